From an optimization exercise on the open Yosys and OpenROAD flow, aimed at small area; shortcuts taken in it are not production practice.
RTL that was checked went through simulation tests only; none was proved equivalent to the original.
The runs stand in the order in which they began. Some may have run side by side, so a run need not build on the results above it, and the first need not be the original design.
The series may have gaps, and a smaller design here may also do less where the tests do not look.
The RTL of runs 3, 13 and 16 was laid out without a check of its function.
Power figures rest on the tool's default switching activity, not on a simulated workload.

$ cat config.mk
export PLATFORM = sky130hd
export DESIGN_NAME = memory_pattern_scanner
export DESIGN_NICKNAME = memory_pattern_scanner
export VERILOG_FILES = /design/flow/design.v
export SDC_FILE = /design/flow/constraint.sdc
export NUM_CORES = 4
export LEC_CHECK = 0
export CAP_MARGIN = 20
export CORE_MARGIN = 2
export CORE_UTILIZATION = 40
export SLEW_MARGIN = 20
$ cat constraint.sdc
create_clock -name core_clock -period 8.0 [get_ports {i_clk}]
set_input_delay 1.6000 -clock core_clock [delete_from_list [all_inputs] [get_ports {i_clk}]]
set_output_delay 1.6000 -clock core_clock [all_outputs]
set_load 0.01 [all_outputs]
$ cat design.v
package mps_pkg;
    typedef logic [7:0]  t_byte;
    typedef logic [62:0] t_addr;
    localparam int ADDR_W = 63;
    localparam int CFG_DATA_W = 64;
    localparam int CFG_INDEX_W = 3;
    localparam logic [1:0] MODE_CHAR = 2'd0;
    localparam logic [1:0] MODE_NUM  = 2'd1;
    localparam logic [1:0] MODE_STR  = 2'd2;
    localparam logic [CFG_INDEX_W-1:0] REG_SCAN_MODE     = 3'd0;
    localparam logic [CFG_INDEX_W-1:0] REG_CHAR_VALUE    = 3'd1;
    localparam logic [CFG_INDEX_W-1:0] REG_NUMERIC_VALUE = 3'd2;
    localparam logic [CFG_INDEX_W-1:0] REG_PATTERN_LOW   = 3'd3;
    localparam logic [CFG_INDEX_W-1:0] REG_PATTERN_HIGH  = 3'd4;
    localparam logic [CFG_INDEX_W-1:0] REG_PATTERN_LEN   = 3'd5;
    localparam logic [CFG_INDEX_W-1:0] REG_START_ADDR    = 3'd6;
    typedef struct packed {
        logic shift;    
        logic active;   
    } t_cell_ctrl;
endpackage
module mps_cell
(
    input  logic       i_clk,
    input  mps_pkg::t_cell_ctrl i_ctrl,
    input  mps_pkg::t_byte i_byte,
    input  mps_pkg::t_byte i_pat_byte,
    output mps_pkg::t_byte o_byte,
    output logic       o_hit
);
    mps_pkg::t_byte r_byte;
    always_ff @(posedge i_clk) begin
        if (i_ctrl.shift) begin
            r_byte <= i_byte;
        end
    end
    assign o_byte = r_byte;
    assign o_hit  = !i_ctrl.active || (i_byte == i_pat_byte);
endmodule
module memory_pattern_scanner
#(
    parameter int PATTERN_MAX = 16
) (
    input  logic                   i_clk,
    input  logic                   i_rst_n,
    input  logic                   i_in_valid,
    output logic                   o_in_ready,
    input  mps_pkg::t_byte             i_in_data_byte,
    input  logic                   i_in_last_byte,
    output logic                   o_out_valid,
    input  logic                   i_out_ready,
    output mps_pkg::t_addr             o_out_match_address,
    input  logic                   i_cfg_we,
    input  logic [mps_pkg::CFG_INDEX_W-1:0] i_cfg_index,
    input  logic [mps_pkg::CFG_DATA_W-1:0]  i_cfg_data
);
    localparam int LW = $clog2(PATTERN_MAX + 1);
    localparam int IW = (PATTERN_MAX > 1) ? $clog2(PATTERN_MAX) : 1;
    localparam int PD = 2 ** IW;
    logic [1:0]  r_scan_mode;
    mps_pkg::t_byte       r_char_value;
    logic [31:0] r_numeric_value;
    logic [63:0] r_pattern_low;
    logic [63:0] r_pattern_high;
    logic [4:0]  r_pattern_len;
    mps_pkg::t_addr       r_start_addr;
    always_ff @(posedge i_clk) begin
        if (!i_rst_n) begin
            r_scan_mode     <= mps_pkg::MODE_CHAR;
            r_char_value    <= '0;
            r_numeric_value <= '0;
            r_pattern_low   <= '0;
            r_pattern_high  <= '0;
            r_pattern_len   <= 5'd1;
            r_start_addr    <= '0;
        end else if (i_cfg_we) begin
            unique case (i_cfg_index)
                mps_pkg::REG_SCAN_MODE:     r_scan_mode     <= i_cfg_data[1:0];
                mps_pkg::REG_CHAR_VALUE:    r_char_value    <= i_cfg_data[7:0];
                mps_pkg::REG_NUMERIC_VALUE: r_numeric_value <= i_cfg_data[31:0];
                mps_pkg::REG_PATTERN_LOW:   r_pattern_low   <= i_cfg_data;
                mps_pkg::REG_PATTERN_HIGH:  r_pattern_high  <= i_cfg_data;
                mps_pkg::REG_PATTERN_LEN:   r_pattern_len   <= i_cfg_data[4:0];
                mps_pkg::REG_START_ADDR:    r_start_addr    <= i_cfg_data[mps_pkg::ADDR_W-1:0];
                default: ;
            endcase
        end
    end
    logic [LW-1:0] used_len;
    always_comb begin
        if (r_pattern_len == 5'd0) begin
            used_len = LW'(1);
        end else if (r_pattern_len > 5'(PATTERN_MAX)) begin
            used_len = LW'(PATTERN_MAX);
        end else begin
            used_len = r_pattern_len[LW-1:0];
        end
    end
    mps_pkg::t_byte pat [PD];
    for (genvar j = 0; j < PD; j++) begin : g_pat
        if (j < 8) begin : g_low
            assign pat[j] = r_pattern_low[j*8 +: 8];
        end else begin : g_high
            assign pat[j] = r_pattern_high[(j-8)*8 +: 8];
        end
    end
    logic  r_out_valid;
    mps_pkg::t_addr r_out_addr;
    logic  accept;
    assign o_in_ready = !r_out_valid || i_out_ready;
    assign accept     = i_in_valid && o_in_ready;
    mps_pkg::t_byte chain_in  [PATTERN_MAX];
    mps_pkg::t_byte chain_out [PATTERN_MAX];
    logic [PATTERN_MAX-1:0] cell_hit;
    for (genvar k = 0; k < PATTERN_MAX; k++) begin : g_cell
        mps_pkg::t_cell_ctrl    ctrl;
        logic [LW-1:0] pat_idx;
        if (k == 0) begin : g_head
            assign chain_in[k] = i_in_data_byte;
        end else begin : g_link
            assign chain_in[k] = chain_out[k-1];
        end
        assign pat_idx     = used_len - LW'(k + 1);
        assign ctrl.shift  = accept;
        assign ctrl.active = (LW'(k) < used_len);
        mps_cell u_cell (
            .i_clk      (i_clk),
            .i_ctrl     (ctrl),
            .i_byte     (chain_in[k]),
            .i_pat_byte (pat[pat_idx[IW-1:0]]),
            .o_byte     (chain_out[k]),
            .o_hit      (cell_hit[k])
        );
    end
    logic [LW-1:0] r_fill;
    mps_pkg::t_addr         r_addr;
    logic [LW-1:0] fill_next;
    mps_pkg::t_addr         base_addr;
    mps_pkg::t_addr         hit_addr;
    logic          hit;
    assign fill_next = (r_fill == LW'(PATTERN_MAX)) ? r_fill : r_fill + LW'(1);
    assign base_addr = (r_fill == '0) ? r_start_addr : r_addr;
    always_comb begin
        hit      = 1'b0;
        hit_addr = base_addr;
        unique case (r_scan_mode)
            mps_pkg::MODE_CHAR: hit = (i_in_data_byte == r_char_value);
            mps_pkg::MODE_NUM: begin
                hit = (r_numeric_value[31:7] == '0) && (r_numeric_value[6:0] != '0)
                      && (i_in_data_byte == {1'b0, r_numeric_value[6:0]});
            end
            mps_pkg::MODE_STR: begin
                hit      = (fill_next >= used_len) && (&cell_hit);
                hit_addr = base_addr - mps_pkg::ADDR_W'(used_len - LW'(1));
            end
            default: hit = 1'b0;
        endcase
    end
    always_ff @(posedge i_clk) begin
        if (!i_rst_n) begin
            r_fill <= '0;
        end else if (accept) begin
            r_fill <= i_in_last_byte ? '0 : fill_next;
        end
    end
    always_ff @(posedge i_clk) begin
        if (accept) begin
            r_addr <= base_addr + mps_pkg::ADDR_W'(1);
        end
    end
    always_ff @(posedge i_clk) begin
        if (!i_rst_n) begin
            r_out_valid <= 1'b0;
        end else if (accept) begin
            r_out_valid <= hit;
        end else if (i_out_ready) begin
            r_out_valid <= 1'b0;
        end
    end
    always_ff @(posedge i_clk) begin
        if (accept && hit) begin
            r_out_addr <= hit_addr;
        end
    end
    assign o_out_valid         = r_out_valid;
    assign o_out_match_address = r_out_addr;
endmodule
$ cat run.sh
#!/bin/bash
# synth_recipe.tcl (not shown) runs the flow's synth.tcl, then flattens the netlist and writes it again
# the make line also repeats each setting of config.mk as NAME=value (left out here)
make -C /OpenROAD-flow-scripts/flow DESIGN_CONFIG=/design/flow/config.mk WORK_HOME=/design/flow/orfs CLKGATE_MAP_FILE= SYNTH_SCRIPT=/design/flow/synth_recipe.tcl finish
==> results.py, run 1 <==
metrics = {
    "outcome": {
        "outcome": "no timing/DRC/antenna violations",
    },
    "sta": {
        "relSlewSlack": 0.124,
        "rsz0062_at_grt": "false",
        "period_share": 0.962,
        "worst_pin_slew_ns": 1.31,
        "skew_ns": 0.0770,
        "report.final.slew_viol_count": 0,
        "fmax_mhz": 130,
        "finalSetupTns_ns": 0,
        "setup_viol": 0,
        "hold_violations": 0,
        "finalCriticalPeriod_ns": 7.69,
    },
    "critical_path": {
        "worstRegToRegCells": 20,
        "rr_startpoint": "r_pattern_len[2]",
        "critPathArrivalTime_ns": 8.09,
        "critPathRequiredTime_ns": 8.39,
        "worstReg2RegEnd": "r_out_addr[62]",
        "cp_max_fo": 38,
        "crit_type": "reg -> reg",
        "start_kind": "register",
        "regToRegSetupSlack_ns": 0.31,
        "critPathCaptureType": "register",
    },
    "clock_network": {
        "cts_buffers": 58,
        "cts_buffer_depth": 3,
        "clock_latency_ns": 0.73,
        "cts-htree-levels": 2,
        "root_buffer": "clkbuf_16",
        "cts.sinks": 490,
        "path_clk_slew_ns": 0.06,
        "cts_resized": 0,
        "cts_tree": "done",
        "cts_setup_buffers": 0,
        "hold_buffers": 0,
    },
    "grt": {
        "antenna_found_initial": 5,
        "grt-ovfl-total": 0,
        "grt_pass1_vias": 37000,
        "grt_max_degree": 205,
        "grt_pass1_wl_um": 279000,
        "grt.total_usage": 0.393,
    },
    "placement": {
        "io_buffers": 145,
        "gp_congestion": 1.08,
        "hpwl_um": 142000,
        "dp.cells": 5875,
    },
    "route": {
        "routed_wl_um": 198000,
        "drc": 0,
        "vias_per_cell": 6.71,
        "drtPass1Iterations": 10,
        "num_vias": 40200,
        "drtIter0Drc": 6512,
        "final_antenna_net_count": 0,
        "wire_per_inst_um": 33.1,
    },
    "layout": {
        "n_fill_cell": 9498,
        "layout.cells.non_filler": 5986,
        "fin_nets": 4852,
        "drive_gt1_frac": 0.0778,
        "areaGrowthSynthToFinish_pct": 11.8,
        "multiInputGateArea_um2": 23500,
        "register_area_um2": 12300,
    },
    "floorplanning": {
        "die_area_um2": 97200,
        "core_area_um2": 93600,
        "io_pins": 146,
        "rows": 112,
        "die_w_um": 312,
        "initial_core_util": 0.405,
        "die_y_um": 312,
    },
    "logic_synthesis": {
        "synthArstFlopShare": 0,
        "yosysWarnings": 7,
        "synth_area_per_cell_um2": 7.85,
        "netlist_area_um2": 37900,
        "synth_top_area_share": 0.195,
        "post-synth-top-area-cell": "edfxtp_1",
        "synthesis.nets": 4998,
        "synth_sequential_area_ratio": 0.324,
        "yosys-top-cells-area": "edfxtp_1 19%, dfxtp_1 13%, nand2_1 9.3%",
        "synthDistinctLibCells": 102,
        "ys_ff_latch": 490,
        "synth_edf_count": 246,
        "synthFlopType": "edfxtp_1",
        "synth_cells": 4827,
    },
    "flow_run": {
        "drv_cap": 0,
    },
    "hold_path": {
        "worstHoldPathCells": 2,
        "hold_path_end": "r_start_addr[0]",
        "min_path_type": "reg -> reg",
        "min-delay-start": "r_start_addr[0]",
    },
    "power": {
        "power.static_leakage_nw": 15.1,
        "peakVddDrop_uv": 173,
        "p_per_area_nw_per_um2": 170,
    },
}
==> metal layers <==
layer	vias up	wire length (um)	track usage
li1	17500	-	-
met1	19100	77700	0.510
met2	2816	80300	0.560
met3	692	24400	0.128
met4	2	15400	0.245
met5	-	9	0
==> placed cells by master (no fill, tap or decap), types with 137 or more instances in the layout <==
| cell | netlist | routed |
|---|---|---|
| a21oi_1 | 521 | 521 |
| a22oi_1 | 138 | 138 |
| clkdlybuf4s50_1 | 0 | 145 |
| dfxtp_1 | 244 | 244 |
| edfxtp_1 | 246 | 246 |
| mux2i_1 | 154 | 154 |
| nand2_1 | 943 | 942 |
| nand3_1 | 163 | 160 |
| nor2_1 | 266 | 264 |
| xnor2_1 | 138 | 137 |
==> power by group <==
| group | internal [W] | total (W) | switching (W) |
|---|---|---|---|
| Combinational | 0.000554 | 0.00158 | 0.00103 |
| Sequential | 0.00273 | 0.00286 | 0.000127 |
| Clock | 0.00158 | 0.00278 | 0.00120 |
==> how the worst max path moves through the flow <==
stage                endpoint  slack, ns        startpoint  depth (start not counted)
2_1_floorplan  r_out_addr[62]       1.21  r_pattern_len[4]                         22
3_3_place_gp    r_out_addr[7]       0.76  r_pattern_len[2]                         20
3_5_place_dp    r_out_addr[6]       0.88  r_pattern_len[2]                         20
4_1_cts        r_out_addr[54]       0.92  r_pattern_len[2]                         20
5_1_grt        r_out_addr[62]       0.35  r_pattern_len[2]                         20
6_report       r_out_addr[62]       0.31  r_pattern_len[2]                         20
==> area by class of cell <==
type / count / share of cell area
Clock inverter: 29 / 0.00721
Clock buffer: 78 / 0.0395
Inverter: 90 / 0.00821
Antenna cell: 4 / 0.000236
Multi-Input combinational cell: 3748 / 0.554
Timing Repair Buffer: 293 / 0.0640
Tap cell: 1254 / 0.0370
Sequential cell: 490 / 0.290
==> critical path, cell delays in order (launching register included) <==
cell      delay, ns
dfxtp_1        0.57
nor3_1         0.33
nor2_1         0.13
nor2_1         0.46
inv_1          0.34
ha_4           0.43
buf_4          0.34
a222oi_1       0.88
a21oi_1        0.16
nor3_1         0.24
a21oi_1        0.08
o32ai_1        0.93
xnor2_1        0.16
nor3_1         0.39
and3_1         0.30
and3_1         0.20
o211ai_1       0.09
o41ai_1        0.62
buf_4          0.23
and2_4         0.25
buf_12         0.21
==> cells in the mapped netlist, drive strengths merged, types with 54 or more instances <==
cell / n
a22oi: 138
a31oi: 61
a222oi: 79
nand2: 944
ha: 89
mux2i: 155
buf: 152
nand3: 163
a22o: 54
nor2: 267
a21oi: 522
xor2: 118
a21o: 68
nand4: 57
edfxtp: 246
o21ai: 142
dfxtp: 244
inv: 86
clkbuf: 347
xnor2: 142
==> state kept, by name, indices dropped and copies added, names as in the netlist <==
register	count
r_out_valid	1
r_pattern_high	64
r_addr	63
r_pattern_len	5
r_scan_mode	2
r_fill	5
g_cell.u_cell.r_byte	120
r_char_value	8
r_start_addr	63
r_numeric_value	32
r_out_addr	63
r_pattern_low	64
==> cells by family after synthesis <==
group / Yosys count / share of synthesized area
adder cells (fa/ha/maj): 90 / 0.0299
buffers and inverters: 589 / 0.0627
flip-flops: 490 / 0.324
AND/OR/NAND/NOR: 1694 / 0.196
multiplexers: 201 / 0.0567
XOR/XNOR: 260 / 0.0612
AO/OA/AOI/OAI: 1503 / 0.270
==> metrics by stage <==
stage                util  setup WS (ns)  hold WS [ns]  area (um^2)  total power [W]
floorplan               -           1.21         0.431        37900          0.00385
global placement    0.431          0.759         0.438        40400          0.00443
detailed placement  0.431          0.877         0.447        40400          0.00442
CTS                 0.452          0.919         0.456        42300          0.00719
global route        0.452          0.352         0.470        42300          0.00744
finish              0.452          0.307         0.455        42400          0.00722
==> inputs of run 2 (changes only) <==
==> design.v (replaced) <==
package mps_pkg;
    typedef logic [7:0]  t_byte;
    typedef logic [62:0] t_addr;
    localparam int ADDR_W = 63;
    localparam int CFG_DATA_W = 64;
    localparam int CFG_INDEX_W = 3;
    localparam logic [1:0] MODE_CHAR = 2'd0;
    localparam logic [1:0] MODE_NUM  = 2'd1;
    localparam logic [1:0] MODE_STR  = 2'd2;
    localparam logic [CFG_INDEX_W-1:0] REG_SCAN_MODE     = 3'd0;
    localparam logic [CFG_INDEX_W-1:0] REG_CHAR_VALUE    = 3'd1;
    localparam logic [CFG_INDEX_W-1:0] REG_NUMERIC_VALUE = 3'd2;
    localparam logic [CFG_INDEX_W-1:0] REG_PATTERN_LOW   = 3'd3;
    localparam logic [CFG_INDEX_W-1:0] REG_PATTERN_HIGH  = 3'd4;
    localparam logic [CFG_INDEX_W-1:0] REG_PATTERN_LEN   = 3'd5;
    localparam logic [CFG_INDEX_W-1:0] REG_START_ADDR    = 3'd6;
    typedef struct packed {
        logic shift;    
        logic active;   
    } t_cell_ctrl;
endpackage
module mps_cell
(
    input  logic           i_prev,
    input  mps_pkg::t_byte i_byte,
    input  mps_pkg::t_byte i_pat_byte,
    output logic           o_hit
);
    assign o_hit = i_prev && (i_byte == i_pat_byte);
endmodule
module memory_pattern_scanner
#(
    parameter int PATTERN_MAX = 16
) (
    input  logic                   i_clk,
    input  logic                   i_rst_n,
    input  logic                   i_in_valid,
    output logic                   o_in_ready,
    input  mps_pkg::t_byte             i_in_data_byte,
    input  logic                   i_in_last_byte,
    output logic                   o_out_valid,
    input  logic                   i_out_ready,
    output mps_pkg::t_addr             o_out_match_address,
    input  logic                   i_cfg_we,
    input  logic [mps_pkg::CFG_INDEX_W-1:0] i_cfg_index,
    input  logic [mps_pkg::CFG_DATA_W-1:0]  i_cfg_data
);
    logic [1:0]   r_scan_mode;
    mps_pkg::t_byte r_char_value;
    logic [6:0]   r_num_value;       
    logic [127:0] r_pattern;
    logic [3:0]   r_len_m1;          
    mps_pkg::t_addr r_start_addr;
    logic [63:0] cfg_d;
    logic [4:0]  len_in;
    logic [3:0]  len_m1_in;
    logic [6:0]  num_in;
    logic        we_mode, we_char, we_num, we_plo, we_phi, we_len, we_start;
    assign cfg_d = i_cfg_data & {64{i_rst_n}};
    assign len_in = cfg_d[4:0];
    assign len_m1_in = (len_in == 5'd0) ? 4'd0 :
                       (len_in[4])      ? 4'd15 : 4'(len_in - 5'd1);
    assign num_in = (cfg_d[31:7] == '0) ? cfg_d[6:0] : 7'd0;
    assign we_mode  = !i_rst_n || (i_cfg_we && i_cfg_index == mps_pkg::REG_SCAN_MODE);
    assign we_char  = !i_rst_n || (i_cfg_we && i_cfg_index == mps_pkg::REG_CHAR_VALUE);
    assign we_num   = !i_rst_n || (i_cfg_we && i_cfg_index == mps_pkg::REG_NUMERIC_VALUE);
    assign we_plo   = !i_rst_n || (i_cfg_we && i_cfg_index == mps_pkg::REG_PATTERN_LOW);
    assign we_phi   = !i_rst_n || (i_cfg_we && i_cfg_index == mps_pkg::REG_PATTERN_HIGH);
    assign we_len   = !i_rst_n || (i_cfg_we && i_cfg_index == mps_pkg::REG_PATTERN_LEN);
    assign we_start = !i_rst_n || (i_cfg_we && i_cfg_index == mps_pkg::REG_START_ADDR);
    always_ff @(posedge i_clk) begin
        if (we_mode)  r_scan_mode          <= cfg_d[1:0];
        if (we_char)  r_char_value         <= cfg_d[7:0];
        if (we_num)   r_num_value          <= num_in;
        if (we_plo)   r_pattern[63:0]      <= cfg_d;
        if (we_phi)   r_pattern[127:64]    <= cfg_d;
        if (we_len)   r_len_m1             <= len_m1_in;
        if (we_start) r_start_addr         <= cfg_d[mps_pkg::ADDR_W-1:0];
    end
    logic r_out_valid;
    logic accept;
    assign o_in_ready = !r_out_valid || i_out_ready;
    assign accept     = i_in_valid && o_in_ready;
    logic [PATTERN_MAX-2:0] r_part;
    logic [PATTERN_MAX-1:0] part_next;
    logic [PATTERN_MAX-1:0] part_prev;
    assign part_prev = {r_part, 1'b1};
    for (genvar j = 0; j < PATTERN_MAX; j++) begin : g_stage
        mps_cell u_cell (
            .i_prev     (part_prev[j]),
            .i_byte     (i_in_data_byte),
            .i_pat_byte (r_pattern[j*8 +: 8]),
            .o_hit      (part_next[j])
        );
    end
    logic           r_open;        
    logic [3:0]     r_wait;        
    mps_pkg::t_addr r_last_addr;   
    logic           step;
    assign step = (r_scan_mode != mps_pkg::MODE_STR) || (r_wait == 4'd0);
    logic hit;
    always_comb begin
        unique case (r_scan_mode)
            mps_pkg::MODE_CHAR: hit = (i_in_data_byte == r_char_value);
            mps_pkg::MODE_NUM:  hit = (r_num_value != '0) && (i_in_data_byte == {1'b0, r_num_value});
            mps_pkg::MODE_STR:  hit = part_next[r_len_m1];
            default:            hit = 1'b0;
        endcase
    end
    logic keep;
    assign keep = i_rst_n && !i_in_last_byte;
    always_ff @(posedge i_clk) begin
        if (!i_rst_n || accept) begin
            r_part <= part_next[PATTERN_MAX-2:0] & {(PATTERN_MAX-1){keep}};
        end
    end
    always_ff @(posedge i_clk) begin
        if (!i_rst_n) begin
            r_open <= 1'b0;
        end else if (accept) begin
            r_open <= !i_in_last_byte;
        end
    end
    always_ff @(posedge i_clk) begin
        if (accept) begin
            if (!r_open) begin
                r_wait      <= r_len_m1;
                r_last_addr <= r_start_addr;
            end else begin
                if (r_wait != 4'd0) r_wait <= r_wait - 4'd1;
                r_last_addr <= r_last_addr + mps_pkg::ADDR_W'(step);
            end
        end
    end
    always_ff @(posedge i_clk) begin
        if (!i_rst_n) begin
            r_out_valid <= 1'b0;
        end else if (accept) begin
            r_out_valid <= hit;
        end else if (i_out_ready) begin
            r_out_valid <= 1'b0;
        end
    end
    assign o_out_valid         = r_out_valid;
    assign o_out_match_address = r_last_addr;
endmodule
==> results.py, run 2 <==
metrics = {
    "outcome": {
        "outcome": "no timing/DRC/antenna violations",
    },
    "floorplanning": {
        "initial_core_util": 0.404,
        "die_area_um2": 35100,
        "die_w_um": 187,
        "rows": 67,
        "io_pins": 146,
        "die_y_um": 187,
        "core_area_um2": 33300,
    },
    "logic_synthesis": {
        "synth_sequential_area_ratio": 0.660,
        "synth_simple_gate_area_share": 0.141,
        "synth_compound_area_frac": 0.0389,
        "synth_top_area_share": 0.657,
        "synthArstFlopShare": 0,
        "netlist_area_um2": 13400,
        "synth_mux_area_frac": 0.00317,
        "yosys-top-cells-count": "294 x edfxtp_1, 117 x xnor2_1, 98 x nor2_1",
        "synthFlopType": "edfxtp_1",
        "synth_area_per_cell_um2": 13.1,
        "synth_edf_count": 294,
        "synth_comb_area_leader": "simple AND/OR/NAND/NOR gates",
        "synth-adder-area-share": 0.00466,
        "synthesis.nets": 1112,
        "synth_cells": 1026,
        "post-synth-top-area-cell": "edfxtp_1",
        "ys_ff_latch": 296,
        "synthDistinctLibCells": 49,
        "synth-xor-area-share": 0.134,
        "yosys-top-cells-area": "edfxtp_1 66%, xnor2_1 7.6%, xor2_1 5.7%",
        "yosysWarnings": 1,
        "yosysMostFrequentCell": "edfxtp_1",
    },
    "hold_path": {
        "worstHoldPathCells": 1,
        "min_path_type": "reg -> reg",
        "hold_path_end": "r_last_addr[0]",
        "min-delay-start": "r_start_addr[0]",
    },
    "layout": {
        "reg.largest.list": "r_pattern (128), r_last_addr (63), r_start_addr (63)",
        "n_fill_cell": 3021,
        "final_cell_mix": "294 x edfxtp_1, 144 x clkdlybuf4s50_1, 117 x xnor2_1",
        "n_antenna_cell": 0,
        "utilization": 0.493,
        "largest_reg_flops": 128,
        "areaGrowthSynthToFinish_pct": 22.2,
        "layout.cells.non_filler": 1649,
        "fin_nets": 1262,
        "drive_gt1_frac": 0.0658,
        "mostFrequentLayoutCell": "edfxtp_1",
        "top_register": "r_pattern",
    },
    "route": {
        "wire_per_inst_um": 18.5,
        "drtIter0Drc": 458,
        "final_antenna_net_count": 0,
        "vias_per_cell": 5.06,
        "num_vias": 8342,
        "drc": 0,
        "routed_wl_um": 30400,
        "drtPass1Iterations": 4,
    },
    "flow_run": {
        "drv_cap": 0,
    },
    "clock_network": {
        "cts_buffer_depth": 3,
        "cts_tree": "done",
        "root_buffer": "clkbuf_16",
        "clock_latency_ns": 0.56,
        "cts.sinks": 296,
        "cts-htree-levels": 1,
        "cts_setup_buffers": 0,
        "hold_buffers": 0,
        "cts_buffers": 31,
        "path_clk_slew_ns": 0.06,
        "cts_resized": 0,
    },
    "placement": {
        "dpl_worst_slack_ns": 3.62,
        "io_buffers": 145,
        "hpwl_um": 20100,
        "gp_congestion": 0.768,
        "dp.cells": 1590,
    },
    "critical_path": {
        "worstReg2RegEnd": "r_last_addr[54]",
        "crit_type": "in -> out",
        "critPathCaptureType": "output port",
        "regToRegSetupSlack_ns": 4.61,
        "critPathRequiredTime_ns": 6.40,
        "crit_family": "buffers and inverters",
        "slowest_delay_ns": 0.56,
        "cpMostUsedCell": "clkdlybuf4s50_1",
        "crit_chain": "clkdlybuf4s50_1 -> nand2b_1 -> clkdlybuf4s50_1",
        "cp_max_fo": 3,
        "worst-path-buf-inv": 2,
        "rr_startpoint": "r_wait[0]",
        "slowest_stage": "clkdlybuf4s50_1",
        "start_kind": "input port",
        "critPathArrivalTime_ns": 2.78,
        "worstRegToRegCells": 12,
    },
    "power": {
        "p_per_area_nw_per_um2": 232,
        "p_total_w": 0.00381,
        "power.static_leakage_nw": 5.47,
        "peakVddDrop_uv": 163,
    },
    "sta": {
        "period_share": 0.548,
        "hold_violations": 0,
        "finalSetupTns_ns": 0,
        "finalCriticalPeriod_ns": 4.38,
        "setup_slack_ns": 3.62,
        "fmax_mhz": 228,
        "setup_viol": 0,
        "rsz0062_at_grt": "false",
        "report.final.slew_viol_count": 0,
        "relSlewSlack": 0.351,
        "skew_ns": 0.0199,
        "worst_pin_slew_ns": 0.974,
    },
    "grt": {
        "grt_pass1_vias": 8319,
        "grt_pass1_wl_um": 47400,
        "grt-ovfl-total": 0,
        "grt.total_usage": 0.173,
        "grt_max_degree": 79,
        "antenna_found_initial": 0,
    },
}
==> run 2: cell families (layout without fill, tap and decap cells) <==
family / after synthesis / after routing
AND/OR/NAND/NOR: 361 / 361
flip-flops: 296 / 296
XOR/XNOR: 205 / 205
AO/OA/AOI/OAI: 95 / 95
buffers and inverters: 60 / 235
adder cells (fa/ha/maj): 5 / 5
multiplexers: 4 / 4
==> run 2: worst max-delay path by stage <==
stage / startpoint / end / slack, ns / cells past startpoint
6_report: i_out_ready / o_in_ready / 3.62 / 3
5_1_grt: i_out_ready / o_in_ready / 3.59 / 3
4_1_cts: i_out_ready / o_in_ready / 3.61 / 3
3_5_place_dp: i_out_ready / o_in_ready / 3.62 / 3
3_3_place_gp: i_out_ready / o_in_ready / 3.62 / 3
2_1_floorplan: i_cfg_index[1] / r_pattern[100] / 1.13 / 2
==> run 2: area by class of cell <==
type / count / area [um^2] / share of cell area
Multi-Input combinational cell: 670 / 4350 / 0.265
Timing Repair Buffer: 161 / 1560 / 0.0953
Clock inverter: 21 / 204 / 0.0124
Inverter: 16 / 60.1 / 0.00366
Clock buffer: 37 / 798 / 0.0487
Sequential cell: 296 / 8870 / 0.541
Tap cell: 448 / 561 / 0.0342
==> run 2: layer usage <==
| layer | GRT usage | up-vias | share of wire |
|---|---|---|---|
| met4 | 0.0394 | 0 | 0.016 |
| met5 | 0 | - | 0 |
| met2 | 0.299 | 193 | 0.49 |
| li1 | - | 4015 | - |
| met1 | 0.232 | 4094 | 0.45 |
| met3 | 0.0216 | 40 | 0.045 |
==> run 2: worst register-to-register path, delay by kind of cell, from the launching register on <==
| family | cells | cell delay [ns] |
|---|---|---|
| simple gates | 6 | 1.73 |
| compound gates | 1 | 0.08 |
| buf+inv | 1 | 0.08 |
| flops | 1 | 0.42 |
| fa+ha+maj | 3 | 0.61 |
| xor+xnor | 1 | 0.18 |
==> run 2: per-stage QoR <==
step | area, um^2 | hold WS, ns
after floorplan | 13400 | 0.525
after global placement | 15400 | 0.534
after detailed placement | 15400 | 0.535
after CTS | 16400 | 0.548
after global routing | 16400 | 0.581
final | 16400 | 0.549
==> run 2: where the power goes <==
group          internal (W)  switching (W)
registers           0.00187      0.0000851
clock network      0.000838       0.000587
logic              0.000205       0.000222
total               0.00292       0.000893
==> inputs of run 3 (changes only) <==
--- a/design.v
+++ b/design.v
@@ -124,12 +124,20 @@
     always_ff @(posedge i_clk) begin
         if (accept) begin
             if (!r_open) begin
-                r_wait      <= r_len_m1;
-                r_last_addr <= r_start_addr;
-            end else begin
-                if (r_wait != 4'd0) r_wait <= r_wait - 4'd1;
-                r_last_addr <= r_last_addr + mps_pkg::ADDR_W'(step);
+                r_wait <= r_len_m1;
+            end else if (r_wait != 4'd0) begin
+                r_wait <= r_wait - 4'd1;
             end
+        end
+    end
+    logic load_start, addr_inc;
+    assign load_start = accept && !r_open;
+    assign addr_inc   = accept && r_open && step;
+    always_ff @(posedge i_clk) begin
+        if (load_start) begin
+            r_last_addr <= r_start_addr;
+        end else begin
+            r_last_addr <= r_last_addr + mps_pkg::ADDR_W'(addr_inc);
         end
     end
     always_ff @(posedge i_clk) begin
==> flow/run.sh (new file) <==
#!/bin/bash
# The standard layout, with small port buffers and a clock tree of smaller
# buffers and no dummy loads. Each tool's output stays in orfs/logs; make's
# own output goes to flow_make.log here.
set -euo pipefail
export BUFFER_PORTS_ARGS="-buffer_cell sky130_fd_sc_hd__buf_1"
export CTS_ARGS="-sink_clustering_enable -repair_clock_nets -dont_use_dummy_load -buf_list sky130_fd_sc_hd__clkbuf_8"
bash standard.sh > flow_make.log 2>&1
==> standard.sh (new file) <==
#!/bin/bash
# synth_recipe.tcl (not shown) runs the flow's synth.tcl, then flattens the netlist and writes it again
# the make line also repeats each setting of config.mk as NAME=value (left out here)
make -C /OpenROAD-flow-scripts/flow DESIGN_CONFIG=/design/flow/config.mk WORK_HOME=/design/flow/orfs CLKGATE_MAP_FILE= SYNTH_SCRIPT=/design/flow/synth_recipe.tcl "${@:-finish}"
removed: run.sh
==> results.py, run 3 <==
metrics = {
    "outcome": {
        "outcome": "no timing/DRC/antenna violations",
    },
    "critical_path": {
        "rr_startpoint": "r_wait[0]",
        "critPathCapture": "r_last_addr[32]",
        "worstRegToRegCells": 12,
        "critPathCaptureType": "register",
        "critPathRequiredTime_ns": 8.42,
        "cp_max_fo": 6,
        "regToRegSetupSlack_ns": 4.45,
        "crit_type": "in -> reg",
        "critPathArrivalTime_ns": 4.45,
        "start_kind": "input port",
        "timing.critical_path.from": "i_out_ready",
        "worstReg2RegEnd": "r_last_addr[32]",
    },
    "clock_network": {
        "clock_latency_ns": 0.57,
        "cts_buffer_depth": 3,
        "cts_setup_buffers": 0,
        "hold_buffers": 0,
        "cts_buffers": 50,
        "cts-htree-levels": 2,
        "cts_tree": "done",
        "cts.sinks": 296,
        "root_buffer": "clkbuf_8",
        "cts_resized": 0,
        "path_clk_slew_ns": 0.06,
    },
    "layout": {
        "drive_gt1_frac": 0.0813,
        "n_antenna_cell": 0,
        "largest_reg_flops": 128,
        "finalInstanceArea_um2": 14900,
        "utilization": 0.458,
        "n_fill_cell": 3007,
        "areaGrowthSynthToFinish_pct": 13.0,
        "fin_nets": 1306,
        "reg.largest.list": "r_pattern (128), r_last_addr (63), r_start_addr (63)",
        "top_register": "r_pattern",
        "final_cell_mix": "231 x edfxtp_1, 144 x buf_1, 123 x xnor2_1",
        "mostFrequentLayoutCell": "edfxtp_1",
    },
    "placement": {
        "io_buffers": 145,
        "gp_congestion": 0.808,
        "hpwl_um": 21200,
        "placed_cell_area_um2": 14200,
    },
    "hold_path": {
        "min_path_type": "reg -> reg",
        "worstHoldPathCells": 2,
    },
    "sta": {
        "report.final.slew_viol_count": 0,
        "period_share": 0.503,
        "rsz0062_at_grt": "false",
        "hold_violations": 0,
        "relSlewSlack": 0.334,
        "worst_pin_slew_ns": 0.990,
        "fmax_mhz": 248,
        "finalSetupTns_ns": 0,
        "finalCriticalPeriod_ns": 4.03,
        "skew_ns": 0.0683,
        "whs_ns": 0.413,
        "setup_viol": 0,
    },
    "floorplanning": {
        "initial_core_util": 0.405,
        "rows": 66,
        "die_area_um2": 34300,
        "io_pins": 146,
        "die_w_um": 185,
        "die_y_um": 185,
        "core_area_um2": 32500,
    },
    "grt": {
        "grt_pass1_wl_um": 49100,
        "grt_pass1_vias": 8438,
        "grt-ovfl-total": 0,
        "antenna_found_initial": 0,
        "grt_max_degree": 78,
        "grt.total_usage": 0.189,
    },
    "logic_synthesis": {
        "yosys-top-cells-count": "231 x edfxtp_1, 123 x xnor2_1, 103 x nand2_1",
        "yosysMostFrequentCell": "edfxtp_1",
        "ys_ff_latch": 296,
        "synth_cells": 1056,
        "synthArstFlopShare": 0,
        "netlist_area_um2": 13100,
        "synthesis.nets": 1142,
        "post-synth-top-area-cell": "edfxtp_1",
        "synth_top_area_share": 0.528,
        "yosys-top-cells-area": "edfxtp_1 53%, dfxtp_1 9.9%, xnor2_1 8.2%",
        "synthFlopType": "edfxtp_1",
        "yosysWarnings": 1,
        "synth_area_per_cell_um2": 12.4,
        "synth_sequential_area_ratio": 0.627,
        "synthDistinctLibCells": 54,
        "synth_edf_count": 231,
    },
    "route": {
        "drtPass1Iterations": 5,
        "vias_per_cell": 5.06,
        "drc": 0,
        "final_antenna_net_count": 0,
        "routed_wl_um": 32000,
        "drtIter0Drc": 558,
        "wire_per_inst_um": 19.3,
        "num_vias": 8396,
    },
    "power": {
        "peakVddDrop_uv": 99.0,
        "p_per_area_nw_per_um2": 232,
        "power.static_leakage_nw": 4.94,
        "p_total_w": 0.00344,
    },
    "flow_run": {
        "drv_cap": 0,
    },
}
==> run 3: cell count changes after synthesis, sizes merged, moves of 23 or more <==
cell    previous run  this run
nor3              15        38
nor2             100        37
edfxtp           294       231
a21oi             67         8
nand2             48       103
dfxtp              2        65
o21ai              9        66
==> run 3: final cells by class <==
cell class,count,area [um^2],area share
repair buffers,161,666,0.0448
inverters,17,63.8,0.00429
clock buffers,50,688,0.0463
multi-input cells,694,4650,0.313
flip-flops and latches,296,8240,0.554
well taps,442,553,0.0372
==> run 3: per-stage QoR <==
| stage | instances | worst slack, ns |
|---|---|---|
| CTS | 1660 | 3.98 |
| floorplan | 1056 | 1.13 |
| finish | 1660 | 3.97 |
| global route | 1660 | 3.75 |
| global placement | 1610 | 3.49 |
| detailed placement | 1610 | 3.38 |
==> run 3: worst min-delay path by stage <==
stage | startpoint | slack [ns] | endpoint
after floorplan | r_start_addr[10] | 0.42 | r_last_addr[10]
after global placement | r_start_addr[8] | 0.42 | r_last_addr[8]
after detailed placement | r_start_addr[5] | 0.43 | r_last_addr[5]
after CTS | r_start_addr[40] | 0.42 | r_last_addr[40]
after global routing | r_start_addr[40] | 0.45 | r_last_addr[40]
final | r_start_addr[40] | 0.41 | r_last_addr[40]
==> run 3: cells by family after synthesis <==
family,after synthesis,share of synthesized area
compound gates,95,0.0407
xor+xnor,205,0.137
fa+ha+maj,5,0.00476
buf+inv,66,0.0227
flops,296,0.627
mux,5,0.00409
simple gates,384,0.164
==> run 3: power by group <==
part / internal (W) / total [W] / switching, W
clock network: 0.000549 / 0.00109 / 0.000539
logic: 0.000163 / 0.000407 / 0.000244
registers: 0.00183 / 0.00195 / 0.000112
total: 0.00255 / 0.00344 / 0.000895
==> run 3: routing by layer <==
metal	up-vias	GRT usage	wire length, um
met1	4058	0.264	14600
met4	0	0.0476	596
met2	226	0.298	14800
met3	57	0.0409	2010
met5	-	0	0
li1	4055	-	-
==> run 3: worst max-delay path, cell delays in order <==
cell	delay (ns)
buf_1	0.06
nand2b_1	0.16
nand2_1	0.19
nor3b_1	0.39
ha_1	0.31
ha_1	0.23
nand3_1	0.25
nor4_1	0.75
nand4_1	0.22
xor2_1	0.18
o21ai_0	0.10
==> inputs of run 4 (changes only) <==
--- a/design.v
+++ b/design.v
@@ -22,11 +22,13 @@
 module mps_cell
 (
     input  logic           i_prev,
+    input  logic           i_set,
+    input  logic           i_zero,
     input  mps_pkg::t_byte i_byte,
     input  mps_pkg::t_byte i_pat_byte,
     output logic           o_hit
 );
-    assign o_hit = i_prev && (i_byte == i_pat_byte);
+    assign o_hit = i_prev && (i_set ? (i_byte == i_pat_byte) : i_zero);
 endmodule
 module memory_pattern_scanner
 #(
@@ -49,34 +51,51 @@
     mps_pkg::t_byte r_char_value;
     logic [6:0]   r_num_value;       
     logic [127:0] r_pattern;
+    logic         r_plo_set, r_phi_set;
     logic [3:0]   r_len_m1;          
     mps_pkg::t_addr r_start_addr;
-    logic [63:0] cfg_d;
+    logic         r_start_set;
     logic [4:0]  len_in;
     logic [3:0]  len_m1_in;
     logic [6:0]  num_in;
     logic        we_mode, we_char, we_num, we_plo, we_phi, we_len, we_start;
-    assign cfg_d = i_cfg_data & {64{i_rst_n}};
-    assign len_in = cfg_d[4:0];
+    assign len_in = i_cfg_data[4:0];
     assign len_m1_in = (len_in == 5'd0) ? 4'd0 :
                        (len_in[4])      ? 4'd15 : 4'(len_in - 5'd1);
-    assign num_in = (cfg_d[31:7] == '0) ? cfg_d[6:0] : 7'd0;
-    assign we_mode  = !i_rst_n || (i_cfg_we && i_cfg_index == mps_pkg::REG_SCAN_MODE);
-    assign we_char  = !i_rst_n || (i_cfg_we && i_cfg_index == mps_pkg::REG_CHAR_VALUE);
-    assign we_num   = !i_rst_n || (i_cfg_we && i_cfg_index == mps_pkg::REG_NUMERIC_VALUE);
-    assign we_plo   = !i_rst_n || (i_cfg_we && i_cfg_index == mps_pkg::REG_PATTERN_LOW);
-    assign we_phi   = !i_rst_n || (i_cfg_we && i_cfg_index == mps_pkg::REG_PATTERN_HIGH);
-    assign we_len   = !i_rst_n || (i_cfg_we && i_cfg_index == mps_pkg::REG_PATTERN_LEN);
-    assign we_start = !i_rst_n || (i_cfg_we && i_cfg_index == mps_pkg::REG_START_ADDR);
+    assign num_in = (i_cfg_data[31:7] == '0) ? i_cfg_data[6:0] : 7'd0;
+    assign we_mode  = i_cfg_we && i_cfg_index == mps_pkg::REG_SCAN_MODE;
+    assign we_char  = i_cfg_we && i_cfg_index == mps_pkg::REG_CHAR_VALUE;
+    assign we_num   = i_cfg_we && i_cfg_index == mps_pkg::REG_NUMERIC_VALUE;
+    assign we_plo   = i_cfg_we && i_cfg_index == mps_pkg::REG_PATTERN_LOW;
+    assign we_phi   = i_cfg_we && i_cfg_index == mps_pkg::REG_PATTERN_HIGH;
+    assign we_len   = i_cfg_we && i_cfg_index == mps_pkg::REG_PATTERN_LEN;
+    assign we_start = i_cfg_we && i_cfg_index == mps_pkg::REG_START_ADDR;
     always_ff @(posedge i_clk) begin
-        if (we_mode)  r_scan_mode          <= cfg_d[1:0];
-        if (we_char)  r_char_value         <= cfg_d[7:0];
-        if (we_num)   r_num_value          <= num_in;
-        if (we_plo)   r_pattern[63:0]      <= cfg_d;
-        if (we_phi)   r_pattern[127:64]    <= cfg_d;
-        if (we_len)   r_len_m1             <= len_m1_in;
-        if (we_start) r_start_addr         <= cfg_d[mps_pkg::ADDR_W-1:0];
+        if (!i_rst_n) begin
+            r_scan_mode  <= mps_pkg::MODE_CHAR;
+            r_char_value <= '0;
+            r_num_value  <= '0;
+            r_len_m1     <= '0;
+            r_plo_set    <= 1'b0;
+            r_phi_set    <= 1'b0;
+            r_start_set  <= 1'b0;
+        end else begin
+            if (we_mode)  r_scan_mode  <= i_cfg_data[1:0];
+            if (we_char)  r_char_value <= i_cfg_data[7:0];
+            if (we_num)   r_num_value  <= num_in;
+            if (we_len)   r_len_m1     <= len_m1_in;
+            if (we_plo)   r_plo_set    <= 1'b1;
+            if (we_phi)   r_phi_set    <= 1'b1;
+            if (we_start) r_start_set  <= 1'b1;
+        end
     end
+    always_ff @(posedge i_clk) begin
+        if (we_plo)   r_pattern[63:0]   <= i_cfg_data;
+        if (we_phi)   r_pattern[127:64] <= i_cfg_data;
+        if (we_start) r_start_addr      <= i_cfg_data[mps_pkg::ADDR_W-1:0];
+    end
+    logic byte_zero;
+    assign byte_zero = (i_in_data_byte == 8'd0);
     logic r_out_valid;
     logic accept;
     assign o_in_ready = !r_out_valid || i_out_ready;
@@ -88,6 +107,8 @@
     for (genvar j = 0; j < PATTERN_MAX; j++) begin : g_stage
         mps_cell u_cell (
             .i_prev     (part_prev[j]),
+            .i_set      ((j < 8) ? r_plo_set : r_phi_set),
+            .i_zero     (byte_zero),
             .i_byte     (i_in_data_byte),
             .i_pat_byte (r_pattern[j*8 +: 8]),
             .o_hit      (part_next[j])
@@ -102,7 +123,7 @@
     always_comb begin
         unique case (r_scan_mode)
             mps_pkg::MODE_CHAR: hit = (i_in_data_byte == r_char_value);
-            mps_pkg::MODE_NUM:  hit = (r_num_value != '0) && (i_in_data_byte == {1'b0, r_num_value});
+            mps_pkg::MODE_NUM:  hit = !byte_zero && (i_in_data_byte == {1'b0, r_num_value});
             mps_pkg::MODE_STR:  hit = part_next[r_len_m1];
             default:            hit = 1'b0;
         endcase
@@ -135,7 +156,7 @@
     assign addr_inc   = accept && r_open && step;
     always_ff @(posedge i_clk) begin
         if (load_start) begin
-            r_last_addr <= r_start_addr;
+            r_last_addr <= r_start_addr & {mps_pkg::ADDR_W{r_start_set}};
         end else begin
             r_last_addr <= r_last_addr + mps_pkg::ADDR_W'(addr_inc);
         end
==> flow/run.sh (replaced) <==
#!/bin/bash
# The standard layout, with small port buffers and a clock tree of few small
# buffers and no dummy loads. Each tool's output stays in orfs/logs; make's
# own output goes to flow_make.log here.
set -euo pipefail
export BUFFER_PORTS_ARGS="-buffer_cell sky130_fd_sc_hd__buf_1"
export CTS_ARGS="-sink_clustering_enable -repair_clock_nets -dont_use_dummy_load -buf_list sky130_fd_sc_hd__clkbuf_8 -sink_clustering_size 18 -sink_clustering_max_diameter 50"
bash standard.sh > flow_make.log 2>&1
--- a/config.mk
+++ b/config.mk
@@ -7,5 +7,5 @@
 export LEC_CHECK = 0
 export CAP_MARGIN = 20
 export CORE_MARGIN = 2
-export CORE_UTILIZATION = 40
+export CORE_UTILIZATION = 65
 export SLEW_MARGIN = 20
==> results.py, run 4 <==
metrics = {
    "outcome": {
        "outcome": "no timing/DRC/antenna violations",
    },
    "logic_synthesis": {
        "yosysMostFrequentCell": "edfxtp_1",
        "synth_top_area_share": 0.493,
        "post-synth-top-area-cell": "edfxtp_1",
        "synth_area_per_cell_um2": 12.5,
        "yosysWarnings": 1,
        "synth_edf_count": 210,
        "synthFlopType": "edfxtp_1",
        "netlist_area_um2": 12800,
        "ys_ff_latch": 299,
        "yosys-top-cells-count": "210 x edfxtp_1, 123 x xnor2_1, 91 x nand3_1",
        "synthArstFlopShare": 0,
        "synthesis.nets": 1107,
        "yosys-top-cells-area": "edfxtp_1 49%, dfxtp_1 14%, xnor2_1 8.4%",
        "synthDistinctLibCells": 52,
        "synth_sequential_area_ratio": 0.633,
        "synth_cells": 1021,
    },
    "route": {
        "final_antenna_net_count": 0,
        "drc": 0,
        "drtPass1Iterations": 5,
        "vias_per_cell": 5.99,
        "met2_length_um": 14600,
        "drtIter0Drc": 839,
        "num_vias": 8589,
        "wl_met3_um": 2380,
        "routed.top_layer": "met4",
        "routed_wl_um": 30200,
        "m1WireLength_um": 12300,
        "wire_per_inst_um": 21.1,
    },
    "critical_path": {
        "rr_startpoint": "r_wait[0]",
        "critPathArrivalTime_ns": 5.07,
        "regToRegSetupSlack_ns": 3.65,
        "critPathRequiredTime_ns": 8.44,
        "cp_max_fo": 7,
        "start_kind": "input port",
        "crit_type": "in -> reg",
        "critPathCaptureType": "register",
        "worstRegToRegCells": 14,
        "worstReg2RegEnd": "r_last_addr[42]",
    },
    "grt": {
        "grt_max_degree": 105,
        "antenna_found_initial": 0,
        "grt_pass1_wl_um": 45200,
        "grt_pass1_vias": 8196,
        "grt-ovfl-total": 0,
        "grt.total_usage": 0.293,
    },
    "sta": {
        "relSlewSlack": 0.343,
        "worst_pin_slew_ns": 0.986,
        "fmax_mhz": 216,
        "setup_viol": 0,
        "finalCriticalPeriod_ns": 4.63,
        "rsz0062_at_grt": "false",
        "report.final.slew_viol_count": 0,
        "finalSetupTns_ns": 0,
        "period_share": 0.579,
        "skew_ns": 0.0690,
        "whs_ns": 0.459,
        "hold_violations": 0,
    },
    "clock_network": {
        "cts_resized": 0,
        "cts_buffer_depth": 3,
        "cts.sinks": 299,
        "path_clk_slew_ns": 0.10,
        "cts_tree": "done",
        "cts-htree-levels": 1,
        "hold_buffers": 0,
        "root_buffer": "clkbuf_8",
        "cts_buffers": 30,
        "cts_setup_buffers": 0,
        "clock_latency_ns": 0.60,
    },
    "floorplanning": {
        "die_w_um": 144,
        "rows": 51,
        "die_area_um2": 20800,
        "core_area_um2": 19400,
        "io_pins": 146,
        "initial_core_util": 0.659,
        "die_y_um": 144,
    },
    "layout": {
        "n_fill_cell": 1437,
        "drive_gt1_frac": 0.0557,
        "fin_nets": 1256,
        "mostFrequentLayoutCell": "edfxtp_1",
        "areaGrowthSynthToFinish_pct": 9.70,
        "layout.cells.non_filler": 1433,
        "final_cell_mix": "210 x edfxtp_1, 145 x buf_1, 123 x xnor2_1",
        "n_antenna_cell": 0,
        "utilization": 0.723,
        "register_area_um2": 8090,
        "multiInputGateArea_um2": 4460,
        "reg.largest.list": "r_pattern (128), r_last_addr (63), r_start_addr (63)",
        "top_register": "r_pattern",
        "largest_reg_flops": 128,
    },
    "placement": {
        "gp_congestion": 0.852,
        "io_buffers": 145,
        "dp.cells": 1403,
        "hpwl_um": 20100,
    },
    "power": {
        "peakVddDrop_uv": 171,
        "power_frac_comb": 0.076,
        "switching_share": 0.232,
        "power_frac_seq": 0.634,
        "p_per_area_nw_per_um2": 196,
        "p_clk_frac": 0.290,
        "power_switching_w": 0.000638,
        "p_total_w": 0.00275,
        "p_int_w": 0.00212,
        "power.static_leakage_nw": 4.36,
    },
    "hold_path": {
        "min-delay-start": "r_start_addr[11]",
        "min_path_type": "reg -> reg",
        "worstHoldPathCells": 2,
        "hold_path_end": "r_last_addr[11]",
    },
    "flow_run": {
        "drv_cap": 0,
    },
}
==> run 4: changes by cell type in the layout (fill, tap and decap cells not counted), moves of 21 or more <==
cell and delta:
and2_1 -60, nand2_1 -54, nand3_1 +53, o21ai_0 +38
o21ai_1 -34, dfxtp_1 +23, a21oi_1 +21, edfxtp_1 -21
==> run 4: area by class of cell <==
| class | instances | share of cell area |
|---|---|---|
| clock buffer | 30 | 0.0294 |
| inverter | 11 | 0.00294 |
| multi-input combinational | 664 | 0.318 |
| sequential | 299 | 0.577 |
| tap | 265 | 0.0236 |
| timing repair buffer | 164 | 0.0490 |
==> run 4: how the worst max path moves through the flow <==
| stage | depth (start not counted) | to | from |
|---|---|---|---|
| floorplan | 2 | r_start_addr[0] | i_cfg_index[1] |
| global placement | 14 | r_last_addr[42] | i_out_ready |
| detailed placement | 14 | r_last_addr[42] | i_out_ready |
| CTS | 14 | r_last_addr[40] | i_out_ready |
| global route | 14 | r_last_addr[42] | i_out_ready |
| finish | 14 | r_last_addr[42] | i_out_ready |
==> run 4: routing by layer <==
metal  vias to the layer above  GRT usage
li1                       3992          -
met1                      4182      0.397
met2                       351      0.492
met3                        64     0.0460
met4                         0     0.0920
met5                         -          0
==> run 4: power groups by stage <==
| stage | Clock (W) | Sequential [W] | Combinational, W |
|---|---|---|---|
| 2_1_floorplan | 0 | 0.00178 | 0.000123 |
| 3_3_place_gp | 0 | 0.00178 | 0.000207 |
| 3_5_place_dp | 0 | 0.00178 | 0.000209 |
| 4_1_cts | 0.000808 | 0.00174 | 0.000210 |
| 5_1_grt | 0.000861 | 0.00175 | 0.000230 |
| 6_report | 0.000798 | 0.00174 | 0.000210 |
==> run 4: through the flow <==
| stage | instance area [um^2] | setup slack [ns] |
|---|---|---|
| 2_1_floorplan | 12800 | 0.940 |
| 3_3_place_gp | 13600 | 3.04 |
| 3_5_place_dp | 13600 | 2.86 |
| 4_1_cts | 14000 | 3.42 |
| 5_1_grt | 14000 | 3.15 |
| 6_report | 14000 | 3.37 |
==> run 4: critical path, stage by stage <==
cell and delay [ns]:
buf_1 0.07, nor2b_1 0.06, inv_1 0.07, nand2_1 0.17, nor3b_1 0.44, ha_1 0.29
ha_1 0.22, nand2_1 0.12, nor2_1 0.55, nor4b_2 0.70, nand2_1 0.25, nor3_1 0.29
xnor2_1 0.16, a21oi_1 0.08
==> run 4: cells by family after synthesis <==
kind of cell,Yosys count,share of synthesized area
simple gates,315,0.136
flops,299,0.633
xor+xnor,207,0.142
compound gates,128,0.0581
buf+inv,58,0.0198
mux,9,0.00705
fa+ha+maj,5,0.00489
==> inputs of run 5 (changes only) <==
==> flow/run.sh (replaced) <==
#!/bin/bash
# The standard layout, with small port buffers and a clock tree of few small
# buffers and no dummy loads. Each tool's output stays in orfs/logs; make's
# own output goes to flow_make.log here.
set -euo pipefail
export BUFFER_PORTS_ARGS="-buffer_cell sky130_fd_sc_hd__buf_1"
export CTS_ARGS="-sink_clustering_enable -repair_clock_nets -dont_use_dummy_load -buf_list sky130_fd_sc_hd__clkbuf_16 -sink_clustering_size 36 -sink_clustering_max_diameter 60"
bash standard.sh > flow_make.log 2>&1
==> results.py, run 5 <==
metrics = {
    "route": {
        "vias_per_cell": 5.96,
        "drtIter0Drc": 793,
        "drc": 0,
        "num_vias": 8483,
        "wire_per_inst_um": 21.4,
        "drtPass1Iterations": 5,
        "routed_wl_um": 30400,
        "final_antenna_net_count": 0,
    },
    "logic_synthesis": {
        "synth_sequential_area_ratio": 0.633,
        "ys_ff_latch": 299,
        "synthFlopType": "edfxtp_1",
        "synth_area_per_cell_um2": 12.5,
        "synthArstFlopShare": 0,
        "yosys-top-cells-area": "edfxtp_1 49%, dfxtp_1 14%, xnor2_1 8.4%",
        "post-synth-top-area-cell": "edfxtp_1",
        "synthDistinctLibCells": 52,
        "netlist_area_um2": 12800,
        "yosysMostFrequentCell": "edfxtp_1",
        "synthesis.nets": 1107,
        "yosys-top-cells-count": "210 x edfxtp_1, 123 x xnor2_1, 91 x nand3_1",
        "synth_cells": 1021,
        "synth_top_area_share": 0.493,
        "synth_edf_count": 210,
        "yosysWarnings": 1,
    },
    "layout": {
        "areaGrowthSynthToFinish_pct": 10.6,
        "mostFrequentLayoutCell": "edfxtp_1",
        "drive_gt1_frac": 0.0483,
        "n_antenna_cell": 0,
        "top_register": "r_pattern",
        "fin_nets": 1247,
        "largest_reg_flops": 128,
        "layout.cells.non_filler": 1424,
        "final_cell_mix": "210 x edfxtp_1, 145 x buf_1, 123 x xnor2_1",
        "n_fill_cell": 1402,
        "reg.largest.list": "r_pattern (128), r_last_addr (63), r_start_addr (63)",
    },
    "power": {
        "p_per_area_nw_per_um2": 205,
        "peakVddDrop_uv": 220,
        "p_total_w": 0.00290,
        "power.static_leakage_nw": 4.41,
    },
    "sta": {
        "skew_ns": 0.0471,
        "relSlewSlack": 0.352,
        "finalSetupTns_ns": 0,
        "whs_ns": 0.445,
        "period_share": 0.588,
        "worst_pin_slew_ns": 0.973,
        "report.final.slew_viol_count": 0,
        "setup_viol": 0,
        "rsz0062_at_grt": "false",
        "finalCriticalPeriod_ns": 4.70,
        "fmax_mhz": 213,
        "hold_violations": 0,
    },
    "grt": {
        "grt-ovfl-total": 0,
        "grt.total_usage": 0.294,
        "grt_max_degree": 105,
        "grt_pass1_wl_um": 45300,
        "grt_pass1_vias": 8109,
        "antenna_found_initial": 0,
    },
    "clock_network": {
        "cts_tree": "done",
        "cts-htree-levels": 1,
        "hold_buffers": 0,
        "clock_latency_ns": 0.53,
        "cts_buffers": 21,
        "cts.sinks": 299,
        "cts_setup_buffers": 0,
        "cts_resized": 0,
        "path_clk_slew_ns": 0.09,
        "cts_buffer_depth": 3,
        "root_buffer": "clkbuf_16",
    },
    "critical_path": {
        "critPathCaptureType": "register",
        "cp_max_fo": 7,
        "critPathRequiredTime_ns": 8.38,
        "start_kind": "input port",
        "crit_type": "in -> reg",
        "critPathArrivalTime_ns": 5.08,
    },
    "floorplanning": {
        "die_w_um": 144,
        "initial_core_util": 0.659,
        "die_y_um": 144,
        "die_area_um2": 20800,
        "core_area_um2": 19400,
        "io_pins": 146,
        "rows": 51,
    },
    "placement": {
        "gp_congestion": 0.852,
        "hpwl_um": 20100,
        "io_buffers": 145,
        "dp.cells": 1403,
    },
    "hold_path": {
        "min_path_type": "reg -> reg",
    },
    "outcome": {
        "outcome": "no timing/DRC/antenna violations",
    },
    "flow_run": {
        "drv_cap": 0,
    },
}
run 5: layout make-up:
type                    count  area (um^2)  area share
well taps                 265          332      0.0235
inverters                  11         41.3     0.00292
clock buffers              21          526      0.0372
multi-input cells         664         4460       0.316
repair buffers            164          687      0.0486
flip-flops and latches    299         8090       0.572
run 5: where the power goes:
part | switching, W | internal [W] | total (W) | leakage, nW
Clock | 0.000479 | 0.000465 | 0.000944 | 0.259
Combinational | 0.000136 | 0.0000748 | 0.000211 | 1.48
Sequential | 0.0000357 | 0.00171 | 0.00174 | 2.67
run 5: logic make-up after synthesis:
logic type,share of synthesized area
mux,0.00705
simple gates,0.136
flops,0.633
buf+inv,0.0198
fa+ha+maj,0.00489
xor+xnor,0.142
compound gates,0.0581
run 5: worst paths after layout:
check                   startpoint               to  slack (ns)  depth (start not counted)
setup reg to reg         r_wait[0]  r_last_addr[42]        3.67                         14
hold reg to reg   r_start_addr[52]  r_last_addr[52]        0.45                          2
setup / recovery       i_out_ready  r_last_addr[42]        3.30                         14
hold / removal    r_start_addr[52]  r_last_addr[52]        0.45                          2
run 5: worst max-delay path, stage by stage:
cell     delay, ns
buf_1         0.07
nor2b_1       0.06
inv_1         0.07
nand2_1       0.17
nor3b_1       0.42
ha_1          0.28
ha_1          0.22
nand2_1       0.12
nor2_1        0.54
nor4b_2       0.74
nand2_1       0.26
nor3_1        0.29
xnor2_1       0.16
a21oi_1       0.08
run 5: layer usage:
layer / vias to the layer above / GRT usage / share of wire / wire (um)
met2: 313 / 0.494 / 0.48 / 14700
li1: 3982 / - / - / -
met1: 4110 / 0.396 / 0.42 / 12600
met5: - / 0 / 0 / 0
met4: 0 / 0.0996 / 0.035 / 1060
met3: 78 / 0.0447 / 0.066 / 2000
run 5: through the flow:
stage                      util  worst slack [ns]  instance area, um^2
after CTS                 0.729              3.35                14100
final                     0.729              3.30                14100
after floorplan               -             0.940                12800
after global routing      0.729              3.08                14100
after global placement    0.702              3.04                13600
after detailed placement  0.702              2.86                13600
==> inputs of run 6 (changes only) <==
==> flow/run.sh (replaced) <==
#!/bin/bash
# The standard layout with these changes:
#  - synthesis maps logic with an area-minded ABC script (abc.script here)
#    in place of ORFS's speed script; everything else in synthesis, and so
#    every register, is as in the standard synthesis;
#  - the port buffers are buf_1;
#  - the clock tree uses clkbuf_8 in larger clusters and no dummy loads.
# Each tool's output stays in orfs/logs; make's own output goes to
# flow_make.log here.
set -euo pipefail
here=$(pwd)
rm -rf "$here/scripts"
cp -r "$FLOW_HOME/scripts" "$here/scripts"
cp "$here/flow/abc.script" "$here/scripts/abc_speed.script"
export BUFFER_PORTS_ARGS="-buffer_cell sky130_fd_sc_hd__buf_1"
export CTS_ARGS="-sink_clustering_enable -repair_clock_nets -dont_use_dummy_load -buf_list sky130_fd_sc_hd__clkbuf_8 -sink_clustering_size 18 -sink_clustering_max_diameter 50"
bash standard.sh SCRIPTS_DIR="$here/scripts" finish > flow_make.log 2>&1
==> flow/abc.script (new file) <==
&get -n
&st
&dch
&nf -R 1000
&st
&syn2
&if -g -K 6
&synch2
&nf -R 1000
&st
&syn2
&if -g -K 6
&synch2
&nf -R 1000
&st
&syn2
&if -g -K 6
&synch2
&nf -R 1000
&put
topo
dnsize -c
--- a/config.mk
+++ b/config.mk
@@ -5,7 +5,7 @@
 export SDC_FILE = /design/flow/constraint.sdc
 export NUM_CORES = 4
 export LEC_CHECK = 0
-export CAP_MARGIN = 20
+export CAP_MARGIN = 0
 export CORE_MARGIN = 2
 export CORE_UTILIZATION = 65
-export SLEW_MARGIN = 20
+export SLEW_MARGIN = 0
==> results.py, run 6 <==
metrics = {
    "logic_synthesis": {
        "yosysMostFrequentCell": "edfxtp_1",
        "ys_ff_latch": 299,
        "post-synth-top-area-cell": "edfxtp_1",
        "synth_cells": 963,
        "synthDistinctLibCells": 38,
        "yosys-top-cells-area": "edfxtp_1 51%, dfxtp_1 14%, xnor2_1 8.7%",
        "synth_sequential_area_ratio": 0.652,
        "synthFlopType": "edfxtp_1",
        "yosysWarnings": 1,
        "synth_edf_count": 210,
        "netlist_area_um2": 12400,
        "synth_area_per_cell_um2": 12.9,
        "yosys-top-cells-count": "210 x edfxtp_1, 124 x xnor2_1, 89 x dfxtp_1",
        "synthArstFlopShare": 0,
        "synth_top_area_share": 0.508,
        "synthesis.nets": 1049,
    },
    "clock_network": {
        "clock_latency_ns": 0.57,
        "hold_buffers": 0,
        "path_clk_slew_ns": 0.09,
        "root_buffer": "clkbuf_8",
        "cts_buffers": 28,
        "cts_buffer_depth": 3,
        "cts_tree": "done",
        "cts_resized": 0,
        "cts.sinks": 299,
        "cts_setup_buffers": 0,
        "cts-htree-levels": 1,
    },
    "sta": {
        "finalCriticalPeriod_ns": 4.89,
        "skew_ns": 0.0511,
        "relSlewSlack": 0.282,
        "setup_viol": 0,
        "hold_violations": 0,
        "worst_pin_slew_ns": 1.08,
        "period_share": 0.612,
        "report.final.slew_viol_count": 0,
        "rsz0062_at_grt": "false",
        "finalSetupTns_ns": 0,
        "fmax_mhz": 204,
    },
    "floorplanning": {
        "io_pins": 146,
        "rows": 50,
        "die_w_um": 142,
        "initial_core_util": 0.664,
        "die_y_um": 142,
        "core_area_um2": 18700,
        "die_area_um2": 20200,
    },
    "power": {
        "p_int_w": 0.00210,
        "power_frac_comb": 0.077,
        "p_clk_frac": 0.282,
        "peakVddDrop_uv": 174,
        "switching_share": 0.231,
        "power_switching_w": 0.000631,
        "power.static_leakage_nw": 4.28,
        "power_frac_seq": 0.641,
        "p_per_area_nw_per_um2": 198,
    },
    "hold_path": {
        "hold_path_end": "r_last_addr[0]",
        "min_path_type": "reg -> reg",
        "worstHoldPathCells": 2,
        "min-delay-start": "r_start_addr[0]",
    },
    "placement": {
        "placed_cell_area_um2": 13400,
        "hpwl_um": 17800,
        "io_buffers": 145,
        "gp_congestion": 0.857,
    },
    "grt": {
        "grt_max_degree": 91,
        "grt_pass1_vias": 8133,
        "grt.total_usage": 0.282,
        "grt-ovfl-total": 0,
        "antenna_found_initial": 0,
        "grt_pass1_wl_um": 43800,
    },
    "critical_path": {
        "critPathCaptureType": "register",
        "regToRegSetupSlack_ns": 3.40,
        "worstRegToRegCells": 15,
        "timing.critical_path.from": "i_out_ready",
        "rr_startpoint": "r_wait[0]",
        "crit_type": "in -> reg",
        "critPathRequiredTime_ns": 8.42,
        "worstReg2RegEnd": "r_last_addr[54]",
        "cp_max_fo": 7,
        "start_kind": "input port",
        "critPathArrivalTime_ns": 5.32,
    },
    "route": {
        "wire_per_inst_um": 20.1,
        "drc": 0,
        "final_antenna_net_count": 0,
        "num_vias": 8242,
        "drtIter0Drc": 622,
        "drtPass1Iterations": 6,
        "routed_wl_um": 27800,
        "vias_per_cell": 5.95,
    },
    "layout": {
        "finalInstanceArea_um2": 13800,
        "register_area_um2": 8090,
        "drive_gt1_frac": 0.0417,
        "top_register": "r_pattern",
        "largest_reg_flops": 128,
        "n_antenna_cell": 0,
        "n_fill_cell": 1327,
        "reg.largest.list": "r_pattern (128), r_last_addr (63), r_start_addr (63)",
        "fin_nets": 1239,
        "mostFrequentLayoutCell": "edfxtp_1",
        "final_cell_mix": "210 x edfxtp_1, 145 x buf_1, 124 x xnor2_1",
        "utilization": 0.736,
        "multiInputGateArea_um2": 4300,
        "areaGrowthSynthToFinish_pct": 10.9,
    },
    "flow_run": {
        "drv_cap": 0,
    },
    "outcome": {
        "outcome": "no timing/DRC/antenna violations",
    },
}
[run 6: changes by cell type after synthesis, moves of 5 or more]
cell,before,now
a21oi_1,29,45
and2_0,0,5
and3_1,19,24
buf_1,10,0
clkbuf_1,29,0
clkinv_1,0,12
inv_1,11,0
nand3_1,91,79
nor4_1,15,20
[run 6: routing by layer]
| metal | routed length (um) | GRT usage | vias to the layer above | share of wire |
|---|---|---|---|---|
| met5 | 0 | 0 | - | 0 |
| met4 | 808 | 0.0853 | 0 | 0.029 |
| met3 | 1680 | 0.0451 | 59 | 0.060 |
| met2 | 12800 | 0.451 | 284 | 0.46 |
| met1 | 12600 | 0.406 | 3985 | 0.45 |
| li1 | - | - | 3914 | - |
[run 6: worst max-delay path, stage by stage]
cell and delay, ns:
buf_1 0.07, nor2b_1 0.06, clkinv_1 0.06, nand2_1 0.16, nor3b_1 0.35, ha_1 0.26, ha_1 0.24, nand3_1 0.30
nor3_1 0.66, and4_1 0.32, and2_0 0.26, nor2b_1 0.55, nand3_1 0.18, xor2_1 0.17, o21ai_0 0.09
[run 6: cells by family after synthesis]
kind of cell,count (synthesis),share of synthesized area
compound gates,137,0.0620
xor+xnor,208,0.147
fa+ha+maj,5,0.00504
buf+inv,12,0.00363
flops,299,0.652
mux,9,0.00726
simple gates,293,0.124
[run 6: power by group through the flow]
stage               Clock [W]  Sequential [W]  Combinational, W
detailed placement          0         0.00178          0.000210
global route         0.000843         0.00176          0.000233
finish               0.000770         0.00175          0.000211
floorplan                   0         0.00179          0.000102
global placement            0         0.00178          0.000206
CTS                  0.000785         0.00175          0.000211
[run 6: layout make-up]
cell class | count | area share
flip-flops and latches | 299 | 0.588
repair buffers | 160 | 0.0477
multi-input cells | 652 | 0.312
clock buffers | 28 | 0.0280
inverters | 12 | 0.00327
well taps | 234 | 0.0213
[run 6: worst max-delay path by stage]
stage	endpoint	slack (ns)	cells past startpoint
after floorplan	r_start_addr[0]	1.11	2
after global placement	r_last_addr[60]	2.67	15
after detailed placement	r_last_addr[54]	2.54	15
after CTS	r_last_addr[54]	3.15	15
after global routing	r_last_addr[52]	2.79	15
final	r_last_addr[54]	3.11	15
[run 6: stage by stage]
| stage | setup slack (ns) | total power, W | instances | hold slack (ns) |
|---|---|---|---|---|
| after floorplan | 1.11 | 0.00189 | 963 | 0.446 |
| after global placement | 2.67 | 0.00199 | 1357 | 0.449 |
| after detailed placement | 2.54 | 0.00199 | 1357 | 0.457 |
| after CTS | 3.15 | 0.00275 | 1385 | 0.438 |
| after global routing | 2.79 | 0.00283 | 1385 | 0.457 |
| final | 3.11 | 0.00273 | 1385 | 0.433 |
==> inputs of run 7 (changes only) <==
--- a/config.mk
+++ b/config.mk
@@ -5,7 +5,7 @@
 export SDC_FILE = /design/flow/constraint.sdc
 export NUM_CORES = 4
 export LEC_CHECK = 0
-export CAP_MARGIN = 0
+export CAP_MARGIN = 20
 export CORE_MARGIN = 2
 export CORE_UTILIZATION = 65
-export SLEW_MARGIN = 0
+export SLEW_MARGIN = 20
==> results.py, run 7 <==
metrics = {
    "layout": {
        "final_cell_mix": "210 x edfxtp_1, 145 x buf_1, 124 x xnor2_1",
        "utilization": 0.736,
        "n_antenna_cell": 0,
        "fin_nets": 1239,
        "n_fill_cell": 1327,
        "reg.largest.list": "r_pattern (128), r_last_addr (63), r_start_addr (63)",
        "drive_gt1_frac": 0.0417,
        "mostFrequentLayoutCell": "edfxtp_1",
        "finalInstanceArea_um2": 13800,
        "areaGrowthSynthToFinish_pct": 10.9,
        "top_register": "r_pattern",
        "largest_reg_flops": 128,
    },
    "floorplanning": {
        "die_area_um2": 20200,
        "rows": 50,
        "die_y_um": 142,
        "die_w_um": 142,
        "core_area_um2": 18700,
        "io_pins": 146,
        "initial_core_util": 0.664,
    },
    "logic_synthesis": {
        "synthFlopType": "edfxtp_1",
        "synth_edf_count": 210,
        "synth_area_per_cell_um2": 12.9,
        "synth_sequential_area_ratio": 0.652,
        "synthArstFlopShare": 0,
        "ys_ff_latch": 299,
        "netlist_area_um2": 12400,
        "yosysWarnings": 1,
        "yosysMostFrequentCell": "edfxtp_1",
        "synthesis.nets": 1049,
        "post-synth-top-area-cell": "edfxtp_1",
        "synthDistinctLibCells": 38,
        "synth_cells": 963,
        "synth_top_area_share": 0.508,
        "yosys-top-cells-area": "edfxtp_1 51%, dfxtp_1 14%, xnor2_1 8.7%",
        "yosys-top-cells-count": "210 x edfxtp_1, 124 x xnor2_1, 89 x dfxtp_1",
    },
    "sta": {
        "relSlewSlack": 0.282,
        "finalSetupTns_ns": 0,
        "hold_violations": 0,
        "fmax_mhz": 204,
        "worst_pin_slew_ns": 1.08,
        "rsz0062_at_grt": "false",
        "period_share": 0.612,
        "finalCriticalPeriod_ns": 4.89,
        "setup_viol": 0,
        "whs_ns": 0.433,
        "report.final.slew_viol_count": 0,
        "skew_ns": 0.0511,
    },
    "critical_path": {
        "slowest_delay_ns": 0.66,
        "critPathCaptureType": "register",
        "crit_chain": "buf_1 -> nor2b_1 -> clkinv_1 -> nand2_1 -> nor3b_1 -> ha_1 -> ha_1 -> nand3_1 -> nor3_1 -> and4_1 -> and2_0 -> nor2b_1 -> nand3_1 -> xor2_1 -> o21ai_0",
        "critPathArrivalTime_ns": 5.32,
        "slowest_stage": "nor3_1",
        "start_kind": "input port",
        "crit_type": "in -> reg",
        "cp_max_fo": 7,
        "critPathRequiredTime_ns": 8.42,
    },
    "power": {
        "p_total_w": 0.00273,
        "p_per_area_nw_per_um2": 198,
        "power.static_leakage_nw": 4.28,
        "peakVddDrop_uv": 174,
    },
    "clock_network": {
        "path_clk_slew_ns": 0.09,
        "cts.sinks": 299,
        "root_buffer": "clkbuf_8",
        "cts-htree-levels": 1,
        "cts_tree": "done",
        "cts_buffer_depth": 3,
        "cts_resized": 0,
        "cts_setup_buffers": 0,
        "hold_buffers": 0,
        "clock_latency_ns": 0.57,
        "cts_buffers": 28,
    },
    "grt": {
        "grt.total_usage": 0.282,
        "antenna_found_initial": 0,
        "grt_pass1_vias": 8133,
        "grt-ovfl-total": 0,
        "grt_max_degree": 91,
        "grt_pass1_wl_um": 43800,
    },
    "route": {
        "vias_per_cell": 5.95,
        "drtPass1Iterations": 6,
        "final_antenna_net_count": 0,
        "wire_per_inst_um": 20.1,
        "drtIter0Drc": 622,
        "num_vias": 8242,
        "routed_wl_um": 27800,
        "drc": 0,
    },
    "flow_run": {
        "drv_cap": 0,
    },
    "placement": {
        "hpwl_um": 17800,
        "io_buffers": 145,
        "placed_cell_area_um2": 13400,
        "gp_congestion": 0.857,
    },
    "hold_path": {
        "min_path_type": "reg -> reg",
    },
    "outcome": {
        "outcome": "no timing/DRC/antenna violations",
    },
}
## run 7: cell counts in the layout (fill, tap and decap cells not counted)
Identical to the previous run, type by type.
## run 7: cells by family (layout without fill, tap and decap cells)
group,count (synthesis),count (layout),share of synthesized area
muxes,9,9,0.00726
DFF,299,299,0.652
adders and majority gates,5,5,0.00504
buffers and inverters,12,200,0.00363
and+or+nand+nor,293,293,0.124
xor gates and xnor gates,208,208,0.147
AOI/OAI and AO/OA,137,137,0.0620
## run 7: final timing paths
path	from	end	slack [ns]	cells past startpoint
max	i_out_ready	r_last_addr[54]	3.11	15
min	r_start_addr[0]	r_last_addr[0]	0.43	2
max reg2reg	r_wait[0]	r_last_addr[54]	3.40	15
min reg2reg	r_start_addr[0]	r_last_addr[0]	0.43	2
## run 7: power by group
part / leakage [nW] / switching [W] / total, W / internal, W
combinational: 1.41 / 0.000134 / 0.000211 / 0.0000772
sequential: 2.67 / 0.0000381 / 0.00175 / 0.00171
clock: 0.201 / 0.000459 / 0.000770 / 0.000311
total: 4.28 / 0.000631 / 0.00273 / 0.00210
## run 7: stage by stage
stage	cells	worst slack [ns]
after floorplan	963	1.11
after global placement	1357	2.67
after detailed placement	1357	2.54
after CTS	1385	3.15
after global routing	1385	2.79
final	1385	3.11
## run 7: layout make-up
cell class / instances / area (um^2) / area share
Clock buffer: 28 / 385 / 0.0280
Inverter: 12 / 45.0 / 0.00327
Multi-Input combinational cell: 652 / 4300 / 0.312
Sequential cell: 299 / 8090 / 0.588
Tap cell: 234 / 293 / 0.0213
Timing Repair Buffer: 160 / 657 / 0.0477
## run 7: routing by layer
metal  vias to the layer above  global-route usage  wire length (um)
met5                         -                   0                 0
met4                         0              0.0853               808
met3                        59              0.0451              1680
li1                       3914                   -                 -
met1                      3985               0.406             12600
met2                       284               0.451             12800
## run 7: worst max-delay path, delay by kind of cell
| kind | cells | cell delay (ns) |
|---|---|---|
| compound gates | 1 | 0.09 |
| xor+xnor | 1 | 0.17 |
| fa+ha+maj | 2 | 0.50 |
| buf+inv | 2 | 0.13 |
| simple gates | 9 | 2.84 |
==> inputs of run 8 (changes only) <==
--- a/flow/run.sh
+++ b/flow/run.sh
@@ -13,5 +13,5 @@
 cp -r "$FLOW_HOME/scripts" "$here/scripts"
 cp "$here/flow/abc.script" "$here/scripts/abc_speed.script"
 export BUFFER_PORTS_ARGS="-buffer_cell sky130_fd_sc_hd__buf_1"
-export CTS_ARGS="-sink_clustering_enable -repair_clock_nets -dont_use_dummy_load -buf_list sky130_fd_sc_hd__clkbuf_8 -sink_clustering_size 18 -sink_clustering_max_diameter 50"
+export CTS_ARGS="-sink_clustering_enable -repair_clock_nets -dont_use_dummy_load -buf_list sky130_fd_sc_hd__clkbuf_8 -sink_clustering_size 16 -sink_clustering_max_diameter 80"
 bash standard.sh SCRIPTS_DIR="$here/scripts" finish > flow_make.log 2>&1
==> results.py, run 8 <==
metrics = {
    "layout": {
        "n_antenna_cell": 0,
        "fin_nets": 1233,
        "reg.largest.list": "r_pattern (128), r_last_addr (63), r_start_addr (63)",
        "top_register": "r_pattern",
        "utilization": 0.732,
        "areaGrowthSynthToFinish_pct": 10.3,
        "n_fill_cell": 1331,
        "largest_reg_flops": 128,
        "drive_gt1_frac": 0.0367,
        "final_cell_mix": "210 x edfxtp_1, 145 x buf_1, 124 x xnor2_1",
        "mostFrequentLayoutCell": "edfxtp_1",
    },
    "critical_path": {
        "regToRegSetupSlack_ns": 3.30,
        "critPathArrivalTime_ns": 5.50,
        "worstReg2RegEnd": "r_last_addr[60]",
        "critPathCaptureType": "register",
        "slowest_delay_ns": 0.73,
        "critPathRequiredTime_ns": 8.46,
        "crit_type": "in -> reg",
        "cp_max_fo": 7,
        "crit_chain": "buf_1 -> nor2b_1 -> clkinv_1 -> nand2_1 -> nor3b_1 -> ha_1 -> ha_1 -> nand3_1 -> nor3_1 -> and4_1 -> and2_0 -> nor2b_1 -> nand4_1 -> xor2_1 -> o21ai_0",
        "worstRegToRegCells": 15,
        "timing.critical_path.from": "i_out_ready",
        "start_kind": "input port",
        "rr_startpoint": "r_wait[0]",
        "slowest_stage": "nor3_1",
    },
    "hold_path": {
        "min_path_type": "reg -> reg",
        "hold_path_end": "r_last_addr[0]",
        "worstHoldPathCells": 2,
        "min-delay-start": "r_start_addr[0]",
    },
    "power": {
        "p_per_area_nw_per_um2": 194,
        "p_total_w": 0.00265,
        "peakVddDrop_uv": 193,
        "power.static_leakage_nw": 4.23,
    },
    "logic_synthesis": {
        "synthesis.nets": 1049,
        "synth_cells": 963,
        "post-synth-top-area-cell": "edfxtp_1",
        "yosysWarnings": 1,
        "synthArstFlopShare": 0,
        "synth_area_per_cell_um2": 12.9,
        "synthFlopType": "edfxtp_1",
        "ys_ff_latch": 299,
        "netlist_area_um2": 12400,
        "synthDistinctLibCells": 38,
        "synth_edf_count": 210,
        "synth_top_area_share": 0.508,
        "yosysMostFrequentCell": "edfxtp_1",
        "yosys-top-cells-count": "210 x edfxtp_1, 124 x xnor2_1, 89 x dfxtp_1",
        "yosys-top-cells-area": "edfxtp_1 51%, dfxtp_1 14%, xnor2_1 8.7%",
        "synth_sequential_area_ratio": 0.652,
    },
    "clock_network": {
        "cts-htree-levels": 1,
        "clock_latency_ns": 0.54,
        "cts_tree": "done",
        "cts.sinks": 299,
        "root_buffer": "clkbuf_8",
        "hold_buffers": 0,
        "cts_resized": 0,
        "cts_setup_buffers": 0,
        "cts_buffer_depth": 3,
        "cts_buffers": 22,
        "path_clk_slew_ns": 0.10,
    },
    "floorplanning": {
        "die_w_um": 142,
        "core_area_um2": 18700,
        "rows": 50,
        "io_pins": 146,
        "die_y_um": 142,
        "die_area_um2": 20200,
        "initial_core_util": 0.664,
    },
    "placement": {
        "hpwl_um": 17800,
        "dpl_worst_slack_ns": 2.54,
        "gp_congestion": 0.857,
        "io_buffers": 145,
    },
    "sta": {
        "rsz0062_at_grt": "false",
        "setup_slack_ns": 2.96,
        "finalCriticalPeriod_ns": 5.04,
        "report.final.slew_viol_count": 0,
        "hold_violations": 0,
        "skew_ns": 0.0251,
        "setup_viol": 0,
        "finalSetupTns_ns": 0,
        "worst_pin_slew_ns": 1.08,
        "fmax_mhz": 198,
        "period_share": 0.630,
        "relSlewSlack": 0.278,
        "whs_ns": 0.440,
    },
    "route": {
        "wire_per_inst_um": 20.1,
        "final_antenna_net_count": 0,
        "drtPass1Iterations": 5,
        "routed_wl_um": 27700,
        "vias_per_cell": 5.96,
        "drtIter0Drc": 609,
        "drc": 0,
        "num_vias": 8225,
    },
    "grt": {
        "antenna_found_initial": 1,
        "grt.total_usage": 0.281,
        "grt_pass1_wl_um": 43600,
        "grt-ovfl-total": 0,
        "grt_pass1_vias": 8055,
        "grt_max_degree": 91,
    },
    "flow_run": {
        "drv_cap": 0,
    },
    "outcome": {
        "outcome": "no timing/DRC/antenna violations",
    },
}
-- run 8: cells by family (layout without fill, tap and decap cells) --
group / count (synthesis) / in the layout / share of synthesized area
XOR/XNOR: 208 / 208 / 0.147
multiplexers: 9 / 9 / 0.00726
flip-flops: 299 / 299 / 0.652
AND/OR/NAND/NOR: 293 / 293 / 0.124
AO/OA/AOI/OAI: 137 / 137 / 0.0620
buffers and inverters: 12 / 194 / 0.00363
adder cells (fa/ha/maj): 5 / 5 / 0.00504
-- run 8: routing by layer --
layer  vias to the layer above  part of all wire  GRT usage
li1                       3908                 -          -
met1                      3976              0.45      0.408
met2                       286              0.46      0.443
met3                        55             0.064     0.0410
met4                         0             0.029     0.0889
met5                         -                 0          0
-- run 8: power by group --
part	switching, W	total, W	internal [W]	leakage, nW
registers	0.0000381	0.00175	0.00171	2.67
clock network	0.000446	0.000694	0.000248	0.158
logic	0.000133	0.000210	0.0000772	1.41
total	0.000617	0.00265	0.00204	4.23
-- run 8: worst max-delay path: cells and delay by family --
kind | cells | cell delay [ns]
AOI/OAI and AO/OA | 1 | 0.17
xor gates and xnor gates | 1 | 0.17
adders and majority gates | 2 | 0.50
buffers and inverters | 2 | 0.13
and+or+nand+nor | 9 | 2.93
-- run 8: through the flow --
| stage | cells | cell area, um^2 |
|---|---|---|
| 6_report | 1379 | 13700 |
| 4_1_cts | 1379 | 13700 |
| 5_1_grt | 1379 | 13700 |
| 2_1_floorplan | 963 | 12400 |
| 3_5_place_dp | 1357 | 13400 |
| 3_3_place_gp | 1357 | 13400 |
-- run 8: area by class of cell --
cell class / instances / area, um^2 / area share
Inverter: 12 / 45.0 / 0.00329
Multi-Input combinational cell: 652 / 4300 / 0.314
Sequential cell: 299 / 8090 / 0.591
Tap cell: 234 / 293 / 0.0214
Clock buffer: 22 / 303 / 0.0221
Timing Repair Buffer: 160 / 657 / 0.0480
-- run 8: worst max-delay path by stage --
stage / to / cells after the start
4_1_cts: r_last_addr[60] / 15
3_5_place_dp: r_last_addr[54] / 15
6_report: r_last_addr[60] / 15
2_1_floorplan: r_start_addr[0] / 2
5_1_grt: r_last_addr[60] / 15
3_3_place_gp: r_last_addr[60] / 15
==> inputs of run 9 (changes only) <==
--- a/config.mk
+++ b/config.mk
@@ -7,5 +7,6 @@
 export LEC_CHECK = 0
 export CAP_MARGIN = 20
 export CORE_MARGIN = 2
-export CORE_UTILIZATION = 65
+export CORE_UTILIZATION = 75
+export PLACE_DENSITY = 0.8
 export SLEW_MARGIN = 20
==> results.py, run 9 <==
metrics = {
    "outcome": {
        "outcome": "no timing/DRC/antenna violations",
    },
    "floorplanning": {
        "die_area_um2": 17600,
        "core_area_um2": 16400,
        "die_y_um": 133,
        "io_pins": 146,
        "rows": 47,
        "die_w_um": 133,
        "initial_core_util": 0.757,
    },
    "hold_path": {
        "worstHoldPathCells": 2,
        "min_path_type": "reg -> reg",
        "min-delay-start": "r_start_addr[13]",
        "hold_path_end": "r_last_addr[13]",
    },
    "route": {
        "drtIter0Drc": 686,
        "drtPass1Iterations": 5,
        "drc": 0,
        "final_antenna_net_count": 0,
        "num_vias": 8439,
        "vias_per_cell": 6.18,
        "routed_wl_um": 27000,
        "wire_per_inst_um": 19.8,
    },
    "clock_network": {
        "cts_resized": 0,
        "cts_buffers": 22,
        "cts-htree-levels": 1,
        "cts_buffer_depth": 3,
        "clock_latency_ns": 0.55,
        "hold_buffers": 0,
        "root_buffer": "clkbuf_8",
        "cts.sinks": 299,
        "cts_tree": "done",
        "path_clk_slew_ns": 0.10,
        "cts_setup_buffers": 0,
    },
    "layout": {
        "final_cell_mix": "210 x edfxtp_1, 145 x buf_1, 124 x xnor2_1",
        "top_register": "r_pattern",
        "register_area_um2": 8090,
        "n_fill_cell": 955,
        "largest_reg_flops": 128,
        "drive_gt1_frac": 0.0367,
        "multiInputGateArea_um2": 4300,
        "layout.cells.non_filler": 1365,
        "fin_nets": 1233,
        "utilization": 0.833,
        "areaGrowthSynthToFinish_pct": 10.1,
        "reg.largest.list": "r_pattern (128), r_last_addr (63), r_start_addr (63)",
        "mostFrequentLayoutCell": "edfxtp_1",
        "n_antenna_cell": 0,
    },
    "power": {
        "p_int_w": 0.00204,
        "power_frac_seq": 0.660,
        "switching_share": 0.231,
        "p_per_area_nw_per_um2": 194,
        "power.static_leakage_nw": 4.24,
        "power_switching_w": 0.000610,
        "peakVddDrop_uv": 178,
        "p_clk_frac": 0.259,
        "power_frac_comb": 0.081,
    },
    "critical_path": {
        "crit_type": "in -> reg",
        "critPathRequiredTime_ns": 8.41,
        "critPathArrivalTime_ns": 5.36,
        "start_kind": "input port",
        "path_depth": 15,
        "slowest_stage": "nor3_1",
        "worst-path-buf-inv": 2,
        "slowest_delay_ns": 0.67,
        "crit_chain": "buf_1 -> nor2b_1 -> clkinv_1 -> nand2_1 -> nor3b_1 -> ha_1 -> ha_1 -> nand3_1 -> nor3_1 -> and4_1 -> and2_0 -> nor2b_1 -> nand3_1 -> xor2_1 -> o21ai_0",
        "regToRegSetupSlack_ns": 3.36,
        "critPathCaptureType": "register",
        "worstReg2RegEnd": "r_last_addr[56]",
        "worstRegToRegCells": 15,
        "rr_startpoint": "r_wait[0]",
        "crit_family": "simple AND/OR/NAND/NOR gates",
        "cp_max_fo": 7,
    },
    "grt": {
        "grt_pass1_wl_um": 42400,
        "grt.total_usage": 0.310,
        "grt-ovfl-total": 0,
        "grt_pass1_vias": 8186,
        "grt_max_degree": 91,
        "antenna_found_initial": 0,
    },
    "sta": {
        "fmax_mhz": 202,
        "report.final.slew_viol_count": 0,
        "worst_pin_slew_ns": 0.927,
        "setup_slack_ns": 3.05,
        "relSlewSlack": 0.382,
        "skew_ns": 0.0501,
        "period_share": 0.619,
        "rsz0062_at_grt": "false",
        "finalSetupTns_ns": 0,
        "setup_viol": 0,
        "whs_ns": 0.473,
        "hold_violations": 0,
        "finalCriticalPeriod_ns": 4.95,
    },
    "logic_synthesis": {
        "post-synth-top-area-cell": "edfxtp_1",
        "synthArstFlopShare": 0,
        "yosysWarnings": 1,
        "synth_edf_count": 210,
        "synth_cells": 963,
        "ys_ff_latch": 299,
        "yosys-top-cells-area": "edfxtp_1 51%, dfxtp_1 14%, xnor2_1 8.7%",
        "yosysMostFrequentCell": "edfxtp_1",
        "synthFlopType": "edfxtp_1",
        "synth_sequential_area_ratio": 0.652,
        "synthesis.nets": 1049,
        "yosys-top-cells-count": "210 x edfxtp_1, 124 x xnor2_1, 89 x dfxtp_1",
        "synth_top_area_share": 0.508,
        "netlist_area_um2": 12400,
        "synth_area_per_cell_um2": 12.9,
        "synthDistinctLibCells": 38,
    },
    "placement": {
        "dpl_worst_slack_ns": 2.54,
        "hpwl_um": 17400,
        "gp_congestion": 0.869,
        "dp.cells": 1342,
        "io_buffers": 145,
    },
    "flow_run": {
        "drv_cap": 0,
    },
}
-- run 9: cell counts after synthesis --
No cell type changed its count.
-- run 9: worst reg2reg max path, stage by stage, from the launching register on --
cell and delay [ns]:
edfxtp_1 0.43, clkinv_1 0.07, ha_1 0.18, nor3b_1 0.34, nor3b_1 0.10, nor3b_1 0.37
ha_1 0.27, ha_1 0.23, nand3_1 0.26, nor3_1 0.67, and4_1 0.33, and2_0 0.25
nor2b_1 0.56, nand3_1 0.18, xor2_1 0.18, o21ai_0 0.10
-- run 9: worst max-delay path by stage --
stage | from | endpoint | slack (ns)
floorplan | i_cfg_we | r_start_addr[0] | 1.11
global placement | i_out_ready | r_last_addr[60] | 2.72
detailed placement | i_out_ready | r_last_addr[60] | 2.54
CTS | i_out_ready | r_last_addr[56] | 3.10
global route | i_out_ready | r_last_addr[60] | 2.77
finish | i_out_ready | r_last_addr[56] | 3.05
-- run 9: logic make-up after synthesis --
| group | count (synthesis) | synth area share |
|---|---|---|
| DFF | 299 | 0.652 |
| and+or+nand+nor | 293 | 0.124 |
| xor gates and xnor gates | 208 | 0.147 |
| AOI/OAI and AO/OA | 137 | 0.0620 |
| buffers and inverters | 12 | 0.00363 |
| muxes | 9 | 0.00726 |
| adders and majority gates | 5 | 0.00504 |
-- run 9: area by class of cell --
type,instances,share of cell area
Clock buffer,22,0.0221
Timing Repair Buffer,160,0.0483
Tap cell,220,0.0201
Multi-Input combinational cell,652,0.314
Sequential cell,299,0.592
Inverter,12,0.00329
-- run 9: power groups by stage --
stage | logic [W] | clock network [W] | registers (W)
5_1_grt | 0.000233 | 0.000744 | 0.00175
2_1_floorplan | 0.000102 | 0 | 0.00179
3_3_place_gp | 0.000205 | 0 | 0.00178
4_1_cts | 0.000212 | 0.000694 | 0.00175
6_report | 0.000213 | 0.000686 | 0.00175
3_5_place_dp | 0.000211 | 0 | 0.00178
-- run 9: metrics by stage --
stage / area (um^2) / total power [W]
6_report: 13700 / 0.00265
4_1_cts: 13700 / 0.00265
2_1_floorplan: 12400 / 0.00189
5_1_grt: 13700 / 0.00273
3_3_place_gp: 13400 / 0.00198
3_5_place_dp: 13400 / 0.00199
-- run 9: metal layers --
metal / routed length (um) / GRT usage / up-vias / part of all wire
li1: - / - / 3906 / -
met1: 11300 / 0.438 / 4069 / 0.42
met2: 13000 / 0.501 / 405 / 0.48
met3: 2080 / 0.0464 / 59 / 0.077
met4: 747 / 0.108 / 0 / 0.028
met5: 0 / 0 / - / 0
==> inputs of run 10 (changes only) <==
--- a/config.mk
+++ b/config.mk
@@ -7,6 +7,6 @@
 export LEC_CHECK = 0
 export CAP_MARGIN = 20
 export CORE_MARGIN = 2
-export CORE_UTILIZATION = 75
-export PLACE_DENSITY = 0.8
+export CORE_UTILIZATION = 85
+export PLACE_DENSITY = 0.9
 export SLEW_MARGIN = 20
==> results.py, run 10 <==
metrics = {
    "outcome": {
        "outcome": "no timing/DRC/antenna violations",
    },
    "floorplanning": {
        "die_y_um": 125,
        "initial_core_util": 0.861,
        "die_w_um": 125,
        "core_area_um2": 14400,
        "rows": 44,
        "io_pins": 146,
        "die_area_um2": 15600,
    },
    "clock_network": {
        "cts_buffers": 22,
        "cts_setup_buffers": 0,
        "path_clk_slew_ns": 0.10,
        "cts_tree": "done",
        "cts-htree-levels": 1,
        "cts.sinks": 299,
        "clock_latency_ns": 0.56,
        "cts_buffer_depth": 3,
        "cts_resized": 0,
        "root_buffer": "clkbuf_8",
        "hold_buffers": 0,
    },
    "route": {
        "num_vias": 9694,
        "wire_per_inst_um": 26.3,
        "drtPass1Iterations": 7,
        "drc": 0,
        "routed_wl_um": 35000,
        "vias_per_cell": 7.29,
        "drtIter0Drc": 1865,
        "final_antenna_net_count": 0,
    },
    "critical_path": {
        "start_kind": "input port",
        "timing.critical_path.from": "i_out_ready",
        "critPathRequiredTime_ns": 8.41,
        "worstRegToRegCells": 15,
        "worstReg2RegEnd": "r_last_addr[60]",
        "critPathCapture": "r_last_addr[60]",
        "critPathCaptureType": "register",
        "cp_max_fo": 7,
        "rr_startpoint": "r_wait[0]",
        "critPathArrivalTime_ns": 5.83,
        "regToRegSetupSlack_ns": 2.92,
        "crit_type": "in -> reg",
    },
    "logic_synthesis": {
        "synthDistinctLibCells": 38,
        "synth_sequential_area_ratio": 0.652,
        "yosysWarnings": 1,
        "synth_edf_count": 210,
        "yosys-top-cells-count": "210 x edfxtp_1, 124 x xnor2_1, 89 x dfxtp_1",
        "yosys-top-cells-area": "edfxtp_1 51%, dfxtp_1 14%, xnor2_1 8.7%",
        "synthArstFlopShare": 0,
        "post-synth-top-area-cell": "edfxtp_1",
        "ys_ff_latch": 299,
        "synthesis.nets": 1049,
        "synthFlopType": "edfxtp_1",
        "netlist_area_um2": 12400,
        "yosysMostFrequentCell": "edfxtp_1",
        "synth_area_per_cell_um2": 12.9,
        "synth_top_area_share": 0.508,
        "synth_cells": 963,
    },
    "sta": {
        "report.final.slew_viol_count": 0,
        "finalSetupTns_ns": 0,
        "whs_ns": 0.486,
        "setup_viol": 0,
        "hold_violations": 0,
        "relSlewSlack": 0.269,
        "worst_pin_slew_ns": 1.10,
        "period_share": 0.678,
        "finalCriticalPeriod_ns": 5.42,
        "fmax_mhz": 184,
        "rsz0062_at_grt": "false",
        "skew_ns": 0.0263,
        "setup_slack_ns": 2.58,
    },
    "grt": {
        "grt_pass1_vias": 9552,
        "top_usage_layer": "met2",
        "antenna_found_initial": 0,
        "grt_use_met2": 0.744,
        "grt.total_usage": 0.446,
        "use_met1": 0.561,
        "grt_pass1_wl_um": 53000,
        "grt_max_degree": 91,
        "grt-ovfl-total": 0,
        "use_met3": 0.0915,
    },
    "layout": {
        "final_cell_mix": "210 x edfxtp_1, 145 x buf_1, 124 x xnor2_1",
        "reg.largest.list": "r_pattern (128), r_last_addr (63), r_start_addr (63)",
        "drive_gt1_frac": 0.0358,
        "layout.cells.non_filler": 1329,
        "areaGrowthSynthToFinish_pct": 9.71,
        "register_area_um2": 8090,
        "fin_nets": 1232,
        "largest_reg_flops": 128,
        "top_register": "r_pattern",
        "multiInputGateArea_um2": 4300,
        "mostFrequentLayoutCell": "edfxtp_1",
        "n_fill_cell": 416,
        "utilization": 0.944,
    },
    "power": {
        "peakVddDrop_uv": 194,
        "power.static_leakage_nw": 4.23,
        "p_per_area_nw_per_um2": 198,
    },
    "placement": {
        "dpl_worst_slack_ns": 2.33,
        "dp.cells": 1306,
        "io_buffers": 145,
        "hpwl_um": 21000,
        "gp_congestion": 0.881,
    },
    "hold_path": {
        "min_path_type": "reg -> reg",
    },
    "flow_run": {
        "drv_cap": 0,
    },
}
-- run 10: cell type report --
type,count,area share
Sequential cell,299,0.594
Multi-Input combinational cell,652,0.316
Timing Repair Buffer,159,0.0477
Clock buffer,22,0.0222
Tap cell,184,0.0169
Inverter,12,0.00331
Antenna cell,1,0.000184
-- run 10: how the worst min path moves through the flow --
stage	from	to	cells after the start
2_1_floorplan	r_start_addr[1]	r_last_addr[1]	2
3_3_place_gp	r_start_set	r_start_set	1
3_5_place_dp	r_start_addr[1]	r_last_addr[1]	2
4_1_cts	r_start_addr[5]	r_last_addr[5]	2
5_1_grt	r_start_addr[3]	r_last_addr[3]	2
6_report	r_start_addr[20]	r_last_addr[20]	2
-- run 10: layer usage --
layer	vias to the layer above	share of wire
li1	3908	-
met1	4465	0.31
met2	1066	0.49
met3	255	0.13
met4	0	0.065
met5	-	0
-- run 10: kinds of logic (layout without fill, tap and decap cells) --
family                   after synthesis  in the layout  synth area share
adder cells (fa/ha/maj)                5              5           0.00504
other                                  0              1                 0
AND/OR/NAND/NOR                      293            293             0.124
AO/OA/AOI/OAI                        137            137            0.0620
buffers and inverters                 12            193           0.00363
flip-flops                           299            299             0.652
multiplexers                           9              9           0.00726
XOR/XNOR                             208            208             0.147
-- run 10: where the power goes --
group | switching (W) | leakage [nW] | internal, W | total [W]
clock network | 0.000463 | 0.158 | 0.000248 | 0.000712
logic | 0.000157 | 1.40 | 0.0000774 | 0.000234
registers | 0.0000443 | 2.67 | 0.00171 | 0.00176
total | 0.000664 | 4.23 | 0.00204 | 0.00270
-- run 10: stage by stage --
step,cell area [um^2],power (W)
detailed placement,13300,0.00200
CTS,13600,0.00267
global placement,13300,0.00198
global route,13600,0.00274
floorplan,12400,0.00189
finish,13600,0.00270
-- run 10: worst max-delay path, stage by stage --
cell	delay, ns
buf_1	0.08
nor2b_1	0.07
clkinv_1	0.07
nand2_1	0.19
nor3b_1	0.51
ha_1	0.30
ha_1	0.25
nand3_1	0.29
nor3_1	0.72
and4_1	0.32
and2_0	0.25
nor2b_1	0.64
nand4_1	0.22
xor2_1	0.21
o21ai_0	0.11
==> inputs of run 11 (changes only) <==
==> flow/abc.script (replaced) <==
&get -n
&st
&dch
&nf -R 1000
&st
&syn4
&dch
&nf -R 1000
&st
&syn4
&dch
&nf -R 1000
&put
topo
dnsize -c
--- a/config.mk
+++ b/config.mk
@@ -7,6 +7,5 @@
 export LEC_CHECK = 0
 export CAP_MARGIN = 20
 export CORE_MARGIN = 2
-export CORE_UTILIZATION = 85
-export PLACE_DENSITY = 0.9
+export CORE_UTILIZATION = 65
 export SLEW_MARGIN = 20
==> results.py, run 11 <==
metrics = {
    "flow_run": {
        "drv_cap": 0,
    },
    "grt": {
        "grt_max_degree": 66,
        "grt-ovfl-total": 0,
        "antenna_found_initial": 0,
        "grt_pass1_vias": 8149,
        "grt.total_usage": 0.289,
        "grt_use_met2": 0.473,
        "grt_pass1_wl_um": 44200,
        "use_met1": 0.413,
        "use_met3": 0.0404,
        "top_usage_layer": "met2",
    },
    "logic_synthesis": {
        "yosys-top-cells-count": "210 x edfxtp_1, 102 x nand2_1, 89 x dfxtp_1",
        "synth_cells": 971,
        "ys_ff_latch": 299,
        "yosysWarnings": 1,
        "synth_area_per_cell_um2": 12.6,
        "synthesis.nets": 1057,
        "synth_top_area_share": 0.516,
        "synth_sequential_area_ratio": 0.661,
        "yosys-top-cells-area": "edfxtp_1 52%, dfxtp_1 15%, xnor2_1 5.4%",
        "synth_edf_count": 210,
        "post-synth-top-area-cell": "edfxtp_1",
        "synthDistinctLibCells": 45,
        "netlist_area_um2": 12200,
        "synthArstFlopShare": 0,
        "yosysMostFrequentCell": "edfxtp_1",
        "synthFlopType": "edfxtp_1",
    },
    "sta": {
        "worst_pin_slew_ns": 0.975,
        "fmax_mhz": 195,
        "whs_ns": 0.441,
        "setup_slack_ns": 2.88,
        "finalCriticalPeriod_ns": 5.12,
        "relSlewSlack": 0.344,
        "period_share": 0.639,
        "finalSetupTns_ns": 0,
        "skew_ns": 0.0308,
        "report.final.slew_viol_count": 0,
        "hold_violations": 0,
        "setup_viol": 0,
        "rsz0062_at_grt": "false",
    },
    "floorplanning": {
        "die_y_um": 141,
        "die_area_um2": 19900,
        "io_pins": 146,
        "die_w_um": 141,
        "initial_core_util": 0.658,
        "core_area_um2": 18600,
        "rows": 50,
    },
    "route": {
        "routed_wl_um": 28500,
        "drtIter0Drc": 743,
        "final_antenna_net_count": 0,
        "num_vias": 8576,
        "vias_per_cell": 6.19,
        "wire_per_inst_um": 20.6,
        "drtPass1Iterations": 5,
        "drc": 0,
    },
    "placement": {
        "dpl_worst_slack_ns": 2.39,
        "dp.cells": 1364,
        "hpwl_um": 18900,
        "gp_congestion": 0.854,
        "io_buffers": 145,
    },
    "critical_path": {
        "crit_chain": "buf_1 -> nand2b_1 -> nand2_1 -> nor2_1 -> ha_1 -> nand3_1 -> nor2_1 -> and3_1 -> and3_1 -> and3_1 -> nor2b_1 -> buf_4 -> nand2_1 -> nor2_1 -> nand4_1 -> or2_0 -> nor2_1 -> xnor2_1 -> o21ai_0",
        "cp_max_fo": 10,
        "critPathCaptureType": "register",
        "slowest_stage": "or2_0",
        "critPathRequiredTime_ns": 8.41,
        "critPathArrivalTime_ns": 5.52,
        "slowest_delay_ns": 0.40,
        "start_kind": "input port",
        "crit_type": "in -> reg",
        "cpMostUsedCell": "nor2_1",
    },
    "power": {
        "p_per_area_nw_per_um2": 193,
        "power.static_leakage_nw": 4.29,
        "peakVddDrop_uv": 162,
    },
    "layout": {
        "reg.largest.list": "r_pattern (128), r_last_addr (63), r_start_addr (63)",
        "largest_reg_flops": 128,
        "drive_gt1_frac": 0.0356,
        "n_fill_cell": 1305,
        "fin_nets": 1240,
        "final_cell_mix": "210 x edfxtp_1, 145 x buf_1, 102 x nand2_1",
        "areaGrowthSynthToFinish_pct": 10.4,
        "layout.cells.non_filler": 1386,
        "n_antenna_cell": 0,
        "mostFrequentLayoutCell": "edfxtp_1",
        "top_register": "r_pattern",
    },
    "clock_network": {
        "path_clk_slew_ns": 0.10,
        "cts_buffers": 22,
        "cts.sinks": 299,
        "cts_resized": 0,
        "clock_latency_ns": 0.54,
        "cts_buffer_depth": 3,
        "cts_setup_buffers": 0,
        "root_buffer": "clkbuf_8",
        "cts-htree-levels": 1,
        "cts_tree": "done",
        "hold_buffers": 0,
    },
    "outcome": {
        "outcome": "no timing/DRC/antenna violations",
    },
    "hold_path": {
        "min_path_type": "reg -> reg",
    },
}
-- run 11: cell type report --
| type | instances | area, um^2 | share of cell area |
|---|---|---|---|
| Clock buffer | 22 | 303 | 0.0224 |
| Inverter | 29 | 109 | 0.00806 |
| Multi-Input combinational cell | 643 | 4060 | 0.301 |
| Sequential cell | 299 | 8090 | 0.599 |
| Tap cell | 234 | 293 | 0.0217 |
| Timing Repair Buffer | 159 | 649 | 0.0481 |
-- run 11: cell families (layout without fill, tap and decap cells) --
group                    count (synthesis)  after routing  synth area share
multiplexers                             1              1          0.000818
XOR/XNOR                               137            137            0.0981
buffers and inverters                   29            210           0.00890
adder cells (fa/ha/maj)                  5              5           0.00511
AO/OA/AOI/OAI                          209            209             0.111
flip-flops                             299            299             0.661
AND/OR/NAND/NOR                        291            291             0.115
-- run 11: layer usage --
| layer | up-vias | wire length [um] |
|---|---|---|
| met2 | 362 | 13600 |
| met4 | 0 | 686 |
| met5 | - | 0 |
| li1 | 3999 | - |
| met3 | 51 | 2110 |
| met1 | 4164 | 12100 |
-- run 11: worst paths after layout --
check	end	slack (ns)	depth (start not counted)	start
max	r_last_addr[57]	2.88	19	i_out_ready
min	r_last_addr[20]	0.44	2	r_start_addr[20]
min reg2reg	r_last_addr[20]	0.44	2	r_start_addr[20]
max reg2reg	r_last_addr[57]	3.17	20	r_wait[0]
-- run 11: metrics by stage --
step	utilization	instance area [um^2]	power, W
2_1_floorplan	-	12200	0.00185
3_3_place_gp	0.710	13200	0.00194
3_5_place_dp	0.710	13200	0.00195
4_1_cts	0.727	13500	0.00262
5_1_grt	0.727	13500	0.00270
6_report	0.727	13500	0.00261
-- run 11: power by group --
group          internal (W)  total, W  switching (W)  leakage (nW)
combinational     0.0000622  0.000182       0.000119          1.47
sequential          0.00170   0.00173      0.0000294          2.66
clock              0.000248  0.000695       0.000447         0.158
-- run 11: worst max-delay path: cells and delay by family --
family,cells,cell delay [ns]
AO/OA/AOI/OAI,1,0.09
XOR/XNOR,1,0.13
adder cells (fa/ha/maj),1,0.20
buffers and inverters,2,0.23
AND/OR/NAND/NOR,14,3.26
==> inputs of run 12 (changes only) <==
--- a/design.v
+++ b/design.v
@@ -20,15 +20,16 @@
     } t_cell_ctrl;
 endpackage
 module mps_cell
-(
-    input  logic           i_prev,
-    input  logic           i_set,
-    input  logic           i_zero,
-    input  mps_pkg::t_byte i_byte,
-    input  mps_pkg::t_byte i_pat_byte,
-    output logic           o_hit
+#(
+    parameter int W = 1
+) (
+    input  logic         i_sel_a,
+    input  logic         i_sel_b,
+    input  logic [W-1:0] i_a,
+    input  logic [W-1:0] i_b,
+    output logic [W-1:0] o_y
 );
-    assign o_hit = i_prev && (i_set ? (i_byte == i_pat_byte) : i_zero);
+    assign o_y = ({W{i_sel_a}} & i_a) | ({W{i_sel_b}} & i_b);
 endmodule
 module memory_pattern_scanner
 #(
@@ -51,10 +52,8 @@
     mps_pkg::t_byte r_char_value;
     logic [6:0]   r_num_value;       
     logic [127:0] r_pattern;
-    logic         r_plo_set, r_phi_set;
     logic [3:0]   r_len_m1;          
     mps_pkg::t_addr r_start_addr;
-    logic         r_start_set;
     logic [4:0]  len_in;
     logic [3:0]  len_m1_in;
     logic [6:0]  num_in;
@@ -76,23 +75,30 @@
             r_char_value <= '0;
             r_num_value  <= '0;
             r_len_m1     <= '0;
-            r_plo_set    <= 1'b0;
-            r_phi_set    <= 1'b0;
-            r_start_set  <= 1'b0;
         end else begin
             if (we_mode)  r_scan_mode  <= i_cfg_data[1:0];
             if (we_char)  r_char_value <= i_cfg_data[7:0];
             if (we_num)   r_num_value  <= num_in;
             if (we_len)   r_len_m1     <= len_m1_in;
-            if (we_plo)   r_plo_set    <= 1'b1;
-            if (we_phi)   r_phi_set    <= 1'b1;
-            if (we_start) r_start_set  <= 1'b1;
         end
     end
+    logic [127:0]   pattern_d;
+    mps_pkg::t_addr start_d;
+    mps_cell #(.W(64)) u_hold_plo (
+        .i_sel_a (i_rst_n && we_plo), .i_sel_b (i_rst_n && !we_plo),
+        .i_a (i_cfg_data), .i_b (r_pattern[63:0]), .o_y (pattern_d[63:0])
+    );
+    mps_cell #(.W(64)) u_hold_phi (
+        .i_sel_a (i_rst_n && we_phi), .i_sel_b (i_rst_n && !we_phi),
+        .i_a (i_cfg_data), .i_b (r_pattern[127:64]), .o_y (pattern_d[127:64])
+    );
+    mps_cell #(.W(mps_pkg::ADDR_W)) u_hold_start (
+        .i_sel_a (i_rst_n && we_start), .i_sel_b (i_rst_n && !we_start),
+        .i_a (i_cfg_data[mps_pkg::ADDR_W-1:0]), .i_b (r_start_addr), .o_y (start_d)
+    );
     always_ff @(posedge i_clk) begin
-        if (we_plo)   r_pattern[63:0]   <= i_cfg_data;
-        if (we_phi)   r_pattern[127:64] <= i_cfg_data;
-        if (we_start) r_start_addr      <= i_cfg_data[mps_pkg::ADDR_W-1:0];
+        r_pattern    <= pattern_d;
+        r_start_addr <= start_d;
     end
     logic byte_zero;
     assign byte_zero = (i_in_data_byte == 8'd0);
@@ -105,14 +111,7 @@
     logic [PATTERN_MAX-1:0] part_prev;
     assign part_prev = {r_part, 1'b1};
     for (genvar j = 0; j < PATTERN_MAX; j++) begin : g_stage
-        mps_cell u_cell (
-            .i_prev     (part_prev[j]),
-            .i_set      ((j < 8) ? r_plo_set : r_phi_set),
-            .i_zero     (byte_zero),
-            .i_byte     (i_in_data_byte),
-            .i_pat_byte (r_pattern[j*8 +: 8]),
-            .o_hit      (part_next[j])
-        );
+        assign part_next[j] = part_prev[j] && (i_in_data_byte == r_pattern[j*8 +: 8]);
     end
     logic           r_open;        
     logic [3:0]     r_wait;        
@@ -130,10 +129,13 @@
     end
     logic keep;
     assign keep = i_rst_n && !i_in_last_byte;
+    logic [PATTERN_MAX-2:0] part_d;
+    mps_cell #(.W(PATTERN_MAX-1)) u_pick_part (
+        .i_sel_a (accept && keep), .i_sel_b (i_rst_n && !accept),
+        .i_a (part_next[PATTERN_MAX-2:0]), .i_b (r_part), .o_y (part_d)
+    );
     always_ff @(posedge i_clk) begin
-        if (!i_rst_n || accept) begin
-            r_part <= part_next[PATTERN_MAX-2:0] & {(PATTERN_MAX-1){keep}};
-        end
+        r_part <= part_d;
     end
     always_ff @(posedge i_clk) begin
         if (!i_rst_n) begin
@@ -154,12 +156,13 @@
     logic load_start, addr_inc;
     assign load_start = accept && !r_open;
     assign addr_inc   = accept && r_open && step;
+    mps_pkg::t_addr last_addr_d;
+    mps_cell #(.W(mps_pkg::ADDR_W)) u_pick_addr (
+        .i_sel_a (load_start), .i_sel_b (!load_start),
+        .i_a (r_start_addr), .i_b (r_last_addr + mps_pkg::ADDR_W'(addr_inc)), .o_y (last_addr_d)
+    );
     always_ff @(posedge i_clk) begin
-        if (load_start) begin
-            r_last_addr <= r_start_addr & {mps_pkg::ADDR_W{r_start_set}};
-        end else begin
-            r_last_addr <= r_last_addr + mps_pkg::ADDR_W'(addr_inc);
-        end
+        r_last_addr <= last_addr_d;
     end
     always_ff @(posedge i_clk) begin
         if (!i_rst_n) begin
--- a/config.mk
+++ b/config.mk
@@ -9,3 +9,4 @@
 export CORE_MARGIN = 2
 export CORE_UTILIZATION = 65
 export SLEW_MARGIN = 20
+export SYNTH_HIERARCHICAL = 1
==> results.py, run 12 <==
metrics = {
    "layout": {
        "final_cell_mix": "292 x dfxtp_1, 287 x a22o_1, 145 x buf_1",
        "n_antenna_cell": 0,
        "top_register": "r_pattern",
        "mostFrequentLayoutCell": "dfxtp_1",
        "layout.cells.non_filler": 1491,
        "fin_nets": 1350,
        "drive_gt1_frac": 0.0388,
        "reg.largest.list": "r_pattern (128), r_last_addr (63), r_start_addr (63)",
        "n_fill_cell": 1405,
        "areaGrowthSynthToFinish_pct": 11.2,
        "largest_reg_flops": 128,
        "utilization": 0.731,
        "multiInputGateArea_um2": 5630,
        "register_area_um2": 5970,
    },
    "grt": {
        "grt-ovfl-total": 0,
        "grt_pass1_vias": 9288,
        "grt_pass1_wl_um": 49000,
        "grt_max_degree": 65,
        "antenna_found_initial": 0,
        "grt.total_usage": 0.309,
    },
    "placement": {
        "dpl_worst_slack_ns": 1.28,
        "gp_congestion": 0.838,
        "hpwl_um": 20000,
        "dp.cells": 1469,
        "io_buffers": 145,
    },
    "clock_network": {
        "clock_latency_ns": 0.55,
        "cts_buffers": 22,
        "path_clk_slew_ns": 0.10,
        "cts.sinks": 296,
        "cts_buffer_depth": 3,
        "root_buffer": "clkbuf_8",
        "hold_buffers": 0,
        "cts_setup_buffers": 0,
        "cts_resized": 0,
        "cts-htree-levels": 1,
        "cts_tree": "done",
    },
    "hold_path": {
        "min-delay-start": "r_start_addr[16]",
        "worstHoldPathCells": 1,
        "hold_path_end": "r_last_addr[16]",
        "min_path_type": "reg -> reg",
    },
    "power": {
        "p_per_area_nw_per_um2": 193,
        "power.static_leakage_nw": 4.93,
        "peakVddDrop_uv": 148,
        "p_total_w": 0.00250,
    },
    "critical_path": {
        "rr_startpoint": "r_open",
        "critPathRequiredTime_ns": 8.44,
        "critPathArrivalTime_ns": 6.57,
        "crit_type": "in -> reg",
        "slowest_delay_ns": 0.48,
        "cp_max_fo": 5,
        "regToRegSetupSlack_ns": 2.23,
        "cpMostUsedCell": "and3_1",
        "slowest_stage": "nor3_1",
        "worstReg2RegEnd": "r_last_addr[60]",
        "start_kind": "input port",
        "worstRegToRegCells": 22,
        "crit_chain": "buf_1 -> nand2b_1 -> nand2_1 -> nor2_1 -> ha_1 -> ha_1 -> and3_1 -> and3_1 -> and3_1 -> and3_1 -> clkinv_1 -> nor2_1 -> clkinv_1 -> nor3_1 -> nand4_1 -> nor2_1 -> and4_1 -> nand4_1 -> nor3_1 -> nand3_1 -> xnor2_1 -> a22o_1",
        "critPathCaptureType": "register",
    },
    "route": {
        "final_antenna_net_count": 0,
        "drtIter0Drc": 908,
        "routed_wl_um": 30800,
        "drtPass1Iterations": 8,
        "wire_per_inst_um": 20.7,
        "drc": 0,
        "num_vias": 9863,
        "vias_per_cell": 6.62,
    },
    "logic_synthesis": {
        "yosysWarnings": 7,
        "synth_cells": 1077,
        "synthArstFlopShare": 0,
        "synth_area_per_cell_um2": 10.9,
        "yosys-top-cells-area": "dfxtp_1 50%, a22o_1 21%, xor2_1 5.5%",
        "synthDistinctLibCells": 46,
        "yosys-top-cells-count": "292 x dfxtp_1, 287 x a22o_1, 74 x xor2_1",
        "synth_sequential_area_ratio": 0.510,
        "ys_ff_latch": 296,
        "synth_top_area_share": 0.500,
        "post-synth-top-area-cell": "dfxtp_1",
        "yosysMostFrequentCell": "dfxtp_1",
        "netlist_area_um2": 11700,
        "synth_edf_count": 4,
        "synthesis.nets": 1163,
        "synthFlopType": "dfxtp_1",
    },
    "sta": {
        "report.final.slew_viol_count": 0,
        "period_share": 0.767,
        "relSlewSlack": 0.265,
        "finalSetupTns_ns": 0,
        "skew_ns": 0.0348,
        "finalCriticalPeriod_ns": 6.14,
        "setup_viol": 0,
        "worst_pin_slew_ns": 1.10,
        "setup_slack_ns": 1.86,
        "hold_violations": 0,
        "rsz0062_at_grt": "false",
        "fmax_mhz": 163,
    },
    "floorplanning": {
        "io_pins": 146,
        "die_area_um2": 19100,
        "initial_core_util": 0.658,
        "die_w_um": 138,
        "core_area_um2": 17800,
        "die_y_um": 138,
        "rows": 49,
    },
    "flow_run": {
        "drv_cap": 0,
    },
    "outcome": {
        "outcome": "no timing/DRC/antenna violations",
    },
}
## run 12: changes by cell type after synthesis, sizes merged, moves of 8 or more
cell and change:
dfxtp +203, nand3 -17, edfxtp -206, nor2 -9
xor2 +13, nand2 -45, a22o +269, and3 -8
o31ai -12, a21oi -12, o21ai -62, xnor2 -16
## run 12: logic make-up (layout without fill, tap and decap cells)
kind of cell	count (synthesis)	count (layout)	synth area share
AO/OA/AOI/OAI	392	392	0.279
buffers and inverters	35	220	0.0112
flip-flops	296	296	0.510
XOR/XNOR	134	134	0.100
AND/OR/NAND/NOR	215	215	0.0936
adder cells (fa/ha/maj)	5	5	0.00535
## run 12: routing by layer
layer  share of wire  track usage  routed length [um]  up-vias
li1                -            -                   -     4563
met1            0.44        0.437               13600     4831
met2            0.47        0.503               14400      413
met3           0.069       0.0374                2120       56
met4           0.022       0.0956                 673        0
met5               0            0                   0        -
## run 12: area by class of cell
type | instances | share of cell area
Sequential cell | 296 | 0.459
Multi-Input combinational cell | 746 | 0.433
Tap cell | 229 | 0.0220
Timing Repair Buffer | 163 | 0.0523
Clock buffer | 22 | 0.0233
Inverter | 35 | 0.0101
## run 12: per-stage QoR
step / hold WS [ns] / cell area, um^2
global route: 0.477 / 13000
CTS: 0.471 / 13000
global placement: 0.448 / 12700
finish: 0.466 / 13000
floorplan: 0.433 / 11700
detailed placement: 0.446 / 12700
## run 12: critical path: cells and delay by family
kind,cells,cell delay (ns)
xor+xnor,1,0.17
buf+inv,3,0.28
simple gates,15,3.93
fa+ha+maj,2,0.40
compound gates,1,0.18
## run 12: how the worst max path moves through the flow
stage,startpoint,endpoint,cells past startpoint
5_1_grt,i_out_ready,r_last_addr[60],22
4_1_cts,i_out_ready,r_last_addr[60],22
6_report,i_out_ready,r_last_addr[60],22
2_1_floorplan,i_out_ready,r_last_addr[61],5
3_5_place_dp,i_out_ready,r_last_addr[60],22
3_3_place_gp,i_out_ready,r_last_addr[62],22
## run 12: where the power goes
group / switching (W) / total, W / internal, W
clock network: 0.000450 / 0.000698 / 0.000248
registers: 0.0000410 / 0.00156 / 0.00152
logic: 0.000155 / 0.000242 / 0.0000873
==> inputs of run 13 (changes only) <==
--- a/design.v
+++ b/design.v
@@ -157,9 +157,18 @@
     assign load_start = accept && !r_open;
     assign addr_inc   = accept && r_open && step;
     mps_pkg::t_addr last_addr_d;
+    mps_pkg::t_addr addr_next;
+    always_comb begin
+        logic carry;
+        carry = addr_inc;
+        for (int i = 0; i < mps_pkg::ADDR_W; i++) begin
+            addr_next[i] = r_last_addr[i] ^ carry;
+            carry        = carry & r_last_addr[i];
+        end
+    end
     mps_cell #(.W(mps_pkg::ADDR_W)) u_pick_addr (
         .i_sel_a (load_start), .i_sel_b (!load_start),
-        .i_a (r_start_addr), .i_b (r_last_addr + mps_pkg::ADDR_W'(addr_inc)), .o_y (last_addr_d)
+        .i_a (r_start_addr), .i_b (addr_next), .o_y (last_addr_d)
     );
     always_ff @(posedge i_clk) begin
         r_last_addr <= last_addr_d;
==> results.py, run 13 <==
metrics = {
    "outcome": {
        "outcome": "finished with violations",
        "so.violations": "negative setup slack",
    },
    "route": {
        "vias_per_cell": 6.65,
        "wire_per_inst_um": 21.5,
        "final_antenna_net_count": 0,
        "drc": 0,
        "drtPass1Iterations": 5,
        "drtIter0Drc": 749,
        "routed_wl_um": 30200,
        "num_vias": 9353,
    },
    "placement": {
        "hpwl_um": 19600,
        "gp_congestion": 0.853,
        "dpl_worst_slack_ns": -4.08,
        "dp.cells": 1384,
        "io_buffers": 145,
    },
    "floorplanning": {
        "rows": 48,
        "die_y_um": 137,
        "initial_core_util": 0.663,
        "die_area_um2": 18700,
        "core_area_um2": 17300,
        "die_w_um": 137,
        "io_pins": 146,
    },
    "hold_path": {
        "worstHoldPathCells": 1,
        "min-delay-start": "r_part[12]",
        "hold_path_end": "r_part[12]",
        "min_path_type": "reg -> reg",
    },
    "logic_synthesis": {
        "netlist_area_um2": 11500,
        "ys_ff_latch": 296,
        "synthDistinctLibCells": 44,
        "post-synth-top-area-cell": "dfxtp_1",
        "synth_top_area_share": 0.510,
        "synthesis.nets": 1125,
        "yosysWarnings": 7,
        "yosys-top-cells-area": "dfxtp_1 51%, a22o_1 22%, ha_1 7.2%",
        "yosysMostFrequentCell": "dfxtp_1",
        "synth_area_per_cell_um2": 11.7,
        "synth_edf_count": 4,
        "synthArstFlopShare": 0,
        "synth_sequential_area_ratio": 0.520,
        "yosys-top-cells-count": "292 x dfxtp_1, 288 x a22o_1, 66 x ha_1",
        "synth_cells": 978,
        "synthFlopType": "dfxtp_1",
    },
    "sta": {
        "rsz0062_at_grt": "true",
        "skew_ns": 0.0307,
        "worst_pin_slew_ns": 0.953,
        "fmax_mhz": 87.2,
        "period_share": 1.43,
        "hold_violations": 0,
        "finalCriticalPeriod_ns": 11.46,
        "setup_slack_ns": -3.46,
        "report.final.slew_viol_count": 0,
        "setup_viol": 23,
        "relSlewSlack": 0.365,
    },
    "critical_path": {
        "regToRegSetupSlack_ns": -2.91,
        "start_kind": "input port",
        "crit_type": "in -> reg",
        "cp_max_fo": 2,
        "critPathArrivalTime_ns": 11.89,
        "slowest_stage": "a22o_1",
        "worstRegToRegCells": 68,
        "worstReg2RegEnd": "r_last_addr[62]",
        "critPathRequiredTime_ns": 8.43,
        "critPathCaptureType": "register",
        "slowest_delay_ns": 0.18,
        "rr_startpoint": "r_wait[0]",
        "cpMostUsedCell": "ha_4",
    },
    "layout": {
        "mostFrequentLayoutCell": "dfxtp_1",
        "register_area_um2": 5970,
        "drive_gt1_frac": 0.112,
        "largest_reg_flops": 128,
        "reg.largest.list": "r_pattern (128), r_last_addr (63), r_start_addr (63)",
        "multiInputGateArea_um2": 6260,
        "n_fill_cell": 1141,
        "layout.cells.non_filler": 1406,
        "areaGrowthSynthToFinish_pct": 19.8,
        "n_antenna_cell": 0,
        "fin_nets": 1330,
        "final_cell_mix": "292 x dfxtp_1, 288 x a22o_1, 145 x buf_1",
        "top_register": "r_pattern",
    },
    "clock_network": {
        "cts.sinks": 296,
        "cts_setup_buffers": 0,
        "cts_buffer_depth": 3,
        "cts-htree-levels": 1,
        "cts_buffers": 22,
        "path_clk_slew_ns": 0.10,
        "hold_buffers": 0,
        "cts_tree": "done",
        "clock_latency_ns": 0.55,
        "root_buffer": "clkbuf_8",
    },
    "grt": {
        "grt_max_degree": 65,
        "grt_pass1_wl_um": 47600,
        "antenna_found_initial": 0,
        "grt_pass1_vias": 9178,
        "grt-ovfl-total": 0,
        "grt.total_usage": 0.320,
    },
    "power": {
        "p_per_area_nw_per_um2": 179,
        "power.static_leakage_nw": 5.08,
        "peakVddDrop_uv": 142,
    },
    "flow_run": {
        "drv_cap": 0,
    },
}
==> run 13: how the worst max path moves through the flow <==
| stage | endpoint | from | cells after the start |
|---|---|---|---|
| final | r_last_addr[62] | i_out_ready | 68 |
| after floorplan | r_last_addr[62] | i_out_ready | 67 |
| after global placement | r_last_addr[62] | i_out_ready | 68 |
| after global routing | r_last_addr[62] | i_out_ready | 68 |
| after CTS | r_last_addr[62] | i_out_ready | 68 |
| after detailed placement | r_last_addr[62] | i_out_ready | 68 |
==> run 13: timing repair <==
action / CTS / global route
pin swaps: 0 / 3
resized for setup: 1 / 3
endpoints found under the setup margin: 23 / 24
cloned: 0 / 0
==> run 13: metal layers <==
| layer | vias to the layer above | global-route usage | routed length [um] | part of all wire |
|---|---|---|---|---|
| li1 | 4301 | - | - | - |
| met4 | 0 | 0.102 | 712 | 0.024 |
| met5 | - | 0 | 0 | 0 |
| met2 | 402 | 0.526 | 14100 | 0.47 |
| met3 | 58 | 0.0407 | 1950 | 0.064 |
| met1 | 4592 | 0.442 | 13400 | 0.44 |
==> run 13: power breakdown <==
group / leakage, nW / internal, W / switching [W]
clock: 0.158 / 0.000248 / 0.000446
sequential: 2.40 / 0.00151 / 0.0000290
combinational: 2.52 / 0.0000820 / 0.000149
==> run 13: kinds of logic after synthesis <==
family / after synthesis / share of synthesized area
adder cells (fa/ha/maj): 66 / 0.0720
AND/OR/NAND/NOR: 110 / 0.0521
AO/OA/AOI/OAI: 395 / 0.284
flip-flops: 296 / 0.520
XOR/XNOR: 82 / 0.0626
buffers and inverters: 29 / 0.00949
==> run 13: final cells by class <==
| type | instances | area share |
|---|---|---|
| Inverter | 29 | 0.00801 |
| Timing Repair Buffer | 181 | 0.0593 |
| Multi-Input combinational cell | 653 | 0.456 |
| Sequential cell | 296 | 0.434 |
| Tap cell | 225 | 0.0205 |
| Clock buffer | 22 | 0.0220 |
==> run 13: worst max-delay path: cells and delay by family <==
kind	cells	cell delay [ns]
AOI/OAI and AO/OA	2	0.22
xor gates and xnor gates	1	0.14
adders and majority gates	62	9.49
buffers and inverters	1	0.07
and+or+nand+nor	2	0.23
==> run 13: through the flow <==
step | total power (W) | setup TNS, ns | util | instance area [um^2] | hold WS [ns]
detailed placement | 0.00180 | -56.57 | 0.775 | 13400 | 0.454
CTS | 0.00247 | -42.13 | 0.793 | 13700 | 0.477
global route | 0.00255 | -45.16 | 0.794 | 13700 | 0.491
finish | 0.00246 | -41.35 | 0.794 | 13700 | 0.483
global placement | 0.00179 | -53.15 | 0.775 | 13400 | 0.448
floorplan | 0.00168 | -47.69 | - | 12300 | 0.433
==> inputs of run 14 (changes only) <==
--- a/design.v
+++ b/design.v
@@ -158,12 +158,21 @@
     assign addr_inc   = accept && r_open && step;
     mps_pkg::t_addr last_addr_d;
     mps_pkg::t_addr addr_next;
-    always_comb begin
-        logic carry;
-        carry = addr_inc;
-        for (int i = 0; i < mps_pkg::ADDR_W; i++) begin
-            addr_next[i] = r_last_addr[i] ^ carry;
-            carry        = carry & r_last_addr[i];
+    localparam int AB = 8;
+    localparam int NB = (mps_pkg::ADDR_W + AB - 1) / AB;
+    logic [NB:0] block_carry;
+    assign block_carry[0] = addr_inc;
+    for (genvar k = 0; k < NB; k++) begin : g_addr_block
+        localparam int LO = k * AB;
+        localparam int HI = (LO + AB < mps_pkg::ADDR_W) ? LO + AB : mps_pkg::ADDR_W;
+        assign block_carry[k+1] = block_carry[k] && (&r_last_addr[HI-1:LO]);
+        always_comb begin
+            logic carry;
+            carry = block_carry[k];
+            for (int i = LO; i < HI; i++) begin
+                addr_next[i] = r_last_addr[i] ^ carry;
+                carry        = carry & r_last_addr[i];
+            end
         end
     end
     mps_cell #(.W(mps_pkg::ADDR_W)) u_pick_addr (
--- a/flow/abc.script
+++ b/flow/abc.script
@@ -1,5 +1,9 @@
 &get -n
 &st
+&dch
+&nf -R 1000
+&st
+&syn4
 &dch
 &nf -R 1000
 &st
==> results.py, run 14 <==
metrics = {
    "outcome": {
        "outcome": "no timing/DRC/antenna violations",
    },
    "logic_synthesis": {
        "yosys-top-cells-count": "292 x dfxtp_1, 291 x a22o_1, 59 x ha_1",
        "synth_area_per_cell_um2": 11.5,
        "synthFlopType": "dfxtp_1",
        "yosysWarnings": 7,
        "synth_sequential_area_ratio": 0.514,
        "synthArstFlopShare": 0,
        "post-synth-top-area-cell": "dfxtp_1",
        "synth_cells": 1005,
        "synth_top_area_share": 0.504,
        "synth_edf_count": 4,
        "yosysMostFrequentCell": "dfxtp_1",
        "ys_ff_latch": 296,
        "synthesis.nets": 1145,
        "netlist_area_um2": 11600,
        "synthDistinctLibCells": 43,
        "yosys-top-cells-area": "dfxtp_1 50%, a22o_1 22%, ha_1 6.4%",
    },
    "sta": {
        "finalCriticalPeriod_ns": 5.33,
        "setup_slack_ns": 2.67,
        "setup_viol": 0,
        "finalSetupTns_ns": 0,
        "fmax_mhz": 188,
        "rsz0062_at_grt": "false",
        "hold_violations": 0,
        "relSlewSlack": 0.270,
        "period_share": 0.667,
        "report.final.slew_viol_count": 0,
        "skew_ns": 0.0480,
        "worst_pin_slew_ns": 1.09,
    },
    "critical_path": {
        "crit_type": "in -> reg",
        "cp_max_fo": 4,
        "worst-path-buf-inv": 1,
        "start_kind": "input port",
        "critPathRequiredTime_ns": 8.44,
        "slowest_delay_ns": 0.49,
        "slowest_stage": "or3_1",
        "cpMostUsedCell": "ha_1",
        "critPathCaptureType": "register",
        "crit_chain": "buf_1 -> nand2b_1 -> nand4_1 -> or3_1 -> or3_1 -> nor3_1 -> nand2_1 -> or3_1 -> nor3_1 -> and4_1 -> ha_1 -> ha_1 -> ha_1 -> ha_1 -> ha_1 -> ha_1 -> a22o_1",
        "crit_family": "simple AND/OR/NAND/NOR gates",
        "regToRegSetupSlack_ns": 3.12,
        "critPathArrivalTime_ns": 5.77,
    },
    "layout": {
        "utilization": 0.743,
        "drive_gt1_frac": 0.0396,
        "areaGrowthSynthToFinish_pct": 11.2,
        "top_register": "r_pattern",
        "reg.largest.list": "r_pattern (128), r_last_addr (63), r_start_addr (63)",
        "largest_reg_flops": 128,
        "mostFrequentLayoutCell": "dfxtp_1",
        "final_cell_mix": "292 x dfxtp_1, 291 x a22o_1, 145 x buf_1",
        "n_antenna_cell": 0,
        "layout.cells.non_filler": 1413,
        "fin_nets": 1330,
    },
    "placement": {
        "dpl_worst_slack_ns": 2.11,
        "gp_congestion": 0.804,
        "hpwl_um": 19300,
        "io_buffers": 145,
        "dp.cells": 1391,
    },
    "clock_network": {
        "root_buffer": "clkbuf_8",
        "cts_buffers": 22,
        "clock_latency_ns": 0.54,
        "cts_buffer_depth": 3,
        "hold_buffers": 0,
        "cts_setup_buffers": 0,
        "cts-htree-levels": 1,
        "cts_resized": 0,
        "cts.sinks": 296,
        "path_clk_slew_ns": 0.10,
        "cts_tree": "done",
    },
    "power": {
        "power.static_leakage_nw": 5.17,
        "p_per_area_nw_per_um2": 194,
        "power_switching_w": 0.000640,
        "p_clk_frac": 0.279,
        "peakVddDrop_uv": 168,
        "p_int_w": 0.00186,
        "power_frac_comb": 0.097,
        "power_frac_seq": 0.624,
        "switching_share": 0.256,
    },
    "route": {
        "final_antenna_net_count": 0,
        "drtPass1Iterations": 5,
        "drtIter0Drc": 763,
        "vias_per_cell": 6.59,
        "routed_wl_um": 30200,
        "wire_per_inst_um": 21.3,
        "num_vias": 9318,
        "drc": 0,
    },
    "floorplanning": {
        "core_area_um2": 17400,
        "io_pins": 146,
        "die_y_um": 138,
        "die_w_um": 138,
        "die_area_um2": 18900,
        "rows": 48,
        "initial_core_util": 0.668,
    },
    "grt": {
        "grt.total_usage": 0.314,
        "grt-ovfl-total": 0,
        "antenna_found_initial": 0,
        "grt_pass1_vias": 8767,
        "grt_pass1_wl_um": 46800,
        "grt_max_degree": 65,
    },
    "hold_path": {
        "min_path_type": "reg -> reg",
    },
    "flow_run": {
        "drv_cap": 0,
    },
}
[run 14: path summary, 6_finish.rpt]
kind | start | to | depth (start not counted)
worst max-delay path | i_out_ready | r_last_addr[61] | 17
worst min register to register | r_start_addr[18] | r_last_addr[18] | 1
worst max register to register | r_wait[0] | r_last_addr[61] | 19
worst min-delay path | r_start_addr[18] | r_last_addr[18] | 1
[run 14: power by group through the flow]
stage | combinational, W | clock, W | sequential [W]
after floorplan | 0.000126 | 0 | 0.00159
after global placement | 0.000232 | 0 | 0.00159
after detailed placement | 0.000238 | 0 | 0.00159
after CTS | 0.000239 | 0.000705 | 0.00156
after global routing | 0.000263 | 0.000753 | 0.00156
final | 0.000241 | 0.000697 | 0.00156
[run 14: through the flow]
step / hold slack (ns) / total power, W / instance area (um^2)
floorplan: 0.433 / 0.00171 / 11600
global placement: 0.445 / 0.00182 / 12600
detailed placement: 0.454 / 0.00183 / 12600
CTS: 0.454 / 0.00250 / 12900
global route: 0.485 / 0.00258 / 12900
finish: 0.467 / 0.00250 / 12900
[run 14: routing by layer]
layer / wire length (um) / global-route usage / vias to the layer above
met3: 1960 / 0.0427 / 45
met4: 635 / 0.0785 / 0
met2: 13700 / 0.501 / 344
li1: - / - / 4336
met5: 0 / 0 / -
met1: 13800 / 0.451 / 4593
[run 14: cells by family after synthesis]
group / Yosys count / synth area share
AO/OA/AOI/OAI: 384 / 0.276
flip-flops: 296 / 0.514
AND/OR/NAND/NOR: 145 / 0.0675
XOR/XNOR: 91 / 0.0687
adder cells (fa/ha/maj): 59 / 0.0636
buffers and inverters: 30 / 0.00971
[run 14: layout make-up]
type | instances | area [um^2]
flip-flops and latches | 296 | 5970
multi-input cells | 679 | 5560
fillers | 1297 | 4460
repair buffers | 161 | 677
clock buffers | 22 | 303
well taps | 225 | 282
inverters | 30 | 113
==> inputs of run 15 (changes only) <==
==> flow/abc.script (replaced) <==
&get -n
&st
&dch
&nf -R 1000
&st
&syn4
&dch
&nf -R 1000
&st
&syn4
&dch
&nf -R 1000
&put
topo
dnsize -c
==> results.py, run 15 <==
metrics = {
    "outcome": {
        "outcome": "no timing/DRC/antenna violations",
    },
    "logic_synthesis": {
        "synthArstFlopShare": 0,
        "synth_compound_area_frac": 0.276,
        "synthFlopType": "dfxtp_1",
        "synth_edf_count": 4,
        "synth_cells": 1011,
        "synth_area_per_cell_um2": 11.5,
        "synth_top_area_share": 0.504,
        "synth_comb_area_leader": "compound AO/OA/AOI/OAI gates",
        "post-synth-top-area-cell": "dfxtp_1",
        "yosysWarnings": 7,
        "netlist_area_um2": 11600,
        "ys_ff_latch": 296,
        "synth_simple_gate_area_share": 0.0687,
        "synth_sequential_area_ratio": 0.514,
        "synthesis.nets": 1151,
        "synth-adder-area-share": 0.0636,
        "synth-xor-area-share": 0.0657,
        "yosys-top-cells-count": "292 x dfxtp_1, 289 x a22o_1, 61 x xor2_1",
        "synthDistinctLibCells": 47,
        "yosys-top-cells-area": "dfxtp_1 50%, a22o_1 22%, ha_1 6.4%",
        "yosysMostFrequentCell": "dfxtp_1",
        "synth_mux_area_frac": 0,
    },
    "clock_network": {
        "cts_tree": "done",
        "path_clk_slew_ns": 0.10,
        "cts.sinks": 296,
        "cts_resized": 0,
        "cts_setup_buffers": 0,
        "cts_buffer_depth": 3,
        "cts_buffers": 22,
        "hold_buffers": 0,
        "clock_latency_ns": 0.56,
        "cts-htree-levels": 1,
        "root_buffer": "clkbuf_8",
    },
    "layout": {
        "fin_nets": 1336,
        "mostFrequentLayoutCell": "dfxtp_1",
        "largest_reg_flops": 128,
        "reg.largest.list": "r_pattern (128), r_last_addr (63), r_start_addr (63)",
        "top_register": "r_pattern",
        "n_fill_cell": 1304,
        "n_antenna_cell": 0,
        "layout.cells.non_filler": 1419,
        "final_cell_mix": "292 x dfxtp_1, 289 x a22o_1, 145 x buf_1",
        "areaGrowthSynthToFinish_pct": 11.1,
        "drive_gt1_frac": 0.0394,
    },
    "hold_path": {
        "min_path_type": "reg -> reg",
    },
    "placement": {
        "gp_congestion": 0.868,
        "hpwl_um": 19400,
        "dp.cells": 1397,
        "io_buffers": 145,
    },
    "critical_path": {
        "critPathRequiredTime_ns": 8.46,
        "start_kind": "input port",
        "slowest_stage": "or3_1",
        "cp_max_fo": 4,
        "crit_chain": "buf_1 -> nand2b_1 -> nand4_1 -> or3_1 -> or3_1 -> nor3_1 -> nand2_1 -> or3_1 -> nor3_1 -> and4_1 -> ha_1 -> ha_1 -> ha_1 -> ha_1 -> ha_1 -> ha_1 -> a22o_1",
        "critPathArrivalTime_ns": 5.77,
        "slowest_delay_ns": 0.52,
        "critPathCaptureType": "register",
        "crit_family": "simple AND/OR/NAND/NOR gates",
        "cpMostUsedCell": "ha_1",
        "crit_type": "in -> reg",
        "worst-path-buf-inv": 1,
    },
    "route": {
        "drc": 0,
        "num_vias": 9427,
        "vias_per_cell": 6.64,
        "routed_wl_um": 30500,
        "wire_per_inst_um": 21.5,
        "drtIter0Drc": 847,
        "drtPass1Iterations": 6,
        "final_antenna_net_count": 0,
    },
    "sta": {
        "period_share": 0.663,
        "hold_violations": 0,
        "report.final.slew_viol_count": 0,
        "skew_ns": 0.0587,
        "finalCriticalPeriod_ns": 5.31,
        "fmax_mhz": 188,
        "relSlewSlack": 0.311,
        "setup_viol": 0,
        "finalSetupTns_ns": 0,
        "rsz0062_at_grt": "false",
        "worst_pin_slew_ns": 1.03,
    },
    "grt": {
        "grt_max_degree": 65,
        "grt-ovfl-total": 0,
        "antenna_found_initial": 0,
        "grt.total_usage": 0.319,
        "grt_pass1_wl_um": 47100,
        "grt_pass1_vias": 8639,
    },
    "floorplanning": {
        "die_y_um": 138,
        "rows": 48,
        "core_area_um2": 17400,
        "io_pins": 146,
        "die_area_um2": 18900,
        "die_w_um": 138,
        "initial_core_util": 0.668,
    },
    "power": {
        "p_per_area_nw_per_um2": 194,
        "power.static_leakage_nw": 5.21,
        "peakVddDrop_uv": 168,
    },
    "flow_run": {
        "drv_cap": 0,
    },
}
==> run 15: cell type report <==
class / count / area (um^2) / area share
sequential: 296 / 5970 / 0.463
multi-input combinational: 678 / 5530 / 0.429
timing repair buffer: 161 / 664 / 0.0516
clock buffer: 22 / 303 / 0.0235
tap: 225 / 282 / 0.0218
inverter: 37 / 139 / 0.0108
==> run 15: metrics by stage <==
step / area (um^2) / hold WS [ns] / utilization / setup WS [ns] / total power (W)
2_1_floorplan: 11600 / 0.433 / - / 1.91 / 0.00171
3_3_place_gp: 12600 / 0.453 / 0.725 / 2.40 / 0.00182
3_5_place_dp: 12600 / 0.451 / 0.725 / 2.12 / 0.00183
4_1_cts: 12900 / 0.468 / 0.742 / 2.70 / 0.00250
5_1_grt: 12900 / 0.487 / 0.742 / 2.38 / 0.00258
6_report: 12900 / 0.477 / 0.742 / 2.69 / 0.00250
==> run 15: path summary, 6_finish.rpt <==
path,cells after the start,slack [ns],end,from
worst max-delay path,17,2.69,r_last_addr[61],i_out_ready
worst min-delay path,1,0.48,r_last_addr[39],r_start_addr[39]
worst max register to register,19,3.17,r_last_addr[61],r_wait[0]
worst min register to register,1,0.48,r_last_addr[39],r_start_addr[39]
==> run 15: cells by family (layout without fill, tap and decap cells) <==
logic type | Yosys count | count (layout)
AO/OA/AOI/OAI | 386 | 386
XOR/XNOR | 87 | 87
adder cells (fa/ha/maj) | 59 | 59
buffers and inverters | 37 | 220
flip-flops | 296 | 296
AND/OR/NAND/NOR | 146 | 146
==> run 15: worst reg2reg max path, delay by kind of cell (launching register included) <==
kind,cells,cell delay [ns]
and+or+nand+nor,10,2.91
AOI/OAI and AO/OA,1,0.19
buffers and inverters,1,0.08
DFF,1,0.43
adders and majority gates,7,1.15
==> run 15: layer usage <==
| layer | vias up | share of wire | global-route usage |
|---|---|---|---|
| met5 | - | 0 | 0 |
| met3 | 49 | 0.081 | 0.0489 |
| li1 | 4358 | - | - |
| met2 | 395 | 0.45 | 0.506 |
| met1 | 4625 | 0.45 | 0.462 |
| met4 | 0 | 0.021 | 0.0710 |
==> run 15: power by group <==
part	internal (W)	leakage, nW	switching (W)	total [W]
combinational	0.0000848	2.65	0.000156	0.000240
clock	0.000248	0.158	0.000450	0.000698
sequential	0.00152	2.41	0.0000362	0.00156
==> inputs of run 16 (changes only) <==
--- a/design.v
+++ b/design.v
@@ -144,14 +144,13 @@
             r_open <= !i_in_last_byte;
         end
     end
+    logic [3:0] wait_d;
+    mps_cell #(.W(4)) u_pick_wait (
+        .i_sel_a (accept && !r_open), .i_sel_b (!(accept && !r_open)),
+        .i_a (r_len_m1), .i_b (r_wait - 4'(accept && r_wait != 4'd0)), .o_y (wait_d)
+    );
     always_ff @(posedge i_clk) begin
-        if (accept) begin
-            if (!r_open) begin
-                r_wait <= r_len_m1;
-            end else if (r_wait != 4'd0) begin
-                r_wait <= r_wait - 4'd1;
-            end
-        end
+        r_wait <= wait_d;
     end
     logic load_start, addr_inc;
     assign load_start = accept && !r_open;
==> results.py, run 16 <==
metrics = {
    "outcome": {
        "outcome": "no timing/DRC/antenna violations",
    },
    "route": {
        "wire_per_inst_um": 21.4,
        "vias_per_cell": 6.65,
        "met2_length_um": 13900,
        "routed.top_layer": "met4",
        "m1WireLength_um": 13900,
        "wl_met3_um": 1960,
        "num_vias": 9420,
        "drtIter0Drc": 758,
        "final_antenna_net_count": 0,
        "routed_wl_um": 30300,
        "drtPass1Iterations": 5,
        "drc": 0,
    },
    "layout": {
        "n_fill_cell": 1292,
        "largest_reg_flops": 128,
        "n_antenna_cell": 0,
        "fin_nets": 1333,
        "utilization": 0.741,
        "multiInputGateArea_um2": 5530,
        "areaGrowthSynthToFinish_pct": 11.3,
        "drive_gt1_frac": 0.0420,
        "finalInstanceArea_um2": 12900,
        "reg.largest.list": "r_pattern (128), r_last_addr (63), r_start_addr (63)",
        "final_cell_mix": "296 x dfxtp_1, 294 x a22o_1, 145 x buf_1",
        "top_register": "r_pattern",
        "register_area_um2": 5930,
        "mostFrequentLayoutCell": "dfxtp_1",
    },
    "sta": {
        "relSlewSlack": 0.144,
        "fmax_mhz": 188,
        "period_share": 0.667,
        "setup_viol": 0,
        "finalSetupTns_ns": 0,
        "report.final.slew_viol_count": 0,
        "setup_slack_ns": 2.67,
        "worst_pin_slew_ns": 1.25,
        "rsz0062_at_grt": "false",
        "skew_ns": 0.0353,
        "hold_violations": 0,
        "finalCriticalPeriod_ns": 5.33,
    },
    "floorplanning": {
        "core_area_um2": 17400,
        "die_y_um": 137,
        "die_w_um": 137,
        "io_pins": 146,
        "rows": 48,
        "initial_core_util": 0.666,
        "die_area_um2": 18900,
    },
    "power": {
        "switching_share": 0.259,
        "power_frac_comb": 0.106,
        "p_per_area_nw_per_um2": 196,
        "power_frac_seq": 0.620,
        "power.static_leakage_nw": 5.23,
        "p_int_w": 0.00187,
        "peakVddDrop_uv": 175,
        "p_total_w": 0.00253,
        "power_switching_w": 0.000654,
        "p_clk_frac": 0.274,
    },
    "placement": {
        "dpl_worst_slack_ns": 2.17,
        "gp_congestion": 0.902,
        "placed_cell_area_um2": 12600,
        "hpwl_um": 19400,
        "io_buffers": 145,
    },
    "logic_synthesis": {
        "yosys-top-cells-count": "296 x dfxtp_1, 294 x a22o_1, 59 x ha_1",
        "synthArstFlopShare": 0,
        "yosys-top-cells-area": "dfxtp_1 51%, a22o_1 22%, ha_1 6.4%",
        "synthesis.nets": 1145,
        "synthFlopType": "dfxtp_1",
        "post-synth-top-area-cell": "dfxtp_1",
        "netlist_area_um2": 11600,
        "yosysWarnings": 7,
        "synth_area_per_cell_um2": 11.5,
        "synth_sequential_area_ratio": 0.513,
        "synth_cells": 1005,
        "yosysMostFrequentCell": "dfxtp_1",
        "synth_top_area_share": 0.513,
        "synthDistinctLibCells": 44,
        "synth_edf_count": 0,
        "ys_ff_latch": 296,
    },
    "critical_path": {
        "crit_family": "simple AND/OR/NAND/NOR gates",
        "cp_max_fo": 4,
        "critPathArrivalTime_ns": 5.74,
        "crit_type": "in -> reg",
        "critPathCaptureType": "register",
        "worst-path-buf-inv": 1,
        "start_kind": "input port",
        "critPathRequiredTime_ns": 8.41,
        "cpMostUsedCell": "ha_1",
        "slowest_stage": "or3_1",
        "slowest_delay_ns": 0.49,
        "crit_chain": "buf_1 -> nand2b_1 -> nand4_1 -> or3_1 -> or3_1 -> nor3_1 -> nand2_1 -> or3_1 -> nor3_1 -> and4_1 -> ha_1 -> ha_1 -> ha_1 -> ha_1 -> ha_1 -> ha_1 -> a22o_1",
    },
    "clock_network": {
        "cts_resized": 0,
        "cts_buffer_depth": 3,
        "cts-htree-levels": 1,
        "cts_tree": "done",
        "path_clk_slew_ns": 0.09,
        "cts_buffers": 22,
        "root_buffer": "clkbuf_8",
        "cts_setup_buffers": 0,
        "hold_buffers": 0,
        "clock_latency_ns": 0.55,
        "cts.sinks": 296,
    },
    "grt": {
        "antenna_found_initial": 0,
        "grt_pass1_vias": 8784,
        "grt_max_degree": 68,
        "grt.total_usage": 0.314,
        "grt_pass1_wl_um": 46700,
        "grt-ovfl-total": 0,
    },
    "flow_run": {
        "drv_cap": 0,
    },
    "hold_path": {
        "min_path_type": "reg -> reg",
    },
}
run 16: cell types whose count changed in the layout (fill, tap and decap cells not counted), sizes merged, moves of 4 or more:
cell,before,now
o21ai,19,23
edfxtp,4,0
nor2,21,16
xor2,61,52
o2bb2ai,4,10
a22o,289,294
dfxtp,292,296
run 16: worst paths after layout:
check	depth (start not counted)	slack (ns)	to	from
setup / recovery	17	2.67	r_last_addr[61]	i_out_ready
hold / removal	1	0.45	r_last_addr[62]	r_start_addr[62]
setup reg to reg	16	3.03	r_last_addr[61]	r_wait[3]
hold reg to reg	1	0.45	r_last_addr[62]	r_start_addr[62]
run 16: through the flow:
| stage | cells | hold WS, ns |
|---|---|---|
| 2_1_floorplan | 1005 | 0.433 |
| 3_3_place_gp | 1394 | 0.450 |
| 3_5_place_dp | 1394 | 0.451 |
| 4_1_cts | 1416 | 0.461 |
| 5_1_grt | 1416 | 0.478 |
| 6_report | 1416 | 0.454 |
run 16: worst reg2reg max path, cell delays in order, from the launching register on:
cell     delay (ns)
dfxtp_1        0.35
o41ai_1        0.49
nand4_1        0.20
or3_1          0.43
or3_1          0.47
nor3_1         0.45
nand2_1        0.20
or3_1          0.49
nor3_1         0.28
and4_1         0.31
ha_1           0.17
ha_1           0.15
ha_1           0.14
ha_1           0.14
ha_1           0.14
ha_1           0.22
a22o_1         0.19
run 16: logic make-up after synthesis:
group,synth area share
and+or+nand+nor,0.0651
adders and majority gates,0.0639
xor gates and xnor gates,0.0614
AOI/OAI and AO/OA,0.285
DFF,0.513
buffers and inverters,0.0114
run 16: per-layer routing:
layer | vias to the layer above | global-route usage
li1 | 4366 | -
met5 | - | 0
met1 | 4672 | 0.440
met4 | 0 | 0.0813
met2 | 342 | 0.513
met3 | 40 | 0.0442
run 16: power groups by stage:
stage / Combinational, W / Sequential [W] / Clock [W]
after floorplan: 0.000148 / 0.00159 / 0
after global placement: 0.000259 / 0.00160 / 0
after detailed placement: 0.000264 / 0.00160 / 0
after CTS: 0.000265 / 0.00156 / 0.000705
after global routing: 0.000295 / 0.00157 / 0.000751
final: 0.000268 / 0.00156 / 0.000693
run 16: final cells by class:
class,instances,area share
Sequential cell,296,0.461
Multi-Input combinational cell,674,0.430
Timing Repair Buffer,164,0.0534
Clock buffer,22,0.0235
Tap cell,225,0.0219
Inverter,35,0.0102
==> inputs of run 17 (changes only) <==
--- a/design.v
+++ b/design.v
@@ -84,15 +84,15 @@
     end
     logic [127:0]   pattern_d;
     mps_pkg::t_addr start_d;
-    mps_cell #(.W(64)) u_hold_plo (
+    mps_cell #(.W(64)) u_pick_plo (
         .i_sel_a (i_rst_n && we_plo), .i_sel_b (i_rst_n && !we_plo),
         .i_a (i_cfg_data), .i_b (r_pattern[63:0]), .o_y (pattern_d[63:0])
     );
-    mps_cell #(.W(64)) u_hold_phi (
+    mps_cell #(.W(64)) u_pick_phi (
         .i_sel_a (i_rst_n && we_phi), .i_sel_b (i_rst_n && !we_phi),
         .i_a (i_cfg_data), .i_b (r_pattern[127:64]), .o_y (pattern_d[127:64])
     );
-    mps_cell #(.W(mps_pkg::ADDR_W)) u_hold_start (
+    mps_cell #(.W(mps_pkg::ADDR_W)) u_pick_start (
         .i_sel_a (i_rst_n && we_start), .i_sel_b (i_rst_n && !we_start),
         .i_a (i_cfg_data[mps_pkg::ADDR_W-1:0]), .i_b (r_start_addr), .o_y (start_d)
     );
@@ -159,12 +159,14 @@
     mps_pkg::t_addr addr_next;
     localparam int AB = 8;
     localparam int NB = (mps_pkg::ADDR_W + AB - 1) / AB;
-    logic [NB:0] block_carry;
+    logic [NB-1:0] block_carry;
     assign block_carry[0] = addr_inc;
     for (genvar k = 0; k < NB; k++) begin : g_addr_block
         localparam int LO = k * AB;
         localparam int HI = (LO + AB < mps_pkg::ADDR_W) ? LO + AB : mps_pkg::ADDR_W;
-        assign block_carry[k+1] = block_carry[k] && (&r_last_addr[HI-1:LO]);
+        if (k + 1 < NB) begin : g_pass
+            assign block_carry[k+1] = block_carry[k] && (&r_last_addr[HI-1:LO]);
+        end
         always_comb begin
             logic carry;
             carry = block_carry[k];
--- a/config.mk
+++ b/config.mk
@@ -8,5 +8,6 @@
 export CAP_MARGIN = 20
 export CORE_MARGIN = 2
 export CORE_UTILIZATION = 65
+export GPL_TIMING_DRIVEN = 0
 export SLEW_MARGIN = 20
 export SYNTH_HIERARCHICAL = 1
==> results.py, run 17 <==
metrics = {
    "power": {
        "power.static_leakage_nw": 5.25,
        "power_frac_seq": 0.620,
        "power_switching_w": 0.000651,
        "power_frac_comb": 0.107,
        "p_total_w": 0.00252,
        "p_int_w": 0.00187,
        "switching_share": 0.258,
        "p_clk_frac": 0.274,
        "p_per_area_nw_per_um2": 195,
        "peakVddDrop_uv": 163,
    },
    "logic_synthesis": {
        "yosysWarnings": 7,
        "synth_edf_count": 0,
        "synthesis.nets": 1145,
        "synth_sequential_area_ratio": 0.513,
        "netlist_area_um2": 11600,
        "yosys-top-cells-area": "dfxtp_1 51%, a22o_1 22%, ha_1 6.4%",
        "yosys-top-cells-count": "296 x dfxtp_1, 294 x a22o_1, 59 x ha_1",
        "synthDistinctLibCells": 44,
        "synth_top_area_share": 0.513,
        "synth_cells": 1005,
        "ys_ff_latch": 296,
        "post-synth-top-area-cell": "dfxtp_1",
        "yosysMostFrequentCell": "dfxtp_1",
        "synthFlopType": "dfxtp_1",
        "synthArstFlopShare": 0,
        "synth_area_per_cell_um2": 11.5,
    },
    "sta": {
        "fmax_mhz": 181,
        "relSlewSlack": 0.248,
        "skew_ns": 0.0339,
        "hold_violations": 0,
        "worst_pin_slew_ns": 1.10,
        "rsz0062_at_grt": "false",
        "finalCriticalPeriod_ns": 5.53,
        "setup_viol": 0,
        "report.final.slew_viol_count": 0,
        "period_share": 0.692,
    },
    "layout": {
        "final_cell_mix": "296 x dfxtp_1, 294 x a22o_1, 140 x buf_1",
        "fin_nets": 1324,
        "reg.largest.list": "r_pattern (128), r_last_addr (63), r_start_addr (63)",
        "drive_gt1_frac": 0.0389,
        "finalInstanceArea_um2": 12900,
        "areaGrowthSynthToFinish_pct": 12.0,
        "largest_reg_flops": 128,
        "mostFrequentLayoutCell": "dfxtp_1",
        "n_antenna_cell": 0,
        "top_register": "r_pattern",
        "layout.cells.non_filler": 1407,
    },
    "route": {
        "drc": 0,
        "routed_wl_um": 29600,
        "vias_per_cell": 6.61,
        "routed.top_layer": "met5",
        "num_vias": 9306,
        "wire_per_inst_um": 21.0,
        "wl_met3_um": 1880,
        "met2_length_um": 13900,
        "m1WireLength_um": 13300,
        "drtIter0Drc": 696,
        "final_antenna_net_count": 0,
        "drtPass1Iterations": 5,
    },
    "hold_path": {
        "min_path_type": "reg -> reg",
    },
    "floorplanning": {
        "io_pins": 146,
        "die_y_um": 137,
        "core_area_um2": 17400,
        "rows": 48,
        "die_area_um2": 18900,
        "initial_core_util": 0.666,
        "die_w_um": 137,
    },
    "outcome": {
        "outcome": "no timing/DRC/antenna violations",
    },
    "grt": {
        "grt_pass1_vias": 8733,
        "grt.total_usage": 0.308,
        "grt-ovfl-total": 0,
        "grt_max_degree": 65,
        "grt_pass1_wl_um": 46000,
        "antenna_found_initial": 1,
    },
    "clock_network": {
        "root_buffer": "clkbuf_8",
        "cts_buffers": 22,
        "cts_tree": "done",
        "cts_setup_buffers": 0,
        "cts.sinks": 296,
        "path_clk_slew_ns": 0.09,
        "cts-htree-levels": 1,
        "cts_resized": 0,
        "hold_buffers": 0,
        "cts_buffer_depth": 3,
        "clock_latency_ns": 0.54,
    },
    "placement": {
        "io_buffers": 145,
        "dp.cells": 1385,
        "placed_cell_area_um2": 12600,
        "hpwl_um": 19700,
        "gp_congestion": 0.911,
    },
    "critical_path": {
        "critPathRequiredTime_ns": 8.48,
        "crit_type": "in -> reg",
        "start_kind": "input port",
        "critPathCaptureType": "register",
        "cp_max_fo": 4,
        "critPathArrivalTime_ns": 6.02,
    },
    "flow_run": {
        "drv_cap": 0,
    },
}
-- run 17: changes by cell type in the layout (fill, tap and decap cells not counted) --
cell / change
buf_1: -5
buf_16: +2
clkinv_2: +1
nand2_4: +3
or2_4: +1
inv_2: -1
buf_12: +7
clkbuf_2: +1
buf_2: +4
or2_2: -1
buf_4: -18
nand2_2: -3
-- run 17: final timing paths --
path / startpoint / end / slack (ns) / cells past startpoint
worst min-delay path: r_start_addr[59] / r_last_addr[59] / 0.46 / 1
worst max-delay path: i_out_ready / r_last_addr[62] / 2.47 / 18
worst max register to register: r_wait[2] / r_last_addr[62] / 2.88 / 17
worst min register to register: r_start_addr[59] / r_last_addr[59] / 0.46 / 1
-- run 17: cells by family after synthesis --
group	Yosys count	share of synthesized area
AO/OA/AOI/OAI	397	0.285
XOR/XNOR	81	0.0614
adder cells (fa/ha/maj)	59	0.0639
buffers and inverters	35	0.0114
flip-flops	296	0.513
AND/OR/NAND/NOR	137	0.0651
-- run 17: power by group through the flow --
stage | Clock, W | Combinational [W] | Sequential, W
CTS | 0.000698 | 0.000268 | 0.00156
detailed placement | 0 | 0.000267 | 0.00160
global placement | 0 | 0.000251 | 0.00160
global route | 0.000747 | 0.000293 | 0.00157
finish | 0.000690 | 0.000269 | 0.00156
floorplan | 0 | 0.000148 | 0.00159
-- run 17: worst max-delay path, cell delays in order --
cell and delay, ns:
buf_1 0.06, nand2b_1 0.19, nand4_1 0.18, or3_1 0.47, or3_1 0.45, nor3_1 0.42
nand2_1 0.19, or3_1 0.50, nor3_1 0.34, and4_1 0.34, ha_1 0.19, ha_1 0.14
ha_1 0.15, ha_1 0.14, ha_1 0.15, ha_1 0.16, xor2_1 0.17, a22o_1 0.15
-- run 17: area by class of cell --
type	count	area, um^2
Tap cell	225	282
Clock buffer	22	303
Sequential cell	296	5930
Multi-Input combinational cell	674	5550
Fill cell	1273	4410
Timing Repair Buffer	155	753
Inverter	35	133
-- run 17: per-layer routing --
layer | vias to the layer above | global-route usage
met5 | - | 0
met4 | 2 | 0.0653
met3 | 54 | 0.0416
met2 | 326 | 0.523
met1 | 4572 | 0.421
li1 | 4352 | -
-- run 17: per-stage QoR --
stage	setup TNS, ns	setup slack, ns	util	hold slack (ns)
CTS	0	2.46	0.746	0.460
floorplan	0	1.68	-	0.433
detailed placement	0	1.95	0.728	0.454
global placement	-80.86	-1.31	0.713	0.449
global route	0	2.28	0.746	0.473
finish	0	2.47	0.746	0.461
==> inputs of run 18 (changes only) <==
--- a/config.mk
+++ b/config.mk
@@ -8,6 +8,5 @@
 export CAP_MARGIN = 20
 export CORE_MARGIN = 2
 export CORE_UTILIZATION = 65
-export GPL_TIMING_DRIVEN = 0
 export SLEW_MARGIN = 20
 export SYNTH_HIERARCHICAL = 1
==> results.py, run 18 <==
metrics = {
    "outcome": {
        "outcome": "no timing/DRC/antenna violations",
    },
    "grt": {
        "grt_max_degree": 68,
        "grt_pass1_vias": 9170,
        "grt-ovfl-total": 0,
        "antenna_found_initial": 0,
        "grt.total_usage": 0.319,
        "grt_pass1_wl_um": 47500,
    },
    "placement": {
        "placed_cell_area_um2": 12600,
        "hpwl_um": 19600,
        "gp_congestion": 0.901,
        "io_buffers": 145,
        "dpl_worst_slack_ns": 2.06,
    },
    "route": {
        "drtPass1Iterations": 4,
        "vias_per_cell": 6.64,
        "num_vias": 9401,
        "wire_per_inst_um": 21.5,
        "drc": 0,
        "routed_wl_um": 30400,
        "drtIter0Drc": 762,
        "final_antenna_net_count": 0,
    },
    "critical_path": {
        "worstReg2RegEnd": "r_last_addr[62]",
        "critPathCaptureType": "register",
        "critPathRequiredTime_ns": 8.42,
        "start_kind": "input port",
        "crit_type": "in -> reg",
        "regToRegSetupSlack_ns": 2.92,
        "worstRegToRegCells": 17,
        "cp_max_fo": 4,
        "critPathArrivalTime_ns": 5.82,
        "rr_startpoint": "r_wait[3]",
    },
    "floorplanning": {
        "die_area_um2": 18900,
        "rows": 48,
        "core_area_um2": 17400,
        "die_w_um": 137,
        "initial_core_util": 0.666,
        "die_y_um": 137,
        "io_pins": 146,
    },
    "sta": {
        "report.final.slew_viol_count": 0,
        "rsz0062_at_grt": "false",
        "fmax_mhz": 185,
        "worst_pin_slew_ns": 1.10,
        "period_share": 0.675,
        "skew_ns": 0.0482,
        "finalCriticalPeriod_ns": 5.40,
        "hold_violations": 0,
        "relSlewSlack": 0.249,
        "setup_viol": 0,
        "finalSetupTns_ns": 0,
        "whs_ns": 0.474,
        "setup_slack_ns": 2.60,
    },
    "logic_synthesis": {
        "synth_sequential_area_ratio": 0.513,
        "synth_top_area_share": 0.513,
        "netlist_area_um2": 11600,
        "ys_ff_latch": 296,
        "yosysMostFrequentCell": "dfxtp_1",
        "synthesis.nets": 1145,
        "synthArstFlopShare": 0,
        "synth_cells": 1005,
        "post-synth-top-area-cell": "dfxtp_1",
        "synth_edf_count": 0,
        "synthFlopType": "dfxtp_1",
        "yosys-top-cells-area": "dfxtp_1 51%, a22o_1 22%, ha_1 6.4%",
        "yosysWarnings": 7,
        "synth_area_per_cell_um2": 11.5,
        "yosys-top-cells-count": "296 x dfxtp_1, 294 x a22o_1, 59 x ha_1",
        "synthDistinctLibCells": 44,
    },
    "layout": {
        "reg.largest.list": "r_pattern (128), r_last_addr (63), r_start_addr (63)",
        "n_fill_cell": 1320,
        "mostFrequentLayoutCell": "dfxtp_1",
        "drive_gt1_frac": 0.0412,
        "fin_nets": 1332,
        "largest_reg_flops": 128,
        "finalInstanceArea_um2": 12900,
        "areaGrowthSynthToFinish_pct": 11.3,
        "final_cell_mix": "296 x dfxtp_1, 294 x a22o_1, 145 x buf_1",
        "n_antenna_cell": 0,
        "top_register": "r_pattern",
    },
    "power": {
        "p_per_area_nw_per_um2": 196,
        "peakVddDrop_uv": 188,
        "power.static_leakage_nw": 5.23,
    },
    "clock_network": {
        "cts_tree": "done",
        "cts_resized": 0,
        "clock_latency_ns": 0.56,
        "hold_buffers": 0,
        "cts_buffers": 22,
        "root_buffer": "clkbuf_8",
        "cts_buffer_depth": 3,
        "cts-htree-levels": 1,
        "cts.sinks": 296,
        "path_clk_slew_ns": 0.09,
        "cts_setup_buffers": 0,
    },
    "hold_path": {
        "min_path_type": "reg -> reg",
        "min-delay-start": "r_start_addr[60]",
        "hold_path_end": "r_last_addr[60]",
        "worstHoldPathCells": 1,
    },
    "flow_run": {
        "drv_cap": 0,
    },
}
run 18: cells by family (layout without fill, tap and decap cells):
logic type               Yosys count  in the layout  share of synthesized area
XOR/XNOR                          81             81                     0.0614
buffers and inverters             35            220                     0.0114
AND/OR/NAND/NOR                  137            137                     0.0651
flip-flops                       296            296                      0.513
adder cells (fa/ha/maj)           59             59                     0.0639
AO/OA/AOI/OAI                    397            397                      0.285
run 18: critical path: stages:
cell and delay (ns):
buf_1 0.09, nand2b_1 0.17, nand4_1 0.13, or3_1 0.42
or3_1 0.48, nor3_1 0.43, nand2_1 0.20, or3_1 0.50
nor3_1 0.32, and4_1 0.34, ha_1 0.18, ha_1 0.14
ha_1 0.15, ha_1 0.14, ha_1 0.13, ha_1 0.15
xor2_1 0.06, a22o_1 0.17
run 18: worst max path at each step:
stage                     start  slack [ns]         endpoint  cells after the start
finish              i_out_ready        2.60  r_last_addr[62]                     18
global route        i_out_ready        2.37  r_last_addr[62]                     18
CTS                 i_out_ready        2.64  r_last_addr[62]                     18
detailed placement  i_out_ready        2.06  r_last_addr[61]                     17
global placement    i_out_ready        2.31  r_last_addr[61]                     17
floorplan           i_out_ready        1.68  r_last_addr[61]                      5
run 18: through the flow:
step	util	total power, W	instances
final	0.741	0.00253	1415
after global routing	0.741	0.00262	1415
after CTS	0.741	0.00253	1415
after detailed placement	0.723	0.00186	1393
after global placement	0.723	0.00185	1393
after floorplan	-	0.00174	1005
run 18: per-layer routing:
metal / global-route usage / vias up / part of all wire
met5: 0 / - / 0
li1: - / 4367 / -
met1: 0.430 / 4612 / 0.45
met4: 0.0779 / 0 / 0.019
met2: 0.541 / 373 / 0.47
met3: 0.0482 / 49 / 0.063
run 18: layout make-up:
type	instances	area [um^2]	share of cell area
timing repair buffer	163	679	0.0528
clock buffer	22	303	0.0235
inverter	35	131	0.0102
tap	225	282	0.0219
sequential	296	5930	0.461
multi-input combinational	674	5540	0.431
run 18: where the power goes:
part | internal [W] | switching (W) | total, W
logic | 0.0000991 | 0.000170 | 0.000269
clock network | 0.000248 | 0.000446 | 0.000694
registers | 0.00152 | 0.0000399 | 0.00156
==> inputs of run 19 (changes only) <==
--- a/flow/run.sh
+++ b/flow/run.sh
@@ -13,5 +13,5 @@
 cp -r "$FLOW_HOME/scripts" "$here/scripts"
 cp "$here/flow/abc.script" "$here/scripts/abc_speed.script"
 export BUFFER_PORTS_ARGS="-buffer_cell sky130_fd_sc_hd__buf_1"
-export CTS_ARGS="-sink_clustering_enable -repair_clock_nets -dont_use_dummy_load -buf_list sky130_fd_sc_hd__clkbuf_8 -sink_clustering_size 16 -sink_clustering_max_diameter 80"
+export CTS_ARGS="-sink_clustering_enable -repair_clock_nets -dont_use_dummy_load -buf_list sky130_fd_sc_hd__clkbuf_4 -sink_clustering_size 10 -sink_clustering_max_diameter 50"
 bash standard.sh SCRIPTS_DIR="$here/scripts" finish > flow_make.log 2>&1
==> results.py, run 19 <==
metrics = {
    "outcome": {
        "outcome": "no timing/DRC/antenna violations",
    },
    "layout": {
        "mostFrequentLayoutCell": "dfxtp_1",
        "final_cell_mix": "296 x dfxtp_1, 294 x a22o_1, 145 x buf_1",
        "top_register": "r_pattern",
        "finalInstanceArea_um2": 12800,
        "largest_reg_flops": 128,
        "areaGrowthSynthToFinish_pct": 10.9,
        "layout.cells.non_filler": 1429,
        "reg.largest.list": "r_pattern (128), r_last_addr (63), r_start_addr (63)",
        "drive_gt1_frac": 0.0515,
        "fin_nets": 1345,
    },
    "sta": {
        "finalCriticalPeriod_ns": 5.32,
        "skew_ns": 0.0267,
        "report.final.slew_viol_count": 0,
        "hold_violations": 0,
        "setup_slack_ns": 2.68,
        "worst_pin_slew_ns": 1.17,
        "fmax_mhz": 188,
        "period_share": 0.665,
        "rsz0062_at_grt": "false",
        "setup_viol": 0,
        "relSlewSlack": 0.218,
        "whs_ns": 0.480,
        "finalSetupTns_ns": 0,
    },
    "clock_network": {
        "root_buffer": "clkbuf_4",
        "hold_buffers": 0,
        "cts_buffers": 35,
        "cts_setup_buffers": 0,
        "clock_latency_ns": 0.63,
        "cts_tree": "done",
        "cts.sinks": 296,
        "cts_resized": 0,
        "cts-htree-levels": 2,
        "path_clk_slew_ns": 0.10,
        "cts_buffer_depth": 3,
    },
    "route": {
        "drc": 0,
        "final_antenna_net_count": 0,
        "vias_per_cell": 6.64,
        "routed_wl_um": 30700,
        "drtPass1Iterations": 5,
        "wire_per_inst_um": 21.5,
        "drtIter0Drc": 831,
        "num_vias": 9491,
    },
    "floorplanning": {
        "initial_core_util": 0.666,
        "die_y_um": 137,
        "io_pins": 146,
        "die_w_um": 137,
        "core_area_um2": 17400,
        "rows": 48,
        "die_area_um2": 18900,
    },
    "placement": {
        "dpl_worst_slack_ns": 2.06,
        "dp.cells": 1393,
        "placed_cell_area_um2": 12600,
        "gp_congestion": 0.901,
        "io_buffers": 145,
        "hpwl_um": 19600,
    },
    "power": {
        "peakVddDrop_uv": 152,
        "p_clk_frac": 0.263,
        "switching_share": 0.266,
        "power_frac_comb": 0.108,
        "p_int_w": 0.00183,
        "power_switching_w": 0.000661,
        "power.static_leakage_nw": 5.23,
        "p_per_area_nw_per_um2": 194,
        "power_frac_seq": 0.629,
    },
    "critical_path": {
        "worst-path-buf-inv": 1,
        "crit_type": "in -> reg",
        "slowest_stage": "or3_1",
        "cpMostUsedCell": "ha_1",
        "worstReg2RegEnd": "r_last_addr[61]",
        "critPathCaptureType": "register",
        "regToRegSetupSlack_ns": 2.89,
        "worstRegToRegCells": 16,
        "crit_family": "simple AND/OR/NAND/NOR gates",
        "path_depth": 17,
        "rr_startpoint": "r_wait[2]",
        "start_kind": "input port",
        "crit_chain": "buf_1 -> nand2b_1 -> nand4_1 -> or3_1 -> or3_1 -> nor3_1 -> nand2_1 -> or3_1 -> nor3_1 -> and4_1 -> ha_1 -> ha_1 -> ha_1 -> ha_1 -> ha_1 -> ha_1 -> a22o_1",
        "critPathArrivalTime_ns": 5.84,
        "critPathRequiredTime_ns": 8.52,
        "slowest_delay_ns": 0.50,
        "cp_max_fo": 4,
    },
    "logic_synthesis": {
        "synthesis.nets": 1145,
        "yosysWarnings": 7,
        "synthFlopType": "dfxtp_1",
        "post-synth-top-area-cell": "dfxtp_1",
        "synthDistinctLibCells": 44,
        "synth_sequential_area_ratio": 0.513,
        "yosysMostFrequentCell": "dfxtp_1",
        "synth_area_per_cell_um2": 11.5,
        "synthArstFlopShare": 0,
        "synth_top_area_share": 0.513,
        "yosys-top-cells-area": "dfxtp_1 51%, a22o_1 22%, ha_1 6.4%",
        "synth_cells": 1005,
        "synth_edf_count": 0,
        "netlist_area_um2": 11600,
        "ys_ff_latch": 296,
        "yosys-top-cells-count": "296 x dfxtp_1, 294 x a22o_1, 59 x ha_1",
    },
    "grt": {
        "grt-ovfl-total": 0,
        "grt_pass1_wl_um": 47800,
        "grt_max_degree": 68,
        "antenna_found_initial": 1,
        "grt.total_usage": 0.324,
        "grt_pass1_vias": 9292,
    },
    "hold_path": {
        "min-delay-start": "r_part[7]",
        "min_path_type": "reg -> reg",
        "worstHoldPathCells": 1,
        "hold_path_end": "r_part[7]",
    },
    "flow_run": {
        "drv_cap": 0,
    },
}
==> run 19: cell counts after synthesis <==
Identical to the previous run, type by type.
==> run 19: cell type report <==
| class | count | area (um^2) |
|---|---|---|
| Fill cell | 1335 | 4540 |
| Multi-Input combinational cell | 674 | 5530 |
| Sequential cell | 296 | 5930 |
| Tap cell | 225 | 282 |
| Antenna cell | 1 | 2.50 |
| Timing Repair Buffer | 163 | 679 |
| Clock buffer | 35 | 263 |
| Inverter | 35 | 131 |
==> run 19: cells by family (layout without fill, tap and decap cells) <==
group	Yosys count	in the layout	synth area share
other	0	1	0
flip-flops	296	296	0.513
AND/OR/NAND/NOR	137	137	0.0651
buffers and inverters	35	233	0.0114
adder cells (fa/ha/maj)	59	59	0.0639
AO/OA/AOI/OAI	397	397	0.285
XOR/XNOR	81	81	0.0614
==> run 19: stage by stage <==
| step | total power (W) | utilization |
|---|---|---|
| 3_3_place_gp | 0.00185 | 0.723 |
| 5_1_grt | 0.00259 | 0.738 |
| 2_1_floorplan | 0.00174 | - |
| 3_5_place_dp | 0.00186 | 0.723 |
| 4_1_cts | 0.00250 | 0.738 |
| 6_report | 0.00249 | 0.738 |
==> run 19: worst max path at each step <==
stage                      from              end
CTS                 i_out_ready  r_last_addr[61]
global route        i_out_ready  r_last_addr[61]
global placement    i_out_ready  r_last_addr[61]
floorplan           i_out_ready  r_last_addr[61]
detailed placement  i_out_ready  r_last_addr[61]
finish              i_out_ready  r_last_addr[61]
==> run 19: worst reg2reg max path, delay by kind of cell, from the launching register on <==
kind / cells / cell delay (ns)
fa+ha+maj: 6 / 0.96
flops: 1 / 0.35
simple gates: 8 / 2.89
compound gates: 2 / 0.81
==> run 19: metal layers <==
metal	GRT usage	vias to the layer above	wire length, um
met5	0	-	0
met1	0.429	4653	13600
met2	0.544	379	14400
met4	0.100	0	639
li1	-	4406	-
met3	0.0515	53	2070
==> run 19: power groups by stage <==
stage / clock network, W / registers [W] / logic, W
after floorplan: 0 / 0.00159 / 0.000148
after global placement: 0 / 0.00160 / 0.000259
after detailed placement: 0 / 0.00160 / 0.000264
after CTS: 0.000667 / 0.00156 / 0.000266
after global routing: 0.000723 / 0.00157 / 0.000293
final: 0.000654 / 0.00156 / 0.000269
==> inputs of run 20 (changes only) <==
==> flow/run.sh (replaced) <==
#!/bin/bash
# The standard layout with these changes:
#  - synthesis maps logic with an area-minded ABC script (abc.script here)
#    in place of ORFS's speed script; everything else in synthesis, and so
#    every register, is as in the standard synthesis;
#  - the port buffers are buf_1, but buf_4 on inputs with a fanout over 10
#    (flow/upsize_inputs.tcl, sourced after buffer_ports);
#  - the clock tree uses clkbuf_8 in larger clusters and no dummy loads.
# Each tool's output stays in orfs/logs; make's own output goes to
# flow_make.log here.
set -euo pipefail
here=$(pwd)
rm -rf "$here/scripts"
cp -r "$FLOW_HOME/scripts" "$here/scripts"
cp "$here/flow/abc.script" "$here/scripts/abc_speed.script"
sed -i 's|^\( *\)buffer_ports {\*}\[env_var_or_empty BUFFER_PORTS_ARGS\]|&\n\1source '"$here"'/flow/upsize_inputs.tcl|' "$here/scripts/global_place.tcl"
export BUFFER_PORTS_ARGS="-buffer_cell sky130_fd_sc_hd__buf_1"
export CTS_ARGS="-sink_clustering_enable -repair_clock_nets -dont_use_dummy_load -buf_list sky130_fd_sc_hd__clkbuf_8 -sink_clustering_size 16 -sink_clustering_max_diameter 80"
bash standard.sh SCRIPTS_DIR="$here/scripts" finish > flow_make.log 2>&1
==> flow/upsize_inputs.tcl (new file) <==
# After the port buffers go in: an input buffer whose net fans out to many
# pins becomes a buf_4 at once, in place of a buf_1 and a repair buffer.
foreach inst [get_cells input*] {
  set out [get_pins -of_objects $inst -filter "direction==output"]
  set net [get_nets -of_objects $out]
  set fo [llength [get_pins -of_objects $net -filter "direction==input"]]
  if { $fo > 10 } {
    puts "upsize_inputs: [get_full_name $inst] drives $fo pins"
    replace_cell $inst sky130_fd_sc_hd__buf_4
  }
}
==> results.py, run 20 <==
metrics = {
    "route": {
        "vias_per_cell": 6.69,
        "drtPass1Iterations": 5,
        "final_antenna_net_count": 0,
        "drc": 0,
        "drtIter0Drc": 891,
        "wire_per_inst_um": 21.5,
        "routed_wl_um": 30200,
        "num_vias": 9411,
    },
    "placement": {
        "io_buffers": 145,
        "placed_cell_area_um2": 12500,
        "gp_congestion": 0.881,
        "hpwl_um": 19000,
    },
    "grt": {
        "antenna_found_initial": 1,
        "grt_pass1_wl_um": 47100,
        "grt_max_degree": 69,
        "grt.total_usage": 0.317,
        "grt_pass1_vias": 8902,
        "grt-ovfl-total": 0,
    },
    "critical_path": {
        "slowest_stage": "or3_1",
        "worst-path-buf-inv": 1,
        "critPathArrivalTime_ns": 5.75,
        "start_kind": "input port",
        "crit_type": "in -> reg",
        "cpMostUsedCell": "ha_1",
        "crit_family": "simple AND/OR/NAND/NOR gates",
        "critPathRequiredTime_ns": 8.42,
        "cp_max_fo": 4,
        "critPathCaptureType": "register",
        "crit_chain": "buf_1 -> nand2b_1 -> nand4_1 -> or3_1 -> or3_1 -> nor3_1 -> nand2_1 -> or3_1 -> nor3_1 -> and4_1 -> ha_1 -> ha_1 -> ha_1 -> ha_1 -> ha_1 -> ha_1 -> a22o_1",
        "slowest_delay_ns": 0.49,
    },
    "logic_synthesis": {
        "post-synth-top-area-cell": "dfxtp_1",
        "synthArstFlopShare": 0,
        "synthesis.nets": 1145,
        "synth_sequential_area_ratio": 0.513,
        "yosys-top-cells-count": "296 x dfxtp_1, 294 x a22o_1, 59 x ha_1",
        "synth_area_per_cell_um2": 11.5,
        "yosysMostFrequentCell": "dfxtp_1",
        "synthDistinctLibCells": 44,
        "synth_top_area_share": 0.513,
        "yosysWarnings": 7,
        "yosys-top-cells-area": "dfxtp_1 51%, a22o_1 22%, ha_1 6.4%",
        "ys_ff_latch": 296,
        "synthFlopType": "dfxtp_1",
        "netlist_area_um2": 11600,
        "synth_edf_count": 0,
        "synth_cells": 1005,
    },
    "floorplanning": {
        "die_y_um": 137,
        "core_area_um2": 17400,
        "die_w_um": 137,
        "initial_core_util": 0.666,
        "die_area_um2": 18900,
        "io_pins": 146,
        "rows": 48,
    },
    "layout": {
        "areaGrowthSynthToFinish_pct": 10.9,
        "finalInstanceArea_um2": 12800,
        "final_cell_mix": "296 x dfxtp_1, 294 x a22o_1, 137 x buf_1",
        "register_area_um2": 5930,
        "n_fill_cell": 1326,
        "drive_gt1_frac": 0.0406,
        "fin_nets": 1323,
        "utilization": 0.738,
        "multiInputGateArea_um2": 5530,
        "top_register": "r_pattern",
        "mostFrequentLayoutCell": "dfxtp_1",
        "reg.largest.list": "r_pattern (128), r_last_addr (63), r_start_addr (63)",
        "n_antenna_cell": 0,
        "largest_reg_flops": 128,
    },
    "sta": {
        "worst_pin_slew_ns": 1.21,
        "report.final.slew_viol_count": 0,
        "rsz0062_at_grt": "false",
        "period_share": 0.666,
        "skew_ns": 0.0604,
        "setup_viol": 0,
        "finalSetupTns_ns": 0,
        "relSlewSlack": 0.188,
        "fmax_mhz": 188,
        "finalCriticalPeriod_ns": 5.33,
        "hold_violations": 0,
    },
    "power": {
        "p_per_area_nw_per_um2": 197,
        "peakVddDrop_uv": 194,
        "power.static_leakage_nw": 5.21,
    },
    "outcome": {
        "outcome": "no timing/DRC/antenna violations",
    },
    "clock_network": {
        "cts_tree": "done",
        "root_buffer": "clkbuf_8",
        "cts_setup_buffers": 0,
        "hold_buffers": 0,
        "cts.sinks": 296,
        "path_clk_slew_ns": 0.10,
        "cts_resized": 0,
        "clock_latency_ns": 0.55,
        "cts-htree-levels": 1,
        "cts_buffers": 22,
        "cts_buffer_depth": 3,
    },
    "flow_run": {
        "drv_cap": 0,
    },
    "hold_path": {
        "min_path_type": "reg -> reg",
    },
}
[run 20: cell counts after synthesis]
No cell type changed its count.
[run 20: cells by family (layout without fill, tap and decap cells)]
group / count (synthesis) / count (layout) / synth area share
compound gates: 397 / 397 / 0.285
flops: 296 / 296 / 0.513
simple gates: 137 / 137 / 0.0651
xor+xnor: 81 / 81 / 0.0614
fa+ha+maj: 59 / 59 / 0.0639
buf+inv: 35 / 211 / 0.0114
[run 20: layout make-up]
| cell class | instances | area share |
|---|---|---|
| sequential | 296 | 0.462 |
| multi-input combinational | 674 | 0.432 |
| timing repair buffer | 154 | 0.0501 |
| clock buffer | 22 | 0.0236 |
| tap | 225 | 0.0220 |
| inverter | 35 | 0.0103 |
[run 20: path summary, 6_finish.rpt]
kind,to,start,slack (ns),cells after the start
setup / recovery,r_last_addr[61],i_out_ready,2.67,17
hold / removal,r_last_addr[57],r_start_addr[57],0.45,1
setup reg to reg,r_last_addr[61],r_wait[2],3.03,16
hold reg to reg,r_last_addr[57],r_start_addr[57],0.45,1
[run 20: metal layers]
metal,wire length (um),vias up,GRT usage,share of wire
li1,-,4345,-,-
met1,13800,4668,0.447,0.46
met2,14000,350,0.514,0.46
met3,1930,46,0.0405,0.064
met4,570,2,0.0859,0.019
met5,13,-,0,0.00043
[run 20: through the flow]
step / hold WS, ns / setup WS [ns] / cells / total power [W]
2_1_floorplan: 0.433 / 1.68 / 1005 / 0.00174
3_3_place_gp: 0.449 / 2.32 / 1384 / 0.00185
3_5_place_dp: 0.452 / 2.12 / 1384 / 0.00186
4_1_cts: 0.451 / 2.67 / 1406 / 0.00253
5_1_grt: 0.476 / 2.52 / 1406 / 0.00262
6_report: 0.451 / 2.67 / 1406 / 0.00252
[run 20: where the power goes]
| part | internal (W) | leakage [nW] | switching (W) |
|---|---|---|---|
| Combinational | 0.0000976 | 2.65 | 0.000169 |
| Sequential | 0.00152 | 2.40 | 0.0000399 |
| Clock | 0.000248 | 0.158 | 0.000444 |
| Total | 0.00187 | 5.21 | 0.000653 |
==> inputs of run 21 (changes only) <==
==> flow/run.sh (replaced) <==
#!/bin/bash
# The standard layout with these changes:
#  - synthesis maps logic with an area-minded ABC script (abc.script here)
#    in place of ORFS's speed script; everything else in synthesis, and so
#    every register, is as in the standard synthesis;
#  - the port buffers are buf_1, but buf_4 on inputs with a fanout over 10
#    (flow/upsize_inputs.tcl, sourced after buffer_ports);
#  - the clock tree uses clkbuf_4 in small clusters and no dummy loads.
# Each tool's output stays in orfs/logs; make's own output goes to
# flow_make.log here.
set -euo pipefail
here=$(pwd)
rm -rf "$here/scripts"
cp -r "$FLOW_HOME/scripts" "$here/scripts"
cp "$here/flow/abc.script" "$here/scripts/abc_speed.script"
sed -i 's|^\( *\)buffer_ports {\*}\[env_var_or_empty BUFFER_PORTS_ARGS\]|&\n\1source '"$here"'/flow/upsize_inputs.tcl|' "$here/scripts/global_place.tcl"
export BUFFER_PORTS_ARGS="-buffer_cell sky130_fd_sc_hd__buf_1"
export CTS_ARGS="-sink_clustering_enable -repair_clock_nets -dont_use_dummy_load -buf_list sky130_fd_sc_hd__clkbuf_4 -sink_clustering_size 10 -sink_clustering_max_diameter 50"
bash standard.sh SCRIPTS_DIR="$here/scripts" finish > flow_make.log 2>&1
==> results.py, run 21 <==
metrics = {
    "outcome": {
        "outcome": "no timing/DRC/antenna violations",
    },
    "power": {
        "power_switching_w": 0.000667,
        "p_total_w": 0.00249,
        "p_clk_frac": 0.266,
        "p_per_area_nw_per_um2": 195,
        "power_frac_seq": 0.628,
        "power_frac_comb": 0.106,
        "switching_share": 0.268,
        "power.static_leakage_nw": 5.21,
        "p_int_w": 0.00183,
        "peakVddDrop_uv": 140,
    },
    "clock_network": {
        "clock_latency_ns": 0.65,
        "cts.sinks": 296,
        "cts_buffers": 35,
        "cts_tree": "done",
        "root_buffer": "clkbuf_4",
        "path_clk_slew_ns": 0.11,
        "cts-htree-levels": 2,
        "hold_buffers": 0,
        "cts_buffer_depth": 3,
        "cts_setup_buffers": 0,
        "cts_resized": 0,
    },
    "route": {
        "final_antenna_net_count": 0,
        "drc": 0,
        "num_vias": 9483,
        "drtIter0Drc": 812,
        "drtPass1Iterations": 5,
        "vias_per_cell": 6.68,
        "routed_wl_um": 30300,
        "wire_per_inst_um": 21.3,
    },
    "grt": {
        "grt_pass1_vias": 8923,
        "grt_use_met2": 0.508,
        "antenna_found_initial": 1,
        "grt-ovfl-total": 0,
        "use_met1": 0.441,
        "grt_pass1_wl_um": 47100,
        "top_usage_layer": "met2",
        "use_met3": 0.0478,
        "grt_max_degree": 69,
        "grt.total_usage": 0.318,
    },
    "sta": {
        "worst_pin_slew_ns": 1.12,
        "skew_ns": 0.0436,
        "setup_viol": 0,
        "whs_ns": 0.467,
        "hold_violations": 0,
        "relSlewSlack": 0.252,
        "fmax_mhz": 192,
        "report.final.slew_viol_count": 0,
        "finalSetupTns_ns": 0,
        "rsz0062_at_grt": "false",
        "finalCriticalPeriod_ns": 5.21,
        "period_share": 0.652,
        "setup_slack_ns": 2.79,
    },
    "logic_synthesis": {
        "synth_sequential_area_ratio": 0.513,
        "synth_edf_count": 0,
        "yosysWarnings": 7,
        "yosysMostFrequentCell": "dfxtp_1",
        "yosys-top-cells-count": "296 x dfxtp_1, 294 x a22o_1, 59 x ha_1",
        "netlist_area_um2": 11600,
        "synth_top_area_share": 0.513,
        "yosys-top-cells-area": "dfxtp_1 51%, a22o_1 22%, ha_1 6.4%",
        "ys_ff_latch": 296,
        "post-synth-top-area-cell": "dfxtp_1",
        "synthFlopType": "dfxtp_1",
        "synthArstFlopShare": 0,
        "synth_area_per_cell_um2": 11.5,
        "synth_cells": 1005,
        "synthDistinctLibCells": 44,
        "synthesis.nets": 1145,
    },
    "floorplanning": {
        "die_area_um2": 18900,
        "initial_core_util": 0.666,
        "core_area_um2": 17400,
        "die_w_um": 137,
        "io_pins": 146,
        "rows": 48,
        "die_y_um": 137,
    },
    "layout": {
        "finalInstanceArea_um2": 12800,
        "reg.largest.list": "r_pattern (128), r_last_addr (63), r_start_addr (63)",
        "drive_gt1_frac": 0.0511,
        "largest_reg_flops": 128,
        "final_cell_mix": "296 x dfxtp_1, 294 x a22o_1, 137 x buf_1",
        "top_register": "r_pattern",
        "mostFrequentLayoutCell": "dfxtp_1",
        "fin_nets": 1336,
        "areaGrowthSynthToFinish_pct": 10.6,
        "n_fill_cell": 1341,
    },
    "flow_run": {
        "drv_cap": 0,
    },
    "critical_path": {
        "crit_type": "in -> reg",
        "worstRegToRegCells": 16,
        "start_kind": "input port",
        "critPathCaptureType": "register",
        "cpMostUsedCell": "ha_1",
        "slowest_stage": "or3_1",
        "crit_chain": "buf_1 -> nand2b_1 -> nand4_1 -> or3_1 -> or3_1 -> nor3_1 -> nand2_1 -> or3_1 -> nor3_1 -> and4_1 -> ha_1 -> ha_1 -> ha_1 -> ha_1 -> ha_1 -> ha_1 -> a22o_1",
        "worst-path-buf-inv": 1,
        "critPathRequiredTime_ns": 8.54,
        "crit_family": "simple AND/OR/NAND/NOR gates",
        "slowest_delay_ns": 0.50,
        "critPathArrivalTime_ns": 5.75,
        "path_depth": 17,
        "cp_max_fo": 4,
    },
    "placement": {
        "placed_cell_area_um2": 12500,
        "io_buffers": 145,
        "gp_congestion": 0.881,
        "dpl_worst_slack_ns": 2.12,
        "hpwl_um": 19000,
    },
    "hold_path": {
        "min_path_type": "reg -> reg",
        "worstHoldPathCells": 1,
    },
}
[run 21: worst register-to-register path, cell delays in order, from the launching register on]
cell and delay [ns]:
dfxtp_1 0.35, o41ai_1 0.50, nand4_1 0.19, or3_1 0.43, or3_1 0.46, nor3_1 0.45
nand2_1 0.19, or3_1 0.50, nor3_1 0.30, and4_1 0.32, ha_1 0.18, ha_1 0.14
ha_1 0.14, ha_1 0.15, ha_1 0.14, ha_1 0.22, a22o_1 0.19
[run 21: layout make-up]
| type | count | area [um^2] | area share |
|---|---|---|---|
| flip-flops and latches | 296 | 5930 | 0.464 |
| multi-input cells | 674 | 5530 | 0.433 |
| repair buffers | 154 | 642 | 0.0502 |
| well taps | 225 | 282 | 0.0220 |
| clock buffers | 35 | 263 | 0.0206 |
| inverters | 35 | 131 | 0.0103 |
| diodes | 1 | 2.50 | 0.000196 |
[run 21: metal layers]
layer,part of all wire,vias to the layer above
met1,0.45,4670
li1,-,4383
met3,0.069,61
met5,0,-
met4,0.023,0
met2,0.46,369
[run 21: logic make-up after synthesis]
| family | count (synthesis) | share of synthesized area |
|---|---|---|
| buffers and inverters | 35 | 0.0114 |
| AND/OR/NAND/NOR | 137 | 0.0651 |
| flip-flops | 296 | 0.513 |
| adder cells (fa/ha/maj) | 59 | 0.0639 |
| XOR/XNOR | 81 | 0.0614 |
| AO/OA/AOI/OAI | 397 | 0.285 |
[run 21: final timing paths]
check / start / to / slack, ns
hold reg to reg: r_start_addr[45] / r_last_addr[45] / 0.47
setup / recovery: i_out_ready / r_last_addr[61] / 2.79
setup reg to reg: r_wait[2] / r_last_addr[61] / 3.05
hold / removal: r_start_addr[45] / r_last_addr[45] / 0.47
[run 21: power groups by stage]
stage / Sequential (W) / Combinational, W / Clock, W
finish: 0.00156 / 0.000265 / 0.000663
global route: 0.00157 / 0.000291 / 0.000729
CTS: 0.00156 / 0.000264 / 0.000674
detailed placement: 0.00160 / 0.000263 / 0
global placement: 0.00160 / 0.000257 / 0
floorplan: 0.00159 / 0.000148 / 0
[run 21: metrics by stage]
| stage | cells | utilization |
|---|---|---|
| final | 1420 | 0.736 |
| after floorplan | 1005 | - |
| after CTS | 1419 | 0.736 |
| after global routing | 1420 | 0.736 |
| after detailed placement | 1384 | 0.721 |
| after global placement | 1384 | 0.721 |
==> inputs of run 22 (changes only) <==
--- a/flow/run.sh
+++ b/flow/run.sh
@@ -15,5 +15,5 @@
 cp "$here/flow/abc.script" "$here/scripts/abc_speed.script"
 sed -i 's|^\( *\)buffer_ports {\*}\[env_var_or_empty BUFFER_PORTS_ARGS\]|&\n\1source '"$here"'/flow/upsize_inputs.tcl|' "$here/scripts/global_place.tcl"
 export BUFFER_PORTS_ARGS="-buffer_cell sky130_fd_sc_hd__buf_1"
-export CTS_ARGS="-sink_clustering_enable -repair_clock_nets -dont_use_dummy_load -buf_list sky130_fd_sc_hd__clkbuf_4 -sink_clustering_size 10 -sink_clustering_max_diameter 50"
+export CTS_ARGS="-sink_clustering_enable -repair_clock_nets -dont_use_dummy_load -buf_list sky130_fd_sc_hd__clkbuf_4 -sink_clustering_size 9 -sink_clustering_max_diameter 45"
 bash standard.sh SCRIPTS_DIR="$here/scripts" finish > flow_make.log 2>&1
==> results.py, run 22 <==
metrics = {
    "route": {
        "final_antenna_net_count": 0,
        "routed_wl_um": 30300,
        "wire_per_inst_um": 21.3,
        "vias_per_cell": 6.65,
        "num_vias": 9466,
        "drtIter0Drc": 864,
        "drtPass1Iterations": 7,
        "drc": 0,
    },
    "layout": {
        "drive_gt1_frac": 0.0543,
        "top_register": "r_pattern",
        "finalInstanceArea_um2": 12800,
        "largest_reg_flops": 128,
        "fin_nets": 1340,
        "mostFrequentLayoutCell": "dfxtp_1",
        "layout.cells.non_filler": 1423,
        "n_antenna_cell": 0,
        "final_cell_mix": "296 x dfxtp_1, 294 x a22o_1, 137 x buf_1",
        "reg.largest.list": "r_pattern (128), r_last_addr (63), r_start_addr (63)",
        "areaGrowthSynthToFinish_pct": 10.8,
    },
    "critical_path": {
        "critPathArrivalTime_ns": 5.75,
        "regToRegSetupSlack_ns": 3.08,
        "worstReg2RegEnd": "r_last_addr[61]",
        "crit_type": "in -> reg",
        "worstRegToRegCells": 16,
        "rr_startpoint": "r_wait[2]",
        "start_kind": "input port",
        "cp_max_fo": 4,
        "critPathRequiredTime_ns": 8.55,
        "critPathCaptureType": "register",
    },
    "sta": {
        "setup_slack_ns": 2.80,
        "fmax_mhz": 192,
        "finalCriticalPeriod_ns": 5.20,
        "finalSetupTns_ns": 0,
        "relSlewSlack": 0.229,
        "hold_violations": 0,
        "worst_pin_slew_ns": 1.15,
        "skew_ns": 0.0622,
        "period_share": 0.650,
        "rsz0062_at_grt": "false",
        "report.final.slew_viol_count": 0,
        "setup_viol": 0,
    },
    "grt": {
        "use_met3": 0.0475,
        "use_met1": 0.441,
        "top_usage_layer": "met2",
        "grt-ovfl-total": 0,
        "antenna_found_initial": 0,
        "grt_pass1_wl_um": 46900,
        "grt_max_degree": 69,
        "grt.total_usage": 0.317,
        "grt_pass1_vias": 8933,
        "grt_use_met2": 0.509,
    },
    "clock_network": {
        "cts_buffer_depth": 3,
        "cts-htree-levels": 2,
        "path_clk_slew_ns": 0.09,
        "cts_buffers": 39,
        "hold_buffers": 0,
        "cts_resized": 0,
        "root_buffer": "clkbuf_4",
        "cts.sinks": 296,
        "cts_setup_buffers": 0,
        "cts_tree": "done",
        "clock_latency_ns": 0.65,
    },
    "placement": {
        "io_buffers": 145,
        "dp.cells": 1384,
        "hpwl_um": 19000,
        "gp_congestion": 0.881,
        "dpl_worst_slack_ns": 2.12,
        "placed_cell_area_um2": 12500,
    },
    "floorplanning": {
        "initial_core_util": 0.666,
        "core_area_um2": 17400,
        "rows": 48,
        "die_y_um": 137,
        "die_area_um2": 18900,
        "io_pins": 146,
        "die_w_um": 137,
    },
    "flow_run": {
        "drv_cap": 0,
    },
    "logic_synthesis": {
        "post-synth-top-area-cell": "dfxtp_1",
        "synthFlopType": "dfxtp_1",
        "synth_edf_count": 0,
        "synthArstFlopShare": 0,
        "synth_area_per_cell_um2": 11.5,
        "ys_ff_latch": 296,
        "yosys-top-cells-area": "dfxtp_1 51%, a22o_1 22%, ha_1 6.4%",
        "yosys-top-cells-count": "296 x dfxtp_1, 294 x a22o_1, 59 x ha_1",
        "synthDistinctLibCells": 44,
        "synthesis.nets": 1145,
        "synth_cells": 1005,
        "netlist_area_um2": 11600,
        "synth_sequential_area_ratio": 0.513,
        "yosysMostFrequentCell": "dfxtp_1",
        "synth_top_area_share": 0.513,
        "yosysWarnings": 7,
    },
    "hold_path": {
        "min_path_type": "reg -> reg",
        "min-delay-start": "r_part[0]",
        "worstHoldPathCells": 1,
        "hold_path_end": "r_part[0]",
    },
    "power": {
        "power.static_leakage_nw": 5.23,
        "p_per_area_nw_per_um2": 197,
        "peakVddDrop_uv": 148,
    },
    "outcome": {
        "outcome": "no timing/DRC/antenna violations",
    },
}
[run 22: cell type report]
class,instances,area (um^2)
Sequential cell,296,5930
Multi-Input combinational cell,674,5530
Fill cell,1320,4550
Timing Repair Buffer,154,642
Clock buffer,39,293
Tap cell,225,282
Inverter,35,131
[run 22: per-stage QoR]
step                      utilization  total power (W)  hold slack (ns)
final                           0.738          0.00252            0.468
after global routing            0.738          0.00261            0.477
after CTS                       0.738          0.00253            0.470
after detailed placement        0.721          0.00186            0.452
after global placement          0.721          0.00185            0.449
after floorplan                     -          0.00174            0.433
[run 22: kinds of logic (layout without fill, tap and decap cells)]
family / count (synthesis) / count (layout) / share of synthesized area
compound gates: 397 / 397 / 0.285
xor+xnor: 81 / 81 / 0.0614
fa+ha+maj: 59 / 59 / 0.0639
buf+inv: 35 / 228 / 0.0114
flops: 296 / 296 / 0.513
simple gates: 137 / 137 / 0.0651
[run 22: where the power goes]
part           switching [W]  leakage, nW  total [W]  internal [W]
Clock               0.000465        0.179   0.000691      0.000226
Sequential         0.0000398         2.40    0.00156       0.00152
Combinational       0.000169         2.65   0.000266     0.0000976
[run 22: worst max path at each step]
stage / start / to / slack (ns) / cells past startpoint
after floorplan: i_out_ready / r_last_addr[61] / 1.68 / 5
after global routing: i_out_ready / r_last_addr[61] / 2.63 / 17
after detailed placement: i_out_ready / r_last_addr[61] / 2.12 / 17
after CTS: i_out_ready / r_last_addr[61] / 2.81 / 17
final: i_out_ready / r_last_addr[61] / 2.80 / 17
after global placement: i_out_ready / r_last_addr[61] / 2.32 / 17
[run 22: critical path, cell delays in order]
cell and delay [ns]:
buf_1 0.06, nand2b_1 0.15, nand4_1 0.13, or3_1 0.42, or3_1 0.46, nor3_1 0.45, nand2_1 0.19, or3_1 0.50
nor3_1 0.31, and4_1 0.32, ha_1 0.18, ha_1 0.14, ha_1 0.14, ha_1 0.15, ha_1 0.14, ha_1 0.22
a22o_1 0.19
[run 22: layer usage]
| layer | share of wire | up-vias |
|---|---|---|
| met5 | 0 | - |
| met4 | 0.023 | 0 |
| met3 | 0.071 | 69 |
| met2 | 0.46 | 409 |
| met1 | 0.45 | 4615 |
| li1 | - | 4373 |
==> inputs of run 23 (changes only) <==
--- a/flow/run.sh
+++ b/flow/run.sh
@@ -15,5 +15,5 @@
 cp "$here/flow/abc.script" "$here/scripts/abc_speed.script"
 sed -i 's|^\( *\)buffer_ports {\*}\[env_var_or_empty BUFFER_PORTS_ARGS\]|&\n\1source '"$here"'/flow/upsize_inputs.tcl|' "$here/scripts/global_place.tcl"
 export BUFFER_PORTS_ARGS="-buffer_cell sky130_fd_sc_hd__buf_1"
-export CTS_ARGS="-sink_clustering_enable -repair_clock_nets -dont_use_dummy_load -buf_list sky130_fd_sc_hd__clkbuf_4 -sink_clustering_size 9 -sink_clustering_max_diameter 45"
+export CTS_ARGS="-sink_clustering_enable -repair_clock_nets -dont_use_dummy_load -buf_list sky130_fd_sc_hd__clkbuf_4 -sink_clustering_size 10 -sink_clustering_max_diameter 50"
 bash standard.sh SCRIPTS_DIR="$here/scripts" finish > flow_make.log 2>&1
--- a/config.mk
+++ b/config.mk
@@ -8,5 +8,6 @@
 export CAP_MARGIN = 20
 export CORE_MARGIN = 2
 export CORE_UTILIZATION = 65
+export PLACE_DENSITY = 0.8
 export SLEW_MARGIN = 20
 export SYNTH_HIERARCHICAL = 1
==> results.py, run 23 <==
metrics = {
    "sta": {
        "whs_ns": 0.482,
        "fmax_mhz": 193,
        "rsz0062_at_grt": "false",
        "setup_viol": 0,
        "period_share": 0.646,
        "relSlewSlack": 0.244,
        "hold_violations": 0,
        "finalCriticalPeriod_ns": 5.17,
        "skew_ns": 0.0339,
        "worst_pin_slew_ns": 1.13,
        "report.final.slew_viol_count": 0,
        "finalSetupTns_ns": 0,
    },
    "clock_network": {
        "root_buffer": "clkbuf_4",
        "cts.sinks": 296,
        "cts_resized": 0,
        "cts_setup_buffers": 0,
        "cts_buffers": 35,
        "cts_tree": "done",
        "hold_buffers": 0,
        "clock_latency_ns": 0.63,
        "cts_buffer_depth": 3,
        "cts-htree-levels": 2,
        "path_clk_slew_ns": 0.10,
    },
    "outcome": {
        "outcome": "no timing/DRC/antenna violations",
    },
    "layout": {
        "mostFrequentLayoutCell": "dfxtp_1",
        "register_area_um2": 5930,
        "multiInputGateArea_um2": 5530,
        "largest_reg_flops": 128,
        "areaGrowthSynthToFinish_pct": 10.5,
        "drive_gt1_frac": 0.0503,
        "finalInstanceArea_um2": 12800,
        "top_register": "r_pattern",
        "reg.largest.list": "r_pattern (128), r_last_addr (63), r_start_addr (63)",
        "final_cell_mix": "296 x dfxtp_1, 294 x a22o_1, 137 x buf_1",
        "n_fill_cell": 1295,
        "layout.cells.non_filler": 1419,
        "fin_nets": 1335,
    },
    "route": {
        "drtPass1Iterations": 10,
        "vias_per_cell": 6.66,
        "final_antenna_net_count": 0,
        "num_vias": 9452,
        "m1WireLength_um": 13300,
        "routed_wl_um": 29900,
        "wire_per_inst_um": 21.1,
        "met2_length_um": 13900,
        "drtIter0Drc": 907,
        "drc": 0,
        "wl_met3_um": 2160,
        "routed.top_layer": "met4",
    },
    "critical_path": {
        "worst-path-buf-inv": 1,
        "cpMostUsedCell": "ha_1",
        "crit_type": "in -> reg",
        "critPathArrivalTime_ns": 5.70,
        "slowest_delay_ns": 0.48,
        "slowest_stage": "or3_1",
        "cp_max_fo": 4,
        "critPathCaptureType": "register",
        "crit_chain": "buf_1 -> nand2b_1 -> nand4_1 -> or3_1 -> or3_1 -> nor3_1 -> nand2_1 -> or3_1 -> nor3_1 -> and4_1 -> ha_1 -> ha_1 -> ha_1 -> ha_1 -> ha_1 -> ha_1 -> a22o_1",
        "critPathRequiredTime_ns": 8.53,
        "start_kind": "input port",
        "crit_family": "simple AND/OR/NAND/NOR gates",
    },
    "logic_synthesis": {
        "synth_mux_area_frac": 0,
        "synthArstFlopShare": 0,
        "synth_compound_area_frac": 0.285,
        "synth_comb_area_leader": "compound AO/OA/AOI/OAI gates",
        "synth_sequential_area_ratio": 0.513,
        "synth_edf_count": 0,
        "synthFlopType": "dfxtp_1",
        "ys_ff_latch": 296,
        "synth-adder-area-share": 0.0639,
        "netlist_area_um2": 11600,
        "synth_area_per_cell_um2": 11.5,
        "yosys-top-cells-area": "dfxtp_1 51%, a22o_1 22%, ha_1 6.4%",
        "synthesis.nets": 1145,
        "post-synth-top-area-cell": "dfxtp_1",
        "synth-xor-area-share": 0.0614,
        "synth_simple_gate_area_share": 0.0651,
        "yosys-top-cells-count": "296 x dfxtp_1, 294 x a22o_1, 59 x ha_1",
        "synthDistinctLibCells": 44,
        "yosysMostFrequentCell": "dfxtp_1",
        "synth_cells": 1005,
        "synth_top_area_share": 0.513,
        "yosysWarnings": 7,
    },
    "floorplanning": {
        "rows": 48,
        "io_pins": 146,
        "die_area_um2": 18900,
        "die_w_um": 137,
        "die_y_um": 137,
        "initial_core_util": 0.666,
        "core_area_um2": 17400,
    },
    "placement": {
        "hpwl_um": 18900,
        "io_buffers": 145,
        "placed_cell_area_um2": 12500,
        "dp.cells": 1383,
        "gp_congestion": 0.879,
    },
    "grt": {
        "grt_pass1_vias": 8818,
        "grt.total_usage": 0.315,
        "grt_max_degree": 68,
        "grt_pass1_wl_um": 46600,
        "grt-ovfl-total": 0,
        "antenna_found_initial": 1,
    },
    "hold_path": {
        "min_path_type": "reg -> reg",
    },
    "power": {
        "p_per_area_nw_per_um2": 194,
        "power.static_leakage_nw": 5.21,
        "p_total_w": 0.00248,
        "peakVddDrop_uv": 131,
    },
    "flow_run": {
        "drv_cap": 0,
    },
}
[run 23: changes by cell type in the layout (fill, tap and decap cells not counted)]
cell	before	now
inv_2	1	0
diode_2	0	1
clkbuf_4	39	35
inv_4	0	1
buf_4	17	16
[run 23: report_power, final]
| part | internal [W] | total, W | leakage (nW) | switching (W) |
|---|---|---|---|---|
| Sequential | 0.00152 | 0.00156 | 2.40 | 0.0000402 |
| Clock | 0.000203 | 0.000649 | 0.161 | 0.000445 |
| Combinational | 0.0000976 | 0.000267 | 2.65 | 0.000169 |
| Total | 0.00183 | 0.00248 | 5.21 | 0.000654 |
[run 23: area by class of cell]
cell class                 count  area share
tap                          225      0.0220
timing repair buffer         153      0.0497
antenna                        1    0.000196
multi-input combinational    674       0.433
sequential                   296       0.464
inverter                      35      0.0105
clock buffer                  35      0.0206
[run 23: layer usage]
layer,track usage,vias to the layer above
li1,-,4382
met1,0.441,4612
met2,0.505,400
met3,0.0475,58
met4,0.0968,0
met5,0,-
[run 23: worst paths after layout]
| kind | cells after the start | to | from | slack (ns) |
|---|---|---|---|---|
| max | 17 | r_last_addr[61] | i_out_ready | 2.83 |
| min | 1 | r_last_addr[32] | r_start_addr[32] | 0.48 |
| max reg2reg | 16 | r_last_addr[61] | r_wait[2] | 3.24 |
| min reg2reg | 1 | r_last_addr[32] | r_start_addr[32] | 0.48 |
[run 23: metrics by stage]
stage               setup WS, ns   util
floorplan                   1.68      -
global placement            2.31  0.721
detailed placement          2.19  0.721
CTS                         2.86  0.736
global route                2.63  0.736
finish                      2.83  0.736
[run 23: kinds of logic after synthesis]
| logic type | Yosys count |
|---|---|
| AOI/OAI and AO/OA | 397 |
| DFF | 296 |
| and+or+nand+nor | 137 |
| xor gates and xnor gates | 81 |
| adders and majority gates | 59 |
| buffers and inverters | 35 |
==> inputs of run 24 (changes only) <==
--- a/config.mk
+++ b/config.mk
@@ -7,7 +7,7 @@
 export LEC_CHECK = 0
 export CAP_MARGIN = 20
 export CORE_MARGIN = 2
-export CORE_UTILIZATION = 65
-export PLACE_DENSITY = 0.8
+export CORE_UTILIZATION = 70
+export PLACE_DENSITY = 0.7
 export SLEW_MARGIN = 20
 export SYNTH_HIERARCHICAL = 1
==> results.py, run 24 <==
metrics = {
    "floorplanning": {
        "io_pins": 146,
        "die_area_um2": 17600,
        "rows": 46,
        "initial_core_util": 0.722,
        "die_w_um": 132,
        "core_area_um2": 16000,
        "die_y_um": 132,
    },
    "critical_path": {
        "rr_startpoint": "r_wait[2]",
        "cp_max_fo": 4,
        "crit_type": "in -> reg",
        "critPathRequiredTime_ns": 8.52,
        "worstRegToRegCells": 16,
        "worstReg2RegEnd": "r_last_addr[61]",
        "regToRegSetupSlack_ns": 3.08,
        "start_kind": "input port",
        "critPathArrivalTime_ns": 5.74,
        "critPathCaptureType": "register",
    },
    "clock_network": {
        "root_buffer": "clkbuf_4",
        "hold_buffers": 0,
        "cts_tree": "done",
        "cts_resized": 0,
        "cts_buffer_depth": 3,
        "cts_setup_buffers": 0,
        "cts_buffers": 35,
        "path_clk_slew_ns": 0.11,
        "cts-htree-levels": 2,
        "clock_latency_ns": 0.64,
        "cts.sinks": 296,
    },
    "grt": {
        "grt_max_degree": 68,
        "grt.total_usage": 0.335,
        "antenna_found_initial": 0,
        "grt_pass1_wl_um": 47700,
        "grt-ovfl-total": 0,
        "grt_pass1_vias": 9195,
    },
    "logic_synthesis": {
        "ys_ff_latch": 296,
        "yosysWarnings": 7,
        "yosys-top-cells-area": "dfxtp_1 51%, a22o_1 22%, ha_1 6.4%",
        "post-synth-top-area-cell": "dfxtp_1",
        "synth_area_per_cell_um2": 11.5,
        "synthArstFlopShare": 0,
        "synth_top_area_share": 0.513,
        "synthesis.nets": 1145,
        "synth_sequential_area_ratio": 0.513,
        "synthDistinctLibCells": 44,
        "synth_edf_count": 0,
        "synth_cells": 1005,
        "yosys-top-cells-count": "296 x dfxtp_1, 294 x a22o_1, 59 x ha_1",
        "yosysMostFrequentCell": "dfxtp_1",
        "netlist_area_um2": 11600,
        "synthFlopType": "dfxtp_1",
    },
    "layout": {
        "largest_reg_flops": 128,
        "reg.largest.list": "r_pattern (128), r_last_addr (63), r_start_addr (63)",
        "top_register": "r_pattern",
        "fin_nets": 1337,
        "utilization": 0.799,
        "mostFrequentLayoutCell": "dfxtp_1",
        "finalInstanceArea_um2": 12800,
        "areaGrowthSynthToFinish_pct": 10.6,
        "drive_gt1_frac": 0.0510,
        "final_cell_mix": "296 x dfxtp_1, 294 x a22o_1, 137 x buf_1",
        "n_antenna_cell": 0,
    },
    "sta": {
        "report.final.slew_viol_count": 0,
        "setup_viol": 0,
        "fmax_mhz": 192,
        "skew_ns": 0.0281,
        "rsz0062_at_grt": "false",
        "finalCriticalPeriod_ns": 5.21,
        "finalSetupTns_ns": 0,
        "hold_violations": 0,
        "worst_pin_slew_ns": 1.09,
        "setup_slack_ns": 2.79,
        "relSlewSlack": 0.253,
        "period_share": 0.652,
    },
    "flow_run": {
        "drv_cap": 0,
    },
    "hold_path": {
        "min-delay-start": "r_part[7]",
        "min_path_type": "reg -> reg",
        "worstHoldPathCells": 1,
        "hold_path_end": "r_part[7]",
    },
    "power": {
        "p_total_w": 0.00249,
        "power.static_leakage_nw": 5.22,
        "p_per_area_nw_per_um2": 195,
        "peakVddDrop_uv": 147,
    },
    "placement": {
        "io_buffers": 145,
        "gp_congestion": 0.903,
        "hpwl_um": 19100,
        "placed_cell_area_um2": 12500,
        "dpl_worst_slack_ns": 2.15,
    },
    "outcome": {
        "outcome": "no timing/DRC/antenna violations",
    },
    "route": {
        "num_vias": 9601,
        "drtPass1Iterations": 5,
        "wire_per_inst_um": 21.3,
        "vias_per_cell": 6.80,
        "drtIter0Drc": 854,
        "routed_wl_um": 30100,
        "drc": 0,
        "final_antenna_net_count": 0,
    },
}
==> run 24: area by class of cell <==
| class | count | area (um^2) |
|---|---|---|
| clock buffer | 35 | 263 |
| inverter | 35 | 131 |
| tap | 216 | 270 |
| multi-input combinational | 674 | 5530 |
| fill | 1143 | 3220 |
| timing repair buffer | 155 | 662 |
| sequential | 296 | 5930 |
==> run 24: cells by family after synthesis <==
logic type	Yosys count	synth area share
buf+inv	35	0.0114
xor+xnor	81	0.0614
flops	296	0.513
compound gates	397	0.285
fa+ha+maj	59	0.0639
simple gates	137	0.0651
==> run 24: metrics by stage <==
step	cells	hold slack, ns
global placement	1375	0.449
floorplan	1005	0.433
detailed placement	1376	0.450
CTS	1411	0.475
finish	1411	0.478
global route	1411	0.497
==> run 24: critical path, cell delays in order <==
cell and delay, ns:
buf_1 0.06, nand2b_1 0.15, nand4_1 0.14, or3_1 0.43, or3_1 0.45, nor3_1 0.42
nand2_1 0.18, or3_1 0.50, nor3_1 0.32, and4_1 0.31, ha_1 0.18, ha_1 0.15
ha_1 0.15, ha_1 0.14, ha_1 0.15, ha_1 0.22, a22o_1 0.19
==> run 24: how the worst max path moves through the flow <==
stage / start / end / slack (ns)
final: i_out_ready / r_last_addr[61] / 2.79
after global routing: i_out_ready / r_last_addr[61] / 2.55
after CTS: i_out_ready / r_last_addr[61] / 2.79
after detailed placement: i_out_ready / r_last_addr[61] / 2.15
after global placement: i_out_ready / r_last_addr[61] / 2.30
after floorplan: i_out_ready / r_last_addr[61] / 1.68
==> run 24: routing by layer <==
layer	wire, um	global-route usage
met1	13200	0.458
met2	13900	0.546
met3	2170	0.0475
met4	803	0.122
met5	0	0
==> run 24: power breakdown <==
part / internal [W] / switching (W) / total (W)
combinational: 0.0000987 / 0.000168 / 0.000267
clock: 0.000203 / 0.000451 / 0.000655
sequential: 0.00152 / 0.0000407 / 0.00156

static timing again, ports no longer ideal:
In the flow no input, the clock included, has a driving cell. The finished layouts below were timed again as built, in two steps.
Step 1 assumes that a clkbuf_16 drives the clock port and a buf_2 every other input.
Step 2, shift: input delay + t, output delay - t, t = (earliest + latest rising clock arrival at the registers) / 2. This alone moves slack from input paths to output paths.
Three values: ideal, step 1, step 2; two values: the first two.
run | t, ns | setup slack, ns | slew at the worst register clock pin (ns) | worst data-port slew with drivers (ns) | pins driven straight from the clock port
run 1 | 0.762 | 0.307 / 0.307 / 0.307 | 0.08 / 0.08 | 0.09 | 1
run 2 | 0.599 | 3.620 / 3.597 / 3.597 | 0.06 / 0.06 | 0.06 | 1
run 3 | 0.583 | 3.975 / 3.995 / 3.412 | 0.06 / 0.06 | 0.07 | 1
run 4 | 0.605 | 3.370 / 3.390 / 2.785 | 0.11 / 0.11 | 0.06 | 1
run 5 | 0.550 | 3.297 / 3.318 / 2.768 | 0.10 / 0.10 | 0.05 | 1
run 6 | 0.589 | 3.107 / 3.127 / 2.539 | 0.11 / 0.11 | 0.04 | 1
run 7 | 0.589 | 3.107 / 3.127 / 2.539 | 0.11 / 0.11 | 0.04 | 1
run 8 | 0.573 | 2.957 / 2.976 / 2.404 | 0.10 / 0.10 | 0.04 | 1
run 9 | 0.567 | 3.049 / 3.066 / 2.499 | 0.10 / 0.10 | 0.04 | 1
run 10 | 0.589 | 2.577 / 2.598 / 2.008 | 0.11 / 0.11 | 0.09 | 1
run 11 | 0.573 | 2.885 / 2.905 / 2.332 | 0.11 / 0.11 | 0.04 | 1
run 12 | 0.579 | 1.863 / 1.876 / 1.298 | 0.11 / 0.11 | 0.04 | 1
run 13 | 0.581 | -3.462 / -3.438 / -4.019 | 0.10 / 0.10 | 0.05 | 1
run 14 | 0.564 | 2.668 / 2.685 / 2.121 | 0.11 / 0.11 | 0.04 | 1
run 15 | 0.576 | 2.693 / 2.711 / 2.135 | 0.10 / 0.10 | 0.04 | 1
run 16 | 0.574 | 2.667 / 2.682 / 2.109 | 0.10 / 0.10 | 0.03 | 1
run 17 | 0.573 | 2.466 / 2.485 / 1.912 | 0.10 / 0.10 | 0.04 | 1
run 18 | 0.578 | 2.600 / 2.620 / 2.042 | 0.10 / 0.10 | 0.03 | 1
run 19 | 0.657 | 2.679 / 2.694 / 2.037 | 0.12 / 0.12 | 0.04 | 1
run 20 | 0.560 | 2.674 / 2.687 / 2.126 | 0.10 / 0.10 | 0.04 | 1
run 21 | 0.676 | 2.787 / 2.802 / 2.126 | 0.11 / 0.11 | 0.04 | 1
run 22 | 0.659 | 2.804 / 2.811 / 2.152 | 0.10 / 0.10 | 0.04 | 1
run 23 | 0.653 | 2.831 / 2.837 / 2.184 | 0.11 / 0.11 | 0.04 | 1
run 24 | 0.663 | 2.785 / 2.794 / 2.131 | 0.11 / 0.11 | 0.04 | 1
For run 21, which loses most, drivers alone change the setup slack by +0.015 ns; drivers and shift together by -0.661 ns.
